From an optimization exercise on the open Yosys and OpenROAD flow, aimed at small area, a short achievable clock period and few clock cycles; shortcuts taken in it are not production practice. RTL that was checked went through simulation tests only; none was proved equivalent to the original. The runs stand in the order in which they began. Some may have run side by side, so a run need not build on the results above it, and the first need not be the original design. Some runs may be left out. An edit can pass the tests and still lose a function that they never use. The RTL of runs 5 and 11 was laid out without a check of its function.

`flow/run.sh`:
```
#!/bin/bash
# synth_recipe.tcl (not shown) runs the flow's synth.tcl, then flattens the netlist and writes it again
# the make line also repeats each setting of config.mk as NAME=value (left out here)
make -C /OpenROAD-flow-scripts/flow DESIGN_CONFIG=/design/flow/config.mk WORK_HOME=/design/flow/orfs CLKGATE_MAP_FILE= SYNTH_SCRIPT=/design/flow/synth_recipe.tcl finish
```
`flow/config.mk`:
```
export PLATFORM = sky130hd
export DESIGN_NAME = least_squares_slope_core
export DESIGN_NICKNAME = least_squares_slope_core
export VERILOG_FILES = /design/flow/design.v
export SDC_FILE = /design/flow/constraint.sdc
export NUM_CORES = 4
export LEC_CHECK = 0
export CAP_MARGIN = 20
export CORE_MARGIN = 2
export CORE_UTILIZATION = 40
export PLACE_DENSITY = 0.6
export SLEW_MARGIN = 20
```
`flow/constraint.sdc`:
```
create_clock -name core_clock -period 11.0 [get_ports {clk}]
set_input_delay 2.2000 -clock core_clock [delete_from_list [all_inputs] [get_ports {clk}]]
set_output_delay 2.2000 -clock core_clock [all_outputs]
set_load 0.01 [all_outputs]
```
`flow/design.v`:
```
package lss_pkg;
    localparam int MAX_POINTS  = 1024;
    localparam int SAMPLE_BITS = 16;
    localparam int CNT_W       = $clog2(MAX_POINTS + 1);
    localparam int OUT_W       = 32;
    localparam int SX_W  = 26;    
    localparam int SXY_W = 42;    
    localparam int SXX_W = 41;    
    localparam int NUM_W = 51;    
    localparam int DEN_W = 50;    
endpackage
module lss_ctrl (
    input  logic close1,
    input  logic close2,
    input  logic closep,
    input  logic cap_soon,
    output logic busy
);
    logic many;
    logic one;
    assign many = (close1 & close2) | (close1 & closep) | (close2 & closep);
    assign one  = close1 | close2 | closep;
    assign busy = many | (one & ~cap_soon);
endmodule
module lss_square (
    input  logic signed [15:0] x,
    output logic [30:0]        sq
);
    logic        s;
    logic [14:0] w;
    assign s = x[15];
    assign w = x[14:0] ^ {15{s}};
    always_comb
    begin
        logic [30:0] acc;
        acc = {15'b0, s ? {w, 1'b1} : 16'b0};
        for (int i = 0; i < 15; i++)
        begin
            acc = acc + (31'(w[i]) << (2 * i));
            for (int j = i + 1; j < 15; j++)
            begin
                acc = acc + (31'(w[i] & w[j]) << (i + j + 1));
            end
        end
        sq = acc;
    end
endmodule
module lss_booth (
    input  logic [2:0] b,
    output logic       one,
    output logic       two,
    output logic       neg
);
    assign one = b[1] ^ b[0];
    assign two = (b[2] & ~b[1] & ~b[0]) | (~b[2] & b[1] & b[0]);
    assign neg = b[2] & ~(b[1] & b[0]);
endmodule
module least_squares_slope_core (
    input  logic                                   clk,
    input  logic                                   rst_n,
    input  logic                                   start,
    output logic                                   busy,
    input  logic signed [lss_pkg::SAMPLE_BITS-1:0] x_value,
    input  logic signed [lss_pkg::SAMPLE_BITS-1:0] y_value,
    input  logic                                   last_pair,
    output logic                                   done,
    output logic signed [lss_pkg::OUT_W-1:0]       slope,
    output logic                                   no_spread,
    output logic                                   saturated,
    output logic                                   overflowed,
    output logic [lss_pkg::CNT_W-1:0]              pair_count
);
    localparam int SXW  = lss_pkg::SX_W;
    localparam int SXYW = lss_pkg::SXY_W;
    localparam int SXXW = lss_pkg::SXX_W;
    localparam int NW   = lss_pkg::NUM_W;
    localparam int DW   = lss_pkg::DEN_W;
    logic               v1;
    logic               l1;
    logic signed [15:0] x1;
    logic signed [15:0] y1;
    always_ff @(posedge clk or negedge rst_n)
    begin
        if (!rst_n) v1 <= 1'b0;
        else        v1 <= start & ~busy;
    end
    always_ff @(posedge clk)
    begin
        l1 <= last_pair;
        x1 <= x_value;
        y1 <= y_value;
    end
    logic               v2;
    logic               l2;
    logic signed [15:0] x2;
    logic signed [15:0] y2;
    logic signed [31:0] pxy2;
    logic [30:0]        pxx2;
    logic [30:0]        sq1;
    lss_square u_sq (.x(x1), .sq(sq1));
    always_ff @(posedge clk or negedge rst_n)
    begin
        if (!rst_n) v2 <= 1'b0;
        else        v2 <= v1;
    end
    always_ff @(posedge clk)
    begin
        l2   <= l1;
        x2   <= x1;
        y2   <= y1;
        pxy2 <= x1 * y1;
        pxx2 <= sq1;
    end
    logic                   fresh;    
    logic                   pend;     
    logic [10:0]            cnt;
    logic signed [SXW-1:0]  sx;
    logic signed [SXW-1:0]  sy;
    logic signed [SXYW-1:0] sxy;
    logic [SXXW-1:0]        sxx;
    logic                   drop;
    logic                   full;
    logic                   cap;
    assign full = ~fresh & cnt[10];    
    always_ff @(posedge clk or negedge rst_n)
    begin
        if (!rst_n)
        begin
            fresh <= 1'b1;
            pend  <= 1'b0;
        end
        else
        begin
            if (v2) fresh <= l2;
            if (v2 & l2)  pend <= 1'b1;
            else if (cap) pend <= 1'b0;
        end
    end
    always_ff @(posedge clk)
    begin
        if (v2)
        begin
            if (!full)
            begin
                cnt <= (fresh ? 11'd0 : cnt) + 11'd1;
                sx  <= (fresh ? '0 : sx) + SXW'(x2);
                sy  <= (fresh ? '0 : sy) + SXW'(y2);
                sxy <= (fresh ? '0 : sxy) + SXYW'(pxy2);
                sxx <= (fresh ? '0 : sxx) + SXXW'(pxx2);
            end
            drop <= ~fresh & (drop | full);
        end
    end
    logic                   m_full;
    logic [3:0]             m_step;
    logic [10:0]            m_n;
    logic                   m_drop;
    logic signed [SXW-1:0]  m_sx;
    logic signed [SXW-1:0]  m_sy;
    logic signed [SXYW-1:0] m_sxy;
    logic [SXXW-1:0]        m_sxx;
    logic [NW-1:0]          acc_num;
    logic [DW-1:0]          acc_den;
    logic                   m_run;
    logic                   m_ready;
    logic                   hand;
    logic                   s_one, s_two, s_neg;
    logic                   n_one, n_two, n_neg;
    assign m_run   = m_full & (m_step != 4'd13);
    assign m_ready = m_full & (m_step == 4'd13);
    assign cap     = pend & (~m_full | hand);
    logic [3:0]  step_nx;
    logic [3:0]  k_nx;
    logic [26:0] sxe;
    logic [12:0] ne;
    logic [2:0]  sdig_nx;
    logic [2:0]  ndig_nx;
    logic        s_one_nx, s_two_nx, s_neg_nx;
    logic        n_one_nx, n_two_nx, n_neg_nx;
    assign step_nx = cap ? 4'd0 : m_step + 4'd1;
    assign k_nx    = 4'd12 - step_nx;
    assign sxe     = cap ? {sx, 1'b0} : {m_sx, 1'b0};
    assign ne      = cap ? {1'b0, cnt, 1'b0} : {1'b0, m_n, 1'b0};
    assign sdig_nx = (k_nx > 4'd12) ? 3'b000 : sxe[2*k_nx +: 3];
    assign ndig_nx = (k_nx > 4'd5) ? 3'b000 : ne[2*k_nx +: 3];
    lss_booth u_bs (.b(sdig_nx), .one(s_one_nx), .two(s_two_nx), .neg(s_neg_nx));
    lss_booth u_bn (.b(ndig_nx), .one(n_one_nx), .two(n_two_nx), .neg(n_neg_nx));
    always_ff @(posedge clk or negedge rst_n)
    begin
        if (!rst_n)
        begin
            m_full <= 1'b0;
        end
        else
        begin
            if (cap)       m_full <= 1'b1;
            else if (hand) m_full <= 1'b0;
        end
    end
    always_ff @(posedge clk)
    begin
        if (cap)
        begin
            m_n    <= cnt;
            m_drop <= drop;
            m_sx   <= sx;
            m_sy   <= sy;
            m_sxy  <= sxy;
            m_sxx  <= sxx;
        end
        if (cap | m_run)
        begin
            m_step <= step_nx;
            s_one  <= s_one_nx;
            s_two  <= s_two_nx;
            s_neg  <= s_neg_nx;
            n_one  <= n_one_nx;
            n_two  <= n_two_nx;
            n_neg  <= n_neg_nx;
        end
    end
    logic          first;
    logic          neg_a;
    logic          neg_b;
    logic [NW-1:0] a_num, b_num;
    logic [DW-1:0] a_den, b_den;
    logic [NW-1:0] num_nx;
    logic [DW-1:0] den_nx;
    assign first = (m_step == 4'd0);
    assign neg_a = n_neg;
    assign neg_b = (s_one | s_two) & ~s_neg;    
    always_comb
    begin
        logic [NW-1:0] sxy_e;
        logic [NW-1:0] sy_e;
        logic [DW-1:0] sxx_e;
        logic [DW-1:0] sx_e;
        sxy_e = NW'(m_sxy);
        sy_e  = NW'(m_sy);
        sxx_e = DW'(m_sxx);
        sx_e  = DW'(m_sx);
        a_num = (n_one ? sxy_e : '0) | (n_two ? (sxy_e << 1) : '0);
        b_num = (s_one ? sy_e  : '0) | (s_two ? (sy_e  << 1) : '0);
        a_den = (n_one ? sxx_e : '0) | (n_two ? (sxx_e << 1) : '0);
        b_den = (s_one ? sx_e  : '0) | (s_two ? (sx_e  << 1) : '0);
        a_num = a_num ^ {NW{neg_a}};
        b_num = b_num ^ {NW{neg_b}};
        a_den = a_den ^ {DW{neg_a}};
        b_den = b_den ^ {DW{neg_b}};
        num_nx = {acc_num[NW-3:0] & {(NW-2){~first}}, neg_a & neg_b, neg_a ^ neg_b}
               + a_num + b_num;
        den_nx = {acc_den[DW-3:0] & {(DW-2){~first}}, neg_a & neg_b, neg_a ^ neg_b}
               + a_den + b_den;
    end
    always_ff @(posedge clk)
    begin
        if (m_run)
        begin
            acc_num <= num_nx;
            acc_den <= den_nx;
        end
    end
    localparam logic [1:0] D_IDLE = 2'd0;
    localparam logic [1:0] D_STEP = 2'd1;
    localparam logic [1:0] D_FIN  = 2'd2;
    localparam logic [1:0] D_SHOW = 2'd3;
    logic [1:0]    d_state;
    logic [3:0]    d_cnt;
    logic [DW-1:0] d_rem;
    logic [DW-1:0] d_den;
    logic [31:0]   d_ql;       
    logic          d_neg;
    logic          d_flat;
    logic          d_big;
    logic          d_sat;
    logic [10:0]   d_n;
    logic          d_drop;
    logic          d_loadable;
    assign d_loadable = (d_state == D_IDLE) | (d_state == D_SHOW);
    assign hand       = m_ready & d_loadable;
    logic          num_neg;
    logic [NW-1:0] num_mag;
    assign num_neg = acc_num[NW-1];
    assign num_mag = (acc_num ^ {NW{num_neg}}) + NW'(num_neg);
    logic [DW+2:0] r4;
    logic [DW+2:0] t1, t2, t3;
    logic [DW-1:0] rem_nx;
    logic [1:0]    qd;
    logic          big_c;
    assign r4 = {1'b0, d_rem, d_ql[31:30]};
    assign t1 = r4 - {3'b0, d_den};
    assign t2 = r4 - {2'b0, d_den, 1'b0};
    assign t3 = r4 - {3'b0, d_den} - {2'b0, d_den, 1'b0};
    assign big_c = d_rem >= d_den;
    always_comb
    begin
        if (!t3[DW+2])
        begin
            qd     = 2'd3;
            rem_nx = t3[DW-1:0];
        end
        else if (!t2[DW+2])
        begin
            qd     = 2'd2;
            rem_nx = t2[DW-1:0];
        end
        else if (!t1[DW+2])
        begin
            qd     = 2'd1;
            rem_nx = t1[DW-1:0];
        end
        else
        begin
            qd     = 2'd0;
            rem_nx = r4[DW-1:0];
        end
    end
    logic        sat_c;
    logic [31:0] slope_c;
    always_comb
    begin
        sat_c = ~d_flat & (d_big | (d_ql[31] & (~d_neg | (|d_ql[30:0]))));
        if (d_flat)
            slope_c = 32'd0;
        else if (sat_c)
            slope_c = d_neg ? 32'h8000_0000 : 32'h7FFF_FFFF;
        else if (d_neg)
            slope_c = -d_ql;
        else
            slope_c = d_ql;
    end
    always_ff @(posedge clk or negedge rst_n)
    begin
        if (!rst_n)
        begin
            d_state <= D_IDLE;
        end
        else
        begin
            case (d_state)
                D_IDLE:  if (hand) d_state <= D_STEP;
                D_STEP:  if ((d_cnt == 4'd15) || ((d_cnt == 4'd0) && (d_flat | big_c)))
                             d_state <= D_FIN;
                D_FIN:   d_state <= D_SHOW;
                default: d_state <= hand ? D_STEP : D_IDLE;
            endcase
        end
    end
    always_ff @(posedge clk)
    begin
        if (hand)
        begin
            d_cnt  <= 4'd0;
            d_neg  <= num_neg;
            d_rem  <= DW'(num_mag[NW-1:16]);
            d_ql   <= {num_mag[15:0], 16'd0};
            d_den  <= acc_den;
            d_flat <= (acc_den == '0);
            d_n    <= m_n;
            d_drop <= m_drop;
        end
        else if (d_state == D_STEP)
        begin
            d_cnt <= d_cnt + 4'd1;
            d_rem <= rem_nx;
            d_ql  <= {d_ql[29:0], qd};
            if (d_cnt == 4'd0) d_big <= big_c;
        end
        else if (d_state == D_FIN)
        begin
            d_ql  <= slope_c;
            d_sat <= sat_c;
        end
    end
    assign done       = (d_state == D_SHOW);
    assign slope      = d_ql;
    assign no_spread  = d_flat;
    assign saturated  = d_sat;
    assign overflowed = d_drop;
    assign pair_count = d_n;
    logic m_soon;
    logic d_soon;
    logic cap_soon;
    assign m_soon   = m_step >= 4'd11;
    assign d_soon   = (d_state != D_STEP) | (d_cnt == 4'd15);
    assign cap_soon = ~m_full | (m_soon & d_soon);
    lss_ctrl u_ctrl (
        .close1   (v1 & l1),
        .close2   (v2 & l2),
        .closep   (pend),
        .cap_soon (cap_soon),
        .busy     (busy)
    );
endmodule
```
==> impl_metrics.tcl, run 1 <==
set metrics [dict create \
    netlist-cell-type-count 90 \
    synth_edf_count 522 \
    synth_area_um2 66700 \
    globalplace.congestion 0.937 \
    synth_flop_cell "edfxtp_1" \
    post-route-drc-count 0 \
    path_depth 26 \
    rows 149 \
    final_area_um2 72600 \
    cts.hold.buffers_added 0 \
    dieArea_um2 170000 \
    cts_buffers 86 \
    cts.repair.resized 0 \
    status "finished clean" \
    antenna_found_initial 5 \
    htreeDepth 3 \
    fin_cells 9387 \
    cpPeakStageDelay_ns 0.74 \
    nNetsFinal 8219 \
    post-cts-setup-buffers 0 \
    port-buffer-count 83 \
    grt_pass1_vias 51700 \
    rsz0062_at_grt "no" \
    area_delta_synth_final_pct 8.72 \
    hold_path.class "reg2reg" \
    slew_headroom_pct 25.8 \
    clock_latency_ns 0.73 \
    final_common_cell "inv_1" \
    hold_viol_final 0 \
    synthArstFlopShare_pct 1.01 \
    drt_first_pass_iters 7 \
    ant_nets 0 \
    core_um2 165000 \
    syn_avg_cell_area_um2 9.32 \
    n_fill_cell 15900 \
    multi_input_area_um2 44200 \
    tritoncts "done" \
    grt_pass1_wl_mm 294 \
    die_h_um 413 \
    dp_hpwl_mm 144 \
    critPathKind "reg2reg" \
    grt_max_degree 76 \
    hold_depth 0 \
    dieWidth_um 413 \
    path_clk_slew_ns 0.08 \
    layout_worst_path_cycle_share_pct 75.4 \
    cap_violations 0 \
    tightest_slew_ns 1.11 \
    vias 52300 \
    io_pins 84 \
    post_drt_wl_per_cell_um 19.9 \
    diodes 0 \
    viasPerCell 5.57 \
    reg2reg_depth 26 \
    regArea_um2 19100 \
    synth_warnings 2 \
    wl_mm 187 \
    start_util_pct 40.4 \
    drive_gt1_share_pct 4.11 \
    tns_ns 0 \
    place_area_um2 69800 \
    syn_inst 7165 \
    ys_ff_latch 692 \
    regToRegSetupSlack_ns 2.71 \
    cts_sinks 692 \
    path_max_fanout 17 \
    dp.cells 9227 \
    hold_ws_ns 0.354 \
    crit_family "compound AO/OA/AOI/OAI gates" \
    first_iter_violations 4097 \
    seq_area_frac_synth_pct 28.6 \
    skew_ns 0.0408 \
    slowest_stage "o311ai_0" \
    clockBufferDepth 3 \
    cpMostUsedCell "o21ai_0" \
    grt_overflow 0 \
    grt_use_total_pct 21.8 \
    finalSetupViolations 0 \
    crit_required_ns 11.57 \
    fmax_ghz 0.121 \
    cp.arrival_ns 8.86 \
    start_kind "register" \
    end_kind "register" \
    root_buffer "clkbuf_16" \
    most-common-layout-cells "666 x inv_1, 607 x nand2_1, 605 x ha_1" \
    cp_num_buf_inv 2 \
    finalMaxSlewViolations 0 \
    period_minus_slack_ns 8.29 \
]
==> stage by stage <==
stage	util [%]	worst slack, ns
2_1_floorplan	-	3.35
3_3_place_gp	42.2	2.98
3_5_place_dp	42.2	2.88
4_1_cts	43.9	2.81
5_1_grt	43.9	2.23
6_report	43.9	2.71
==> per-layer routing <==
layer  wire, µm  track usage, %  vias up
met2      84300            35.1     1473
met4       7400            8.35        2
met5         13               0        -
met3       9800            2.54      332
met1      85600            30.0    25400
li1           -               -    25100
==> cells in the mapped netlist, types with 33 or more instances <==
cell type  count  area (µm²)
or3_1         40         250
and3_1        53         332
and2_1       227        1420
nand3_1      114         571
clkbuf_1     227         852
dfxtp_1      163        3260
a22o_1        60         526
nor3_1        97         485
a21o_1       222        1670
nor2b_1      181        1130
xor2_1       163        1430
ha_1         606        7580
nand4_1       64         400
a22oi_1       94         706
xnor2_1      418        3660
a31oi_1       72         450
a21oi_1      507        2540
fa_1         450        9010
edfxtp_1     522       15700
inv_1        666        2500
a211o_1       57         499
or2_2         53         332
nand2_1      608        2280
o21bai_1      61         458
o211ai_1      33         248
o21ai_0      334        1670
nor2_1       448        1680
o21a_1        80         601
nand2b_1      61         382
a211oi_1      45         338
mux2i_1       44         440
==> registers in the layout, summed over array words and instances, names as in the netlist, 26 cells and up <==
name / flops
sxy: 42
sxx: 41
d_rem: 50
acc_num: 51
pxx2: 30
m_sxx: 41
sx: 26
m_sx: 26
d_ql: 32
sy: 26
m_sxy: 42
pxy2: 32
acc_den: 50
d_den: 50
m_sy: 26
==> path summary, 6_finish.rpt <==
check	startpoint	to
max	d_ql[30]	d_rem[19]
min	l1	l2
max reg2reg	d_ql[30]	d_rem[19]
min reg2reg	l1	l2
max in group asynchronous	rst_n	v1
min in group asynchronous	rst_n	d_state[1]
==> logic make-up after synthesis <==
family	Yosys count	share of synthesized area [%]
muxes	59	0.980
buffers and inverters	929	5.26
DFF	692	28.6
and+or+nand+nor	2046	15.1
adders and majority gates	1056	24.9
xor gates and xnor gates	581	7.62
AOI/OAI and AO/OA	1802	17.6
==> layout make-up <==
class | count | share of cell area, %
tap | 2189 | 3.77
multi-input combinational | 5544 | 60.9
inverter | 669 | 3.47
timing repair buffer | 134 | 1.67
clock buffer | 109 | 3.10
sequential | 692 | 26.3
clock inverter | 50 | 0.738
Testbench counts, summed over its fixed seeds: cycles 27,084.
Power of run 1 is left out: the tool's default activity adds up to more than one toggle a clock period on the data nets, which glitch-free logic cannot reach.
==> run 2, diff against run 1 <==
--- a/flow/config.mk
+++ b/flow/config.mk
@@ -9,4 +9,5 @@
 export CORE_MARGIN = 2
 export CORE_UTILIZATION = 40
 export PLACE_DENSITY = 0.6
+export SETUP_SLACK_MARGIN = 5
 export SLEW_MARGIN = 20
==> impl_metrics.tcl, run 2 <==
set metrics [dict create \
    dieArea_um2 170000 \
    cts_sinks 692 \
    most-common-layout-cells "641 x inv_1, 582 x nand2_1, 546 x ha_1" \
    path_clk_slew_ns 0.06 \
    antenna_found_initial 9 \
    hold_path.class "reg2reg" \
    syn_avg_cell_area_um2 9.32 \
    grt_overflow 0 \
    start_kind "register" \
    reg2reg_depth 23 \
    synth_warnings 2 \
    synth_compound_area_share_pct 17.6 \
    n_fill_cell 15600 \
    synth_adder_area_share_pct 24.9 \
    globalplace.congestion 0.946 \
    wl_mm 192 \
    root_buffer "clkbuf_16" \
    largest_register_ff_count 51 \
    synthArstFlopShare_pct 1.01 \
    slew_headroom_pct 17.8 \
    cp.arrival_ns 6.68 \
    period_minus_slack_ns 6.07 \
    cts_buffers 84 \
    diodes 0 \
    start_util_pct 40.4 \
    tritoncts "done" \
    synth_area_um2 66700 \
    vias 53200 \
    skew_ns 0.0461 \
    viasPerCell 5.56 \
    die_h_um 413 \
    path_max_fanout 7 \
    dieWidth_um 413 \
    post_drt_wl_per_cell_um 20.0 \
    final_common_cell "inv_1" \
    drive_gt1_share_pct 10.5 \
    grt_pass1_vias 52400 \
    ys_ff_latch 692 \
    dp_hpwl_mm 143 \
    synth_flop_cell "edfxtp_1" \
    htreeDepth 3 \
    syn_inst 7165 \
    netlist-cell-type-count 90 \
    tns_ns 0 \
    rsz0062_at_grt "yes" \
    synthSimpleGateAreaFrac_pct 15.1 \
    final_core_util_pct 46.1 \
    critPathKind "reg2reg" \
    synth_common_cells "666 x inv_1, 608 x nand2_1, 606 x ha_1, 522 x edfxtp_1, 507 x a21oi_1" \
    layout_worst_path_cycle_share_pct 55.1 \
    end_kind "register" \
    status "finished clean" \
    rows 149 \
    synth_edf_count 522 \
    port-buffer-count 83 \
    grt_max_degree 84 \
    synth_xor_xnor_area_share_pct 7.62 \
    finalMaxSlewViolations 0 \
    seq_area_frac_synth_pct 28.6 \
    hold_viol_final 0 \
    clockBufferDepth 3 \
    crit_required_ns 11.62 \
    yosysMostFrequentCell "inv_1" \
    clock_latency_ns 0.71 \
    grt_use_total_pct 22.0 \
    finalSetupViolations 0 \
    core_um2 165000 \
    hold_depth 0 \
    ant_nets 0 \
    synth_area_leaders "edfxtp_1 23%, fa_1 13%, ha_1 11%" \
    io_pins 84 \
    hold_ws_ns 0.354 \
    netlist.area_leader.share_pct 23.5 \
    fmax_ghz 0.165 \
    drt_first_pass_iters 6 \
    synth_top_cell_by_area "edfxtp_1" \
    synth.area.mux_share_pct 0.980 \
    nNetsFinal 8405 \
    grt_pass1_wl_mm 297 \
    cap_violations 0 \
    registers.top_by_ff_count "acc_num" \
    first_iter_violations 3743 \
    synth_comb_area_leader "adder cells" \
    area_delta_synth_final_pct 14.2 \
    post-route-drc-count 0 \
    tightest_slew_ns 1.23 \
]
==> run 2: cell families after synthesis <==
logic type / Yosys count
adders and majority gates: 1056
buffers and inverters: 929
muxes: 59
and+or+nand+nor: 2046
DFF: 692
xor gates and xnor gates: 581
AOI/OAI and AO/OA: 1802
==> run 2: final timing paths <==
path | endpoint | slack, ns | from
min in group asynchronous | v1 | 1.92 | rst_n
worst max register to register | pxy2[30] | 4.93 | x1[6]
worst min-delay path | l2 | 0.35 | l1
max in group asynchronous | d_state[1] | 8.62 | rst_n
worst min register to register | l2 | 0.35 | l1
worst max-delay path | pxy2[30] | 4.93 | x1[6]
==> run 2: final cells by class <==
cell class	count	area (µm²)	share of cell area (%)
Clock inverter	45	470	0.617
Sequential cell	692	19200	25.2
Timing Repair Buffer	320	3160	4.14
Tap cell	2189	2740	3.59
Multi-Input combinational cell	5546	45800	60.1
Inverter	669	2530	3.32
Clock buffer	112	2320	3.04
==> run 2: per-layer routing <==
layer	track usage, %	vias to the layer above	share of wire (%)
li1	-	25500	-
met1	29.9	25800	45
met2	35.7	1544	46
met3	2.74	336	5.2
met4	7.95	4	3.9
met5	0	-	0.015
==> run 2: repair_timing <==
item                       4_1_cts  5_1_grt
setup endpoints to repair      113       89
setup buffers                  135       48
pin swaps                       92      145
hold buffers                     0        0
resized for setup              208      271
gates cloned                     4        9
==> run 2: per-stage QoR <==
stage	setup WS [ns]	area [µm²]	cells
6_report	4.93	76300	9573
5_1_grt	4.72	76300	9573
4_1_cts	4.83	74600	9516
3_5_place_dp	3.31	69800	9220
3_3_place_gp	3.33	69800	9220
2_1_floorplan	5.00	66900	7165
==> run 2: worst max-delay path, cell delays in order, from the launching register on <==
cell	delay, ns
dfxtp_4	0.39
and2_4	0.17
fa_1	0.49
inv_1	0.05
fa_1	0.47
fa_1	0.50
fa_1	0.51
inv_2	0.04
fa_1	0.49
inv_2	0.04
fa_1	0.51
inv_2	0.05
ha_4	0.23
a21o_1	0.16
a21oi_2	0.12
nor2b_2	0.06
or2_4	0.24
nand2_4	0.06
o31ai_4	0.07
a41oi_2	0.19
a31oi_2	0.14
a22o_1	0.28
o41a_1	0.44
o311ai_1	0.24
Power of run 2 is left out for the same reason.
==> run 3, diff against run 2 <==
--- a/flow/design.v
+++ b/flow/design.v
@@ -11,15 +11,14 @@
 endpackage
 module lss_ctrl (
     input  logic close1,
-    input  logic close2,
     input  logic closep,
     input  logic cap_soon,
     output logic busy
 );
     logic many;
     logic one;
-    assign many = (close1 & close2) | (close1 & closep) | (close2 & closep);
-    assign one  = close1 | close2 | closep;
+    assign many = close1 & closep;
+    assign one  = close1 | closep;
     assign busy = many | (one & ~cap_soon);
 endmodule
 module lss_square (
@@ -90,37 +89,15 @@
         x1 <= x_value;
         y1 <= y_value;
     end
-    logic               v2;
-    logic               l2;
-    logic signed [15:0] x2;
-    logic signed [15:0] y2;
-    logic signed [31:0] pxy2;
-    logic [30:0]        pxx2;
-    logic [30:0]        sq1;
-    lss_square u_sq (.x(x1), .sq(sq1));
-    always_ff @(posedge clk or negedge rst_n)
-    begin
-        if (!rst_n) v2 <= 1'b0;
-        else        v2 <= v1;
-    end
-    always_ff @(posedge clk)
-    begin
-        l2   <= l1;
-        x2   <= x1;
-        y2   <= y1;
-        pxy2 <= x1 * y1;
-        pxx2 <= sq1;
-    end
     logic                   fresh;    
     logic                   pend;     
     logic [10:0]            cnt;
     logic signed [SXW-1:0]  sx;
     logic signed [SXW-1:0]  sy;
-    logic signed [SXYW-1:0] sxy;
-    logic [SXXW-1:0]        sxx;
     logic                   drop;
     logic                   full;
-    logic                   cap;
+    logic                   cap;      
+    logic                   cap_b;    
     assign full = ~fresh & cnt[10];    
     always_ff @(posedge clk or negedge rst_n)
     begin
@@ -131,26 +108,73 @@
         end
         else
         begin
-            if (v2) fresh <= l2;
-            if (v2 & l2)  pend <= 1'b1;
+            if (v1) fresh <= l1;
+            if (v1 & l1)  pend <= 1'b1;
             else if (cap) pend <= 1'b0;
         end
     end
     always_ff @(posedge clk)
     begin
-        if (v2)
+        if (v1)
         begin
             if (!full)
             begin
                 cnt <= (fresh ? 11'd0 : cnt) + 11'd1;
-                sx  <= (fresh ? '0 : sx) + SXW'(x2);
-                sy  <= (fresh ? '0 : sy) + SXW'(y2);
-                sxy <= (fresh ? '0 : sxy) + SXYW'(pxy2);
-                sxx <= (fresh ? '0 : sxx) + SXXW'(pxx2);
+                sx  <= (fresh ? '0 : sx) + SXW'(x1);
+                sy  <= (fresh ? '0 : sy) + SXW'(y1);
             end
             drop <= ~fresh & (drop | full);
         end
     end
+    logic               a2;       
+    logic               c2;       
+    logic signed [31:0] pxy2;
+    logic [30:0]        pxx2;
+    logic [30:0]        sq1;
+    lss_square u_sq (.x(x1), .sq(sq1));
+    always_ff @(posedge clk or negedge rst_n)
+    begin
+        if (!rst_n)
+        begin
+            a2 <= 1'b0;
+            c2 <= 1'b0;
+        end
+        else
+        begin
+            a2 <= v1 & ~full;
+            c2 <= v1 & l1;
+        end
+    end
+    always_ff @(posedge clk)
+    begin
+        pxy2 <= x1 * y1;
+        pxx2 <= sq1;
+    end
+    logic                   fresh_b;
+    logic signed [SXYW-1:0] sxy;
+    logic [SXXW-1:0]        sxx;
+    always_ff @(posedge clk or negedge rst_n)
+    begin
+        if (!rst_n)
+        begin
+            fresh_b <= 1'b1;
+            cap_b   <= 1'b0;
+        end
+        else
+        begin
+            if (c2)      fresh_b <= 1'b1;
+            else if (a2) fresh_b <= 1'b0;
+            cap_b <= cap;
+        end
+    end
+    always_ff @(posedge clk)
+    begin
+        if (a2)
+        begin
+            sxy <= (fresh_b ? '0 : sxy) + SXYW'(pxy2);
+            sxx <= (fresh_b ? '0 : sxx) + SXXW'(pxx2);
+        end
+    end
     logic                   m_full;
     logic [3:0]             m_step;
     logic [10:0]            m_n;
@@ -205,6 +229,9 @@
             m_drop <= drop;
             m_sx   <= sx;
             m_sy   <= sy;
+        end
+        if (cap_b)
+        begin
             m_sxy  <= sxy;
             m_sxx  <= sxx;
         end
@@ -290,7 +317,12 @@
     assign r4 = {1'b0, d_rem, d_ql[31:30]};
     assign t1 = r4 - {3'b0, d_den};
     assign t2 = r4 - {2'b0, d_den, 1'b0};
-    assign t3 = r4 - {3'b0, d_den} - {2'b0, d_den, 1'b0};
+    logic [DW+2:0] c3a, c3b, c3s, c3c;
+    assign c3a = ~{3'b0, d_den};
+    assign c3b = ~{2'b0, d_den, 1'b0};
+    assign c3s = r4 ^ c3a ^ c3b;
+    assign c3c = {(r4[DW+1:0] & c3a[DW+1:0]) | (r4[DW+1:0] & c3b[DW+1:0]) | (c3a[DW+1:0] & c3b[DW+1:0]), 1'b1};
+    assign t3  = c3s + c3c + (DW+3)'(1);
     assign big_c = d_rem >= d_den;
     always_comb
     begin
@@ -381,12 +413,11 @@
     logic m_soon;
     logic d_soon;
     logic cap_soon;
-    assign m_soon   = m_step >= 4'd11;
-    assign d_soon   = (d_state != D_STEP) | (d_cnt == 4'd15);
+    assign m_soon   = m_step >= 4'd12;
+    assign d_soon   = (d_state != D_STEP);
     assign cap_soon = ~m_full | (m_soon & d_soon);
     lss_ctrl u_ctrl (
         .close1   (v1 & l1),
-        .close2   (v2 & l2),
         .closep   (pend),
         .cap_soon (cap_soon),
         .busy     (busy)
==> flow/flow/run.sh (new file) <==
#!/bin/bash
# standard layout, with timing repair aiming further below the clock period
set -euo pipefail
export SETUP_SLACK_MARGIN=6.5
bash standard.sh > flow.log 2>&1
==> flow/standard.sh (new file) <==
#!/bin/bash
# synth_recipe.tcl (not shown) runs the flow's synth.tcl, then flattens the netlist and writes it again
# the make line also repeats each setting of config.mk as NAME=value (left out here)
make -C /OpenROAD-flow-scripts/flow DESIGN_CONFIG=/design/flow/config.mk WORK_HOME=/design/flow/orfs CLKGATE_MAP_FILE= SYNTH_SCRIPT=/design/flow/synth_recipe.tcl "${@:-finish}"
--- a/flow/config.mk
+++ b/flow/config.mk
@@ -9,5 +9,4 @@
 export CORE_MARGIN = 2
 export CORE_UTILIZATION = 40
 export PLACE_DENSITY = 0.6
-export SETUP_SLACK_MARGIN = 5
 export SLEW_MARGIN = 20
removed: flow/run.sh
==> impl_metrics.tcl, run 3 <==
set metrics [dict create \
    final_area_um2 81000 \
    largest_register_ff_count 51 \
    synth_common_cells "621 x inv_1, 607 x ha_1, 563 x nand2_1, 522 x edfxtp_1, 512 x a21oi_1" \
    cp_num_buf_inv 4 \
    syn_inst 7069 \
    final_common_cell "inv_1" \
    synthSimpleGateAreaFrac_pct 14.8 \
    layout_worst_path_cycle_share_pct 54.9 \
    finalMaxSlewViolations 0 \
    dieArea_um2 170000 \
    slew_headroom_pct 22.7 \
    core_um2 165000 \
    synth.area.mux_share_pct 0.884 \
    synth_area_leaders "edfxtp_1 24%, fa_1 15%, ha_1 11%" \
    worstPathCellList "and2_4 > fa_1 > inv_1 > fa_1 > fa_1 > inv_2 > fa_1 > fa_1 > inv_1 > fa_1 > inv_2 > ha_4 > a21o_1 > a21oi_2 > o31ai_4 > a2111oi_4 > o31a_1 > o21bai_2 > a31oi_4 > o31ai_4 > a211o_1 > a21oi_2 > xor2_1" \
    post-route-drc-count 0 \
    first_iter_violations 3983 \
    tns_ns 0 \
    n_fill_cell 15100 \
    yosysMostFrequentCell "inv_1" \
    rows 149 \
    dp.cells 9120 \
    io_pins 84 \
    registers.top_by_ff_count "acc_num" \
    synthArstFlopShare_pct 1.51 \
    slowest_stage "fa_1" \
    nNetsFinal 8599 \
    crit_family "adder cells" \
    hold_path.class "reg2reg" \
    reg2reg_depth 23 \
    start_util_pct 40.4 \
    synth_area_um2 66700 \
    rsz0062_at_grt "yes" \
    globalplace.congestion 0.933 \
    cp.arrival_ns 6.67 \
    clockBufferDepth 3 \
    tritoncts "done" \
    synth_edf_count 522 \
    path_max_fanout 8 \
    cts_buffers 82 \
    dp_slack_ns 4.36 \
    setup_slack_ns 4.96 \
    ant_nets 0 \
    synth_compound_area_share_pct 17.2 \
    synth_comb_area_leader "adder cells" \
    finalSetupViolations 0 \
    grt_use_total_pct 23.1 \
    period_minus_slack_ns 6.04 \
    dp_hpwl_mm 139 \
    grt_overflow 0 \
    area_delta_synth_final_pct 21.4 \
    seq_area_frac_synth_pct 27.8 \
    syn_avg_cell_area_um2 9.43 \
    drt_first_pass_iters 8 \
    ys_ff_latch 662 \
    port-buffer-count 83 \
    post_drt_wl_per_cell_um 21.0 \
    synth_warnings 2 \
    hold_depth 0 \
    dieWidth_um 412 \
    cpPeakStageDelay_ns 0.52 \
    synth_flop_cell "edfxtp_1" \
    end_kind "register" \
    wl_mm 204 \
    crit_required_ns 11.64 \
    skew_ns 0.0306 \
    vias 54500 \
    viasPerCell 5.61 \
    critPathKind "reg2reg" \
    drive_gt1_share_pct 17.2 \
    fmax_ghz 0.166 \
    netlist-cell-type-count 104 \
    grt_max_degree 85 \
    most-common-layout-cells "557 x inv_1, 540 x nand2_1, 522 x edfxtp_1" \
    cap_violations 0 \
    synth_xor_xnor_area_share_pct 7.86 \
    start_kind "register" \
    htreeDepth 3 \
    netlist.area_leader.share_pct 23.5 \
    cpMostUsedCell "fa_1" \
    synth_top_cell_by_area "edfxtp_1" \
    path_depth 23 \
    fin_cells 9716 \
    root_buffer "clkbuf_16" \
    hold_viol_final 0 \
    cts_sinks 662 \
    place_area_um2 70100 \
    status "finished clean" \
    clock_latency_ns 0.71 \
    grt_pass1_vias 53700 \
    die_h_um 412 \
    path_clk_slew_ns 0.07 \
    tightest_slew_ns 1.16 \
    synth_adder_area_share_pct 26.4 \
    antenna_found_initial 4 \
    grt_pass1_wl_mm 309 \
]
-- run 3: through the flow --
stage	util [%]	hold WS, ns
5_1_grt	49.0	0.446
2_1_floorplan	-	0.400
3_5_place_dp	42.4	0.426
6_report	49.0	0.440
3_3_place_gp	42.4	0.414
4_1_cts	47.6	0.442
-- run 3: final cells by class --
class,instances,area [µm²],share of cell area [%]
inverters,625,2400,2.97
repair buffers,548,5930,7.33
clock buffers,113,2330,2.88
multi-input cells,5538,48300,59.7
flip-flops and latches,662,18600,23.0
well taps,2189,2740,3.38
clock inverters,40,576,0.711
diodes,1,2.50,0.00309
-- run 3: worst paths after layout --
kind                              from  endpoint  slack, ns
max in group asynchronous        rst_n     cap_b       8.33
worst min register to register  m_n[4]    d_n[4]       0.44
worst min-delay path            m_n[4]    d_n[4]       0.44
min in group asynchronous        rst_n    m_full       2.01
worst max register to register   y1[6]  pxy2[31]       4.96
worst max-delay path             y1[6]  pxy2[31]       4.96
-- run 3: worst reg2reg max path, stage by stage (launching register included) --
cell and delay [ns]:
dfxtp_4 0.38, and2_4 0.18, fa_1 0.52, inv_1 0.05, fa_1 0.45, fa_1 0.50, inv_2 0.04, fa_1 0.47
fa_1 0.50, inv_1 0.05, fa_1 0.49, inv_2 0.05, ha_4 0.21, a21o_1 0.19, a21oi_2 0.18, o31ai_4 0.12
a2111oi_4 0.32, o31a_1 0.23, o21bai_2 0.10, a31oi_4 0.25, o31ai_4 0.09, a211o_1 0.32, a21oi_2 0.13, xor2_1 0.16
-- run 3: timing repair --
action	4_1_cts	5_1_grt
hold endpoints to repair	0	0
hold buffers	0	0
setup buffers	286	112
pin swaps	214	253
gates cloned	35	8
setup endpoints to repair	221	184
gates resized for setup	534	305
-- run 3: cells by family (layout without fill, tap and decap cells) --
group                    after synthesis  in the layout
flip-flops                           662            662
buffers and inverters                882           1326
AO/OA/AOI/OAI                       1774           1774
multiplexers                          55             55
XOR/XNOR                             598            598
AND/OR/NAND/NOR                     1992           2005
other                                  0              1
adder cells (fa/ha/maj)             1106           1106
-- run 3: per-layer routing --
metal	wire, µm	up-vias	track usage, %
li1	-	25600	-
met1	88900	26800	31.5
met2	94500	1667	37.7
met3	11600	397	2.87
met4	8540	2	8.10
met5	13	-	0
Testbench counts for the RTL of run 3, summed over its fixed seeds: cycles 27,076.
Power of run 3 is left out for the same reason.
==> run 4, diff against run 3 <==
==> flow/run.sh (new file) <==
#!/bin/bash
# synth_recipe.tcl (not shown) runs the flow's synth.tcl, then flattens the netlist and writes it again
# the make line also repeats each setting of config.mk as NAME=value (left out here)
make -C /OpenROAD-flow-scripts/flow DESIGN_CONFIG=/design/flow/config.mk WORK_HOME=/design/flow/orfs CLKGATE_MAP_FILE= SYNTH_SCRIPT=/design/flow/synth_recipe.tcl finish
--- a/flow/config.mk
+++ b/flow/config.mk
@@ -9,4 +9,5 @@
 export CORE_MARGIN = 2
 export CORE_UTILIZATION = 40
 export PLACE_DENSITY = 0.6
+export SETUP_SLACK_MARGIN = 5
 export SLEW_MARGIN = 20
removed: flow/flow/run.sh
removed: flow/standard.sh
==> impl_metrics.tcl, run 4 <==
set metrics [dict create \
    period_minus_slack_ns 6.08 \
    grt_max_degree 103 \
    post_drt_wl_per_cell_um 19.8 \
    core_um2 165000 \
    viasPerCell 5.50 \
    dieWidth_um 412 \
    nNetsFinal 8250 \
    clock_latency_ns 0.69 \
    path_clk_slew_ns 0.06 \
    layout_worst_path_cycle_share_pct 55.3 \
    area_delta_synth_final_pct 11.2 \
    root_buffer "clkbuf_16" \
    io_pins 84 \
    start_util_pct 40.4 \
    dieArea_um2 170000 \
    synth_area_leaders "edfxtp_1 24%, fa_1 15%, ha_1 11%" \
    hold_path.class "reg2reg" \
    most-common-layout-cells "601 x inv_1, 570 x ha_1, 555 x nand2_1" \
    cts_buffers 81 \
    drive_gt1_share_pct 7.71 \
    synth_common_cells "621 x inv_1, 607 x ha_1, 563 x nand2_1, 522 x edfxtp_1, 512 x a21oi_1" \
    slowest_stage "fa_1" \
    hold_viol_final 0 \
    path_max_fanout 7 \
    start_kind "register" \
    htreeDepth 3 \
    registers.top_by_ff_count "acc_num" \
    cts.hold.buffers_added 0 \
    place_area_um2 69700 \
    tightest_slew_ns 1.01 \
    synth_warnings 2 \
    clockBufferDepth 3 \
    vias 51500 \
    grt_use_total_pct 21.5 \
    synth_edf_count 522 \
    synthArstFlopShare_pct 1.51 \
    worstPathCellList "buf_6 > and2_4 > fa_1 > fa_1 > ha_2 > inv_2 > fa_1 > inv_2 > fa_1 > inv_2 > fa_1 > inv_2 > ha_4 > or3_4 > nor3_4 > o31ai_4 > a2111oi_4 > o31a_1 > o21bai_4 > a31oi_4 > o31ai_4 > a211o_1 > a21oi_2 > xor2_1" \
    fin_cells 9365 \
    grt_overflow 0 \
    dp_hpwl_mm 142 \
    cpPeakStageDelay_ns 0.56 \
    tritoncts "done" \
    netlist-cell-type-count 104 \
    rsz0062_at_grt "yes" \
    ys_ff_latch 662 \
    antenna_found_initial 2 \
    final_area_um2 74100 \
    finalSetupViolations 0 \
    netlist.area_leader.share_pct 23.5 \
    tns_ns 0 \
    syn_avg_cell_area_um2 9.43 \
    fmax_ghz 0.164 \
    skew_ns 0.0405 \
    cap_violations 0 \
    cpMostUsedCell "fa_1" \
    post-route-drc-count 0 \
    port-buffer-count 83 \
    crit_required_ns 11.60 \
    die_h_um 412 \
    dp.cells 9126 \
    rows 149 \
    drt_first_pass_iters 8 \
    wl_mm 185 \
    seq_area_frac_synth_pct 27.8 \
    cts_sinks 662 \
    ant_nets 0 \
    final_common_cell "inv_1" \
    slew_headroom_pct 31.1 \
    synth_flop_cell "edfxtp_1" \
    grt_pass1_vias 50200 \
    grt_pass1_wl_mm 289 \
    synth_top_cell_by_area "edfxtp_1" \
    synth_area_um2 66700 \
    critPathKind "reg2reg" \
    cp.arrival_ns 6.68 \
    finalMaxSlewViolations 0 \
    syn_inst 7069 \
    globalplace.congestion 0.917 \
    first_iter_violations 3919 \
    end_kind "register" \
    largest_register_ff_count 51 \
    status "finished clean" \
    yosysMostFrequentCell "inv_1" \
]
==> run 4: worst max-delay path, delay by kind of cell, from the launching register on <==
| kind | cells | cell delay (ns) |
|---|---|---|
| and+or+nand+nor | 3 | 0.68 |
| xor gates and xnor gates | 1 | 0.15 |
| buffers and inverters | 5 | 0.30 |
| adders and majority gates | 7 | 2.93 |
| AOI/OAI and AO/OA | 8 | 1.57 |
| DFF | 1 | 0.37 |
==> run 4: final cells by class <==
cell class                      count  area, µm²
Antenna cell                        1       2.50
Clock buffer                      101       2180
Clock inverter                     49        572
Fill cell                       15700      91100
Inverter                          625       2370
Multi-Input combinational cell   5526      45600
Sequential cell                   662      18600
Tap cell                         2189       2740
Timing Repair Buffer              212       2010
==> run 4: metal layers <==
layer	track usage, %	up-vias	wire length (µm)
li1	-	24900	-
met1	31.4	25000	87100
met2	33.9	1374	83500
met3	2.04	241	9370
met4	5.99	2	5210
met5	0	-	14
==> run 4: path summary, 6_finish.rpt <==
kind | start | endpoint | slack, ns | cells after the start
setup / recovery | y1[6] | pxy2[31] | 4.92 | 24
hold / removal | m_drop | d_drop | 0.42 | 0
setup reg to reg | y1[6] | pxy2[31] | 4.92 | 24
hold reg to reg | m_drop | d_drop | 0.42 | 0
max in group asynchronous | rst_n | a2 | 8.38 | 1
min in group asynchronous | rst_n | d_state[1] | 1.99 | 1
==> run 4: what timing repair did <==
action / CTS / global route
setup buffers: 72 / 13
endpoints found under the hold margin: 0 / 0
resized for setup: 142 / 80
endpoints found under the setup margin: 38 / 30
cloned: 3 / 0
pin swaps: 52 / 52
==> run 4: kinds of logic (layout without fill, tap and decap cells) <==
family / Yosys count / in the layout / synth area share (%)
AO/OA/AOI/OAI: 1774 / 1774 / 17.2
XOR/XNOR: 598 / 598 / 7.86
adder cells (fa/ha/maj): 1106 / 1106 / 26.4
buffers and inverters: 882 / 987 / 5.03
flip-flops: 662 / 662 / 27.8
multiplexers: 55 / 55 / 0.884
other: 0 / 1 / 0
AND/OR/NAND/NOR: 1992 / 1993 / 14.8
==> run 4: per-stage QoR <==
stage	utilization (%)	hold slack (ns)	setup WS (ns)
after floorplan	-	0.400	5.01
after global placement	42.2	0.412	4.10
after detailed placement	42.2	0.411	4.05
after CTS	44.6	0.423	4.81
after global routing	44.9	0.429	4.69
final	44.9	0.420	4.92
Power of run 4 is left out for the same reason.
==> run 5, diff against run 4 <==
--- a/flow/design.v
+++ b/flow/design.v
@@ -23,7 +23,8 @@
 endmodule
 module lss_square (
     input  logic signed [15:0] x,
-    output logic [30:0]        sq
+    output logic [16:0]        sq_lo,
+    output logic [30:0]        sq_hi
 );
     logic        s;
     logic [14:0] w;
@@ -31,17 +32,22 @@
     assign w = x[14:0] ^ {15{s}};
     always_comb
     begin
-        logic [30:0] acc;
-        acc = {15'b0, s ? {w, 1'b1} : 16'b0};
+        logic [16:0] lo;
+        logic [30:0] hi;
+        lo = {1'b0, s ? {w, 1'b1} : 16'b0};
+        hi = '0;
         for (int i = 0; i < 15; i++)
         begin
-            acc = acc + (31'(w[i]) << (2 * i));
+            if (i < 8) lo = lo + (17'(w[i]) << (2 * i));
+            else       hi = hi + (31'(w[i]) << (2 * i));
             for (int j = i + 1; j < 15; j++)
             begin
-                acc = acc + (31'(w[i] & w[j]) << (i + j + 1));
+                if (j < 8) lo = lo + (17'(w[i] & w[j]) << (i + j + 1));
+                else       hi = hi + (31'(w[i] & w[j]) << (i + j + 1));
             end
         end
-        sq = acc;
+        sq_lo = lo;
+        sq_hi = hi;
     end
 endmodule
 module lss_booth (
@@ -128,10 +134,13 @@
     end
     logic               a2;       
     logic               c2;       
-    logic signed [31:0] pxy2;
-    logic [30:0]        pxx2;
-    logic [30:0]        sq1;
-    lss_square u_sq (.x(x1), .sq(sq1));
+    logic signed [23:0] pxy_lo2;    
+    logic signed [23:0] pxy_hi2;    
+    logic [16:0]        pxx_lo2;
+    logic [30:0]        pxx_hi2;
+    logic [16:0]        sq_lo1;
+    logic [30:0]        sq_hi1;
+    lss_square u_sq (.x(x1), .sq_lo(sq_lo1), .sq_hi(sq_hi1));
     always_ff @(posedge clk or negedge rst_n)
     begin
         if (!rst_n)
@@ -147,8 +156,10 @@
     end
     always_ff @(posedge clk)
     begin
-        pxy2 <= x1 * y1;
-        pxx2 <= sq1;
+        pxy_lo2 <= $signed({1'b0, x1[7:0]}) * y1;
+        pxy_hi2 <= $signed(x1[15:8]) * y1;
+        pxx_lo2 <= sq_lo1;
+        pxx_hi2 <= sq_hi1;
     end
     logic                   fresh_b;
     logic signed [SXYW-1:0] sxy;
@@ -171,8 +182,8 @@
     begin
         if (a2)
         begin
-            sxy <= (fresh_b ? '0 : sxy) + SXYW'(pxy2);
-            sxx <= (fresh_b ? '0 : sxx) + SXXW'(pxx2);
+            sxy <= (fresh_b ? '0 : sxy) + SXYW'(pxy_lo2) + (SXYW'(pxy_hi2) << 8);
+            sxx <= (fresh_b ? '0 : sxx) + SXXW'(pxx_lo2) + SXXW'(pxx_hi2);
         end
     end
     logic                   m_full;
@@ -347,6 +358,8 @@
             rem_nx = r4[DW-1:0];
         end
     end
+    logic d_fin_c;    
+    assign d_fin_c = (d_cnt == 4'd15) || ((d_cnt == 4'd0) && (d_flat | big_c));
     logic        sat_c;
     logic [31:0] slope_c;
     always_comb
@@ -371,8 +384,7 @@
         begin
             case (d_state)
                 D_IDLE:  if (hand) d_state <= D_STEP;
-                D_STEP:  if ((d_cnt == 4'd15) || ((d_cnt == 4'd0) && (d_flat | big_c)))
-                             d_state <= D_FIN;
+                D_STEP:  if (d_fin_c) d_state <= D_FIN;
                 D_FIN:   d_state <= D_SHOW;
                 default: d_state <= hand ? D_STEP : D_IDLE;
             endcase
@@ -410,16 +422,30 @@
     assign saturated  = d_sat;
     assign overflowed = d_drop;
     assign pair_count = d_n;
-    logic m_soon;
-    logic d_soon;
-    logic cap_soon;
-    assign m_soon   = m_step >= 4'd12;
-    assign d_soon   = (d_state != D_STEP);
-    assign cap_soon = ~m_full | (m_soon & d_soon);
+    logic       pend_n;
+    logic       close1_n;
+    logic       m_full_n;
+    logic [3:0] m_step_n;
+    logic       d_step_n;
+    logic       cap_soon_n;
+    logic       busy_n;
+    logic       busy_r;
+    assign pend_n     = (v1 & l1) | (pend & ~cap);
+    assign close1_n   = start & ~busy_r & last_pair;
+    assign m_full_n   = cap | (m_full & ~hand);
+    assign m_step_n   = (cap | m_run) ? step_nx : m_step;
+    assign d_step_n   = (d_state == D_STEP) ? ~d_fin_c : hand;
+    assign cap_soon_n = ~m_full_n | ((m_step_n >= 4'd12) & ~d_step_n);
     lss_ctrl u_ctrl (
-        .close1   (v1 & l1),
-        .closep   (pend),
-        .cap_soon (cap_soon),
-        .busy     (busy)
+        .close1   (close1_n),
+        .closep   (pend_n),
+        .cap_soon (cap_soon_n),
+        .busy     (busy_n)
     );
+    always_ff @(posedge clk or negedge rst_n)
+    begin
+        if (!rst_n) busy_r <= 1'b0;
+        else        busy_r <= busy_n;
+    end
+    assign busy = busy_r;
 endmodule
==> flow/flow/run.sh (new file) <==
#!/bin/bash
# standard layout, with timing repair aiming further below the clock period
set -euo pipefail
export SETUP_SLACK_MARGIN=6.5
bash standard.sh > flow.log 2>&1
==> flow/standard.sh (new file) <==
#!/bin/bash
# synth_recipe.tcl (not shown) runs the flow's synth.tcl, then flattens the netlist and writes it again
# the make line also repeats each setting of config.mk as NAME=value (left out here)
make -C /OpenROAD-flow-scripts/flow DESIGN_CONFIG=/design/flow/config.mk WORK_HOME=/design/flow/orfs CLKGATE_MAP_FILE= SYNTH_SCRIPT=/design/flow/synth_recipe.tcl "${@:-finish}"
--- a/flow/config.mk
+++ b/flow/config.mk
@@ -7,7 +7,6 @@
 export LEC_CHECK = 0
 export CAP_MARGIN = 20
 export CORE_MARGIN = 2
-export CORE_UTILIZATION = 40
-export PLACE_DENSITY = 0.6
-export SETUP_SLACK_MARGIN = 5
+export CORE_UTILIZATION = 55
+export PLACE_DENSITY = 0.7
 export SLEW_MARGIN = 20
removed: flow/run.sh
==> impl_metrics.tcl, run 5 <==
set metrics [dict create \
    status "finished clean" \
    cap_violations 0 \
    seq_area_frac_synth_pct 28.2 \
    largest_register_ff_count 51 \
    netlist-cell-type-count 108 \
    first_iter_violations 5023 \
    synth_flop_cell "edfxtp_1" \
    slew_headroom_pct 21.3 \
    grt_max_degree 85 \
    cp_num_buf_inv 4 \
    ys_ff_latch 687 \
    path_max_fanout 6 \
    cp.arrival_ns 6.16 \
    post-route-drc-count 0 \
    worstPathCellList "buf_4 > buf_12 > ha_4 > or2_4 > fa_1 > inv_1 > fa_2 > fa_1 > ha_4 > ha_4 > fa_2 > a21o_1 > a21oi_4 > o21bai_1 > a21oi_2 > nor2b_1 > o21a_1 > o31a_1 > o41ai_4 > buf_4 > o21bai_4 > a211oi_2 > nor2_1" \
    synth_area_um2 67300 \
    cpPeakStageDelay_ns 0.59 \
    grt_use_total_pct 30.5 \
    rsz0062_at_grt "yes" \
    dp_hpwl_mm 142 \
    synth_common_cells "666 x inv_1, 657 x ha_1, 555 x nand2_1, 519 x edfxtp_1, 492 x a21oi_1" \
    syn_avg_cell_area_um2 9.40 \
    io_pins 84 \
    reg2reg_to "pxx_hi2[28]" \
    clockBufferDepth 3 \
    cts_sinks 687 \
    cts.hold.buffers_added 0 \
    tritoncts "done" \
    hold_viol_final 0 \
    path_depth 23 \
    regToRegSetupSlack_ns 5.39 \
    start_kind "register" \
    dp_slack_ns 4.68 \
    start_util_pct 55.4 \
    hold_path.class "reg2reg" \
    globalplace.congestion 0.971 \
    synth_area_leaders "edfxtp_1 23%, fa_1 14%, ha_1 12%" \
    drive_gt1_share_pct 14.4 \
    clock_latency_ns 0.71 \
    crit_family "adder cells" \
    dieWidth_um 354 \
    finalSetupViolations 0 \
    wl_mm 198 \
    yosysMostFrequentCell "inv_1" \
    die_h_um 354 \
    setup_slack_ns 5.39 \
    cp-startpoint "x1[15]" \
    cts_buffers 83 \
    synth_warnings 2 \
    most-common-layout-cells "628 x inv_1, 568 x ha_1, 543 x nand2_1" \
    antenna_found_initial 5 \
    crit_required_ns 11.56 \
    grt_pass1_wl_mm 303 \
    tightest_slew_ns 1.18 \
    netlist.area_leader.share_pct 23.2 \
    cpMostUsedCell "ha_4" \
    root_buffer "clkbuf_16" \
    path_clk_slew_ns 0.06 \
    area_delta_synth_final_pct 16.9 \
    rows 128 \
    syn_inst 7163 \
    layout_worst_path_cycle_share_pct 51.0 \
    slowest_stage "fa_1" \
    synth_top_cell_by_area "edfxtp_1" \
    finalMaxSlewViolations 0 \
    critical_path.endpoint "pxx_hi2[28]" \
    drt_first_pass_iters 6 \
    nNetsFinal 8588 \
    skew_ns 0.0630 \
    reg2reg_from "x1[15]" \
    critPathKind "reg2reg" \
    final_common_cell "inv_1" \
    dieArea_um2 125000 \
    period_minus_slack_ns 5.61 \
    post_drt_wl_per_cell_um 21.7 \
    grt_pass1_vias 53300 \
    viasPerCell 6.05 \
    port-buffer-count 83 \
    end_kind "register" \
    core_um2 122000 \
    fmax_ghz 0.178 \
    htreeDepth 3 \
    registers.top_by_ff_count "acc_num" \
    vias 55100 \
    tns_ns 0 \
    ant_nets 0 \
    synthArstFlopShare_pct 1.60 \
    grt_overflow 0 \
    synth_edf_count 519 \
    reg2reg_depth 23 \
]
## run 5: cell count changes after synthesis, sizes merged, moves of 17 or more
cell and change:
ha +50, inv +46, xor2 -41, a22oi +37, a22o -30, fa -28
dfxtp +27, a21oi -19, o211ai -17, o21bai +17
## run 5: worst min-delay path by stage
| stage | startpoint | endpoint | slack (ns) | cells after the start |
|---|---|---|---|---|
| 2_1_floorplan | m_drop | d_drop | 0.40 | 0 |
| 3_3_place_gp | busy_r | v1 | 0.42 | 1 |
| 3_5_place_dp | sxx[7] | m_sxx[7] | 0.42 | 0 |
| 4_1_cts | sxy[1] | m_sxy[1] | 0.40 | 0 |
| 5_1_grt | sxy[1] | m_sxy[1] | 0.43 | 0 |
| 6_report | sxy[1] | m_sxy[1] | 0.41 | 0 |
## run 5: stage by stage
| step | std cells | util [%] | hold WS [ns] | area (µm²) |
|---|---|---|---|---|
| after floorplan | 7164 | - | 0.400 | 68100 |
| after global routing | 9118 | 64.8 | 0.429 | 78700 |
| after detailed placement | 8647 | 57.5 | 0.425 | 69900 |
| after CTS | 8967 | 62.4 | 0.398 | 75900 |
| after global placement | 8647 | 57.5 | 0.419 | 69900 |
| final | 9121 | 64.8 | 0.411 | 78700 |
## run 5: cell type report
type | instances | area [µm²]
antenna | 3 | 7.51
clock buffer | 99 | 2220
clock inverter | 55 | 554
fill | 9614 | 42800
inverter | 670 | 2560
multi-input combinational | 5545 | 47800
sequential | 687 | 19100
tap | 1625 | 2030
timing repair buffer | 437 | 4440
## run 5: repair_timing
action,4_1_cts,5_1_grt
setup buffers,150,145
setup endpoints to repair,231,180
pin swaps,147,281
cloned,16,6
resized for setup,374,366
## run 5: cells by family after synthesis
logic type / Yosys count / synth area share [%]
XOR/XNOR: 570 / 7.42
other: 1 / 0.00557
adder cells (fa/ha/maj): 1129 / 26.2
multiplexers: 54 / 0.853
buffers and inverters: 936 / 5.27
flip-flops: 687 / 28.2
AO/OA/AOI/OAI: 1791 / 17.3
AND/OR/NAND/NOR: 1995 / 14.7
## run 5: per-layer routing
metal | track usage (%) | up-vias | share of wire, %
met5 | 0 | - | 0.0040
met4 | 9.84 | 2 | 3.6
met3 | 4.72 | 402 | 7.8
met2 | 49.7 | 2051 | 47
met1 | 41.8 | 27000 | 42
li1 | - | 25700 | -
Power of run 5 is left out for the same reason.
==> run 6, diff against run 5 <==
--- a/flow/design.v
+++ b/flow/design.v
@@ -60,6 +60,32 @@
     assign two = (b[2] & ~b[1] & ~b[0]) | (~b[2] & b[1] & b[0]);
     assign neg = b[2] & ~(b[1] & b[0]);
 endmodule
+module lss_booth_half (
+    input  logic [8:0]         xb,
+    input  logic signed [15:0] y,
+    output logic signed [23:0] p
+);
+    logic [17:0] y1;
+    logic [17:0] y2;
+    assign y1 = 18'($signed(y));
+    assign y2 = {y1[16:0], 1'b0};
+    always_comb
+    begin
+        logic [23:0] acc;
+        logic        one, two, neg;
+        logic [17:0] row;
+        acc = 24'h56_0000;
+        for (int j = 0; j < 4; j++)
+        begin
+            one = xb[2*j+1] ^ xb[2*j];
+            two = (xb[2*j+2] & ~xb[2*j+1] & ~xb[2*j]) | (~xb[2*j+2] & xb[2*j+1] & xb[2*j]);
+            neg = xb[2*j+2] & ~(xb[2*j+1] & xb[2*j]);
+            row = ((one ? y1 : 18'd0) | (two ? y2 : 18'd0)) ^ {18{neg}};
+            acc = acc + (24'({~row[17], row[16:0]}) << (2 * j)) + (24'(neg) << (2 * j));
+        end
+        p = acc;
+    end
+endmodule
 module least_squares_slope_core (
     input  logic                                   clk,
     input  logic                                   rst_n,
@@ -140,7 +166,11 @@
     logic [30:0]        pxx_hi2;
     logic [16:0]        sq_lo1;
     logic [30:0]        sq_hi1;
+    logic signed [23:0] pxy_lo1;
+    logic signed [23:0] pxy_hi1;
     lss_square u_sq (.x(x1), .sq_lo(sq_lo1), .sq_hi(sq_hi1));
+    lss_booth_half u_mlo (.xb({x1[7:0], 1'b0}), .y(y1), .p(pxy_lo1));
+    lss_booth_half u_mhi (.xb(x1[15:7]),        .y(y1), .p(pxy_hi1));
     always_ff @(posedge clk or negedge rst_n)
     begin
         if (!rst_n)
@@ -156,8 +186,8 @@
     end
     always_ff @(posedge clk)
     begin
-        pxy_lo2 <= $signed({1'b0, x1[7:0]}) * y1;
-        pxy_hi2 <= $signed(x1[15:8]) * y1;
+        pxy_lo2 <= pxy_lo1;
+        pxy_hi2 <= pxy_hi1;
         pxx_lo2 <= sq_lo1;
         pxx_hi2 <= sq_hi1;
     end
==> flow/run.sh (new file) <==
#!/bin/bash
# synth_recipe.tcl (not shown) runs the flow's synth.tcl, then flattens the netlist and writes it again
# the make line also repeats each setting of config.mk as NAME=value (left out here)
make -C /OpenROAD-flow-scripts/flow DESIGN_CONFIG=/design/flow/config.mk WORK_HOME=/design/flow/orfs CLKGATE_MAP_FILE= SYNTH_SCRIPT=/design/flow/synth_recipe.tcl finish
--- a/flow/config.mk
+++ b/flow/config.mk
@@ -9,4 +9,5 @@
 export CORE_MARGIN = 2
 export CORE_UTILIZATION = 55
 export PLACE_DENSITY = 0.7
+export SETUP_SLACK_MARGIN = 5
 export SLEW_MARGIN = 20
removed: flow/flow/run.sh
removed: flow/standard.sh
==> impl_metrics.tcl, run 6 <==
set metrics [dict create \
    grt_overflow 0 \
    hold_viol_final 0 \
    n_fill_cell 9958 \
    htreeDepth 3 \
    critPathKind "reg2reg" \
    synth_flop_cell "edfxtp_1" \
    ant_nets 0 \
    most-common-layout-cells "653 x ha_1, 519 x edfxtp_1, 473 x xnor2_1" \
    die_h_um 348 \
    worstPathCellList "ha_2 > nand2b_1 > buf_6 > xor2_1 > fa_1 > inv_1 > fa_1 > inv_1 > fa_1 > ha_1 > inv_1 > o21bai_1 > a21oi_1 > nor2b_1 > o21a_1 > o41ai_4 > o21ai_1 > or4_1 > a31oi_2 > o21bai_1 > a21o_1 > o31ai_1 > xnor2_1" \
    drive_gt1_share_pct 6.01 \
    tns_ns 0 \
    final_common_cell "ha_1" \
    regToRegSetupSlack_ns 5.14 \
    hp-start "m_drop" \
    status "finished clean" \
    end_kind "register" \
    slowest_stage "fa_1" \
    port-buffer-count 83 \
    cp-startpoint "x1[11]" \
    final_area_um2 70700 \
    netlist-cell-type-count 94 \
    grt_max_degree 110 \
    post_drt_wl_per_cell_um 20.4 \
    cts.hold.buffers_added 0 \
    antenna_found_initial 0 \
    critical_path.endpoint "pxy_hi2[22]" \
    synth_common_cells "674 x ha_1, 519 x edfxtp_1, 473 x xnor2_1, 465 x a21oi_1, 451 x nand2_1" \
    tightest_slew_ns 1.10 \
    synth_area_um2 65000 \
    skew_ns 0.0401 \
    synth_warnings 3 \
    core_um2 118000 \
    viasPerCell 6.12 \
    cpPeakStageDelay_ns 0.53 \
    registers.top_by_ff_count "acc_num" \
    clockBufferDepth 3 \
    first_iter_violations 4569 \
    path_max_fanout 15 \
    synth_edf_count 519 \
    place_area_um2 67000 \
    drt_first_pass_iters 6 \
    hold_ws_ns 0.422 \
    synth_area_leaders "edfxtp_1 24%, ha_1 13%, fa_1 10%" \
    start_kind "register" \
    rsz0062_at_grt "yes" \
    fmax_ghz 0.171 \
    cp_num_buf_inv 4 \
    io_pins 84 \
    post-route-drc-count 0 \
    ys_ff_latch 687 \
    seq_area_frac_synth_pct 29.3 \
    largest_register_ff_count 51 \
    cap_violations 0 \
    synthArstFlopShare_pct 1.60 \
    tritoncts "done" \
    globalplace.congestion 0.940 \
    grt_use_total_pct 27.8 \
    finalMaxSlewViolations 0 \
    layout_worst_path_cycle_share_pct 53.3 \
    grt_pass1_vias 48700 \
    dieWidth_um 348 \
    nNetsFinal 7865 \
    reg2reg_from "x1[11]" \
    vias 51600 \
    clock_latency_ns 0.68 \
    reg2reg_depth 23 \
    period_minus_slack_ns 5.86 \
    path_clk_slew_ns 0.06 \
    path_depth 23 \
    dp_hpwl_mm 131 \
    synth_top_cell_by_area "edfxtp_1" \
    reg2reg_to "pxy_hi2[22]" \
    rows 126 \
    cts_buffers 80 \
    slew_headroom_pct 25.9 \
    start_util_pct 55.2 \
    netlist.area_leader.share_pct 24.0 \
    final_core_util_pct 60.1 \
    syn_inst 6879 \
    cp.arrival_ns 6.46 \
    dieArea_um2 121000 \
    grt_pass1_wl_mm 270 \
    multi_input_area_um2 43600 \
    area_delta_synth_final_pct 8.77 \
    crit_family "adder cells" \
    wl_mm 172 \
    cts_sinks 687 \
    finalSetupViolations 0 \
    hold_path.class "reg2reg" \
    crit_required_ns 11.60 \
    regArea_um2 19000 \
    syn_avg_cell_area_um2 9.44 \
    yosysMostFrequentCell "ha_1" \
    root_buffer "clkbuf_16" \
]
run 6: cell count changes in the layout (fill, tap and decap cells not counted), moves of 52 or more:
cell     before  now
xor2_1      132  235
and2_1      223   92
o21ai_0     285  377
inv_1       628  422
a22oi_1     106  204
a21oi_2      59    4
fa_1        458  330
buf_4       251   71
nand2_1     543  450
ha_1        568  653
ha_4         65   13
run 6: final cells by class:
type / count / share of cell area, %
Multi-Input combinational cell: 5452 / 61.7
Timing Repair Buffer: 170 / 2.29
Sequential cell: 687 / 26.9
Inverter: 434 / 2.33
Clock inverter: 50 / 0.993
Tap cell: 1536 / 2.72
Antenna cell: 1 / 0.00354
Clock buffer: 98 / 3.06
run 6: cells by family after synthesis:
| logic type | share of synthesized area [%] |
|---|---|
| adder cells (fa/ha/maj) | 23.2 |
| XOR/XNOR | 9.55 |
| other | 0.00577 |
| AO/OA/AOI/OAI | 19.4 |
| buffers and inverters | 4.35 |
| AND/OR/NAND/NOR | 13.4 |
| multiplexers | 0.949 |
| flip-flops | 29.3 |
run 6: layer usage:
layer | GRT usage [%] | wire (µm) | part of all wire (%) | up-vias
met4 | 8.38 | 5310 | 3.1 | 0
met3 | 2.75 | 11300 | 6.6 | 237
li1 | - | - | - | 24600
met2 | 43.5 | 76300 | 44 | 1745
met1 | 40.7 | 79000 | 46 | 25000
met5 | 0 | 0 | 0 | -
run 6: worst min-delay path by stage:
stage | to | slack [ns] | depth (start not counted)
2_1_floorplan | d_drop | 0.40 | 0
5_1_grt | d_drop | 0.43 | 0
3_3_place_gp | d_drop | 0.41 | 0
4_1_cts | d_drop | 0.42 | 0
3_5_place_dp | d_drop | 0.41 | 0
6_report | d_drop | 0.42 | 0
run 6: stage by stage:
stage / std cells / setup WS (ns)
after global placement: 8249 / 3.94
after floorplan: 6880 / 5.02
after CTS: 8415 / 4.87
after detailed placement: 8249 / 3.71
final: 8428 / 5.14
after global routing: 8427 / 4.86
run 6: what timing repair did:
item,CTS,global route
setup buffers,18,10
pin swaps,2,8
cloned,0,2
setup endpoints to repair,52,39
gates resized for setup,80,57
Testbench counts for the RTL of run 6, summed over its fixed seeds: cycles 27,076.
Power of run 6 is left out for the same reason.
==> run 7, diff against run 6 <==
--- a/flow/design.v
+++ b/flow/design.v
@@ -21,33 +21,39 @@
     assign one  = close1 | closep;
     assign busy = many | (one & ~cap_soon);
 endmodule
-module lss_square (
-    input  logic signed [15:0] x,
-    output logic [16:0]        sq_lo,
-    output logic [30:0]        sq_hi
+module lss_add #(
+    parameter int W = 8
+) (
+    input  logic [W-1:0] a,
+    input  logic [W-1:0] b,
+    input  logic         ci,
+    output logic [W-1:0] s,
+    output logic         co
 );
-    logic        s;
-    logic [14:0] w;
-    assign s = x[15];
-    assign w = x[14:0] ^ {15{s}};
     always_comb
     begin
-        logic [16:0] lo;
-        logic [30:0] hi;
-        lo = {1'b0, s ? {w, 1'b1} : 16'b0};
-        hi = '0;
-        for (int i = 0; i < 15; i++)
+        logic [W-1:0] g;
+        logic [W-1:0] p;
+        logic [W-1:0] gg;
+        logic [W-1:0] pp;
+        g  = a & b;
+        p  = a ^ b;
+        gg = g;
+        pp = p;
+        gg[0] = g[0] | (p[0] & ci);
+        for (int l = 0; (1 << l) < W; l++)
         begin
-            if (i < 8) lo = lo + (17'(w[i]) << (2 * i));
-            else       hi = hi + (31'(w[i]) << (2 * i));
-            for (int j = i + 1; j < 15; j++)
+            for (int i = 0; i < W; i++)
             begin
-                if (j < 8) lo = lo + (17'(w[i] & w[j]) << (i + j + 1));
-                else       hi = hi + (31'(w[i] & w[j]) << (i + j + 1));
+                if (((i >> l) & 1) == 1)
+                begin
+                    gg[i] = gg[i] | (pp[i] & gg[((i >> l) << l) - 1]);
+                    pp[i] = pp[i] & pp[((i >> l) << l) - 1];
+                end
             end
         end
-        sq_lo = lo;
-        sq_hi = hi;
+        s  = p ^ {gg[W-2:0], ci};
+        co = gg[W-1];
     end
 endmodule
 module lss_booth (
@@ -60,31 +66,103 @@
     assign two = (b[2] & ~b[1] & ~b[0]) | (~b[2] & b[1] & b[0]);
     assign neg = b[2] & ~(b[1] & b[0]);
 endmodule
-module lss_booth_half (
-    input  logic [8:0]         xb,
+module lss_xy_acc (
+    input  logic signed [15:0] x,
     input  logic signed [15:0] y,
-    output logic signed [23:0] p
+    input  logic [41:0]        s_in,
+    input  logic [41:0]        c_in,
+    output logic [41:0]        s_out,
+    output logic [41:0]        c_out
 );
+    localparam logic [41:0] SIGNC = 42'h3FF_5556_0000;
+    logic [41:0] r [0:8];
+    logic [16:0] xb;
     logic [17:0] y1;
     logic [17:0] y2;
+    assign xb = {x, 1'b0};
     assign y1 = 18'($signed(y));
     assign y2 = {y1[16:0], 1'b0};
     always_comb
     begin
-        logic [23:0] acc;
         logic        one, two, neg;
         logic [17:0] row;
-        acc = 24'h56_0000;
-        for (int j = 0; j < 4; j++)
+        r[8] = SIGNC;
+        for (int j = 0; j < 8; j++)
         begin
             one = xb[2*j+1] ^ xb[2*j];
             two = (xb[2*j+2] & ~xb[2*j+1] & ~xb[2*j]) | (~xb[2*j+2] & xb[2*j+1] & xb[2*j]);
             neg = xb[2*j+2] & ~(xb[2*j+1] & xb[2*j]);
             row = ((one ? y1 : 18'd0) | (two ? y2 : 18'd0)) ^ {18{neg}};
-            acc = acc + (24'({~row[17], row[16:0]}) << (2 * j)) + (24'(neg) << (2 * j));
+            r[j] = 42'({~row[17], row[16:0]}) << (2 * j);
+            r[8][2*j] = neg;
         end
-        p = acc;
     end
+    lss_csa11 #(.W(42)) u_t (
+        .r0(r[0]), .r1(r[1]), .r2(r[2]), .r3(r[3]), .r4(r[4]), .r5(r[5]),
+        .r6(r[6]), .r7(r[7]), .r8(r[8]), .a0(s_in), .a1(c_in),
+        .s(s_out), .c(c_out)
+    );
+endmodule
+module lss_xx_acc (
+    input  logic signed [15:0] x,
+    input  logic [40:0]        s_in,
+    input  logic [40:0]        c_in,
+    output logic [40:0]        s_out,
+    output logic [40:0]        c_out
+);
+    logic [40:0] r [0:8];
+    logic        sg;
+    logic [14:0] w;
+    assign sg = x[15];
+    assign w  = x[14:0] ^ {15{sg}};
+    always_comb
+    begin
+        for (int k = 0; k < 9; k++) r[k] = '0;
+        r[7] = 41'(sg ? {w, 1'b1} : 16'd0);
+        for (int i = 0; i < 15; i++)
+        begin
+            r[8][2*i] = w[i];
+            for (int j = i + 1; j < 15; j++)
+            begin
+                r[i % 7][i+j+1] = w[i] & w[j];
+            end
+        end
+    end
+    lss_csa11 #(.W(41)) u_t (
+        .r0(r[0]), .r1(r[1]), .r2(r[2]), .r3(r[3]), .r4(r[4]), .r5(r[5]),
+        .r6(r[6]), .r7(r[7]), .r8(r[8]), .a0(s_in), .a1(c_in),
+        .s(s_out), .c(c_out)
+    );
+endmodule
+module lss_csa11 #(
+    parameter int W = 8
+) (
+    input  logic [W-1:0] r0, r1, r2, r3, r4, r5, r6, r7, r8,
+    input  logic [W-1:0] a0, a1,
+    output logic [W-1:0] s,
+    output logic [W-1:0] c
+);
+    function automatic logic [2*W-1:0] csa(input logic [W-1:0] x, input logic [W-1:0] y,
+                                           input logic [W-1:0] z);
+        logic [W-1:0] sum;
+        logic [W-1:0] cy;
+        sum = x ^ y ^ z;
+        cy  = (x & y) | (x & z) | (y & z);
+        csa = {sum, cy[W-2:0], 1'b0};
+    endfunction
+    logic [W-1:0] u0, u1, u2, u3, u4, u5;
+    logic [W-1:0] v0, v1, v2, v3;
+    logic [W-1:0] w0, w1, w2, w3;
+    logic [W-1:0] z0, z1;
+    assign {u0, u1} = csa(r0, r1, r2);
+    assign {u2, u3} = csa(r3, r4, r5);
+    assign {u4, u5} = csa(r6, r7, r8);
+    assign {v0, v1} = csa(u0, u1, u2);
+    assign {v2, v3} = csa(u3, u4, u5);
+    assign {w0, w1} = csa(v0, v1, v2);
+    assign {w2, w3} = csa(v3, a0, a1);
+    assign {z0, z1} = csa(w0, w1, w2);
+    assign {s, c}   = csa(z0, z1, w3);
 endmodule
 module least_squares_slope_core (
     input  logic                                   clk,
@@ -110,15 +188,16 @@
     logic               l1;
     logic signed [15:0] x1;
     logic signed [15:0] y1;
+    logic               busy_r;
     always_ff @(posedge clk or negedge rst_n)
     begin
         if (!rst_n) v1 <= 1'b0;
-        else        v1 <= start & ~busy;
+        else        v1 <= start & ~busy_r;
     end
     always_ff @(posedge clk)
     begin
         l1 <= last_pair;
-        x1 <= x_value;
+        x1 <= x_value & {16{start & ~busy_r}};    
         y1 <= y_value;
     end
     logic                   fresh;    
@@ -126,11 +205,35 @@
     logic [10:0]            cnt;
     logic signed [SXW-1:0]  sx;
     logic signed [SXW-1:0]  sy;
+    logic [SXYW-1:0]        sxy_s;
+    logic [SXYW-1:0]        sxy_c;
+    logic [SXXW-1:0]        sxx_s;
+    logic [SXXW-1:0]        sxx_c;
     logic                   drop;
     logic                   full;
     logic                   cap;      
-    logic                   cap_b;    
+    logic [SXYW-1:0]        sxy_s_nx, sxy_c_nx;
+    logic [SXXW-1:0]        sxx_s_nx, sxx_c_nx;
     assign full = ~fresh & cnt[10];    
+    logic        open_c;
+    logic [15:0] xa;
+    assign open_c = fresh & v1;
+    assign xa     = x1 & {16{~full}};
+    lss_xy_acc u_xy (
+        .x     (xa),
+        .y     (y1),
+        .s_in  (sxy_s & {SXYW{~open_c}}),
+        .c_in  (sxy_c & {SXYW{~open_c}}),
+        .s_out (sxy_s_nx),
+        .c_out (sxy_c_nx)
+    );
+    lss_xx_acc u_xx (
+        .x     (xa),
+        .s_in  (sxx_s & {SXXW{~open_c}}),
+        .c_in  (sxx_c & {SXXW{~open_c}}),
+        .s_out (sxx_s_nx),
+        .c_out (sxx_c_nx)
+    );
     always_ff @(posedge clk or negedge rst_n)
     begin
         if (!rst_n)
@@ -151,70 +254,16 @@
         begin
             if (!full)
             begin
-                cnt <= (fresh ? 11'd0 : cnt) + 11'd1;
-                sx  <= (fresh ? '0 : sx) + SXW'(x1);
-                sy  <= (fresh ? '0 : sy) + SXW'(y1);
+                cnt   <= (fresh ? 11'd0 : cnt) + 11'd1;
+                sx    <= (fresh ? '0 : sx) + SXW'(x1);
+                sy    <= (fresh ? '0 : sy) + SXW'(y1);
             end
             drop <= ~fresh & (drop | full);
         end
-    end
-    logic               a2;       
-    logic               c2;       
-    logic signed [23:0] pxy_lo2;    
-    logic signed [23:0] pxy_hi2;    
-    logic [16:0]        pxx_lo2;
-    logic [30:0]        pxx_hi2;
-    logic [16:0]        sq_lo1;
-    logic [30:0]        sq_hi1;
-    logic signed [23:0] pxy_lo1;
-    logic signed [23:0] pxy_hi1;
-    lss_square u_sq (.x(x1), .sq_lo(sq_lo1), .sq_hi(sq_hi1));
-    lss_booth_half u_mlo (.xb({x1[7:0], 1'b0}), .y(y1), .p(pxy_lo1));
-    lss_booth_half u_mhi (.xb(x1[15:7]),        .y(y1), .p(pxy_hi1));
-    always_ff @(posedge clk or negedge rst_n)
-    begin
-        if (!rst_n)
-        begin
-            a2 <= 1'b0;
-            c2 <= 1'b0;
-        end
-        else
-        begin
-            a2 <= v1 & ~full;
-            c2 <= v1 & l1;
-        end
-    end
-    always_ff @(posedge clk)
-    begin
-        pxy_lo2 <= pxy_lo1;
-        pxy_hi2 <= pxy_hi1;
-        pxx_lo2 <= sq_lo1;
-        pxx_hi2 <= sq_hi1;
-    end
-    logic                   fresh_b;
-    logic signed [SXYW-1:0] sxy;
-    logic [SXXW-1:0]        sxx;
-    always_ff @(posedge clk or negedge rst_n)
-    begin
-        if (!rst_n)
-        begin
-            fresh_b <= 1'b1;
-            cap_b   <= 1'b0;
-        end
-        else
-        begin
-            if (c2)      fresh_b <= 1'b1;
-            else if (a2) fresh_b <= 1'b0;
-            cap_b <= cap;
-        end
-    end
-    always_ff @(posedge clk)
-    begin
-        if (a2)
-        begin
-            sxy <= (fresh_b ? '0 : sxy) + SXYW'(pxy_lo2) + (SXYW'(pxy_hi2) << 8);
-            sxx <= (fresh_b ? '0 : sxx) + SXXW'(pxx_lo2) + SXXW'(pxx_hi2);
-        end
+        sxy_s <= sxy_s_nx;
+        sxy_c <= sxy_c_nx;
+        sxx_s <= sxx_s_nx;
+        sxx_c <= sxx_c_nx;
     end
     logic                   m_full;
     logic [3:0]             m_step;
@@ -235,7 +284,7 @@
     assign m_ready = m_full & (m_step == 4'd13);
     assign cap     = pend & (~m_full | hand);
     logic [3:0]  step_nx;
-    logic [3:0]  k_nx;
+    logic [3:0]  k_run;
     logic [26:0] sxe;
     logic [12:0] ne;
     logic [2:0]  sdig_nx;
@@ -243,13 +292,17 @@
     logic        s_one_nx, s_two_nx, s_neg_nx;
     logic        n_one_nx, n_two_nx, n_neg_nx;
     assign step_nx = cap ? 4'd0 : m_step + 4'd1;
-    assign k_nx    = 4'd12 - step_nx;
-    assign sxe     = cap ? {sx, 1'b0} : {m_sx, 1'b0};
-    assign ne      = cap ? {1'b0, cnt, 1'b0} : {1'b0, m_n, 1'b0};
-    assign sdig_nx = (k_nx > 4'd12) ? 3'b000 : sxe[2*k_nx +: 3];
-    assign ndig_nx = (k_nx > 4'd5) ? 3'b000 : ne[2*k_nx +: 3];
+    assign k_run   = 4'd11 - m_step;
+    assign sxe     = {m_sx, 1'b0};
+    assign ne      = {1'b0, m_n, 1'b0};
+    assign sdig_nx = cap ? sx[SXW-1:SXW-3] : ((k_run > 4'd12) ? 3'b000 : sxe[2*k_run +: 3]);
+    assign ndig_nx = (cap || (k_run > 4'd5)) ? 3'b000 : ne[2*k_run +: 3];
     lss_booth u_bs (.b(sdig_nx), .one(s_one_nx), .two(s_two_nx), .neg(s_neg_nx));
     lss_booth u_bn (.b(ndig_nx), .one(n_one_nx), .two(n_two_nx), .neg(n_neg_nx));
+    logic [SXYW-1:0] sxy_sum;
+    logic [SXXW-1:0] sxx_sum;
+    assign sxy_sum = sxy_s + sxy_c;
+    assign sxx_sum = sxx_s + sxx_c;
     always_ff @(posedge clk or negedge rst_n)
     begin
         if (!rst_n)
@@ -270,11 +323,8 @@
             m_drop <= drop;
             m_sx   <= sx;
             m_sy   <= sy;
-        end
-        if (cap_b)
-        begin
-            m_sxy  <= sxy;
-            m_sxx  <= sxx;
+            m_sxy  <= sxy_sum;
+            m_sxx  <= sxx_sum;
         end
         if (cap | m_run)
         begin
@@ -290,10 +340,9 @@
     logic          first;
     logic          neg_a;
     logic          neg_b;
-    logic [NW-1:0] a_num, b_num;
-    logic [DW-1:0] a_den, b_den;
-    logic [NW-1:0] num_nx;
-    logic [DW-1:0] den_nx;
+    logic [NW-1:0] base_num, a_num, b_num, cs_num, cc_num, num_nx;
+    logic [DW-1:0] base_den, a_den, b_den, cs_den, cc_den, den_nx;
+    logic          unused_num, unused_den;
     assign first = (m_step == 4'd0);
     assign neg_a = n_neg;
     assign neg_b = (s_one | s_two) & ~s_neg;    
@@ -307,19 +356,19 @@
         sy_e  = NW'(m_sy);
         sxx_e = DW'(m_sxx);
         sx_e  = DW'(m_sx);
-        a_num = (n_one ? sxy_e : '0) | (n_two ? (sxy_e << 1) : '0);
-        b_num = (s_one ? sy_e  : '0) | (s_two ? (sy_e  << 1) : '0);
-        a_den = (n_one ? sxx_e : '0) | (n_two ? (sxx_e << 1) : '0);
-        b_den = (s_one ? sx_e  : '0) | (s_two ? (sx_e  << 1) : '0);
-        a_num = a_num ^ {NW{neg_a}};
-        b_num = b_num ^ {NW{neg_b}};
-        a_den = a_den ^ {DW{neg_a}};
-        b_den = b_den ^ {DW{neg_b}};
-        num_nx = {acc_num[NW-3:0] & {(NW-2){~first}}, neg_a & neg_b, neg_a ^ neg_b}
-               + a_num + b_num;
-        den_nx = {acc_den[DW-3:0] & {(DW-2){~first}}, neg_a & neg_b, neg_a ^ neg_b}
-               + a_den + b_den;
+        a_num = ((n_one ? sxy_e : '0) | (n_two ? (sxy_e << 1) : '0)) ^ {NW{neg_a}};
+        b_num = ((s_one ? sy_e  : '0) | (s_two ? (sy_e  << 1) : '0)) ^ {NW{neg_b}};
+        a_den = ((n_one ? sxx_e : '0) | (n_two ? (sxx_e << 1) : '0)) ^ {DW{neg_a}};
+        b_den = ((s_one ? sx_e  : '0) | (s_two ? (sx_e  << 1) : '0)) ^ {DW{neg_b}};
+        base_num = {acc_num[NW-3:0] & {(NW-2){~first}}, neg_a & neg_b, neg_a ^ neg_b};
+        base_den = {acc_den[DW-3:0] & {(DW-2){~first}}, neg_a & neg_b, neg_a ^ neg_b};
+        cs_num = base_num ^ a_num ^ b_num;
+        cc_num = {((base_num & a_num) | (base_num & b_num) | (a_num & b_num)), 1'b0};
+        cs_den = base_den ^ a_den ^ b_den;
+        cc_den = {((base_den & a_den) | (base_den & b_den) | (a_den & b_den)), 1'b0};
     end
+    lss_add #(.W(NW)) u_anum (.a(cs_num), .b(cc_num), .ci(1'b0), .s(num_nx), .co(unused_num));
+    lss_add #(.W(DW)) u_aden (.a(cs_den), .b(cc_den), .ci(1'b0), .s(den_nx), .co(unused_den));
     always_ff @(posedge clk)
     begin
         if (m_run)
@@ -355,16 +404,17 @@
     logic [DW-1:0] rem_nx;
     logic [1:0]    qd;
     logic          big_c;
+    logic          co1, co2, co3;
     assign r4 = {1'b0, d_rem, d_ql[31:30]};
-    assign t1 = r4 - {3'b0, d_den};
-    assign t2 = r4 - {2'b0, d_den, 1'b0};
+    assign big_c = d_rem >= d_den;
+    lss_add #(.W(DW+3)) u_t1 (.a(r4), .b(~{3'b0, d_den}), .ci(1'b1), .s(t1), .co(co1));
+    lss_add #(.W(DW+3)) u_t2 (.a(r4), .b(~{2'b0, d_den, 1'b0}), .ci(1'b1), .s(t2), .co(co2));
     logic [DW+2:0] c3a, c3b, c3s, c3c;
     assign c3a = ~{3'b0, d_den};
     assign c3b = ~{2'b0, d_den, 1'b0};
     assign c3s = r4 ^ c3a ^ c3b;
     assign c3c = {(r4[DW+1:0] & c3a[DW+1:0]) | (r4[DW+1:0] & c3b[DW+1:0]) | (c3a[DW+1:0] & c3b[DW+1:0]), 1'b1};
-    assign t3  = c3s + c3c + (DW+3)'(1);
-    assign big_c = d_rem >= d_den;
+    lss_add #(.W(DW+3)) u_t3 (.a(c3s), .b(c3c), .ci(1'b1), .s(t3), .co(co3));
     always_comb
     begin
         if (!t3[DW+2])
@@ -392,6 +442,9 @@
     assign d_fin_c = (d_cnt == 4'd15) || ((d_cnt == 4'd0) && (d_flat | big_c));
     logic        sat_c;
     logic [31:0] slope_c;
+    logic [31:0] q_neg;
+    logic        co_q;
+    lss_add #(.W(32)) u_qn (.a(~d_ql), .b(32'd0), .ci(1'b1), .s(q_neg), .co(co_q));
     always_comb
     begin
         sat_c = ~d_flat & (d_big | (d_ql[31] & (~d_neg | (|d_ql[30:0]))));
@@ -400,7 +453,7 @@
         else if (sat_c)
             slope_c = d_neg ? 32'h8000_0000 : 32'h7FFF_FFFF;
         else if (d_neg)
-            slope_c = -d_ql;
+            slope_c = q_neg;
         else
             slope_c = d_ql;
     end
@@ -459,7 +512,6 @@
     logic       d_step_n;
     logic       cap_soon_n;
     logic       busy_n;
-    logic       busy_r;
     assign pend_n     = (v1 & l1) | (pend & ~cap);
     assign close1_n   = start & ~busy_r & last_pair;
     assign m_full_n   = cap | (m_full & ~hand);
==> impl_metrics.tcl, run 7 <==
set metrics [dict create \
    cts_sinks 675 \
    post_drt_wl_per_cell_um 19.9 \
    drive_gt1_share_pct 5.50 \
    fin_cells 7988 \
    synth_common_cells "615 x inv_1, 605 x ha_1, 475 x nor2_1, 463 x fa_1, 453 x nand2_1" \
    regToRegSetupSlack_ns 5.14 \
    start_kind "register" \
    grt_use_total_pct 27.4 \
    crit_required_ns 11.43 \
    synth_area_leaders "edfxtp_1 21%, fa_1 15%, ha_1 12%" \
    ant_nets 0 \
    viasPerCell 5.91 \
    start_util_pct 55.4 \
    synth_warnings 13 \
    synthArstFlopShare_pct 1.04 \
    cap_violations 0 \
    path_clk_slew_ns 0.06 \
    synth_top_cell_by_area "edfxtp_1" \
    path_max_fanout 36 \
    wl_met3_mm 11.0 \
    slew_headroom_pct 17.3 \
    skew_ns 0.0326 \
    most-common-layout-cells "613 x inv_1, 603 x ha_1, 470 x nor2_1" \
    port-buffer-count 83 \
    wl_mm 159 \
    nNetsFinal 7520 \
    fmax_ghz 0.171 \
    final_common_cell "inv_1" \
    tritoncts "done" \
    cp.arrival_ns 6.29 \
    routed.top_layer "met4" \
    layout_worst_path_cycle_share_pct 53.3 \
    drt_first_pass_iters 7 \
    finalSetupViolations 0 \
    yosysMostFrequentCell "inv_1" \
    wl_met1_mm 70.4 \
    hold_ws_ns 0.420 \
    grt_max_degree 111 \
    globalplace.congestion 0.898 \
    hold_path.class "reg2reg" \
    netlist-cell-type-count 93 \
    tns_ns 0 \
    end_kind "register" \
    dieArea_um2 116000 \
    cpPeakStageDelay_ns 0.65 \
    registers.top_by_ff_count "acc_num" \
    dp.cells 7819 \
    slowest_stage "edfxtp_1" \
    synth_flop_cell "edfxtp_1" \
    tightest_slew_ns 1.23 \
    finalMaxSlewViolations 0 \
    cts_buffers 83 \
    antenna_found_initial 2 \
    seq_area_frac_synth_pct 28.8 \
    post-route-drc-count 0 \
    met2_length_mm 71.4 \
    syn_inst 6453 \
    die_h_um 340 \
    synth_area_um2 62200 \
    netlist.area_leader.share_pct 21.1 \
    ys_ff_latch 675 \
    htreeDepth 3 \
    grt_overflow 0 \
    first_iter_violations 3705 \
    rows 123 \
    grt_pass1_wl_mm 254 \
    final_area_um2 67600 \
    place_area_um2 64500 \
    area_delta_synth_final_pct 8.61 \
    syn_avg_cell_area_um2 9.65 \
    worstPathCellList "inv_2 > buf_6 > xnor2_1 > fa_1 > inv_1 > ha_1 > a21o_1 > a21o_1 > a2111o_1 > a211o_1 > nand3_2 > a211oi_1 > o21ai_1 > a21oi_2 > a221oi_2 > o221ai_2 > a41oi_2 > nand2b_1 > a211oi_1 > nor2_1" \
    vias 47200 \
    grt_pass1_vias 46900 \
    dieWidth_um 340 \
    rsz0062_at_grt "yes" \
    status "finished clean" \
    synth_edf_count 437 \
    core_um2 112000 \
    dp_hpwl_mm 121 \
    clock_latency_ns 0.69 \
    clockBufferDepth 3 \
    root_buffer "clkbuf_16" \
    period_minus_slack_ns 5.86 \
    cts.hold.buffers_added 0 \
    io_pins 84 \
    largest_register_ff_count 51 \
    critPathKind "reg2reg" \
    hold_viol_final 0 \
]
run 7: kinds of logic after synthesis:
logic type	count (synthesis)	share of synthesized area, %
and+or+nand+nor	1683	13.1
AOI/OAI and AO/OA	1419	15.2
adders and majority gates	1073	27.1
buffers and inverters	902	5.45
DFF	675	28.8
xor gates and xnor gates	634	8.97
muxes	66	1.33
other	1	0.00603
run 7: area by class of cell:
type	count	area (µm²)
fillers	9457	44700
multi-input cells	4879	41200
flip-flops and latches	675	17900
inverters	622	2350
clock buffers	97	2180
well taps	1500	1880
repair buffers	155	1440
clock inverters	59	668
diodes	1	2.50
run 7: layer usage:
layer / up-vias / track usage, %
met4: 0 / 9.85
met3: 301 / 4.04
met2: 1621 / 43.5
li1: 22400 / -
met5: - / 0
met1: 22900 / 38.2
run 7: worst paths after layout:
| kind | from | endpoint | cells after the start |
|---|---|---|---|
| worst max-delay path | n_neg | acc_den[48] | 20 |
| worst min-delay path | m_drop | d_drop | 0 |
| worst max register to register | n_neg | acc_den[48] | 20 |
| worst min register to register | m_drop | d_drop | 0 |
| max in group asynchronous | rst_n | fresh | 1 |
| min in group asynchronous | rst_n | v1 | 1 |
run 7: what timing repair did:
item | in CTS | in global routing
gates cloned | 2 | 1
setup endpoints to repair | 58 | 90
pin swaps | 1 | 4
setup buffers | 2 | 7
gates resized for setup | 20 | 18
run 7: worst max-delay path: cells and delay by family (launching register included):
kind | cells | cell delay [ns]
AO/OA/AOI/OAI | 11 | 2.99
XOR/XNOR | 1 | 0.21
adder cells (fa/ha/maj) | 2 | 0.84
buffers and inverters | 3 | 0.58
flip-flops | 1 | 0.65
AND/OR/NAND/NOR | 3 | 0.32
run 7: metrics by stage:
| stage | utilization [%] | worst slack [ns] |
|---|---|---|
| 2_1_floorplan | - | 5.02 |
| 3_3_place_gp | 57.4 | 3.98 |
| 3_5_place_dp | 57.4 | 3.82 |
| 4_1_cts | 60.0 | 4.93 |
| 5_1_grt | 60.2 | 4.86 |
| 6_report | 60.2 | 5.14 |
Testbench counts for the RTL of run 7, summed over its fixed seeds: cycles 27,076.
Power of run 7 is not shown: the default activity estimate is doubtful for this run.
==> run 8, diff against run 7 <==
==> flow/flow/run.sh (new file) <==
#!/bin/bash
# standard layout, with timing repair aiming further below the clock period
set -euo pipefail
export SETUP_SLACK_MARGIN=6.2
bash standard.sh > flow.log 2>&1
==> flow/standard.sh (new file) <==
#!/bin/bash
# synth_recipe.tcl (not shown) runs the flow's synth.tcl, then flattens the netlist and writes it again
# the make line also repeats each setting of config.mk as NAME=value (left out here)
make -C /OpenROAD-flow-scripts/flow DESIGN_CONFIG=/design/flow/config.mk WORK_HOME=/design/flow/orfs CLKGATE_MAP_FILE= SYNTH_SCRIPT=/design/flow/synth_recipe.tcl "${@:-finish}"
--- a/flow/config.mk
+++ b/flow/config.mk
@@ -9,5 +9,4 @@
 export CORE_MARGIN = 2
 export CORE_UTILIZATION = 55
 export PLACE_DENSITY = 0.7
-export SETUP_SLACK_MARGIN = 5
 export SLEW_MARGIN = 20
removed: flow/run.sh
==> impl_metrics.tcl, run 8 <==
set metrics [dict create \
    yosysMostFrequentCell "inv_1" \
    grt_pass1_vias 47900 \
    hp-start "m_drop" \
    skew_ns 0.0270 \
    end_kind "register" \
    synth_flop_cell "edfxtp_1" \
    post-route-drc-count 0 \
    drive_gt1_share_pct 10.3 \
    synth_comb_area_leader "adder cells" \
    antenna_found_initial 0 \
    synth_common_cells "615 x inv_1, 605 x ha_1, 475 x nor2_1, 463 x fa_1, 453 x nand2_1" \
    tightest_slew_ns 1.02 \
    cts_buffers 80 \
    cpPeakStageDelay_ns 0.47 \
    globalplace.congestion 0.922 \
    largest_register_ff_count 51 \
    cap_violations 0 \
    ys_ff_latch 675 \
    netlist.area_leader.share_pct 21.1 \
    most-common-layout-cells "587 x ha_1, 586 x inv_1, 461 x fa_1" \
    clock_latency_ns 0.67 \
    reg2reg_from "s_neg" \
    nNetsFinal 7685 \
    wl_mm 170 \
    seq_area_frac_synth_pct 28.8 \
    synth_xor_xnor_area_share_pct 8.97 \
    start_kind "register" \
    slew_headroom_pct 31.6 \
    start_util_pct 55.4 \
    hold_path.class "reg2reg" \
    layout_worst_path_cycle_share_pct 46.1 \
    dieArea_um2 116000 \
    die_h_um 340 \
    dp_hpwl_mm 121 \
    finalSetupViolations 0 \
    vias 48600 \
    synthArstFlopShare_pct 1.04 \
    place_area_um2 64600 \
    clockBufferDepth 3 \
    post_drt_wl_per_cell_um 20.8 \
    crit_family "compound AO/OA/AOI/OAI gates" \
    slowest_stage "fa_1" \
    final_area_um2 70500 \
    path_clk_slew_ns 0.06 \
    cp_num_buf_inv 3 \
    port-buffer-count 83 \
    path_max_fanout 3 \
    first_iter_violations 4486 \
    grt_overflow 0 \
    synth_adder_area_share_pct 27.1 \
    registers.top_by_ff_count "acc_num" \
    grt_use_total_pct 28.8 \
    final_common_cell "ha_1" \
    rsz0062_at_grt "yes" \
    dieWidth_um 340 \
    cp-startpoint "s_neg" \
    synthSimpleGateAreaFrac_pct 13.1 \
    worstPathCellList "buf_6 > or2_4 > buf_6 > buf_6 > o21ai_2 > a22o_1 > fa_1 > ha_4 > and4_1 > nand2_1 > nor3_2 > o21ai_2 > a21oi_2 > o21ai_2 > o31ai_4 > a41oi_2 > o21a_1 > a2111o_1 > a31oi_2 > nor2_1 > xnor2_1" \
    root_buffer "clkbuf_16" \
    synth_edf_count 437 \
    grt_max_degree 109 \
    syn_avg_cell_area_um2 9.65 \
    tritoncts "done" \
    viasPerCell 5.96 \
    period_minus_slack_ns 5.07 \
    finalMaxSlewViolations 0 \
    rows 123 \
    ant_nets 0 \
    core_um2 112000 \
    critPathKind "reg2reg" \
    area_delta_synth_final_pct 13.2 \
    syn_inst 6453 \
    htreeDepth 3 \
    status "finished clean" \
    io_pins 84 \
    tns_ns 0 \
    synth_top_cell_by_area "edfxtp_1" \
    cts_sinks 675 \
    hold_viol_final 0 \
    synth_area_leaders "edfxtp_1 21%, fa_1 15%, ha_1 12%" \
    synth_area_um2 62200 \
    cp.arrival_ns 5.48 \
    drt_first_pass_iters 8 \
    synth_warnings 13 \
    synth.area.mux_share_pct 1.33 \
    crit_required_ns 11.41 \
    synth_compound_area_share_pct 15.2 \
    fmax_ghz 0.197 \
    grt_pass1_wl_mm 265 \
    netlist-cell-type-count 93 \
]
==> run 8: cell counts after synthesis <==
Identical to the previous run, type by type.
==> run 8: cell families after synthesis <==
| kind of cell | Yosys count |
|---|---|
| compound gates | 1419 |
| xor+xnor | 634 |
| fa+ha+maj | 1073 |
| buf+inv | 902 |
| flops | 675 |
| mux | 66 |
| other cells | 1 |
| simple gates | 1683 |
==> run 8: what timing repair did <==
action / 4_1_cts / 5_1_grt
gates resized for setup: 188 / 136
gates cloned: 18 / 6
pin swaps: 52 / 101
endpoints found under the hold margin: 0 / 0
setup buffers: 70 / 87
endpoints found under the setup margin: 233 / 159
hold buffers: 0 / 0
==> run 8: metrics by stage <==
step	instances	worst slack (ns)	hold slack (ns)	util [%]
3_3_place_gp	7817	4.76	0.403	57.5
6_report	8148	5.93	0.422	62.7
5_1_grt	8147	5.71	0.439	62.7
3_5_place_dp	7818	4.63	0.413	57.5
4_1_cts	8054	5.93	0.420	61.5
2_1_floorplan	6453	5.78	0.400	-
==> run 8: cell type report <==
class	count	area, µm²
sequential	675	17900
fill	9079	41900
inverter	622	2400
clock buffer	96	2100
clock inverter	52	584
antenna	1	2.50
tap	1500	1880
timing repair inverter	1	5.00
multi-input combinational	4881	42100
timing repair buffer	320	3450
==> run 8: worst reg2reg max path: stages, from the launching register on <==
cell,delay (ns)
edfxtp_1,0.45
buf_6,0.16
or2_4,0.26
buf_6,0.14
buf_6,0.11
o21ai_2,0.11
a22o_1,0.18
fa_1,0.47
ha_4,0.30
and4_1,0.21
nand2_1,0.09
nor3_2,0.23
o21ai_2,0.10
a21oi_2,0.18
o21ai_2,0.10
o31ai_4,0.36
a41oi_2,0.21
o21a_1,0.26
a2111o_1,0.45
a31oi_2,0.21
nor2_1,0.08
xnor2_1,0.13
==> run 8: worst paths after layout <==
path / slack, ns / to / depth (start not counted)
min: 0.42 / d_drop / 0
max in group asynchronous: 8.79 / fresh / 1
max: 5.93 / acc_num[50] / 21
max reg2reg: 5.93 / acc_num[50] / 21
min reg2reg: 0.42 / d_drop / 0
min in group asynchronous: 1.86 / d_state[0] / 1
==> run 8: metal layers <==
layer,up-vias,part of all wire [%],global-route usage (%)
met1,23500,43,40.4
met4,0,4.0,10.6
met3,390,8.1,4.21
li1,22700,-,-
met5,-,0,0
met2,1995,45,45.5
Power of run 8 is not shown: the default activity estimate is doubtful for this run.
==> run 9, diff against run 8 <==
--- a/flow/design.v
+++ b/flow/design.v
@@ -278,8 +278,11 @@
     logic                   m_run;
     logic                   m_ready;
     logic                   hand;
-    logic                   s_one, s_two, s_neg;
-    logic                   n_one, n_two, n_neg;
+    logic                   s_one, s_two;
+    logic                   n_one, n_two;
+    logic                   neg_a;    
+    logic                   neg_b;    
+    logic                   first;    
     assign m_run   = m_full & (m_step != 4'd13);
     assign m_ready = m_full & (m_step == 4'd13);
     assign cap     = pend & (~m_full | hand);
@@ -331,21 +334,16 @@
             m_step <= step_nx;
             s_one  <= s_one_nx;
             s_two  <= s_two_nx;
-            s_neg  <= s_neg_nx;
             n_one  <= n_one_nx;
             n_two  <= n_two_nx;
-            n_neg  <= n_neg_nx;
+            neg_a  <= n_neg_nx;
+            neg_b  <= (s_one_nx | s_two_nx) & ~s_neg_nx;    
+            first  <= cap;
         end
     end
-    logic          first;
-    logic          neg_a;
-    logic          neg_b;
     logic [NW-1:0] base_num, a_num, b_num, cs_num, cc_num, num_nx;
     logic [DW-1:0] base_den, a_den, b_den, cs_den, cc_den, den_nx;
     logic          unused_num, unused_den;
-    assign first = (m_step == 4'd0);
-    assign neg_a = n_neg;
-    assign neg_b = (s_one | s_two) & ~s_neg;    
     always_comb
     begin
         logic [NW-1:0] sxy_e;
==> flow/flow/run.sh (replaced) <==
#!/bin/bash
# standard layout, with timing repair aiming further below the clock period
set -euo pipefail
export SETUP_SLACK_MARGIN=6.5
bash standard.sh > flow.log 2>&1
==> impl_metrics.tcl, run 9 <==
set metrics [dict create \
    status "finished clean" \
    dieWidth_um 340 \
    path_depth 20 \
    largest_register_ff_count 51 \
    syn_inst 6407 \
    start_util_pct 55.4 \
    netlist.area_leader.share_pct 21.2 \
    critPathKind "reg2reg" \
    die_h_um 340 \
    yosysMostFrequentCell "inv_1" \
    root_buffer "clkbuf_16" \
    syn_avg_cell_area_um2 9.70 \
    antenna_found_initial 3 \
    registers.top_by_ff_count "acc_num" \
    synth_top_cell_by_area "edfxtp_1" \
    cap_violations 0 \
    crit_required_ns 11.40 \
    reg2reg_to "acc_num[28]" \
    synth_area_um2 62100 \
    port-buffer-count 83 \
    path_clk_slew_ns 0.06 \
    io_pins 84 \
    period_minus_slack_ns 4.74 \
    reg2reg_depth 20 \
    end_kind "register" \
    fmax_ghz 0.211 \
    cp-startpoint "n_one" \
    tritoncts "done" \
    slew_headroom_pct 13.1 \
    synth_flop_cell "edfxtp_1" \
    tns_ns 0 \
    grt_pass1_vias 47800 \
    cts_sinks 676 \
    hold_viol_final 0 \
    slowest_stage "edfxtp_1" \
    regToRegSetupSlack_ns 6.26 \
    clockBufferDepth 3 \
    layout_worst_path_cycle_share_pct 43.1 \
    critical_path.endpoint "acc_num[28]" \
    hold_ws_ns 0.428 \
    seq_area_frac_synth_pct 28.9 \
    finalSetupViolations 0 \
    drt_first_pass_iters 7 \
    final_area_um2 72700 \
    hold_path.class "reg2reg" \
    most-common-layout-cells "556 x ha_1, 541 x inv_1, 495 x nor2_1" \
    synth_area_leaders "edfxtp_1 21%, fa_1 15%, ha_1 12%" \
    grt_max_degree 105 \
    synth_warnings 13 \
    grt_pass1_wl_mm 267 \
    htreeDepth 3 \
    final_common_cell "ha_1" \
    synth_edf_count 438 \
    reg2reg_from "n_one" \
    multi_input_area_um2 43600 \
    vias 48900 \
    globalplace.congestion 0.980 \
    cp.arrival_ns 5.14 \
    ys_ff_latch 676 \
    netlist-cell-type-count 92 \
    n_fill_cell 8629 \
    core_um2 112000 \
    place_area_um2 64500 \
    regArea_um2 18000 \
    rows 123 \
    path_max_fanout 21 \
    synthArstFlopShare_pct 1.04 \
    dieArea_um2 116000 \
    cpMostUsedCell "o21a_1" \
    rsz0062_at_grt "yes" \
    post_drt_wl_per_cell_um 21.5 \
    cp_num_buf_inv 3 \
    synth_common_cells "625 x inv_1, 603 x ha_1, 516 x nor2_1, 463 x fa_1, 438 x edfxtp_1" \
    worstPathCellList "buf_12 > a22oi_2 > xor2_1 > fa_1 > inv_2 > ha_4 > a211oi_4 > o21a_1 > o211ai_1 > a31oi_2 > o21ai_2 > a41o_1 > a221o_1 > buf_4 > and2_4 > o21a_1 > o21a_1 > o21a_1 > nor2_2 > xnor2_1" \
    grt_overflow 0 \
    dp_hpwl_mm 122 \
    first_iter_violations 4674 \
    area_delta_synth_final_pct 17.0 \
    finalMaxSlewViolations 0 \
    cts_buffers 80 \
    wl_mm 176 \
    clock_latency_ns 0.66 \
    viasPerCell 5.99 \
    start_kind "register" \
    drive_gt1_share_pct 15.3 \
    grt_use_total_pct 29.1 \
    tightest_slew_ns 1.30 \
    ant_nets 0 \
    nNetsFinal 7704 \
    cts.hold.buffers_added 0 \
    post-route-drc-count 0 \
    cpPeakStageDelay_ns 0.47 \
    skew_ns 0.0181 \
    crit_family "compound AO/OA/AOI/OAI gates" \
]
run 9: cell count changes in the layout (fill, tap and decap cells not counted), moves of 47 or more:
| cell | before | now |
|---|---|---|
| o21ai_0 | 219 | 170 |
| inv_2 | 22 | 73 |
| nand2_1 | 443 | 309 |
| a211o_1 | 57 | 8 |
| fa_1 | 461 | 382 |
| nand2b_1 | 58 | 105 |
| fa_2 | 2 | 81 |
| a22oi_2 | 10 | 71 |
run 9: kinds of logic (layout without fill, tap and decap cells):
group | count (synthesis) | count (layout) | share of synthesized area, %
other | 1 | 3 | 0.00604
XOR/XNOR | 666 | 667 | 9.41
buffers and inverters | 907 | 1164 | 5.49
multiplexers | 42 | 43 | 0.912
adder cells (fa/ha/maj) | 1070 | 1070 | 27.1
AO/OA/AOI/OAI | 1398 | 1398 | 15.0
flip-flops | 676 | 676 | 28.9
AND/OR/NAND/NOR | 1647 | 1651 | 13.2
run 9: layer usage:
metal	GRT usage (%)	vias to the layer above	wire, µm
met1	39.3	23800	72700
met3	4.65	515	13700
li1	-	22600	-
met5	0	-	31
met2	46.6	1980	79800
met4	12.2	4	9450
run 9: through the flow:
stage / setup slack [ns] / util [%] / std cells
after floorplan: 6.31 / - / 6407
after detailed placement: 5.19 / 57.5 / 7769
after global placement: 5.26 / 57.5 / 7769
final: 6.26 / 64.8 / 8172
after CTS: 6.30 / 61.9 / 8034
after global routing: 6.06 / 64.8 / 8170
run 9: what timing repair did:
| action | 4_1_cts | 5_1_grt |
|---|---|---|
| gates cloned | 19 | 6 |
| endpoints found under the hold margin | 0 | 0 |
| setup endpoints to repair | 260 | 215 |
| pin swaps | 83 | 269 |
| setup buffers | 96 | 129 |
| resized for setup | 231 | 499 |
run 9: layout make-up:
cell class / instances / share of cell area, %
Clock buffer: 110 / 3.11
Tap cell: 1500 / 2.58
Antenna cell: 2 / 0.00689
Multi-Input combinational cell: 4830 / 60.0
Sequential cell: 676 / 24.7
Timing Repair Buffer: 385 / 5.78
Clock inverter: 40 / 0.494
Inverter: 629 / 3.34
run 9: worst min-delay path by stage:
stage,start,endpoint,slack [ns],cells past startpoint
final,sxy_s[0],m_sxy[0],0.43,0
after global routing,sy[11],m_sy[11],0.45,0
after CTS,sxy_s[0],m_sxy[0],0.43,0
after detailed placement,sxy_s[0],m_sxy[0],0.41,0
after global placement,sxx_s[1],m_sxx[1],0.41,0
after floorplan,sxx_s[0],m_sxx[0],0.40,0
Testbench counts for the RTL of run 9, summed over its fixed seeds: cycles 27,076.
Power of run 9 is left out: the tool's default activity adds up to more than one toggle a clock period on the data nets, which glitch-free logic cannot reach.
==> run 10, diff against run 9 <==
==> flow/flow/run.sh (replaced) <==
#!/bin/bash
# standard layout, with timing repair aiming further below the clock period
set -euo pipefail
export SETUP_SLACK_MARGIN=7
bash standard.sh > flow.log 2>&1
--- a/flow/config.mk
+++ b/flow/config.mk
@@ -7,6 +7,6 @@
 export LEC_CHECK = 0
 export CAP_MARGIN = 20
 export CORE_MARGIN = 2
-export CORE_UTILIZATION = 55
-export PLACE_DENSITY = 0.7
+export CORE_UTILIZATION = 65
+export PLACE_DENSITY = 0.8
 export SLEW_MARGIN = 20
==> impl_metrics.tcl, run 10 <==
set metrics [dict create \
    start_kind "register" \
    wl_mm 201 \
    nNetsFinal 7882 \
    hold_ws_ns 0.439 \
    htreeDepth 3 \
    cts_sinks 676 \
    rows 113 \
    first_iter_violations 6511 \
    finalMaxSlewViolations 0 \
    end_kind "register" \
    crit_required_ns 11.42 \
    hold_end "m_sy[3]" \
    synth_common_cells "625 x inv_1, 603 x ha_1, 516 x nor2_1, 463 x fa_1, 438 x edfxtp_1" \
    cts.hold.buffers_added 0 \
    hp-start "sy[3]" \
    viasPerCell 6.61 \
    dieWidth_um 313 \
    synth_area_leaders "edfxtp_1 21%, fa_1 15%, ha_1 12%" \
    hold_viol_final 0 \
    dp_slack_ns 5.28 \
    io_pins 84 \
    synth_top_cell_by_area "edfxtp_1" \
    dp_hpwl_mm 120 \
    clock_latency_ns 0.72 \
    synth_area_um2 62100 \
    period_minus_slack_ns 5.01 \
    grt_use_total_pct 37.5 \
    syn_avg_cell_area_um2 9.70 \
    grt_max_degree 87 \
    fmax_ghz 0.200 \
    synthArstFlopShare_pct 1.04 \
    tritoncts "done" \
    regToRegSetupSlack_ns 5.99 \
    path_clk_slew_ns 0.06 \
    skew_ns 0.0593 \
    globalplace.congestion 0.999 \
    vias 53600 \
    tns_ns 0 \
    tightest_slew_ns 1.12 \
    cap_violations 0 \
    n_fill_cell 5128 \
    grt_pass1_wl_mm 290 \
    yosysMostFrequentCell "inv_1" \
    clockBufferDepth 3 \
    setup_slack_ns 5.99 \
    area_delta_synth_final_pct 22.2 \
    path_max_fanout 3 \
    slew_headroom_pct 25.2 \
    post_drt_wl_per_cell_um 24.8 \
    ant_nets 0 \
    hold_path.class "reg2reg" \
    largest_register_ff_count 51 \
    critPathKind "reg2reg" \
    rsz0062_at_grt "yes" \
    reg2reg_depth 20 \
    grt_overflow 0 \
    seq_area_frac_synth_pct 28.9 \
    netlist-cell-type-count 92 \
    die_h_um 313 \
    antenna_found_initial 4 \
    synth_edf_count 438 \
    reg2reg_from "s_two" \
    dp.cells 7528 \
    drt_first_pass_iters 9 \
    post-route-drc-count 0 \
    root_buffer "clkbuf_16" \
    syn_inst 6407 \
    final_common_cell "ha_1" \
    layout_worst_path_cycle_share_pct 45.6 \
    cts_buffers 78 \
    hold_depth 0 \
    status "finished clean" \
    reg2reg_to "acc_num[50]" \
    grt_pass1_vias 52900 \
    most-common-layout-cells "531 x ha_1, 500 x inv_1, 483 x nor2_1" \
    netlist.area_leader.share_pct 21.2 \
    ys_ff_latch 676 \
    finalSetupViolations 0 \
    start_util_pct 65.5 \
    fin_cells 8113 \
    synth_warnings 13 \
    cp.arrival_ns 5.43 \
    port-buffer-count 83 \
    core_um2 94900 \
    drive_gt1_share_pct 21.5 \
    synth_flop_cell "edfxtp_1" \
    dieArea_um2 98100 \
    registers.top_by_ff_count "acc_num" \
]
==> run 10: area by class of cell <==
class / count / area (µm²) / share of cell area [%]
Tap cell: 1265 / 1580 / 2.08
Clock buffer: 95 / 2070 / 2.72
Inverter: 629 / 2430 / 3.21
Clock inverter: 50 / 714 / 0.941
Multi-Input combinational cell: 4830 / 45100 / 59.4
Timing Repair Buffer: 565 / 6020 / 7.93
Antenna cell: 3 / 7.51 / 0.00989
Sequential cell: 676 / 18000 / 23.7
==> run 10: how the worst max path moves through the flow <==
stage,start,end,slack (ns),depth (start not counted)
after global placement,n_one,acc_num[50],5.39,19
final,s_two,acc_num[50],5.99,20
after floorplan,neg_a,acc_num[50],6.29,19
after detailed placement,n_one,acc_num[50],5.28,19
after CTS,s_two,acc_num[48],6.29,21
after global routing,s_two,acc_num[50],5.86,20
==> run 10: worst max-delay path: stages, from the launching register on <==
cell	delay (ns)
edfxtp_1	0.43
buf_12	0.17
buf_16	0.13
a22oi_2	0.20
xor2_2	0.24
fa_1	0.49
inv_2	0.10
ha_4	0.21
a211oi_4	0.28
o21a_1	0.25
o211ai_1	0.18
a31oi_2	0.24
o21ai_2	0.12
a41o_1	0.23
a221o_1	0.37
a21oi_4	0.25
o22ai_4	0.12
a21o_1	0.22
o41ai_4	0.25
o21bai_1	0.12
xnor2_1	0.13
==> run 10: through the flow <==
| stage | util (%) | cell area, µm² |
|---|---|---|
| final | 80.0 | 75900 |
| after global routing | 80.0 | 75900 |
| after CTS | 77.2 | 73200 |
| after detailed placement | 68.5 | 65000 |
| after global placement | 68.5 | 65000 |
| after floorplan | - | 63600 |
==> run 10: what timing repair did <==
action | in CTS | in global routing
endpoints found under the setup margin | 373 | 290
setup buffers | 279 | 126
cloned | 28 | 4
pin swaps | 299 | 268
resized for setup | 605 | 361
==> run 10: per-layer routing <==
metal	wire (µm)	GRT usage, %
met1	69400	45.4
met4	17600	23.8
met5	0	0
met3	22600	7.79
met2	91600	61.3
==> run 10: logic make-up (layout without fill, tap and decap cells) <==
kind of cell,count (synthesis),in the layout,synth area share (%)
AO/OA/AOI/OAI,1398,1398,15.0
XOR/XNOR,666,667,9.41
adder cells (fa/ha/maj),1070,1070,27.1
buffers and inverters,907,1339,5.49
flip-flops,676,676,28.9
multiplexers,42,43,0.912
other,1,4,0.00604
AND/OR/NAND/NOR,1647,1651,13.2
Power of run 10 is left out for the same reason.
==> run 11, diff against run 10 <==
--- a/flow/design.v
+++ b/flow/design.v
@@ -67,7 +67,9 @@
     assign neg = b[2] & ~(b[1] & b[0]);
 endmodule
 module lss_xy_acc (
-    input  logic signed [15:0] x,
+    input  logic [7:0]         d_one,    
+    input  logic [7:0]         d_two,    
+    input  logic [7:0]         d_neg,    
     input  logic signed [15:0] y,
     input  logic [41:0]        s_in,
     input  logic [41:0]        c_in,
@@ -76,25 +78,19 @@
 );
     localparam logic [41:0] SIGNC = 42'h3FF_5556_0000;
     logic [41:0] r [0:8];
-    logic [16:0] xb;
     logic [17:0] y1;
     logic [17:0] y2;
-    assign xb = {x, 1'b0};
     assign y1 = 18'($signed(y));
     assign y2 = {y1[16:0], 1'b0};
     always_comb
     begin
-        logic        one, two, neg;
         logic [17:0] row;
         r[8] = SIGNC;
         for (int j = 0; j < 8; j++)
         begin
-            one = xb[2*j+1] ^ xb[2*j];
-            two = (xb[2*j+2] & ~xb[2*j+1] & ~xb[2*j]) | (~xb[2*j+2] & xb[2*j+1] & xb[2*j]);
-            neg = xb[2*j+2] & ~(xb[2*j+1] & xb[2*j]);
-            row = ((one ? y1 : 18'd0) | (two ? y2 : 18'd0)) ^ {18{neg}};
+            row = ((d_one[j] ? y1 : 18'd0) | (d_two[j] ? y2 : 18'd0)) ^ {18{d_neg[j]}};
             r[j] = 42'({~row[17], row[16:0]}) << (2 * j);
-            r[8][2*j] = neg;
+            r[8][2*j] = d_neg[j];
         end
     end
     lss_csa11 #(.W(42)) u_t (
@@ -104,17 +100,14 @@
     );
 endmodule
 module lss_xx_acc (
-    input  logic signed [15:0] x,
+    input  logic               sg,       
+    input  logic [14:0]        w,        
     input  logic [40:0]        s_in,
     input  logic [40:0]        c_in,
     output logic [40:0]        s_out,
     output logic [40:0]        c_out
 );
     logic [40:0] r [0:8];
-    logic        sg;
-    logic [14:0] w;
-    assign sg = x[15];
-    assign w  = x[14:0] ^ {15{sg}};
     always_comb
     begin
         for (int k = 0; k < 9; k++) r[k] = '0;
@@ -164,6 +157,34 @@
     assign {z0, z1} = csa(w0, w1, w2);
     assign {s, c}   = csa(z0, z1, w3);
 endmodule
+module lss_add_ks #(
+    parameter int W = 8
+) (
+    input  logic [W-1:0] a,
+    input  logic [W-1:0] b,
+    input  logic         ci,
+    output logic [W-1:0] s
+);
+    always_comb
+    begin
+        logic [W-1:0] p;
+        logic [W-1:0] gg;
+        logic [W-1:0] pp;
+        p  = a ^ b;
+        gg = a & b;
+        pp = p;
+        gg[0] = gg[0] | (p[0] & ci);
+        for (int l = 0; (1 << l) < W; l++)
+        begin
+            for (int i = W - 1; i >= (1 << l); i--)
+            begin
+                gg[i] = gg[i] | (pp[i] & gg[i - (1 << l)]);
+                pp[i] = pp[i] & pp[i - (1 << l)];
+            end
+        end
+        s = p ^ {gg[W-2:0], ci};
+    end
+endmodule
 module least_squares_slope_core (
     input  logic                                   clk,
     input  logic                                   rst_n,
@@ -186,9 +207,23 @@
     localparam int DW   = lss_pkg::DEN_W;
     logic               v1;
     logic               l1;
-    logic signed [15:0] x1;
     logic signed [15:0] y1;
+    logic               s1;        
+    logic [14:0]        w1;        
+    logic [7:0]         b1_one;
+    logic [7:0]         b1_two;
+    logic [7:0]         b1_neg;
     logic               busy_r;
+    logic               take;      
+    logic [15:0]        xin;
+    logic [16:0]        xb;
+    logic [7:0]         bo, bt, bn;
+    assign xin = x_value & {16{take}};
+    assign xb  = {xin, 1'b0};
+    for (genvar j = 0; j < 8; j++)
+    begin : g_enc
+        lss_booth u_e (.b(xb[2*j +: 3]), .one(bo[j]), .two(bt[j]), .neg(bn[j]));
+    end
     always_ff @(posedge clk or negedge rst_n)
     begin
         if (!rst_n) v1 <= 1'b0;
@@ -196,10 +231,16 @@
     end
     always_ff @(posedge clk)
     begin
-        l1 <= last_pair;
-        x1 <= x_value & {16{start & ~busy_r}};    
-        y1 <= y_value;
+        l1     <= last_pair;
+        y1     <= y_value;
+        s1     <= xin[15];
+        w1     <= xin[14:0] ^ {15{xin[15]}};
+        b1_one <= bo;
+        b1_two <= bt;
+        b1_neg <= bn;
     end
+    logic signed [15:0] x1;
+    assign x1 = {s1, w1 ^ {15{s1}}};
     logic                   fresh;    
     logic                   pend;     
     logic [10:0]            cnt;
@@ -215,12 +256,19 @@
     logic [SXYW-1:0]        sxy_s_nx, sxy_c_nx;
     logic [SXXW-1:0]        sxx_s_nx, sxx_c_nx;
     assign full = ~fresh & cnt[10];    
-    logic        open_c;
-    logic [15:0] xa;
+    logic fresh_n;
+    logic cnt10_n;
+    logic full_n;
+    assign fresh_n = v1 ? l1 : fresh;
+    assign cnt10_n = v1 ? (~fresh & (full | (cnt[9:0] == 10'h3FF))) : cnt[10];
+    assign full_n  = ~fresh_n & cnt10_n;
+    assign take    = start & ~busy_r & ~full_n;
+    logic open_c;
     assign open_c = fresh & v1;
-    assign xa     = x1 & {16{~full}};
     lss_xy_acc u_xy (
-        .x     (xa),
+        .d_one (b1_one),
+        .d_two (b1_two),
+        .d_neg (b1_neg),
         .y     (y1),
         .s_in  (sxy_s & {SXYW{~open_c}}),
         .c_in  (sxy_c & {SXYW{~open_c}}),
@@ -228,7 +276,8 @@
         .c_out (sxy_c_nx)
     );
     lss_xx_acc u_xx (
-        .x     (xa),
+        .sg    (s1),
+        .w     (w1),
         .s_in  (sxx_s & {SXXW{~open_c}}),
         .c_in  (sxx_c & {SXXW{~open_c}}),
         .s_out (sxx_s_nx),
@@ -294,12 +343,33 @@
     logic [2:0]  ndig_nx;
     logic        s_one_nx, s_two_nx, s_neg_nx;
     logic        n_one_nx, n_two_nx, n_neg_nx;
-    assign step_nx = cap ? 4'd0 : m_step + 4'd1;
+    logic [3:0]  k0;
+    logic [26:0] sxc;
+    logic [12:0] nc;
+    logic [12:0] nz;    
+    assign sxc = {sx, 1'b0};
+    assign nc  = {1'b0, cnt, 1'b0};
+    always_comb
+    begin
+        for (int k = 0; k < 13; k++)
+        begin
+            nz[k] = (sxc[2*k+2] != sxc[2*k+1]) | (sxc[2*k+1] != sxc[2*k]);
+            if (k <= 5) nz[k] = nz[k] | (nc[2*k+2] | nc[2*k+1] | nc[2*k]);
+        end
+        k0 = 4'd0;
+        for (int k = 1; k < 13; k++)
+        begin
+            if (nz[k]) k0 = 4'(k);
+        end
+    end
+    assign step_nx = cap ? 4'd12 - k0 : m_step + 4'd1;
     assign k_run   = 4'd11 - m_step;
     assign sxe     = {m_sx, 1'b0};
     assign ne      = {1'b0, m_n, 1'b0};
-    assign sdig_nx = cap ? sx[SXW-1:SXW-3] : ((k_run > 4'd12) ? 3'b000 : sxe[2*k_run +: 3]);
-    assign ndig_nx = (cap || (k_run > 4'd5)) ? 3'b000 : ne[2*k_run +: 3];
+    assign sdig_nx = cap ? sxc[2*k0 +: 3]
+                         : ((k_run > 4'd12) ? 3'b000 : sxe[2*k_run +: 3]);
+    assign ndig_nx = cap ? ((k0 > 4'd5) ? 3'b000 : nc[2*k0 +: 3])
+                         : ((k_run > 4'd5) ? 3'b000 : ne[2*k_run +: 3]);
     lss_booth u_bs (.b(sdig_nx), .one(s_one_nx), .two(s_two_nx), .neg(s_neg_nx));
     lss_booth u_bn (.b(ndig_nx), .one(n_one_nx), .two(n_two_nx), .neg(n_neg_nx));
     logic [SXYW-1:0] sxy_sum;
@@ -343,7 +413,6 @@
     end
     logic [NW-1:0] base_num, a_num, b_num, cs_num, cc_num, num_nx;
     logic [DW-1:0] base_den, a_den, b_den, cs_den, cc_den, den_nx;
-    logic          unused_num, unused_den;
     always_comb
     begin
         logic [NW-1:0] sxy_e;
@@ -365,8 +434,8 @@
         cs_den = base_den ^ a_den ^ b_den;
         cc_den = {((base_den & a_den) | (base_den & b_den) | (a_den & b_den)), 1'b0};
     end
-    lss_add #(.W(NW)) u_anum (.a(cs_num), .b(cc_num), .ci(1'b0), .s(num_nx), .co(unused_num));
-    lss_add #(.W(DW)) u_aden (.a(cs_den), .b(cc_den), .ci(1'b0), .s(den_nx), .co(unused_den));
+    lss_add_ks #(.W(NW)) u_anum (.a(cs_num), .b(cc_num), .ci(1'b0), .s(num_nx));
+    lss_add_ks #(.W(DW)) u_aden (.a(cs_den), .b(cc_den), .ci(1'b0), .s(den_nx));
     always_ff @(posedge clk)
     begin
         if (m_run)
==> flow/flow/run.sh (replaced) <==
#!/bin/bash
# standard layout, with timing repair aiming further below the clock period
set -euo pipefail
export SETUP_SLACK_MARGIN=6.5
bash standard.sh > flow.log 2>&1
==> impl_metrics.tcl, run 11 <==
set metrics [dict create \
    dieArea_um2 101000 \
    hold_viol_final 0 \
    nNetsFinal 7646 \
    dp_slack_ns 5.16 \
    vias 49800 \
    reg2reg_to "acc_num[42]" \
    first_iter_violations 4977 \
    cp.arrival_ns 5.23 \
    post_drt_wl_per_cell_um 21.2 \
    grt_pass1_vias 49100 \
    setup_slack_ns 6.18 \
    regToRegSetupSlack_ns 6.18 \
    path_clk_slew_ns 0.06 \
    grt_pass1_wl_mm 265 \
    final_common_cell "ha_1" \
    registers.top_by_ff_count "acc_num" \
    hold_path.class "reg2reg" \
    place_area_um2 65600 \
    tritoncts "done" \
    end_kind "register" \
    synth_edf_count 436 \
    drt_first_pass_iters 9 \
    final_area_um2 70900 \
    root_buffer "clkbuf_16" \
    area_delta_synth_final_pct 11.1 \
    post-route-drc-count 0 \
    layout_worst_path_cycle_share_pct 43.8 \
    start_kind "register" \
    io_pins 84 \
    grt_overflow 0 \
    syn_inst 6477 \
    fmax_ghz 0.208 \
    synth_area_leaders "edfxtp_1 21%, fa_1 14%, ha_1 12%" \
    hold_depth 0 \
    path_max_fanout 7 \
    drive_gt1_share_pct 9.04 \
    status "finished clean" \
    cap_violations 0 \
    hold_end "d_drop" \
    n_fill_cell 6672 \
    hp-start "m_drop" \
    clockBufferDepth 3 \
    synth_area_um2 63800 \
    multi_input_area_um2 43500 \
    synth_warnings 13 \
    viasPerCell 6.32 \
    reg2reg_from "s_one" \
    rows 114 \
    grt_use_total_pct 33.0 \
    rsz0062_at_grt "yes" \
    skew_ns 0.0446 \
    cts_buffers 82 \
    tightest_slew_ns 1.22 \
    regArea_um2 18400 \
    cts_sinks 700 \
    wl_mm 167 \
    reg2reg_depth 19 \
    critPathKind "reg2reg" \
    htreeDepth 3 \
    synth_common_cells "618 x ha_1, 561 x inv_1, 527 x xnor2_1, 459 x fa_1, 436 x edfxtp_1" \
    largest_register_ff_count 51 \
    start_util_pct 65.8 \
    tns_ns 0 \
    synth_top_cell_by_area "edfxtp_1" \
    period_minus_slack_ns 4.82 \
    ant_nets 0 \
    dp_hpwl_mm 119 \
    core_um2 97000 \
    grt_max_degree 98 \
    die_h_um 317 \
    slew_headroom_pct 17.6 \
    port-buffer-count 83 \
    syn_avg_cell_area_um2 9.85 \
    clock_latency_ns 0.69 \
    synthArstFlopShare_pct 1.00 \
    seq_area_frac_synth_pct 28.9 \
    most-common-layout-cells "592 x ha_1, 546 x inv_1, 511 x xnor2_1" \
    dp.cells 7611 \
    finalMaxSlewViolations 0 \
    finalSetupViolations 0 \
    globalplace.congestion 0.933 \
    antenna_found_initial 2 \
    crit_required_ns 11.41 \
    netlist.area_leader.share_pct 20.5 \
    ys_ff_latch 700 \
    fin_cells 7878 \
    dieWidth_um 317 \
    netlist-cell-type-count 110 \
    synth_flop_cell "edfxtp_1" \
    yosysMostFrequentCell "ha_1" \
]
## run 11: changes by cell type in the layout (fill, tap and decap cells not counted), moves of 66 or more
cell | previous run | this run
inv_2 | 110 | 17
and2_1 | 146 | 245
nor2_1 | 483 | 304
buf_6 | 91 | 8
fa_2 | 127 | 5
xor2_1 | 252 | 161
o21ai_0 | 141 | 207
a22oi_1 | 126 | 227
fa_1 | 336 | 454
xnor2_1 | 376 | 511
buf_4 | 307 | 115
## run 11: worst max path at each step
stage          startpoint     endpoint  slack [ns]  cells after the start
6_report            s_one  acc_num[42]        6.18                     19
5_1_grt             s_one  acc_num[48]        6.04                     20
4_1_cts             s_one  acc_num[48]        6.37                     20
3_5_place_dp        n_one  acc_den[46]        5.16                     17
3_3_place_gp        n_two  acc_den[46]        5.30                     17
2_1_floorplan   m_step[1]       busy_r        6.42                     11
## run 11: routing by layer
| layer | up-vias | routed length (µm) | part of all wire (%) | global-route usage (%) |
|---|---|---|---|---|
| met2 | 2358 | 77200 | 46 | 53.2 |
| met3 | 459 | 14200 | 8.5 | 4.72 |
| li1 | 22900 | - | - | - |
| met4 | 0 | 6330 | 3.8 | 11.6 |
| met5 | - | 0 | 0 | 0 |
| met1 | 24100 | 69600 | 42 | 45.6 |
## run 11: stage by stage
step / hold WS [ns] / util (%)
after floorplan: 0.400 / -
after global placement: 0.408 / 67.7
after detailed placement: 0.414 / 67.7
after CTS: 0.430 / 72.3
after global routing: 0.442 / 73.1
final: 0.435 / 73.1
## run 11: final cells by class
class,instances,share of cell area (%)
repair inverters,1,0.0124
repair buffers,233,3.39
inverters,567,3.03
multi-input cells,4948,61.4
well taps,1276,2.25
flip-flops and latches,700,26.0
diodes,1,0.00353
clock inverters,43,0.623
clock buffers,109,3.26
## run 11: critical path: stages, from the launching register on
cell       delay (ns)
edfxtp_1         0.47
buf_4            0.18
buf_6            0.12
buf_16           0.14
a22oi_1          0.26
xnor2_1          0.14
fa_1             0.46
ha_2             0.37
a21oi_2          0.22
o21ai_1          0.12
a21oi_2          0.18
o211ai_1         0.15
a211oi_2         0.37
a311oi_2         0.19
o2111ai_2        0.31
a31oi_4          0.15
a21o_1           0.20
a311o_1          0.27
a21oi_2          0.14
xnor2_1          0.10
## run 11: cell families (layout without fill, tap and decap cells)
kind of cell,count (synthesis),in the layout,share of synthesized area [%]
buffers and inverters,832,953,4.98
and+or+nand+nor,1596,1597,13.1
muxes,55,55,1.12
other,1,2,0.00588
DFF,700,700,28.9
adders and majority gates,1078,1078,26.5
xor gates and xnor gates,689,689,9.46
AOI/OAI and AO/OA,1526,1528,16.0
## run 11: repair_timing
item,CTS,global route
setup buffers,66,35
resized for setup,195,115
endpoints found under the setup margin,132,96
gates cloned,13,0
pin swaps,71,58
hold buffers,0,0
Power of run 11 is left out for the same reason.
==> run 12, diff against run 11 <==
--- a/flow/design.v
+++ b/flow/design.v
@@ -157,34 +157,6 @@
     assign {z0, z1} = csa(w0, w1, w2);
     assign {s, c}   = csa(z0, z1, w3);
 endmodule
-module lss_add_ks #(
-    parameter int W = 8
-) (
-    input  logic [W-1:0] a,
-    input  logic [W-1:0] b,
-    input  logic         ci,
-    output logic [W-1:0] s
-);
-    always_comb
-    begin
-        logic [W-1:0] p;
-        logic [W-1:0] gg;
-        logic [W-1:0] pp;
-        p  = a ^ b;
-        gg = a & b;
-        pp = p;
-        gg[0] = gg[0] | (p[0] & ci);
-        for (int l = 0; (1 << l) < W; l++)
-        begin
-            for (int i = W - 1; i >= (1 << l); i--)
-            begin
-                gg[i] = gg[i] | (pp[i] & gg[i - (1 << l)]);
-                pp[i] = pp[i] & pp[i - (1 << l)];
-            end
-        end
-        s = p ^ {gg[W-2:0], ci};
-    end
-endmodule
 module least_squares_slope_core (
     input  logic                                   clk,
     input  logic                                   rst_n,
@@ -343,33 +315,12 @@
     logic [2:0]  ndig_nx;
     logic        s_one_nx, s_two_nx, s_neg_nx;
     logic        n_one_nx, n_two_nx, n_neg_nx;
-    logic [3:0]  k0;
-    logic [26:0] sxc;
-    logic [12:0] nc;
-    logic [12:0] nz;    
-    assign sxc = {sx, 1'b0};
-    assign nc  = {1'b0, cnt, 1'b0};
-    always_comb
-    begin
-        for (int k = 0; k < 13; k++)
-        begin
-            nz[k] = (sxc[2*k+2] != sxc[2*k+1]) | (sxc[2*k+1] != sxc[2*k]);
-            if (k <= 5) nz[k] = nz[k] | (nc[2*k+2] | nc[2*k+1] | nc[2*k]);
-        end
-        k0 = 4'd0;
-        for (int k = 1; k < 13; k++)
-        begin
-            if (nz[k]) k0 = 4'(k);
-        end
-    end
-    assign step_nx = cap ? 4'd12 - k0 : m_step + 4'd1;
+    assign step_nx = cap ? 4'd0 : m_step + 4'd1;
     assign k_run   = 4'd11 - m_step;
     assign sxe     = {m_sx, 1'b0};
     assign ne      = {1'b0, m_n, 1'b0};
-    assign sdig_nx = cap ? sxc[2*k0 +: 3]
-                         : ((k_run > 4'd12) ? 3'b000 : sxe[2*k_run +: 3]);
-    assign ndig_nx = cap ? ((k0 > 4'd5) ? 3'b000 : nc[2*k0 +: 3])
-                         : ((k_run > 4'd5) ? 3'b000 : ne[2*k_run +: 3]);
+    assign sdig_nx = cap ? sx[SXW-1:SXW-3] : ((k_run > 4'd12) ? 3'b000 : sxe[2*k_run +: 3]);
+    assign ndig_nx = (cap || (k_run > 4'd5)) ? 3'b000 : ne[2*k_run +: 3];
     lss_booth u_bs (.b(sdig_nx), .one(s_one_nx), .two(s_two_nx), .neg(s_neg_nx));
     lss_booth u_bn (.b(ndig_nx), .one(n_one_nx), .two(n_two_nx), .neg(n_neg_nx));
     logic [SXYW-1:0] sxy_sum;
@@ -413,6 +364,7 @@
     end
     logic [NW-1:0] base_num, a_num, b_num, cs_num, cc_num, num_nx;
     logic [DW-1:0] base_den, a_den, b_den, cs_den, cc_den, den_nx;
+    logic          unused_num, unused_den;
     always_comb
     begin
         logic [NW-1:0] sxy_e;
@@ -434,8 +386,8 @@
         cs_den = base_den ^ a_den ^ b_den;
         cc_den = {((base_den & a_den) | (base_den & b_den) | (a_den & b_den)), 1'b0};
     end
-    lss_add_ks #(.W(NW)) u_anum (.a(cs_num), .b(cc_num), .ci(1'b0), .s(num_nx));
-    lss_add_ks #(.W(DW)) u_aden (.a(cs_den), .b(cc_den), .ci(1'b0), .s(den_nx));
+    lss_add #(.W(NW)) u_anum (.a(cs_num), .b(cc_num), .ci(1'b0), .s(num_nx), .co(unused_num));
+    lss_add #(.W(DW)) u_aden (.a(cs_den), .b(cc_den), .ci(1'b0), .s(den_nx), .co(unused_den));
     always_ff @(posedge clk)
     begin
         if (m_run)
==> impl_metrics.tcl, run 12 <==
set metrics [dict create \
    grt_max_degree 99 \
    reg2reg_depth 17 \
    ant_nets 0 \
    synth_area_um2 62600 \
    dp_hpwl_mm 116 \
    critical_path.endpoint "acc_num[48]" \
    met1_usage_pct 43.7 \
    skew_ns 0.0436 \
    synth_warnings 13 \
    syn_inst 6326 \
    registers.top_by_ff_count "acc_num" \
    finalMaxSlewViolations 0 \
    post_drt_wl_per_cell_um 20.9 \
    status "finished clean" \
    final_core_util_pct 72.1 \
    most-common-layout-cells "619 x inv_1, 606 x ha_1, 466 x fa_1" \
    core_um2 95300 \
    first_iter_violations 4450 \
    post-route-drc-count 0 \
    drt_first_pass_iters 6 \
    largest_register_ff_count 51 \
    globalRoute.busiestLayer "met2" \
    grt_overflow 0 \
    root_buffer "clkbuf_16" \
    nNetsFinal 7447 \
    tightest_slew_ns 1.12 \
    tns_ns 0 \
    final_common_cell "inv_1" \
    vias 47600 \
    netlist.area_leader.share_pct 21.0 \
    synth_top_cell_by_area "edfxtp_1" \
    slowest_stage "fa_1" \
    critPathKind "reg2reg" \
    wl_mm 160 \
    cp.arrival_ns 5.02 \
    synth_common_cells "640 x inv_1, 616 x ha_1, 467 x fa_1, 438 x edfxtp_1, 389 x xnor2_1" \
    netlist-cell-type-count 103 \
    n_fill_cell 6696 \
    cap_violations 0 \
    viasPerCell 6.22 \
    regToRegSetupSlack_ns 6.41 \
    cpPeakStageDelay_ns 0.57 \
    syn_avg_cell_area_um2 9.90 \
    hold_path.class "reg2reg" \
    synthArstFlopShare_pct 1.00 \
    seq_area_frac_synth_pct 29.4 \
    rsz0062_at_grt "yes" \
    grt_use_total_pct 32.4 \
    synth_edf_count 438 \
    port-buffer-count 83 \
    gr-usage-met2_pct 52.9 \
    synth_flop_cell "edfxtp_1" \
    htreeDepth 3 \
    ys_ff_latch 700 \
    reg2reg_from "s_two" \
    antenna_found_initial 1 \
    dieArea_um2 98800 \
    grt_pass1_vias 47700 \
    hold_viol_final 0 \
    drive_gt1_share_pct 6.77 \
    path_clk_slew_ns 0.07 \
    cts_sinks 700 \
    cts.hold.buffers_added 0 \
    finalSetupViolations 0 \
    dieWidth_um 314 \
    io_pins 84 \
    cp-startpoint "s_two" \
    grt_use_met3_pct 5.04 \
    fmax_ghz 0.218 \
    path_max_fanout 52 \
    rows 113 \
    clockBufferDepth 3 \
    grt_pass1_wl_mm 255 \
    globalplace.congestion 0.943 \
    period_minus_slack_ns 4.59 \
    crit_required_ns 11.43 \
    reg2reg_to "acc_num[48]" \
    slew_headroom_pct 25.5 \
    end_kind "register" \
    path_depth 17 \
    synth_area_leaders "edfxtp_1 21%, fa_1 15%, ha_1 12%" \
    start_kind "register" \
    cp_num_buf_inv 4 \
    crit_family "compound AO/OA/AOI/OAI gates" \
    yosysMostFrequentCell "inv_1" \
    die_h_um 314 \
    layout_worst_path_cycle_share_pct 41.7 \
    worstPathCellList "buf_8 > a22oi_1 > xor2_1 > fa_1 > inv_1 > ha_1 > or3_1 > o211ai_1 > a211oi_2 > or2_4 > a221o_2 > a31oi_4 > o211ai_1 > buf_4 > buf_4 > nor3_2 > nor2_1" \
    cts_buffers 81 \
    area_delta_synth_final_pct 9.80 \
    start_util_pct 65.7 \
    clock_latency_ns 0.68 \
    tritoncts "done" \
]
[run 12: cell types whose count changed in the layout (fill, tap and decap cells not counted), moves of 14 or more]
cell      before  now
o21ai_0      207  228
nand3_1      112   67
buf_4        115   61
xnor2_1      511  389
a21o_1       154  135
o211ai_1      50   32
nor2b_1      187  123
ha_1         592  606
xor2_1       161  276
xnor2_2       15    0
nand2b_1      60  114
nand2_1      350  312
inv_1        546  619
[run 12: per-layer routing]
metal / vias to the layer above / routed length [µm]
met5: - / 13
met4: 2 / 6760
met3: 406 / 12700
met2: 2056 / 74700
met1: 23100 / 65900
li1: 22000 / -
[run 12: repair_timing]
item,in CTS,in global routing
pin swaps,18,36
endpoints found under the setup margin,120,163
resized for setup,90,107
setup buffers,25,19
cloned,11,2
[run 12: worst min-delay path by stage]
| stage | cells past startpoint | to | slack (ns) | start |
|---|---|---|---|---|
| 2_1_floorplan | 0 | m_sxx[0] | 0.40 | sxx_s[0] |
| 3_3_place_gp | 0 | d_drop | 0.41 | m_drop |
| 3_5_place_dp | 0 | d_drop | 0.41 | m_drop |
| 4_1_cts | 0 | m_sxx[1] | 0.39 | sxx_s[1] |
| 5_1_grt | 0 | d_drop | 0.43 | m_drop |
| 6_report | 0 | m_sxx[1] | 0.40 | sxx_s[1] |
[run 12: through the flow]
step	instance area, µm²	hold slack (ns)	instances	setup WS, ns
floorplan	62700	0.400	6326	6.49
global placement	64400	0.408	7452	5.41
detailed placement	64400	0.407	7452	5.23
CTS	68200	0.395	7635	6.48
global route	68700	0.432	7657	6.26
finish	68700	0.403	7658	6.41
[run 12: final cells by class]
class                   count  area [µm²]  area share [%]
clock inverters            47         581           0.845
diodes                      1        2.50         0.00364
multi-input cells        4727       41400            60.3
well taps                1265        1580            2.30
repair buffers            177        2020            2.93
clock buffers             100        2260            3.28
flip-flops and latches    700       18400            26.8
inverters                 641        2420            3.52
[run 12: cell families (layout without fill, tap and decap cells)]
logic type | count (synthesis) | after routing | synth area share [%]
buffers and inverters | 901 | 965 | 5.48
and+or+nand+nor | 1476 | 1478 | 12.2
other | 1 | 2 | 0.00599
xor gates and xnor gates | 671 | 671 | 9.39
DFF | 700 | 700 | 29.4
adders and majority gates | 1084 | 1084 | 27.3
AOI/OAI and AO/OA | 1459 | 1459 | 15.4
muxes | 34 | 34 | 0.771
Testbench counts for the RTL of run 12, summed over its fixed seeds: cycles 27,076.
Power of run 12 is left out for the same reason.
==> run 13, diff against run 12 <==
--- a/flow/design.v
+++ b/flow/design.v
@@ -315,12 +315,33 @@
     logic [2:0]  ndig_nx;
     logic        s_one_nx, s_two_nx, s_neg_nx;
     logic        n_one_nx, n_two_nx, n_neg_nx;
-    assign step_nx = cap ? 4'd0 : m_step + 4'd1;
+    logic [3:0]  k0;
+    logic [26:0] sxc;
+    logic [12:0] nc;
+    logic [12:0] nz;    
+    assign sxc = {sx, 1'b0};
+    assign nc  = {1'b0, cnt, 1'b0};
+    always_comb
+    begin
+        for (int k = 0; k < 13; k++)
+        begin
+            nz[k] = (sxc[2*k+2] != sxc[2*k+1]) | (sxc[2*k+1] != sxc[2*k]);
+            if (k <= 5) nz[k] = nz[k] | (nc[2*k+2] | nc[2*k+1] | nc[2*k]);
+        end
+        k0 = 4'd0;
+        for (int k = 1; k < 13; k++)
+        begin
+            if (nz[k]) k0 = 4'(k);
+        end
+    end
+    assign step_nx = cap ? 4'd12 - k0 : m_step + 4'd1;
     assign k_run   = 4'd11 - m_step;
     assign sxe     = {m_sx, 1'b0};
     assign ne      = {1'b0, m_n, 1'b0};
-    assign sdig_nx = cap ? sx[SXW-1:SXW-3] : ((k_run > 4'd12) ? 3'b000 : sxe[2*k_run +: 3]);
-    assign ndig_nx = (cap || (k_run > 4'd5)) ? 3'b000 : ne[2*k_run +: 3];
+    assign sdig_nx = cap ? sxc[2*k0 +: 3]
+                         : ((k_run > 4'd12) ? 3'b000 : sxe[2*k_run +: 3]);
+    assign ndig_nx = cap ? ((k0 > 4'd5) ? 3'b000 : nc[2*k0 +: 3])
+                         : ((k_run > 4'd5) ? 3'b000 : ne[2*k_run +: 3]);
     lss_booth u_bs (.b(sdig_nx), .one(s_one_nx), .two(s_two_nx), .neg(s_neg_nx));
     lss_booth u_bn (.b(ndig_nx), .one(n_one_nx), .two(n_two_nx), .neg(n_neg_nx));
     logic [SXYW-1:0] sxy_sum;
==> impl_metrics.tcl, run 13 <==
set metrics [dict create \
    status "finished clean" \
    setup_slack_ns 6.39 \
    dp_slack_ns 4.84 \
    hold_viol_final 0 \
    core_um2 96300 \
    area_delta_synth_final_pct 9.67 \
    syn_inst 6311 \
    synth_area_leaders "edfxtp_1 21%, fa_1 15%, ha_1 12%" \
    fmax_ghz 0.217 \
    hold_path.class "reg2reg" \
    multi_input_area_um2 42100 \
    dp.cells 7456 \
    path_max_fanout 11 \
    most-common-layout-cells "602 x ha_1, 528 x inv_1, 506 x xnor2_1" \
    worstPathCellList "buf_6 > a22oi_1 > xnor2_1 > fa_1 > ha_1 > and3_1 > and3_1 > a41oi_2 > nand3_2 > o2111ai_2 > o211ai_1 > buf_4 > a211oi_4 > o21bai_1 > a21o_1 > a2111o_1 > nand3_1" \
    start_kind "register" \
    synth_warnings 13 \
    tritoncts "done" \
    skew_ns 0.0478 \
    n_fill_cell 6882 \
    synth_flop_cell "edfxtp_1" \
    tightest_slew_ns 1.19 \
    ant_nets 0 \
    grt_pass1_wl_mm 256 \
    antenna_found_initial 7 \
    slew_headroom_pct 20.8 \
    wl_mm 162 \
    regArea_um2 18400 \
    post_drt_wl_per_cell_um 21.1 \
    cap_violations 0 \
    globalplace.congestion 0.954 \
    registers.top_by_ff_count "acc_num" \
    rows 114 \
    start_util_pct 65.2 \
    cpPeakStageDelay_ns 0.49 \
    crit_required_ns 11.50 \
    netlist.area_leader.share_pct 20.9 \
    tns_ns 0 \
    htreeDepth 3 \
    vias 48100 \
    critPathKind "reg2reg" \
    grt_overflow 0 \
    syn_avg_cell_area_um2 9.95 \
    final_common_cell "ha_1" \
    cpMostUsedCell "and3_1" \
    grt_use_total_pct 32.4 \
    slowest_stage "edfxtp_1" \
    nNetsFinal 7440 \
    period_minus_slack_ns 4.61 \
    first_iter_violations 4405 \
    fin_cells 7664 \
    drt_first_pass_iters 8 \
    die_h_um 315 \
    synth_area_um2 62800 \
    dieWidth_um 315 \
    post-route-drc-count 0 \
    synth_common_cells "618 x ha_1, 540 x inv_1, 511 x xnor2_1, 467 x fa_1, 437 x edfxtp_1" \
    netlist-cell-type-count 102 \
    finalMaxSlewViolations 0 \
    cts_sinks 700 \
    grt_pass1_vias 48000 \
    dp_hpwl_mm 118 \
    synth_edf_count 437 \
    root_buffer "clkbuf_16" \
    dieArea_um2 99100 \
    ys_ff_latch 700 \
    rsz0062_at_grt "yes" \
    seq_area_frac_synth_pct 29.3 \
    cts.hold.buffers_added 0 \
    finalSetupViolations 0 \
    layout_worst_path_cycle_share_pct 41.9 \
    synth_top_cell_by_area "edfxtp_1" \
    grt_max_degree 97 \
    clockBufferDepth 3 \
    largest_register_ff_count 51 \
    synthArstFlopShare_pct 1.00 \
    io_pins 84 \
    path_clk_slew_ns 0.06 \
    end_kind "register" \
    clock_latency_ns 0.68 \
    yosysMostFrequentCell "ha_1" \
    drive_gt1_share_pct 6.66 \
    cp.arrival_ns 5.12 \
    viasPerCell 6.28 \
    cts_buffers 81 \
    port-buffer-count 83 \
]
[run 13: changes by cell type after synthesis, moves of 14 or more]
cell	previous run	this run
nand3_1	68	116
nor2b_1	123	177
o211ai_1	32	72
xor2_1	282	161
inv_1	640	540
nand2b_1	114	63
a21oi_1	369	327
nor2_1	300	314
o21ai_0	239	217
o21bai_1	51	35
xnor2_1	389	511
mux2i_1	19	50
[run 13: final cells by class]
cell class,count,area share [%]
Antenna cell,2,0.00726
Clock buffer,94,3.04
Clock inverter,56,0.957
Inverter,544,3.02
Multi-Input combinational cell,4806,61.1
Sequential cell,700,26.8
Tap cell,1276,2.32
Timing Repair Buffer,185,2.83
Timing Repair inverter,1,0.0127
[run 13: worst paths after layout]
check                         start          end  slack [ns]  cells after the start
setup / recovery              n_one  acc_den[28]        6.39                     17
hold / removal             sxx_s[1]     m_sxx[1]        0.41                      0
setup reg to reg              n_one  acc_den[28]        6.39                     17
hold reg to reg            sxx_s[1]     m_sxx[1]        0.41                      0
max in group asynchronous     rst_n         pend        8.74                      1
min in group asynchronous     rst_n           v1        1.89                      1
[run 13: per-layer routing]
| metal | vias to the layer above | GRT usage [%] | part of all wire [%] |
|---|---|---|---|
| met5 | - | 0 | 0.0080 |
| met4 | 2 | 11.6 | 3.2 |
| met3 | 375 | 4.97 | 8.6 |
| met2 | 2131 | 51.8 | 46 |
| met1 | 23400 | 44.9 | 42 |
| li1 | 22200 | - | - |
[run 13: timing repair]
action                                  4_1_cts  5_1_grt
setup buffers                                24       21
cloned                                        8        3
gates resized for setup                      79       96
pin swaps                                    11       22
endpoints found under the setup margin      218      110
[run 13: stage by stage]
step	utilization [%]	area (µm²)	hold slack (ns)
final	71.6	68900	0.411
after floorplan	-	62900	0.400
after detailed placement	67.2	64700	0.411
after global placement	67.2	64700	0.403
after CTS	70.9	68200	0.412
after global routing	71.5	68900	0.424
[run 13: cells by family after synthesis]
group | Yosys count | share of synthesized area (%)
AOI/OAI and AO/OA | 1410 | 14.9
xor gates and xnor gates | 673 | 9.41
adders and majority gates | 1085 | 27.2
buffers and inverters | 808 | 4.88
DFF | 700 | 29.3
muxes | 70 | 1.35
other | 1 | 0.00597
and+or+nand+nor | 1564 | 12.9
[run 13: worst max-delay path, delay by kind of cell (launching register included)]
kind,cells,cell delay [ns]
AOI/OAI and AO/OA,8,1.91
buffers and inverters,2,0.39
and+or+nand+nor,4,0.65
xor gates and xnor gates,1,0.19
adders and majority gates,2,0.80
DFF,1,0.49
Testbench counts for the RTL of run 13, summed over its fixed seeds: cycles 26,290.
Power of run 13 is left out for the same reason.
==> run 14, diff against run 13 <==
--- a/flow/config.mk
+++ b/flow/config.mk
@@ -10,3 +10,4 @@
 export CORE_UTILIZATION = 65
 export PLACE_DENSITY = 0.8
 export SLEW_MARGIN = 20
+export TNS_END_PERCENT = 10
==> impl_metrics.tcl, run 14 <==
set metrics [dict create \
    cts_buffers 79 \
    rsz0062_at_grt "yes" \
    n_fill_cell 6856 \
    tightest_slew_ns 1.12 \
    hold_path.class "reg2reg" \
    status "finished clean" \
    drt_first_pass_iters 6 \
    grt_pass1_vias 47800 \
    synth_top_cell_by_area "edfxtp_1" \
    area_delta_synth_final_pct 8.96 \
    wl_mm 162 \
    seq_area_frac_synth_pct 29.3 \
    post_drt_wl_per_cell_um 21.1 \
    layout_worst_path_cycle_share_pct 42.8 \
    io_pins 84 \
    yosysMostFrequentCell "ha_1" \
    grt_overflow 0 \
    rows 114 \
    netlist-cell-type-count 102 \
    first_iter_violations 4654 \
    final_common_cell "ha_1" \
    cts.hold.buffers_added 0 \
    path_clk_slew_ns 0.06 \
    vias 48000 \
    synthArstFlopShare_pct 1.00 \
    drive_gt1_share_pct 5.64 \
    ys_ff_latch 700 \
    synth_warnings 13 \
    dieWidth_um 315 \
    globalplace.congestion 0.937 \
    port-buffer-count 83 \
    skew_ns 0.0292 \
    slew_headroom_pct 25.6 \
    synth_common_cells "618 x ha_1, 540 x inv_1, 511 x xnor2_1, 467 x fa_1, 437 x edfxtp_1" \
    finalSetupViolations 0 \
    finalMaxSlewViolations 0 \
    clockBufferDepth 3 \
    cts_sinks 700 \
    grt_max_degree 110 \
    syn_avg_cell_area_um2 9.95 \
    netlist.area_leader.share_pct 20.9 \
    largest_register_ff_count 51 \
    antenna_found_initial 3 \
    critPathKind "reg2reg" \
    dieArea_um2 99100 \
    hold_viol_final 0 \
    dp_hpwl_mm 117 \
    fmax_ghz 0.213 \
    start_util_pct 65.2 \
    syn_inst 6311 \
    grt_use_total_pct 32.3 \
    synth_area_um2 62800 \
    core_um2 96300 \
    period_minus_slack_ns 4.71 \
    htreeDepth 3 \
    most-common-layout-cells "612 x ha_1, 534 x inv_1, 505 x xnor2_1" \
    grt_pass1_wl_mm 256 \
    cp.arrival_ns 5.10 \
    end_kind "register" \
    viasPerCell 6.27 \
    start_kind "register" \
    dp_slack_ns 5.19 \
    tritoncts "done" \
    clock_latency_ns 0.67 \
    root_buffer "clkbuf_16" \
    tns_ns 0 \
    ant_nets 0 \
    post-route-drc-count 0 \
    synth_area_leaders "edfxtp_1 21%, fa_1 15%, ha_1 12%" \
    crit_required_ns 11.40 \
    setup_slack_ns 6.29 \
    registers.top_by_ff_count "acc_num" \
    cap_violations 0 \
    path_max_fanout 26 \
    die_h_um 315 \
    synth_flop_cell "edfxtp_1" \
    synth_edf_count 437 \
    nNetsFinal 7420 \
]
==> run 14: logic make-up (layout without fill, tap and decap cells) <==
kind of cell	Yosys count	in the layout	share of synthesized area (%)
AO/OA/AOI/OAI	1410	1410	14.9
XOR/XNOR	673	673	9.41
adder cells (fa/ha/maj)	1085	1085	27.2
buffers and inverters	808	863	4.88
flip-flops	700	700	29.3
multiplexers	70	70	1.35
other	1	2	0.00597
AND/OR/NAND/NOR	1564	1564	12.9
==> run 14: layout make-up <==
cell class                      instances  area, µm²  area share (%)
Clock inverter                         35        338           0.494
Multi-Input combinational cell       4803      41800            61.0
Inverter                              544       2070            3.03
Tap cell                             1276       1600            2.33
Antenna cell                            1       2.50         0.00366
Sequential cell                       700      18400            26.9
Timing Repair Buffer                  171       1920            2.80
Clock buffer                          113       2300            3.37
==> run 14: stage by stage <==
stage / hold slack [ns] / utilization [%] / area, µm² / std cells
global placement: 0.408 / 67.1 / 64600 / 7452
floorplan: 0.400 / - / 62800 / 6311
global route: 0.445 / 71.1 / 68400 / 7643
detailed placement: 0.407 / 67.2 / 64700 / 7452
CTS: 0.421 / 70.6 / 68000 / 7627
finish: 0.440 / 71.1 / 68400 / 7643
==> run 14: per-layer routing <==
layer / vias up / wire length, µm / track usage [%]
li1: 22200 / - / -
met2: 2092 / 74900 / 51.9
met5: - / 21 / 0
met4: 4 / 6010 / 11.8
met1: 23300 / 67200 / 44.1
met3: 408 / 13400 / 5.41
==> run 14: final timing paths <==
| path | from | to | slack, ns | cells past startpoint |
|---|---|---|---|---|
| worst max-delay path | s_two | acc_num[50] | 6.29 | 17 |
| worst min-delay path | m_drop | d_drop | 0.44 | 0 |
| worst max register to register | s_two | acc_num[50] | 6.29 | 17 |
| worst min register to register | m_drop | d_drop | 0.44 | 0 |
| max in group asynchronous | rst_n | d_state[0] | 8.68 | 1 |
| min in group asynchronous | rst_n | pend | 1.92 | 1 |
==> run 14: timing repair <==
| action | in CTS | in global routing |
|---|---|---|
| gates cloned | 6 | 5 |
| resized for setup | 76 | 56 |
| pin swaps | 15 | 12 |
| setup buffers | 21 | 10 |
| setup endpoints to repair | 148 | 120 |
==> run 14: worst max-delay path: stages (launching register included) <==
cell	delay [ns]
edfxtp_1	0.41
buf_4	0.18
clkbuf_16	0.20
a22oi_1	0.33
xnor2_1	0.23
fa_1	0.46
ha_1	0.38
a21o_1	0.20
a221oi_2	0.30
o21bai_1	0.12
a21o_1	0.19
a21o_1	0.20
a31oi_4	0.25
o31ai_4	0.13
a41o_1	0.27
a211oi_2	0.27
o21bai_1	0.10
xor3_1	0.20
Power of run 14 is left out for the same reason.
==> run 15, diff against run 14 <==
--- a/flow/config.mk
+++ b/flow/config.mk
@@ -7,7 +7,6 @@
 export LEC_CHECK = 0
 export CAP_MARGIN = 20
 export CORE_MARGIN = 2
-export CORE_UTILIZATION = 65
-export PLACE_DENSITY = 0.8
+export CORE_UTILIZATION = 70
+export PLACE_DENSITY = 0.85
 export SLEW_MARGIN = 20
-export TNS_END_PERCENT = 10
==> impl_metrics.tcl, run 15 <==
set metrics [dict create \
    synth_warnings 13 \
    netlist-cell-type-count 102 \
    tightest_slew_ns 1.43 \
    dieArea_um2 92100 \
    post_drt_wl_per_cell_um 22.5 \
    synth_flop_cell "edfxtp_1" \
    cts_buffers 81 \
    cts_sinks 700 \
    status "finished clean" \
    synth_area_um2 62800 \
    port-buffer-count 83 \
    yosysMostFrequentCell "ha_1" \
    layout_worst_path_cycle_share_pct 42.5 \
    wl_met1_mm 65.4 \
    synth_adder_area_share_pct 27.2 \
    post-route-drc-count 0 \
    synth_area_leaders "edfxtp_1 21%, fa_1 15%, ha_1 12%" \
    grt_overflow 0 \
    syn_avg_cell_area_um2 9.95 \
    cp.arrival_ns 5.20 \
    wl_met3_mm 17.4 \
    crit_required_ns 11.52 \
    grt_pass1_vias 49400 \
    netlist.area_leader.share_pct 20.9 \
    finalMaxSlewViolations 0 \
    end_kind "register" \
    path_clk_slew_ns 0.06 \
    grt_use_total_pct 36.1 \
    ys_ff_latch 700 \
    synth_xor_xnor_area_share_pct 9.41 \
    final_common_cell "ha_1" \
    viasPerCell 6.56 \
    reg2reg_depth 17 \
    path_max_fanout 27 \
    multi_input_area_um2 42400 \
    grt_max_degree 104 \
    htreeDepth 3 \
    hp-start "sxx_s[0]" \
    synth_common_cells "618 x ha_1, 540 x inv_1, 511 x xnor2_1, 467 x fa_1, 437 x edfxtp_1" \
    tritoncts "done" \
    finalSetupViolations 0 \
    synth_edf_count 437 \
    die_h_um 304 \
    vias 49500 \
    clock_latency_ns 0.67 \
    hold_end "m_sxx[0]" \
    globalplace.congestion 0.971 \
    most-common-layout-cells "593 x ha_1, 535 x inv_1, 499 x xnor2_1" \
    cp_num_buf_inv 2 \
    synth.area.mux_share_pct 1.35 \
    reg2reg_from "s_one" \
    rows 109 \
    synth_comb_area_leader "adder cells" \
    start_kind "register" \
    cpPeakStageDelay_ns 0.62 \
    core_um2 88600 \
    slowest_stage "fa_1" \
    crit_family "compound AO/OA/AOI/OAI gates" \
    nNetsFinal 7430 \
    area_delta_synth_final_pct 9.93 \
    synthArstFlopShare_pct 1.00 \
    first_iter_violations 5335 \
    io_pins 84 \
    period_minus_slack_ns 4.68 \
    reg2reg_to "acc_den[28]" \
    cap_violations 0 \
    slew_headroom_pct 4.06 \
    largest_register_ff_count 51 \
    start_util_pct 70.9 \
    worstPathCellList "bufbuf_16 > a22oi_2 > xnor2_1 > fa_1 > ha_4 > a21o_1 > a21o_1 > a21o_1 > a21o_1 > a21oi_2 > o211ai_1 > buf_4 > a211oi_4 > o21bai_1 > a21o_1 > a2111o_1 > nand3_1" \
    critPathKind "reg2reg" \
    root_buffer "clkbuf_16" \
    rsz0062_at_grt "yes" \
    hold_depth 0 \
    synth_compound_area_share_pct 14.9 \
    hold_path.class "reg2reg" \
    fmax_ghz 0.214 \
    tns_ns 0 \
    grt_pass1_wl_mm 262 \
    dp_hpwl_mm 117 \
    wl_mm 170 \
    regArea_um2 18400 \
    skew_ns 0.0338 \
    clockBufferDepth 3 \
    routed.top_layer "met5" \
    dieWidth_um 304 \
    synthSimpleGateAreaFrac_pct 12.9 \
    drt_first_pass_iters 8 \
    regToRegSetupSlack_ns 6.32 \
    drive_gt1_share_pct 6.99 \
    synth_top_cell_by_area "edfxtp_1" \
    registers.top_by_ff_count "acc_num" \
    n_fill_cell 5534 \
    antenna_found_initial 5 \
    seq_area_frac_synth_pct 29.3 \
    hold_viol_final 0 \
    syn_inst 6311 \
    met2_length_mm 78.8 \
    ant_nets 0 \
    cpMostUsedCell "a21o_1" \
]
-- run 15: cell count changes in the layout (fill, tap and decap cells not counted), moves of 4 or more --
cell / before / now
xnor2_2: 6 / 11
xnor2_1: 505 / 499
a21oi_1: 321 / 311
ha_1: 612 / 593
a21oi_2: 5 / 15
buf_16: 2 / 6
a22oi_2: 15 / 36
ha_4: 3 / 20
a22oi_1: 262 / 241
o21ai_0: 208 / 204
-- run 15: what timing repair did --
item | CTS | global route
endpoints found under the setup margin | 139 | 102
gates cloned | 11 | 6
gates resized for setup | 95 | 129
setup buffers | 22 | 14
pin swaps | 27 | 46
hold buffers | 0 | 0
-- run 15: per-layer routing --
layer	GRT usage (%)	vias to the layer above
li1	-	22200
met1	47.6	24000
met2	58.9	2747
met3	6.99	628
met4	14.4	6
met5	0	-
-- run 15: logic make-up after synthesis --
group           after synthesis
flops                       700
fa+ha+maj                  1085
mux                          70
xor+xnor                    673
buf+inv                     808
simple gates               1564
other cells                   1
compound gates             1410
-- run 15: area by class of cell --
type / count / area share (%)
Inverter: 544 / 3.01
Timing Repair inverter: 1 / 0.0127
Tap cell: 1165 / 2.11
Sequential cell: 700 / 26.7
Clock inverter: 38 / 0.576
Multi-Input combinational cell: 4807 / 61.4
Antenna cell: 4 / 0.0145
Timing Repair Buffer: 174 / 2.83
Clock buffer: 113 / 3.33
-- run 15: worst max path at each step --
stage	from	end	slack, ns	cells after the start
global placement	neg_a	acc_den[49]	5.67	16
global route	s_one	acc_den[28]	6.23	17
detailed placement	neg_a	acc_den[49]	5.45	16
CTS	s_one	acc_num[50]	6.47	16
finish	s_one	acc_den[28]	6.32	17
floorplan	neg_b	acc_num[50]	6.49	15
-- run 15: stage by stage --
step                setup slack [ns]  instance area [µm²]  hold WS (ns)  util (%)  cells
finish                          6.32                69100         0.416      77.9   7546
global route                    6.23                69000         0.421      77.9   7543
CTS                             6.47                68100         0.421      76.9   7522
detailed placement              5.45                64500         0.407      72.8   7338
global placement                5.67                64500         0.405      72.8   7338
floorplan                       6.49                62900         0.400         -   6311
Power of run 15 is left out for the same reason.
==> run 16, diff against run 15 <==
--- a/flow/config.mk
+++ b/flow/config.mk
@@ -7,6 +7,8 @@
 export LEC_CHECK = 0
 export CAP_MARGIN = 20
 export CORE_MARGIN = 2
-export CORE_UTILIZATION = 70
-export PLACE_DENSITY = 0.85
+export CORE_UTILIZATION = 65
+export CTS_BUF_LIST = sky130_fd_sc_hd__clkbuf_4 sky130_fd_sc_hd__clkbuf_8
+export CTS_CLUSTER_SIZE = 30
+export PLACE_DENSITY = 0.8
 export SLEW_MARGIN = 20
==> impl_metrics.tcl, run 16 <==
set metrics [dict create \
    n_fill_cell 6955 \
    regArea_um2 18400 \
    drt_first_pass_iters 9 \
    yosysMostFrequentCell "ha_1" \
    synth_area_um2 62800 \
    dp_slack_ns 4.84 \
    cpPeakStageDelay_ns 0.56 \
    fmax_ghz 0.212 \
    tightest_slew_ns 1.21 \
    cp_num_buf_inv 2 \
    core_um2 96300 \
    area_delta_synth_final_pct 9.82 \
    crit_family "compound AO/OA/AOI/OAI gates" \
    cpMostUsedCell "a21o_1" \
    path_max_fanout 42 \
    io_pins 84 \
    drive_gt1_share_pct 8.16 \
    synth_compound_area_share_pct 14.9 \
    grt_use_total_pct 32.1 \
    path_clk_slew_ns 0.07 \
    root_buffer "clkbuf_8" \
    finalSetupViolations 0 \
    layout_worst_path_cycle_share_pct 42.8 \
    cts_sinks 700 \
    globalplace.congestion 0.954 \
    slowest_stage "fa_1" \
    ant_nets 0 \
    grt_pass1_vias 47800 \
    port-buffer-count 83 \
    seq_area_frac_synth_pct 29.3 \
    multi_input_area_um2 42100 \
    start_kind "register" \
    period_minus_slack_ns 4.71 \
    synth_comb_area_leader "adder cells" \
    synth_xor_xnor_area_share_pct 9.41 \
    grt_overflow 0 \
    grt_max_degree 97 \
    slew_headroom_pct 19.4 \
    nNetsFinal 7492 \
    synthSimpleGateAreaFrac_pct 12.9 \
    tns_ns 0 \
    htreeDepth 3 \
    rows 114 \
    cts.hold.buffers_added 0 \
    tritoncts "done" \
    syn_avg_cell_area_um2 9.95 \
    hold_path.class "reg2reg" \
    clock_latency_ns 0.82 \
    synth.area.mux_share_pct 1.35 \
    synth_warnings 13 \
    wl_mm 163 \
    synthArstFlopShare_pct 1.00 \
    die_h_um 315 \
    post-route-drc-count 0 \
    dieWidth_um 315 \
    synth_edf_count 437 \
    end_kind "register" \
    start_util_pct 65.2 \
    synth_top_cell_by_area "edfxtp_1" \
    syn_inst 6311 \
    skew_ns 0.0581 \
    synth_common_cells "618 x ha_1, 540 x inv_1, 511 x xnor2_1, 467 x fa_1, 437 x edfxtp_1" \
    finalMaxSlewViolations 0 \
    dp_hpwl_mm 118 \
    viasPerCell 6.21 \
    setup_slack_ns 6.29 \
    largest_register_ff_count 51 \
    post_drt_wl_per_cell_um 21.0 \
    cts_buffers 120 \
    netlist-cell-type-count 102 \
    netlist.area_leader.share_pct 20.9 \
    crit_required_ns 11.63 \
    synth_area_leaders "edfxtp_1 21%, fa_1 15%, ha_1 12%" \
    antenna_found_initial 10 \
    rsz0062_at_grt "yes" \
    first_iter_violations 4449 \
    clockBufferDepth 3 \
    synth_flop_cell "edfxtp_1" \
    cap_violations 0 \
    cp.arrival_ns 5.34 \
    synth_adder_area_share_pct 27.2 \
    dieArea_um2 99100 \
    registers.top_by_ff_count "acc_num" \
    hold_viol_final 0 \
    final_common_cell "ha_1" \
    status "finished clean" \
    most-common-layout-cells "605 x ha_1, 529 x inv_1, 500 x xnor2_1" \
    ys_ff_latch 700 \
    vias 48200 \
    critPathKind "reg2reg" \
    grt_pass1_wl_mm 254 \
    worstPathCellList "buf_12 > a22oi_1 > xnor2_1 > fa_1 > ha_1 > a21o_1 > a21o_1 > nand3_1 > nand3_2 > o2111ai_2 > o211ai_1 > buf_4 > a211oi_4 > o21bai_1 > a21o_1 > a2111o_1 > nand3_1" \
]
run 16: cell counts after synthesis:
No cell type changed its count.
run 16: kinds of logic (layout without fill, tap and decap cells):
group	after synthesis	count (layout)
AO/OA/AOI/OAI	1410	1412
XOR/XNOR	673	674
adder cells (fa/ha/maj)	1085	1085
buffers and inverters	808	965
flip-flops	700	700
multiplexers	70	70
other	1	4
AND/OR/NAND/NOR	1564	1564
run 16: routing by layer:
metal	routed length, µm	part of all wire, %	global-route usage [%]	vias to the layer above
li1	-	-	-	22300
met1	67300	41	44.3	23300
met2	74100	46	51.3	2167
met3	14900	9.2	5.42	425
met4	6230	3.8	11.5	8
met5	64	0.039	0	-
run 16: worst paths after layout:
path	from	end	cells after the start	slack, ns
worst max register to register	n_two	acc_den[28]	17	6.29
max in group asynchronous	rst_n	fresh	1	8.85
worst min-delay path	m_drop	d_drop	0	0.42
worst max-delay path	n_two	acc_den[28]	17	6.29
min in group asynchronous	rst_n	d_state[0]	1	1.75
worst min register to register	m_drop	d_drop	0	0.42
run 16: layout make-up:
type	instances	share of cell area [%]
tap	1276	2.31
timing repair inverter	1	0.0127
antenna	3	0.0109
multi-input combinational	4806	61.1
clock inverter	47	0.624
inverter	544	3.01
sequential	700	26.7
clock buffer	175	3.22
timing repair buffer	198	2.99
run 16: worst reg2reg max path, stage by stage (launching register included):
cell and delay [ns]:
edfxtp_1 0.50, buf_12 0.24, a22oi_1 0.30, xnor2_1 0.20, fa_1 0.56, ha_1 0.35
a21o_1 0.20, a21o_1 0.22, nand3_1 0.11, nand3_2 0.12, o2111ai_2 0.23, o211ai_1 0.18
buf_4 0.19, a211oi_4 0.28, o21bai_1 0.13, a21o_1 0.23, a2111o_1 0.43, nand3_1 0.08
run 16: timing repair:
item,4_1_cts,5_1_grt
setup buffers,24,32
endpoints found under the setup margin,218,96
cloned,6,7
pin swaps,10,26
endpoints found under the hold margin,0,0
resized for setup,83,108
run 16: per-stage QoR:
step	cells	utilization (%)	area (µm²)	hold slack (ns)
after floorplan	6311	-	62900	0.400
after CTS	7708	70.7	68100	0.420
after global placement	7456	67.2	64700	0.403
final	7750	71.6	69000	0.415
after global routing	7749	71.6	69000	0.445
after detailed placement	7456	67.2	64700	0.411
Power of run 16 is left out for the same reason.

re-timing with driven ports:
No port has a modelled driver above. Below, the same layouts with a new extraction and two added sets of constraints.
Step 1, drivers: a clkbuf_16 drives clk and a buf_2 each remaining input, both assumed.
Step 2 times the ports against the registers' clock, not the clock port: input delays grow and output delays shrink by t, the midpoint of the rising clock arrivals with the driver on.
Three values: ideal ports, drivers, drivers and shift; two values: the first two.
run | shift t [ns] | setup slack, ns | worst setup path after step 2 | worst slew at a driven data input, ns | cell pins on the clock port's net
run 1 | 0.793 | 2.709 / 2.709 / 2.709 | register to register | 0.05 | 1
run 2 | 0.771 | 4.935 / 4.935 / 4.935 | register to register | 0.04 | 1
run 3 | 0.780 | 4.962 / 4.962 / 4.962 | register to register | 0.04 | 1
run 4 | 0.738 | 4.916 / 4.916 / 4.916 | register to register | 0.08 | 1
run 5 | 0.759 | 5.393 / 5.393 / 5.393 | register to register | 0.07 | 1
run 6 | 0.740 | 5.141 / 5.141 / 5.141 | register to register | 0.11 | 1
run 7 | 0.738 | 5.140 / 5.140 / 5.140 | register to register | 0.07 | 1
run 8 | 0.724 | 5.930 / 5.930 / 5.930 | register to register | 0.05 | 1
run 9 | 0.726 | 6.264 / 6.264 / 6.264 | register to register | 0.06 | 1
run 10 | 0.760 | 5.989 / 5.989 / 5.989 | register to register | 0.08 | 1
run 11 | 0.732 | 6.182 / 6.182 / 6.057 | input to register | 0.04 | 1
run 12 | 0.729 | 6.408 / 6.408 / 6.394 | input to register | 0.05 | 1
run 13 | 0.732 | 6.386 / 6.386 / 6.386 | register to register | 0.06 | 1
run 14 | 0.724 | 6.294 / 6.294 / 6.170 | input to register | 0.08 | 1
run 15 | 0.722 | 6.324 / 6.324 / 6.265 | input to register | 0.10 | 1
run 16 | 0.857 | 6.291 / 6.291 / 6.291 | register to register | 0.07 | 1
After both steps setup and hold are still met in every run listed. For run 11, which loses most, drivers alone change the setup slack by 0.000 ns; drivers and shift together by -0.125 ns.
